What follows belongs to an exercise in optimizing a design on an open flow for small area; a production flow would make more cautious choices.
At most, simulation tests tie the RTL to the original design; equivalence was not proved.
Runs are listed by start time; runs that overlapped did not see each other's results, and the first one shown may already differ from the original design.
Not every run is shown, and edits may drop behaviour that the tests do not exercise.
The RTL of runs 3 and 4 was laid out without a check of its function.

File: flow/design.v
`default_nettype none
package synth_pkg;
	localparam int SAMPLE_W      = 16;
	localparam int PHASE_W       = 32;
	localparam int SPI_WORD_BITS = 16;
	localparam int SPI_CNT_W     = $clog2(SPI_WORD_BITS + 2);	 
	typedef logic signed [SAMPLE_W-1:0] sample_t;
	typedef logic [SPI_WORD_BITS-1:0]   pitch_t;
	typedef logic [PHASE_W-1:0]         phase_t;
	typedef logic [SAMPLE_W-1:0]        level_t;	 
	localparam int N_SAWS       = 8;
	localparam int PITCH_SHIFT  = 8;	 
	localparam int SAW_TOP_BITS = 13;	 
	localparam logic [N_SAWS*PHASE_W-1:0] SAW_DETUNE = {
		32'd57612, 32'd56789, 32'd55336, 32'd54577,
		32'd53077, 32'd52777, 32'd51333, 32'd50000
	};
	localparam logic [SAMPLE_W-1:0] SAW_CENTER = 16'h8000;	 
	localparam level_t DECAY_START = 16'h7ffc;	 
	localparam level_t DECAY_STEP  = 16'h0040;	 
	localparam int     VCA_SHIFT   = 15;
	localparam int BCK_HALF   = 4;	 
	localparam int DIV_W      = $clog2(BCK_HALF);
	localparam int FRAME_BITS = 32;	 
	localparam int BIT_W      = $clog2(FRAME_BITS);
endpackage
`default_nettype wire
`timescale 1ns/1ns
`default_nettype none
module spi_word_rx
(
	input  logic   clk,
	input  logic   trigger,
	input  logic   sck,
	input  logic   mosi,
	input  logic   cs,	 
	output synth_pkg::pitch_t pitch,
	output logic   note_on
);
	logic [2:0] sck_sync;
	logic [1:0] mosi_sync;	 
	logic [2:0] cs_sync;
	logic sck_rise;
	logic cs_rise;
	logic cs_low;
	logic [synth_pkg::SPI_CNT_W-1:0] bit_cnt;
	synth_pkg::pitch_t               shreg;	 
	assign sck_rise = sck_sync[1] & ~sck_sync[2];
	assign cs_rise  = cs_sync[1] & ~cs_sync[2];
	assign cs_low   = ~cs_sync[1];
	always_ff @(posedge clk or posedge trigger) begin
		if (trigger) begin
			sck_sync  <= '0;
			mosi_sync <= '0;
			cs_sync   <= '1;	 
		end else begin
			sck_sync  <= {sck_sync[1:0], sck};
			mosi_sync <= {mosi_sync[0], mosi};
			cs_sync   <= {cs_sync[1:0], cs};
		end
	end
	always_ff @(posedge clk or posedge trigger) begin
		if (trigger) begin
			bit_cnt <= '0;
		end else if (!cs_low) begin
			bit_cnt <= '0;	 
		end else if (sck_rise && bit_cnt <= synth_pkg::SPI_CNT_W'(synth_pkg::SPI_WORD_BITS)) begin
			bit_cnt <= bit_cnt + 1'b1;
		end
	end
	always_ff @(posedge clk) begin
		if (sck_rise && cs_low)
			shreg <= {shreg[synth_pkg::SPI_WORD_BITS-2:0], mosi_sync[1]};
	end
	always_ff @(posedge clk or posedge trigger) begin
		if (trigger) begin
			pitch   <= '0;
			note_on <= 1'b0;
		end else begin
			note_on <= 1'b0;
			if (cs_rise && bit_cnt == synth_pkg::SPI_CNT_W'(synth_pkg::SPI_WORD_BITS)) begin
				pitch   <= shreg;
				note_on <= 1'b1;	 
			end
		end
	end
endmodule
`default_nettype wire
`timescale 1ns/1ns
`default_nettype none
module supersaw_osc
(
	input  logic    clk,
	input  logic    trigger,
	input  logic    frame_tick,
	input  synth_pkg::pitch_t  pitch,
	output synth_pkg::sample_t saw
);
	synth_pkg::phase_t acc [synth_pkg::N_SAWS];
	synth_pkg::phase_t inc;	 
	logic   tick_d;	 
	logic [synth_pkg::SAMPLE_W-1:0] saw_sum;
	assign inc = synth_pkg::phase_t'(pitch) << synth_pkg::PITCH_SHIFT;
	always_ff @(posedge clk or posedge trigger) begin
		if (trigger) begin
			for (int i = 0; i < synth_pkg::N_SAWS; i++)
				acc[i] <= '0;
		end else if (frame_tick) begin
			for (int i = 0; i < synth_pkg::N_SAWS; i++)
				acc[i] <= acc[i] + inc + synth_pkg::SAW_DETUNE[i*synth_pkg::PHASE_W +: synth_pkg::PHASE_W];	 
		end
	end
	always_comb begin
		saw_sum = '0;
		for (int i = 0; i < synth_pkg::N_SAWS; i++)
			saw_sum = saw_sum + synth_pkg::SAMPLE_W'(acc[i][synth_pkg::PHASE_W-1 -: synth_pkg::SAW_TOP_BITS]);
	end
	always_ff @(posedge clk or posedge trigger) begin
		if (trigger) begin
			tick_d <= 1'b0;
			saw    <= '0;
		end else begin
			tick_d <= frame_tick;
			if (tick_d)
				saw <= synth_pkg::sample_t'(saw_sum - synth_pkg::SAW_CENTER);	 
		end
	end
endmodule
`default_nettype wire
`timescale 1ns/1ns
`default_nettype none
module decay_vca
(
	input  logic    clk,
	input  logic    trigger,
	input  logic    frame_tick,
	input  logic    note_on,
	input  synth_pkg::sample_t saw,
	output synth_pkg::sample_t vca_out
);
	synth_pkg::level_t level;
	logic   note_pend;	 
	logic [2:0] tick_pipe;	 
	logic signed [2*synth_pkg::SAMPLE_W:0] prod;	 
	always_ff @(posedge clk or posedge trigger) begin
		if (trigger) begin
			level     <= '0;
			note_pend <= 1'b0;
		end else begin
			if (frame_tick) begin
				note_pend <= note_on;	 
				if (note_pend)
					level <= synth_pkg::DECAY_START;
				else if (level > synth_pkg::DECAY_STEP)
					level <= level - synth_pkg::DECAY_STEP;
				else
					level <= '0;	 
			end else if (note_on) begin
				note_pend <= 1'b1;
			end
		end
	end
	always_ff @(posedge clk or posedge trigger) begin
		if (trigger)
			tick_pipe <= '0;
		else
			tick_pipe <= {tick_pipe[1:0], frame_tick};
	end
	always_ff @(posedge clk) begin
		if (tick_pipe[1])
			prod <= saw * $signed({1'b0, level});	 
	end
	always_ff @(posedge clk or posedge trigger) begin
		if (trigger)
			vca_out <= '0;
		else if (tick_pipe[2])
			vca_out <= synth_pkg::sample_t'(prod >>> synth_pkg::VCA_SHIFT);
	end
endmodule
`default_nettype wire
`timescale 1ns/1ns
`default_nettype none
module i2s_tx
(
	input  logic    clk,
	input  logic    trigger,
	input  synth_pkg::sample_t left,
	input  synth_pkg::sample_t right,
	output logic    frame_tick,
	output logic    bck,
	output logic    lrck,
	output logic    din
);
	logic [synth_pkg::DIV_W-1:0] div;		 
	logic [synth_pkg::BIT_W-1:0] bit_cnt;	 
	logic [synth_pkg::BIT_W-1:0] next_bit;
	logic             first_fall;	 
	logic half_end;
	logic fall;
	logic rise;
	logic frame_end;
	logic [2*synth_pkg::SAMPLE_W-1:0] shreg;	 
	assign half_end  = div == synth_pkg::DIV_W'(synth_pkg::BCK_HALF - 1);
	assign fall      = half_end && (bck || first_fall);
	assign rise      = half_end && !bck && !first_fall;
	assign next_bit  = bit_cnt + 1'b1;	 
	assign frame_end = bit_cnt == synth_pkg::BIT_W'(synth_pkg::FRAME_BITS - 1);
	always_ff @(posedge clk or posedge trigger) begin
		if (trigger) begin
			div        <= synth_pkg::DIV_W'(synth_pkg::BCK_HALF - 1);
			bit_cnt    <= synth_pkg::BIT_W'(synth_pkg::FRAME_BITS - 1);	 
			first_fall <= 1'b1;
			bck        <= 1'b0;
			lrck       <= 1'b0;
			din        <= 1'b0;
			frame_tick <= 1'b0;
		end else begin
			frame_tick <= 1'b0;
			if (half_end)
				div <= '0;
			else
				div <= div + 1'b1;
			if (rise)
				bck <= 1'b1;	 
			if (fall) begin
				bck        <= 1'b0;
				first_fall <= 1'b0;
				bit_cnt    <= next_bit;
				lrck       <= next_bit[synth_pkg::BIT_W-1];	 
				if (frame_end) begin
					din        <= left[synth_pkg::SAMPLE_W-1];	 
					frame_tick <= 1'b1;	 
				end else begin
					din <= shreg[2*synth_pkg::SAMPLE_W-1];
				end
			end
		end
	end
	always_ff @(posedge clk) begin
		if (fall) begin
			if (frame_end)
				shreg <= {left[synth_pkg::SAMPLE_W-2:0], right, 1'b0};	 
			else
				shreg <= {shreg[2*synth_pkg::SAMPLE_W-2:0], 1'b0};
		end
	end
endmodule
`default_nettype wire
`timescale 1ns/1ns
`default_nettype none
module synth_top
(
	input  logic clk,
	input  logic trigger,
	input  logic sck,
	input  logic mosi,
	input  logic cs,
	output logic i2s_bck,
	output logic i2s_lrck,
	output logic i2s_din
);
	synth_pkg::pitch_t  pitch;
	logic    note_on;
	logic    frame_tick;	 
	synth_pkg::sample_t saw;
	synth_pkg::sample_t vca_out;
	spi_word_rx i_rx (
		.clk     (clk),
		.trigger (trigger),
		.sck     (sck),
		.mosi    (mosi),
		.cs      (cs),
		.pitch   (pitch),
		.note_on (note_on)
	);
	supersaw_osc i_osc (
		.clk        (clk),
		.trigger    (trigger),
		.frame_tick (frame_tick),
		.pitch      (pitch),
		.saw        (saw)
	);
	decay_vca i_vca (
		.clk        (clk),
		.trigger    (trigger),
		.frame_tick (frame_tick),
		.note_on    (note_on),
		.saw        (saw),
		.vca_out    (vca_out)
	);
	i2s_tx i_i2s (
		.clk        (clk),
		.trigger    (trigger),
		.left       (vca_out),
		.right      (saw),
		.frame_tick (frame_tick),
		.bck        (i2s_bck),
		.lrck       (i2s_lrck),
		.din        (i2s_din)
	);
endmodule
`default_nettype wire
File: flow/run.sh
#!/bin/bash
# synth_recipe.tcl (not shown) runs the flow's synth.tcl, then flattens the netlist and writes it again
# the make line also repeats each setting of config.mk as NAME=value (left out here)
make -C /OpenROAD-flow-scripts/flow DESIGN_CONFIG=/design/flow/config.mk WORK_HOME=/design/flow/orfs CLKGATE_MAP_FILE= SYNTH_SCRIPT=/design/flow/synth_recipe.tcl finish
File: flow/config.mk
export PLATFORM = sky130hd
export DESIGN_NAME = synth_top
export DESIGN_NICKNAME = synth_top
export VERILOG_FILES = /design/flow/design.v
export SDC_FILE = /design/flow/constraint.sdc
export NUM_CORES = 4
export LEC_CHECK = 0
export CAP_MARGIN = 20
export CORE_MARGIN = 2
export CORE_UTILIZATION = 40
export SLEW_MARGIN = 20
File: flow/constraint.sdc
create_clock -name core_clock -period 10.0 [get_ports {clk}]
set_input_delay 2.0000 -clock core_clock [delete_from_list [all_inputs] [get_ports {clk}]]
set_output_delay 2.0000 -clock core_clock [all_outputs]
set_load 0.01 [all_outputs]
==> impl_metrics.prom, run 1 <==
# TYPE chip_impl_metric gauge
chip_impl_info{name="outcome",value="no timing/DRC/antenna violations"} 1
chip_impl_metric{name="cts.repair_timing.setup_buffer_count",unit=""} 0
chip_impl_metric{name="timing_max_transition_violations_final",unit=""} 0
chip_impl_metric{name="synth.distinct_cells",unit=""} 80
chip_impl_metric{name="dr_total_vias",unit=""} 23700
chip_impl_metric{name="cts_made_buffers",unit=""} 47
chip_impl_metric{name="worstPathRequired",unit="ps"} 10370
chip_impl_metric{name="io_buffer_count",unit=""} 7
chip_impl_metric{name="grt_first_pass_wirelength",unit="mm"} 121
chip_impl_metric{name="layout-area-overhead-vs-synth",unit="%"} 8.82
chip_impl_metric{name="timing.setup.tns",unit="ps"} 0
chip_impl_metric{name="syn-instance-count",unit=""} 3526
chip_impl_metric{name="floorplan.core_area",unit="mm²"} 0.0865
chip_impl_metric{name="multiInputGateArea",unit="mm²"} 0.0222
chip_impl_info{name="worstSetupStartpointType",value="flip-flop"} 1
chip_impl_metric{name="globalplace.congestion",unit=""} 0.847
chip_impl_metric{name="viasPerCell",unit=""} 5.03
chip_impl_metric{name="wl_per_cell",unit="µm"} 15.2
chip_impl_metric{name="count_of_endpoints_failing_hold_in_the_final_timing_report",unit=""} 0
chip_impl_metric{name="drive_gt1_share",unit="%"} 8.15
chip_impl_info{name="worst-setup-path-type",value="flip-flop to flip-flop"} 1
chip_impl_metric{name="cts_buffer_depth",unit=""} 3
chip_impl_metric{name="clk_latency",unit="ps"} 610
chip_impl_info{name="rsz_0062_raised_after_global_routing",value="no"} 1
chip_impl_info{name="cts_tree",value="done"} 1
chip_impl_metric{name="io_pins",unit=""} 8
chip_impl_metric{name="ctsResizeCount",unit=""} 0
chip_impl_metric{name="grt_use_met1",unit="%"} 21.3
chip_impl_info{name="ys_top_cells_by_area",value="sky130_fd_sc_hd__dfrtp_1 23%, sky130_fd_sc_hd__ha_1 16%, sky130_fd_sc_hd__fa_1 14%"} 1
chip_impl_metric{name="tritoncts_num_sinks",unit=""} 399
chip_impl_metric{name="die_y",unit="µm"} 299
chip_impl_info{name="yosys.cell_count.top_type",value="sky130_fd_sc_hd__inv_1"} 1
chip_impl_metric{name="synthArstFlopShare",unit="%"} 84.2
chip_impl_metric{name="met3_usage",unit="%"} 2.04
chip_impl_info{name="synth_top_cell_by_area",value="sky130_fd_sc_hd__dfrtp_1"} 1
chip_impl_metric{name="timing.max_slew.rel_slack",unit="%"} 29.7
chip_impl_metric{name="drc",unit=""} 0
chip_impl_metric{name="use_met2",unit="%"} 28.6
chip_impl_metric{name="gr-total-overflow",unit=""} 0
chip_impl_info{name="grt_busiest_layer",value="met2"} 1
chip_impl_metric{name="ant_nets",unit=""} 0
chip_impl_metric{name="post-dp-hpwl",unit="mm"} 54.5
chip_impl_metric{name="post_cts_hold_buffer_count",unit=""} 0
chip_impl_info{name="synth_cell_count_leaders",value="514 x sky130_fd_sc_hd__inv_1, 453 x sky130_fd_sc_hd__ha_1, 325 x sky130_fd_sc_hd__dfrtp_1, 286 x sky130_fd_sc_hd__nand2_1, 237 x sky130_fd_sc_hd__fa_1"} 1
chip_impl_metric{name="largest_fanout_on_the_critical_path",unit=""} 24
chip_impl_metric{name="period_minus_ws_final",unit="ps"} 7320
chip_impl_metric{name="fin_worst_skew",unit="ps"} 60.7
chip_impl_metric{name="final.fill_count",unit=""} 8352
chip_impl_metric{name="clock.fmax",unit="MHz"} 137
chip_impl_metric{name="ys_seq_elements",unit=""} 399
chip_impl_metric{name="dr.pass1.iters",unit=""} 5
chip_impl_metric{name="synth.yosys.seq_area_share",unit="%"} 29.6
chip_impl_metric{name="cap_violations",unit=""} 0
chip_impl_metric{name="dr.first_iter.drc_count",unit=""} 1049
chip_impl_info{name="cts-root-buf",value="sky130_fd_sc_hd__clkbuf_16"} 1
chip_impl_metric{name="finalNetCount",unit=""} 4204
chip_impl_metric{name="worst-slew-pin-transition",unit="ps"} 1040
chip_impl_metric{name="pin_count_of_the_biggest_net_entering_global_routing",unit=""} 165
chip_impl_metric{name="floorplan.initialDensity",unit="%"} 40.2
chip_impl_metric{name="fp.dieArea",unit="mm²"} 0.0894
chip_impl_metric{name="yosysWarnings",unit=""} 5
chip_impl_metric{name="routed_wl",unit="mm"} 71.3
chip_impl_metric{name="die-width",unit="µm"} 299
chip_impl_metric{name="synthDominantCellAreaShare",unit="%"} 23.4
chip_impl_info{name="end_kind",value="flip-flop"} 1
chip_impl_metric{name="synth_area_per_cell",unit="µm²"} 9.87
chip_impl_metric{name="worstPathArrival",unit="ps"} 7690
chip_impl_metric{name="first_global_vias",unit=""} 24000
chip_impl_metric{name="antenna_cells",unit=""} 0
chip_impl_metric{name="cts-htree-levels",unit=""} 2
chip_impl_metric{name="rows",unit=""} 108
chip_impl_metric{name="timing.final.setup_violations",unit=""} 0
chip_impl_metric{name="synth.cell_area",unit="mm²"} 0.0348
chip_impl_metric{name="final_min_period_over_clock_period",unit="%"} 73.2
chip_impl_info{name="most_frequently_used_flop_master_after_synthesis",value="sky130_fd_sc_hd__dfrtp_1"} 1
chip_impl_metric{name="area_occupied_by_registers",unit="mm²"} 0.0103
chip_impl_metric{name="clk_pin_slew",unit="ps"} 60
chip_impl_info{name="hold_path_class",value="flip-flop to flip-flop"} 1
chip_impl_metric{name="antenna_found_initial",unit=""} 0
chip_impl_metric{name="synth_edf_count",unit=""} 63
chip_impl_metric{name="grt_use_total",unit="%"} 16.3
==> placed cells by master (no fill, tap or decap), types with 24 or more instances in the layout <==
cell,n
sky130_fd_sc_hd__fa_1,237
sky130_fd_sc_hd__nor2_1,154
sky130_fd_sc_hd__nor3_1,41
sky130_fd_sc_hd__a31oi_1,28
sky130_fd_sc_hd__and2_1,75
sky130_fd_sc_hd__inv_1,512
sky130_fd_sc_hd__dfrtp_1,324
sky130_fd_sc_hd__nand3_1,45
sky130_fd_sc_hd__edfxtp_1,63
sky130_fd_sc_hd__nand2b_1,26
sky130_fd_sc_hd__mux2_2,148
sky130_fd_sc_hd__clkbuf_16,50
sky130_fd_sc_hd__a21o_1,79
sky130_fd_sc_hd__nand2_1,286
sky130_fd_sc_hd__ha_1,453
sky130_fd_sc_hd__xnor2_1,176
sky130_fd_sc_hd__nor2b_1,30
sky130_fd_sc_hd__xor2_1,85
sky130_fd_sc_hd__and3_1,24
sky130_fd_sc_hd__o21a_1,24
sky130_fd_sc_hd__o21ai_0,156
sky130_fd_sc_hd__a21oi_1,170
==> cell type report <==
type	instances	area share [%]
multi-input combinational	2526	58.7
sequential	399	27.3
inverter	515	5.12
tap	1155	3.82
clock buffer	60	3.51
clock inverter	27	1.10
timing repair buffer	20	0.542
==> path summary, 6_finish.rpt <==
check                             startpoint           endpoint  slack [ps]  depth (start not counted)
max                           i_vca.level[4]     i_vca.prod[30]        2680                         26
min                        i_rx.mosi_sync[0]  i_rx.mosi_sync[1]         360                          0
max reg2reg                   i_vca.level[4]     i_vca.prod[30]        2680                         26
min reg2reg                i_rx.mosi_sync[0]  i_rx.mosi_sync[1]         360                          0
max in group asynchronous            trigger    i_osc.acc[0][8]        6420                          4
min in group asynchronous            trigger   i_osc.acc[2][21]        1700                          2
==> sequential cells by signal, summed over array words and instances (netlist names), 11 cells and up <==
signal	flops
i_osc.acc	247
i_vca.prod	16
i_osc.saw	16
i_rx.pitch	16
i_vca.level	11
i_rx.shreg	16
i_i2s.shreg	31
i_vca.vca_out	16
==> stage by stage <==
| stage | hold slack, ps | utilization [%] | instance area, µm² | cells | setup slack, ps |
|---|---|---|---|---|---|
| final | 355 | 43.8 | 37900 | 4702 | 2680 |
| after global routing | 358 | 43.8 | 37900 | 4702 | 1980 |
| after CTS | 358 | 43.8 | 37800 | 4701 | 2600 |
| after detailed placement | 343 | 41.7 | 36100 | 4614 | 2560 |
| after global placement | 339 | 41.7 | 36100 | 4614 | 2610 |
| after floorplan | 331 | - | 34900 | 3544 | 3520 |
==> critical path: stages (launching register included) <==
cell	delay, ps
sky130_fd_sc_hd__dfrtp_1	630
sky130_fd_sc_hd__and2_1	340
sky130_fd_sc_hd__ha_1	370
sky130_fd_sc_hd__inv_1	100
sky130_fd_sc_hd__nor3_1	180
sky130_fd_sc_hd__a21o_1	130
sky130_fd_sc_hd__o22ai_1	80
sky130_fd_sc_hd__a21o_1	180
sky130_fd_sc_hd__ha_1	180
sky130_fd_sc_hd__a311oi_1	340
sky130_fd_sc_hd__fa_1	490
sky130_fd_sc_hd__fa_1	540
sky130_fd_sc_hd__inv_1	50
sky130_fd_sc_hd__fa_1	470
sky130_fd_sc_hd__inv_1	50
sky130_fd_sc_hd__fa_1	470
sky130_fd_sc_hd__inv_1	40
sky130_fd_sc_hd__ha_1	310
sky130_fd_sc_hd__a2111oi_0	380
sky130_fd_sc_hd__o21a_1	180
sky130_fd_sc_hd__nor2_1	70
sky130_fd_sc_hd__a2111oi_2	560
sky130_fd_sc_hd__a211oi_1	250
sky130_fd_sc_hd__o21ai_0	270
sky130_fd_sc_hd__o21ai_0	170
sky130_fd_sc_hd__a21oi_1	210
sky130_fd_sc_hd__xnor2_1	80
==> cell families (layout without fill, tap and decap cells) <==
kind of cell	count (synthesis)	count (layout)	synth area share [%]
simple gates	779	779	10.8
fa+ha+maj	690	690	29.9
compound gates	619	619	11.2
buf+inv	619	622	6.73
flops	399	399	29.6
xor+xnor	261	261	6.57
mux	157	157	5.06
other cells	2	20	0.0216
==> layer usage <==
metal,share of wire (%),routed length [µm]
met4,2.1,1510
met3,2.9,2060
met2,48,34400
met5,0,0
met1,47,33300
Power of run 1 is not shown: the default activity estimate is doubtful for this run.
==> inputs of run 2 (changes only) <==
==> flow/design.v (replaced) <==
`default_nettype none
package synth_pkg;
	localparam int SAMPLE_W      = 16;
	localparam int PHASE_W       = 32;
	localparam int SPI_WORD_BITS = 16;
	localparam int SPI_CNT_W     = $clog2(SPI_WORD_BITS + 2);	 
	typedef logic signed [SAMPLE_W-1:0] sample_t;
	typedef logic [SPI_WORD_BITS-1:0]   pitch_t;
	typedef logic [PHASE_W-1:0]         phase_t;
	localparam logic [31:0] SAW_BASE = 32'd50000;	 
	localparam logic [7*13-1:0] SAW_DIFF = {
		13'd7612, 13'd6789, 13'd5336, 13'd4577,
		13'd3077, 13'd2777, 13'd1333
	};
endpackage
`default_nettype wire
`timescale 1ns/1ns
`default_nettype none
module spi_word_rx
(
	input  logic   clk,
	input  logic   trigger,
	input  logic   sck,
	input  logic   mosi,
	input  logic   cs,	 
	output synth_pkg::pitch_t pitch,
	output logic   note_on
);
	logic [2:0] sck_sync;
	logic [1:0] mosi_sync;	 
	logic [2:0] cs_sync;
	logic sck_rise;
	logic cs_rise;
	logic cs_low;
	logic [synth_pkg::SPI_CNT_W-1:0] bit_cnt;
	synth_pkg::pitch_t               shreg;	 
	assign sck_rise = sck_sync[1] & ~sck_sync[2];
	assign cs_rise  = cs_sync[1] & ~cs_sync[2];
	assign cs_low   = ~cs_sync[1];
	always_ff @(posedge clk or posedge trigger) begin
		if (trigger) begin
			sck_sync  <= '0;
			mosi_sync <= '0;
			cs_sync   <= '1;	 
		end else begin
			sck_sync  <= {sck_sync[1:0], sck};
			mosi_sync <= {mosi_sync[0], mosi};
			cs_sync   <= {cs_sync[1:0], cs};
		end
	end
	always_ff @(posedge clk or posedge trigger) begin
		if (trigger) begin
			bit_cnt <= '0;
		end else if (!cs_low) begin
			bit_cnt <= '0;	 
		end else if (sck_rise && bit_cnt <= synth_pkg::SPI_CNT_W'(synth_pkg::SPI_WORD_BITS)) begin
			bit_cnt <= bit_cnt + 1'b1;
		end
	end
	always_ff @(posedge clk) begin
		if (sck_rise && cs_low)
			shreg <= {shreg[synth_pkg::SPI_WORD_BITS-2:0], mosi_sync[1]};
	end
	always_ff @(posedge clk or posedge trigger) begin
		if (trigger) begin
			pitch   <= '0;
			note_on <= 1'b0;
		end else begin
			note_on <= 1'b0;
			if (cs_rise && bit_cnt == synth_pkg::SPI_CNT_W'(synth_pkg::SPI_WORD_BITS)) begin
				pitch   <= shreg;
				note_on <= 1'b1;	 
			end
		end
	end
endmodule
`default_nettype wire
`default_nettype none
`default_nettype wire
`default_nettype none
`default_nettype wire
`default_nettype none
`default_nettype wire
`timescale 1ns/1ns
`default_nettype none
module synth_top
(
	input  logic clk,
	input  logic trigger,
	input  logic sck,
	input  logic mosi,
	input  logic cs,
	output logic i2s_bck,
	output logic i2s_lrck,
	output logic i2s_din
);
	synth_pkg::pitch_t pitch;
	logic note_on;
	spi_word_rx i_rx (
		.clk     (clk),
		.trigger (trigger),
		.sck     (sck),
		.mosi    (mosi),
		.cs      (cs),
		.pitch   (pitch),
		.note_on (note_on)
	);
	logic [7:0] cnt;	 
	logic       first;	 
	logic       live;	 
	always_ff @(posedge clk or posedge trigger) begin
		if (trigger) begin
			cnt   <= 8'd255;
			first <= 1'b1;
			live  <= 1'b0;
		end else begin
			cnt   <= cnt + 1'b1;
			first <= 1'b0;
			if (cnt == 8'd254)
				live <= 1'b1;
		end
	end
	logic [4:0] j;		 
	logic [2:0] slot;	 
	logic       step;	 
	logic       vslot;	 
	assign j     = cnt[4:0];
	assign slot  = cnt[7:5];
	assign step  = slot == 3'd0;
	assign vslot = slot == 3'd7;
	logic [8:0] m;
	logic       nz;
	logic       note_pend;
	always_ff @(posedge clk or posedge trigger) begin
		if (trigger) begin
			m         <= '0;
			nz        <= 1'b0;
			note_pend <= 1'b0;
		end else begin
			if (cnt == 8'd0) begin
				note_pend <= note_on;	 
				if (note_pend) begin
					m  <= 9'd511;
					nz <= 1'b1;
				end else if (m != 9'd0) begin
					m <= m - 1'b1;
				end else begin
					nz <= 1'b0;
				end
			end else if (note_on) begin
				note_pend <= 1'b1;
			end
		end
	end
	logic [15:0] snap;
	always_ff @(posedge clk) begin
		if (cnt == 8'd0)
			snap <= {pitch[8:0], pitch[15:9]};
		else
			snap <= {snap[0], snap[15:1]};
	end
	logic [31:0] a_r;
	logic [31:0] k_r;
	logic        a_in;
	logic        k_in;
	logic        kc;		 
	logic [1:0]  ac;		 
	logic        k_old, a_old, kci, pbit, cbit;
	logic [1:0]  aci;
	logic [2:0]  a_sum;
	assign k_old = k_r[0] & live;	 
	assign a_old = a_r[0] & live;
	assign kci   = (j == 5'd0) ? 1'b1 : kc;
	assign aci   = (j == 5'd0) ? 2'd0 : ac;
	assign pbit  = snap[0] & (j >= 5'd8) & (j <= 5'd23);
	assign cbit  = synth_pkg::SAW_BASE[j];
	assign a_sum = a_old + pbit + cbit + aci;
	assign k_in = step ? (k_old ^ kci) : k_r[0];
	assign a_in = step ? a_sum[0] : a_r[0];
	always_ff @(posedge clk) begin
		k_r <= {k_in, k_r[31:1]};
		a_r <= {a_in, a_r[31:1]};
		kc  <= k_old & kci;
		ac  <= a_sum[2:1];
	end
	logic [15:0] dn;
	logic [1:0]  dc;
	logic [1:0]  dci;
	logic        add_y, add_a;
	logic [2:0]  d_sum;
	logic        y;		 
	assign add_y = !vslot && (j >= 5'd19);
	assign add_a = step && (j >= 5'd19);
	assign dci   = (cnt[3:0] == 4'd3) ? 2'd0 : dc;
	assign d_sum = dn[0] + (y & add_y) + (a_in & add_a) + dci;
	always_ff @(posedge clk) begin
		if (cnt >= 8'd3 && cnt <= 8'd18)
			dn <= {cnt == 8'd18, dn[15:1]};	 
		else
			dn <= {d_sum[0], dn[15:1]};
		dc <= d_sum[2:1];
	end
	logic        z;
	logic        x;
	logic [12:0] coef;
	logic [12:1] dl;	 
	logic [12:0] opnd;
	logic [3:0]  uc;
	logic [3:0]  uci;
	logic [4:0]  u_sum;
	assign z = vslot ? ((j >= 5'd16) ? dl[1] : dn[3]) : k_in;
	assign x = vslot ? 1'b0 : a_in;
	always_comb begin
		if (vslot)
			coef = {m, nz, nz, nz, nz};	 
		else
			coef = synth_pkg::SAW_DIFF[13*slot +: 13];
	end
	assign opnd = coef & {dl, z};
	assign uci  = (j == 5'd0) ? 4'd0 : uc;
	always_comb begin
		u_sum = {4'd0, x} + {1'b0, uci};
		for (int s = 0; s < 13; s++)
			u_sum = u_sum + {4'd0, opnd[s]};
	end
	assign y = u_sum[0];
	always_ff @(posedge clk) begin
		uc <= u_sum[4:1];
		if (j == 5'd31)
			dl <= '0;
		else
			dl <= {dl[11:1], z};
	end
	logic [31:0] out_r;
	logic        out_in;
	always_comb begin
		if (cnt >= 8'd237 && cnt <= 8'd252)
			out_in = y;		 
		else if (cnt >= 8'd253 || cnt <= 8'd12)
			out_in = dn[6];	 
		else
			out_in = out_r[0];
	end
	always_ff @(posedge clk)
		out_r <= {out_in, out_r[31:1]};
	logic [4:0] b;
	logic [4:0] pos;
	logic       din;
	assign b   = cnt[7:3] + 1'b1;
	assign pos = 5'd29 - b - {b[1:0], 3'b000};
	always_ff @(posedge clk or posedge trigger) begin
		if (trigger)
			din <= 1'b0;
		else if (cnt[2:0] == 3'd7)
			din <= live & out_r[pos];
	end
	assign i2s_bck  = cnt[2] & ~first;
	assign i2s_lrck = cnt[7] & ~first;
	assign i2s_din  = din;
endmodule
`default_nettype wire
==> run 2 against run 1 <==
Effect of this change:
- still clean
- final cell count down 81%
- clock skew is 41 ps lower
- synthesized cell count fell by 83%
==> impl_metrics.prom, run 2 <==
# TYPE chip_impl_metric gauge
chip_impl_info{name="outcome",value="no timing/DRC/antenna violations"} 1
chip_impl_metric{name="layout-area-overhead-vs-synth",unit="%"} 14.3
chip_impl_metric{name="globalplace.congestion",unit=""} 0.830
chip_impl_metric{name="worstPathArrival",unit="ps"} 7180
chip_impl_info{name="hold_path_class",value="flip-flop to flip-flop"} 1
chip_impl_metric{name="use_met2",unit="%"} 21.0
chip_impl_metric{name="pin_count_of_the_biggest_net_entering_global_routing",unit=""} 53
chip_impl_metric{name="fin_worst_skew",unit="ps"} 20.2
chip_impl_metric{name="fp.dieArea",unit="mm²"} 0.0202
chip_impl_metric{name="rows",unit=""} 50
chip_impl_metric{name="yosysWarnings",unit=""} 2
chip_impl_metric{name="dpl.cell_count",unit=""} 836
chip_impl_info{name="cts-root-buf",value="sky130_fd_sc_hd__clkbuf_16"} 1
chip_impl_metric{name="multiInputGateArea",unit="mm²"} 0.00259
chip_impl_metric{name="post-dp-hpwl",unit="mm"} 8.24
chip_impl_info{name="worst-setup-path-type",value="flip-flop to flip-flop"} 1
chip_impl_metric{name="cap_violations",unit=""} 0
chip_impl_metric{name="die-width",unit="µm"} 142
chip_impl_info{name="layout_commonest_cell",value="sky130_fd_sc_hd__dfxtp_1"} 1
chip_impl_info{name="crit_chain",value="inv_1, ha_1, a31oi_1, a41oi_1, a21oi_1, nand2_1, fa_1, inv_1, ha_1, mux2_2, nand2_1, fa_1, fa_1, fa_1, inv_1, fa_1, inv_1, fa_1, nor3_1, ha_1, inv_1, fa_1, inv_1"} 1
chip_impl_metric{name="count_of_endpoints_failing_hold_in_the_final_timing_report",unit=""} 0
chip_impl_metric{name="synth_xor_area_share",unit="%"} 2.41
chip_impl_metric{name="antenna_found_initial",unit=""} 0
chip_impl_metric{name="clock.fmax",unit="MHz"} 148
chip_impl_info{name="hold_path_startpoint",value="k_r[22]"} 1
chip_impl_info{name="layout_top_registers",value="a_r (32), k_r (32), out_r (32)"} 1
chip_impl_info{name="yosys.cell_count.top_type",value="sky130_fd_sc_hd__dfxtp_1"} 1
chip_impl_info{name="synth_comb_area_leader",value="simple AND/OR/NAND/NOR gates"} 1
chip_impl_metric{name="final.fill_count",unit=""} 1714
chip_impl_metric{name="antenna_cells",unit=""} 0
chip_impl_info{name="crit_slowest_cell",value="sky130_fd_sc_hd__dfstp_2"} 1
chip_impl_metric{name="worst-slew-pin-transition",unit="ps"} 711
chip_impl_metric{name="viasPerCell",unit=""} 4.77
chip_impl_metric{name="pre_cts_setup_slack",unit="ps"} 3170
chip_impl_metric{name="gr-total-overflow",unit=""} 0
chip_impl_info{name="cp_common_cell",value="sky130_fd_sc_hd__fa_1"} 1
chip_impl_metric{name="grt_use_met1",unit="%"} 18.6
chip_impl_metric{name="dr.first_iter.drc_count",unit=""} 212
chip_impl_metric{name="cts.repair_timing.setup_buffer_count",unit=""} 0
chip_impl_metric{name="grt_use_total",unit="%"} 13.3
chip_impl_metric{name="timing.max_slew.rel_slack",unit="%"} 52.6
chip_impl_metric{name="grt_first_pass_wirelength",unit="mm"} 21.8
chip_impl_metric{name="clk_latency",unit="ps"} 520
chip_impl_metric{name="period_minus_ws_final",unit="ps"} 6770
chip_impl_metric{name="final_min_period_over_clock_period",unit="%"} 67.7
chip_impl_metric{name="io_pins",unit=""} 8
chip_impl_metric{name="post_synth_fa_ha_maj_area_fraction",unit="%"} 8.76
chip_impl_metric{name="ys_seq_elements",unit=""} 217
chip_impl_metric{name="syn-instance-count",unit=""} 612
chip_impl_metric{name="area_occupied_by_registers",unit="mm²"} 0.00478
chip_impl_metric{name="synth.cell_area",unit="mm²"} 0.00763
chip_impl_info{name="worstSetupStartpointType",value="flip-flop"} 1
chip_impl_info{name="synth_cell_count_leaders",value="149 x sky130_fd_sc_hd__dfxtp_1, 92 x sky130_fd_sc_hd__nand2_1, 40 x sky130_fd_sc_hd__dfrtp_1, 38 x sky130_fd_sc_hd__inv_1, 31 x sky130_fd_sc_hd__ha_1"} 1
chip_impl_metric{name="timing.final.setup_violations",unit=""} 0
chip_impl_metric{name="synth_edf_count",unit=""} 16
chip_impl_metric{name="synthArstFlopShare",unit="%"} 24.0
chip_impl_metric{name="synthSimpleGateAreaFrac",unit="%"} 11.6
chip_impl_metric{name="fin_area",unit="mm²"} 0.00872
chip_impl_metric{name="timing_max_transition_violations_final",unit=""} 0
chip_impl_metric{name="synth.yosys.seq_area_share",unit="%"} 62.6
chip_impl_info{name="r2r-start",value="cnt[3]"} 1
chip_impl_metric{name="routed_wl",unit="mm"} 12.5
chip_impl_metric{name="detailed_place.area",unit="mm²"} 0.00790
chip_impl_metric{name="mux_share_of_post_synthesis_cell_area",unit="%"} 6.61
chip_impl_metric{name="worstPathRequired",unit="ps"} 10410
chip_impl_info{name="grt_busiest_layer",value="met2"} 1
chip_impl_metric{name="die_y",unit="µm"} 142
chip_impl_metric{name="synth_area_per_cell",unit="µm²"} 12.5
chip_impl_info{name="cts_tree",value="done"} 1
chip_impl_metric{name="ant_nets",unit=""} 0
chip_impl_metric{name="io_buffer_count",unit=""} 7
chip_impl_metric{name="drc",unit=""} 0
chip_impl_info{name="most_frequently_used_flop_master_after_synthesis",value="sky130_fd_sc_hd__dfxtp_1"} 1
chip_impl_info{name="rsz_0062_raised_after_global_routing",value="no"} 1
chip_impl_metric{name="dr_total_vias",unit=""} 4190
chip_impl_info{name="end_kind",value="flip-flop"} 1
chip_impl_metric{name="synthDominantCellAreaShare",unit="%"} 39.1
chip_impl_metric{name="largest_fanout_on_the_critical_path",unit=""} 23
chip_impl_metric{name="max_stage_delay",unit="ps"} 890
chip_impl_metric{name="wl_per_cell",unit="µm"} 14.2
chip_impl_metric{name="drive_gt1_share",unit="%"} 14.4
chip_impl_metric{name="floorplan.initialDensity",unit="%"} 40.8
chip_impl_metric{name="worst_slack",unit="ps"} 3230
chip_impl_metric{name="timing.setup.tns",unit="ps"} 0
chip_impl_info{name="synth_top_cell_by_area",value="sky130_fd_sc_hd__dfxtp_1"} 1
chip_impl_metric{name="cts_made_buffers",unit=""} 23
chip_impl_metric{name="tritoncts_num_sinks",unit=""} 217
chip_impl_metric{name="first_global_vias",unit=""} 4379
chip_impl_metric{name="post_cts_hold_buffer_count",unit=""} 0
chip_impl_metric{name="finalNonFillerCells",unit=""} 878
chip_impl_metric{name="dr.pass1.iters",unit=""} 4
chip_impl_metric{name="synth.distinct_cells",unit=""} 55
chip_impl_metric{name="cts_buffer_depth",unit=""} 3
chip_impl_metric{name="finalNetCount",unit=""} 677
chip_impl_metric{name="ctsResizeCount",unit=""} 0
chip_impl_info{name="ys_top_cells_by_area",value="sky130_fd_sc_hd__dfxtp_1 39%, sky130_fd_sc_hd__dfrtp_1 13%, sky130_fd_sc_hd__edfxtp_1 6.3%"} 1
chip_impl_info{name="timing.critical_path.from",value="cnt[3]"} 1
chip_impl_metric{name="synth_compound_area_share",unit="%"} 4.57
chip_impl_metric{name="cts-htree-levels",unit=""} 1
chip_impl_metric{name="clk_pin_slew",unit="ps"} 60
chip_impl_metric{name="met3_usage",unit="%"} 2.46
chip_impl_metric{name="floorplan.core_area",unit="mm²"} 0.0187
chip_impl_info{name="mostFrequentLayoutCells",value="149 x sky130_fd_sc_hd__dfxtp_1, 92 x sky130_fd_sc_hd__nand2_1, 40 x sky130_fd_sc_hd__dfrtp_1"} 1
-- run 2: area by class of cell --
type                       count  share of cell area, %
clock buffer                  29                   7.44
clock inverter                13                   1.98
inverter                      38                   1.63
multi-input combinational    337                   29.7
sequential                   217                   54.8
tap                          234                   3.36
timing repair buffer          10                   1.06
-- run 2: kinds of logic (layout without fill, tap and decap cells) --
| family | Yosys count | after routing |
|---|---|---|
| other cells | 1 | 1 |
| buf+inv | 58 | 90 |
| simple gates | 180 | 180 |
| xor+xnor | 21 | 21 |
| mux | 38 | 38 |
| flops | 217 | 217 |
| fa+ha+maj | 45 | 45 |
| compound gates | 52 | 52 |
-- run 2: layer usage --
metal  up-vias  share of wire (%)
met5         -                  0
met4         0                1.9
met3        22                3.3
met2        47                 47
li1       2059                  -
met1      2062                 48
-- run 2: path summary, 6_finish.rpt --
kind	depth (start not counted)	to	slack (ps)
max in group asynchronous	3	i_rx.pitch[14]	7520
max	23	dc[0]	3230
min	0	k_r[21]	320
min reg2reg	0	k_r[21]	320
min in group asynchronous	3	m[6]	2000
max reg2reg	23	dc[0]	3230
-- run 2: stage by stage --
step,utilization [%],hold WS [ps]
floorplan,-,310
global placement,42.2,310
detailed placement,42.2,312
CTS,46.6,326
global route,46.6,330
finish,46.6,323
-- run 2: critical path: cells and delay by family (launching register included) --
family	cells	cell delay [ps]
AOI/OAI and AO/OA	3	400
DFF	1	890
buffers and inverters	6	450
and+or+nand+nor	3	380
adders and majority gates	10	4250
muxes	1	290
Power of run 2 is not shown: the default activity estimate is doubtful for this run.
==> inputs of run 3 (changes only) <==
--- a/flow/design.v
+++ b/flow/design.v
@@ -24,7 +24,7 @@
 	input  logic   mosi,
 	input  logic   cs,	 
 	output synth_pkg::pitch_t pitch,
-	output logic   note_on
+	output logic   accept	 
 );
 	logic [2:0] sck_sync;
 	logic [1:0] mosi_sync;	 
@@ -61,17 +61,12 @@
 		if (sck_rise && cs_low)
 			shreg <= {shreg[synth_pkg::SPI_WORD_BITS-2:0], mosi_sync[1]};
 	end
-	always_ff @(posedge clk or posedge trigger) begin
-		if (trigger) begin
-			pitch   <= '0;
-			note_on <= 1'b0;
-		end else begin
-			note_on <= 1'b0;
-			if (cs_rise && bit_cnt == synth_pkg::SPI_CNT_W'(synth_pkg::SPI_WORD_BITS)) begin
-				pitch   <= shreg;
-				note_on <= 1'b1;	 
-			end
-		end
+	assign accept = cs_rise && bit_cnt == synth_pkg::SPI_CNT_W'(synth_pkg::SPI_WORD_BITS);
+	always_ff @(posedge clk or posedge trigger) begin
+		if (trigger)
+			pitch <= '0;
+		else if (accept)
+			pitch <= shreg;
 	end
 endmodule
 `default_nettype wire
@@ -95,7 +90,7 @@
 	output logic i2s_din
 );
 	synth_pkg::pitch_t pitch;
-	logic note_on;
+	logic accept;	 
 	spi_word_rx i_rx (
 		.clk     (clk),
 		.trigger (trigger),
@@ -103,7 +98,7 @@
 		.mosi    (mosi),
 		.cs      (cs),
 		.pitch   (pitch),
-		.note_on (note_on)
+		.accept  (accept)
 	);
 	logic [7:0] cnt;	 
 	logic       first;	 
@@ -137,8 +132,8 @@
 			nz        <= 1'b0;
 			note_pend <= 1'b0;
 		end else begin
-			if (cnt == 8'd0) begin
-				note_pend <= note_on;	 
+			if (cnt == 8'd255) begin
+				note_pend <= accept;	 
 				if (note_pend) begin
 					m  <= 9'd511;
 					nz <= 1'b1;
@@ -147,7 +142,7 @@
 				end else begin
 					nz <= 1'b0;
 				end
-			end else if (note_on) begin
+			end else if (accept) begin
 				note_pend <= 1'b1;
 			end
 		end
@@ -243,16 +238,26 @@
 	end
 	always_ff @(posedge clk)
 		out_r <= {out_in, out_r[31:1]};
-	logic [4:0] b;
-	logic [4:0] pos;
+	logic [4:0] nb;		 
+	logic [4:0] tp;		 
+	logic       st;
 	logic       din;
-	assign b   = cnt[7:3] + 1'b1;
-	assign pos = 5'd29 - b - {b[1:0], 3'b000};
+	assign nb = 5'(({1'b0, cnt} + 9'd9) >> 3);
+	assign tp = 5'd28 - nb - cnt[4:0];
+	always_ff @(posedge clk) begin
+		if (tp[2:0] == 3'd0)
+			case (tp[4:3])
+			2'd0:    st <= out_in;	 
+			2'd1:    st <= out_r[8];
+			2'd2:    st <= out_r[16];
+			default: st <= out_r[24];
+			endcase
+	end
 	always_ff @(posedge clk or posedge trigger) begin
 		if (trigger)
 			din <= 1'b0;
 		else if (cnt[2:0] == 3'd7)
-			din <= live & out_r[pos];
+			din <= live & st;
 	end
 	assign i2s_bck  = cnt[2] & ~first;
 	assign i2s_lrck = cnt[7] & ~first;
--- a/flow/config.mk
+++ b/flow/config.mk
@@ -7,5 +7,6 @@
 export LEC_CHECK = 0
 export CAP_MARGIN = 20
 export CORE_MARGIN = 2
-export CORE_UTILIZATION = 40
+export CORE_UTILIZATION = 60
+export CTS_BUF_LIST = sky130_fd_sc_hd__clkbuf_2 sky130_fd_sc_hd__clkbuf_4
 export SLEW_MARGIN = 20
==> run 3 against run 2 <==
Effect of this change:
- largest cell class unchanged
- global-route usage rose by 6.9 points
- non-clock buffer count did not move
- critical path depth is 3 lower
- critical endpoint unchanged
- worst setup slack gained 350 ps
- wire length down 2.8%
- sequential cell count stayed put
- fmax rose by 5.4%
- clock skew rose by 25 ps
- synthesized cell count is 7.7% lower
- count of clock-buffer cells in the layout rose by 51
- still clean on timing, DRC and antenna
- final area shrank 4.5%
==> impl_metrics.prom, run 3 <==
# TYPE chip_impl_metric gauge
chip_impl_info{name="outcome",value="no timing/DRC/antenna violations"} 1
chip_impl_metric{name="clock.fmax",unit="MHz"} 156
chip_impl_metric{name="max_stage_delay",unit="ps"} 590
chip_impl_metric{name="synth_edf_count",unit=""} 17
chip_impl_metric{name="gr-total-overflow",unit=""} 0
chip_impl_metric{name="globalplace.congestion",unit=""} 0.871
chip_impl_info{name="mostFrequentLayoutCells",value="149 x sky130_fd_sc_hd__dfxtp_1, 80 x sky130_fd_sc_hd__clkbuf_4, 42 x sky130_fd_sc_hd__inv_1"} 1
chip_impl_info{name="layout_commonest_cell",value="sky130_fd_sc_hd__dfxtp_1"} 1
chip_impl_metric{name="cts_made_buffers",unit=""} 53
chip_impl_info{name="end_kind",value="flip-flop"} 1
chip_impl_metric{name="hold_path_depth",unit=""} 0
chip_impl_metric{name="layout-area-overhead-vs-synth",unit="%"} 12.7
chip_impl_metric{name="worst-slew-pin-transition",unit="ps"} 736
chip_impl_metric{name="timing.max_slew.rel_slack",unit="%"} 50.8
chip_impl_metric{name="wl_per_cell",unit="µm"} 15.1
chip_impl_metric{name="fin_hold_ws",unit="ps"} 286
chip_impl_metric{name="post-dp-hpwl",unit="mm"} 7.80
chip_impl_metric{name="grt_use_total",unit="%"} 20.2
chip_impl_metric{name="period_minus_ws_final",unit="ps"} 6420
chip_impl_info{name="cts-root-buf",value="sky130_fd_sc_hd__clkbuf_4"} 1
chip_impl_info{name="critical_path.reg2reg.endpoint",value="dc[0]"} 1
chip_impl_metric{name="final.fill_count",unit=""} 917
chip_impl_metric{name="synth.cell_area",unit="mm²"} 0.00739
chip_impl_metric{name="largest_fanout_on_the_critical_path",unit=""} 8
chip_impl_metric{name="viasPerCell",unit=""} 5.16
chip_impl_metric{name="synth_area_per_cell",unit="µm²"} 13.1
chip_impl_info{name="worst-setup-path-type",value="flip-flop to flip-flop"} 1
chip_impl_info{name="timing.hold.worst_endpoint",value="a_r[26]"} 1
chip_impl_metric{name="antenna_found_initial",unit=""} 0
chip_impl_metric{name="reg2reg_slack",unit="ps"} 3580
chip_impl_metric{name="dr_total_vias",unit=""} 4149
chip_impl_metric{name="timing.final.setup_violations",unit=""} 0
chip_impl_metric{name="timing.setup.tns",unit="ps"} 0
chip_impl_metric{name="synthArstFlopShare",unit="%"} 23.5
chip_impl_info{name="top_delay_family_on_crit_path",value="adder cells"} 1
chip_impl_metric{name="fp.dieArea",unit="mm²"} 0.0132
chip_impl_metric{name="ys_seq_elements",unit=""} 217
chip_impl_metric{name="drc",unit=""} 0
chip_impl_metric{name="clk_pin_slew",unit="ps"} 70
chip_impl_info{name="r2r-start",value="cnt[0]"} 1
chip_impl_metric{name="pin_count_of_the_biggest_net_entering_global_routing",unit=""} 52
chip_impl_info{name="crit_slowest_cell",value="sky130_fd_sc_hd__nor4b_2"} 1
chip_impl_info{name="synth_top_cell_by_area",value="sky130_fd_sc_hd__dfxtp_1"} 1
chip_impl_info{name="ys_top_cells_by_area",value="sky130_fd_sc_hd__dfxtp_1 40%, sky130_fd_sc_hd__dfrtp_1 13%, sky130_fd_sc_hd__edfxtp_1 6.9%"} 1
chip_impl_metric{name="first_global_vias",unit=""} 4336
chip_impl_metric{name="ctsResizeCount",unit=""} 0
chip_impl_metric{name="synth.yosys.seq_area_share",unit="%"} 64.7
chip_impl_metric{name="dr.pass1.iters",unit=""} 4
chip_impl_metric{name="io_pins",unit=""} 8
chip_impl_info{name="most_frequently_used_flop_master_after_synthesis",value="sky130_fd_sc_hd__dfxtp_1"} 1
chip_impl_metric{name="fin_area",unit="mm²"} 0.00833
chip_impl_metric{name="drive_gt1_share",unit="%"} 21.8
chip_impl_info{name="worstSetupStartpointType",value="flip-flop"} 1
chip_impl_info{name="rsz_0062_raised_after_global_routing",value="no"} 1
chip_impl_metric{name="synth.distinct_cells",unit=""} 59
chip_impl_info{name="hold_path_startpoint",value="a_r[27]"} 1
chip_impl_info{name="layout_top_registers",value="a_r (32), k_r (32), out_r (32)"} 1
chip_impl_metric{name="dr.first_iter.drc_count",unit=""} 195
chip_impl_metric{name="floorplan.initialDensity",unit="%"} 61.6
chip_impl_metric{name="routed_wl",unit="mm"} 12.1
chip_impl_metric{name="cap_violations",unit=""} 0
chip_impl_metric{name="ant_nets",unit=""} 0
chip_impl_metric{name="finalNetCount",unit=""} 671
chip_impl_metric{name="rows",unit=""} 40
chip_impl_metric{name="cp.buffers_inverters",unit=""} 5
chip_impl_metric{name="clk_latency",unit="ps"} 650
chip_impl_metric{name="final_min_period_over_clock_period",unit="%"} 64.2
chip_impl_metric{name="tritoncts_num_sinks",unit=""} 217
chip_impl_metric{name="die_y",unit="µm"} 115
chip_impl_metric{name="worstPathRequired",unit="ps"} 10530
chip_impl_metric{name="antenna_cells",unit=""} 0
chip_impl_metric{name="die-width",unit="µm"} 115
chip_impl_info{name="yosys.cell_count.top_type",value="sky130_fd_sc_hd__dfxtp_1"} 1
chip_impl_metric{name="cts-htree-levels",unit=""} 2
chip_impl_metric{name="worstPathArrival",unit="ps"} 6950
chip_impl_info{name="cp_common_cell",value="sky130_fd_sc_hd__fa_1"} 1
chip_impl_metric{name="io_buffer_count",unit=""} 7
chip_impl_metric{name="post_cts_hold_buffer_count",unit=""} 0
chip_impl_metric{name="grt_first_pass_wirelength",unit="mm"} 20.9
chip_impl_metric{name="fin_worst_skew",unit="ps"} 45.3
chip_impl_metric{name="cts_buffer_depth",unit=""} 3
chip_impl_info{name="synth_cell_count_leaders",value="149 x sky130_fd_sc_hd__dfxtp_1, 43 x sky130_fd_sc_hd__inv_1, 39 x sky130_fd_sc_hd__dfrtp_1, 36 x sky130_fd_sc_hd__nand2_1, 34 x sky130_fd_sc_hd__ha_1"} 1
chip_impl_info{name="crit_chain",value="inv_1, ha_1, nor4b_2, nor2b_1, fa_1, ha_1, mux2_2, nand2_1, fa_1, inv_1, fa_1, fa_1, fa_1, inv_1, fa_1, nor3_1, ha_1, inv_1, fa_1, inv_1"} 1
chip_impl_metric{name="timing_max_transition_violations_final",unit=""} 0
chip_impl_metric{name="floorplan.core_area",unit="mm²"} 0.0120
chip_impl_metric{name="timing.reg2reg.worst_path_depth",unit=""} 20
chip_impl_info{name="hold_path_class",value="flip-flop to flip-flop"} 1
chip_impl_metric{name="yosysWarnings",unit=""} 2
chip_impl_metric{name="synthDominantCellAreaShare",unit="%"} 40.3
chip_impl_info{name="cts_tree",value="done"} 1
chip_impl_metric{name="cts.repair_timing.setup_buffer_count",unit=""} 0
chip_impl_metric{name="detailed_place.area",unit="mm²"} 0.00761
chip_impl_metric{name="syn-instance-count",unit=""} 565
chip_impl_metric{name="count_of_endpoints_failing_hold_in_the_final_timing_report",unit=""} 0
## run 3: worst max-delay path by stage
stage / depth (start not counted) / from / end / slack [ps]
after global routing: 20 / cnt[0] / dc[0] / 3170
after global placement: 20 / cnt[0] / dc[0] / 3810
after detailed placement: 20 / cnt[0] / dc[0] / 3600
final: 20 / cnt[0] / dc[0] / 3580
after CTS: 20 / cnt[0] / dc[0] / 3570
after floorplan: 20 / cnt[0] / dc[0] / 4190
## run 3: cell type report
class / instances / area, µm² / area share, %
timing repair buffer: 10 / 92.6 / 1.11
sequential: 217 / 4780 / 57.4
multi-input combinational: 292 / 2390 / 28.7
clock inverter: 15 / 120 / 1.44
tap: 147 / 184 / 2.21
clock buffer: 80 / 601 / 7.21
inverter: 43 / 161 / 1.94
## run 3: metrics by stage
step / std cells / utilization [%] / worst slack [ps]
3_5_place_dp: 709 / 63.4 / 3600
5_1_grt: 804 / 69.4 / 3170
6_report: 804 / 69.4 / 3580
3_3_place_gp: 709 / 63.4 / 3810
2_1_floorplan: 565 / - / 4190
4_1_cts: 804 / 69.4 / 3570
## run 3: layer usage
layer | share of wire, % | GRT usage, % | wire length [µm]
met5 | 0 | 0 | 0
met4 | 1.2 | 7.79 | 142
met3 | 4.4 | 6.59 | 532
met2 | 48 | 30.5 | 5800
met1 | 47 | 27.4 | 5640
## run 3: kinds of logic (layout without fill, tap and decap cells)
logic type / count (synthesis) / after routing / synth area share, %
other cells: 1 / 1 / 0.0507
fa+ha+maj: 49 / 49 / 9.81
mux: 40 / 40 / 6.02
simple gates: 130 / 130 / 9.34
xor+xnor: 23 / 23 / 2.91
compound gates: 49 / 49 / 4.20
buf+inv: 56 / 148 / 2.96
flops: 217 / 217 / 64.7
Power of run 3 is not shown: the default activity estimate is doubtful for this run.
==> inputs of run 4 (changes only) <==
--- a/flow/config.mk
+++ b/flow/config.mk
@@ -7,6 +7,7 @@
 export LEC_CHECK = 0
 export CAP_MARGIN = 20
 export CORE_MARGIN = 2
-export CORE_UTILIZATION = 60
-export CTS_BUF_LIST = sky130_fd_sc_hd__clkbuf_2 sky130_fd_sc_hd__clkbuf_4
+export CORE_UTILIZATION = 70
+export CTS_BUF_LIST = sky130_fd_sc_hd__clkbuf_4
+export CTS_CLUSTER_SIZE = 30
 export SLEW_MARGIN = 20
==> run 4 against run 3 <==
Effect of this change:
- critical path type unchanged
- register-to-register slack improved by 120 ps
- hold slack gained 35 ps
- die area is 14% lower
- sequential share of layout area rose by 0.42 points
- clock skew shrank 9.7 ps
- first-iteration DRC count fell by 1.5%
- highest routed layer unchanged
- final area shrank 0.72%
==> impl_metrics.prom, run 4 <==
# TYPE chip_impl_metric gauge
chip_impl_metric{name="ctsResizeCount",unit=""} 0
chip_impl_metric{name="synth.distinct_cells",unit=""} 59
chip_impl_metric{name="cts_made_buffers",unit=""} 50
chip_impl_metric{name="io_buffer_count",unit=""} 7
chip_impl_metric{name="period_minus_ws_final",unit="ps"} 6300
chip_impl_metric{name="pin_count_of_the_biggest_net_entering_global_routing",unit=""} 52
chip_impl_metric{name="gr-total-overflow",unit=""} 0
chip_impl_metric{name="wl_per_cell",unit="µm"} 15.4
chip_impl_metric{name="timing_max_transition_violations_final",unit=""} 0
chip_impl_metric{name="drive_gt1_share",unit="%"} 21.0
chip_impl_metric{name="timing.final.setup_violations",unit=""} 0
chip_impl_info{name="hold_path_class",value="flip-flop to flip-flop"} 1
chip_impl_info{name="worstSetupStartpointType",value="flip-flop"} 1
chip_impl_metric{name="antenna_cells",unit=""} 0
chip_impl_metric{name="timing.setup.tns",unit="ps"} 0
chip_impl_metric{name="fin_area",unit="mm²"} 0.00827
chip_impl_metric{name="dr_total_vias",unit=""} 4116
chip_impl_metric{name="floorplan.initialDensity",unit="%"} 72.0
chip_impl_info{name="mostFrequentLayoutCells",value="149 x sky130_fd_sc_hd__dfxtp_1, 76 x sky130_fd_sc_hd__clkbuf_4, 42 x sky130_fd_sc_hd__inv_1"} 1
chip_impl_metric{name="synthArstFlopShare",unit="%"} 23.5
chip_impl_metric{name="timing.max_slew.rel_slack",unit="%"} 49.5
chip_impl_metric{name="io_pins",unit=""} 8
chip_impl_metric{name="antenna_found_initial",unit=""} 0
chip_impl_metric{name="cts-htree-levels",unit=""} 2
chip_impl_info{name="cts_tree",value="done"} 1
chip_impl_metric{name="synth_area_per_cell",unit="µm²"} 13.1
chip_impl_metric{name="die-width",unit="µm"} 107
chip_impl_metric{name="worst-slew-pin-transition",unit="ps"} 755
chip_impl_info{name="layout_top_registers",value="a_r (32), k_r (32), out_r (32)"} 1
chip_impl_metric{name="syn-instance-count",unit=""} 565
chip_impl_metric{name="worstPathArrival",unit="ps"} 6760
chip_impl_metric{name="synthDominantCellAreaShare",unit="%"} 40.3
chip_impl_metric{name="cts_buffer_depth",unit=""} 3
chip_impl_metric{name="drc",unit=""} 0
chip_impl_info{name="yosys.cell_count.top_type",value="sky130_fd_sc_hd__dfxtp_1"} 1
chip_impl_metric{name="dr.pass1.iters",unit=""} 4
chip_impl_metric{name="synth_edf_count",unit=""} 17
chip_impl_metric{name="viasPerCell",unit=""} 5.23
chip_impl_metric{name="synth.cell_area",unit="mm²"} 0.00739
chip_impl_metric{name="ant_nets",unit=""} 0
chip_impl_metric{name="fin_worst_skew",unit="ps"} 35.6
chip_impl_metric{name="grt_first_pass_wirelength",unit="mm"} 20.2
chip_impl_metric{name="tritoncts_num_sinks",unit=""} 217
chip_impl_info{name="most_frequently_used_flop_master_after_synthesis",value="sky130_fd_sc_hd__dfxtp_1"} 1
chip_impl_metric{name="hold_path_depth",unit=""} 0
chip_impl_metric{name="area_occupied_by_registers",unit="mm²"} 0.00478
chip_impl_metric{name="cap_violations",unit=""} 0
chip_impl_metric{name="floorplan.core_area",unit="mm²"} 0.0103
chip_impl_metric{name="final.fill_count",unit=""} 619
chip_impl_metric{name="clk_latency",unit="ps"} 590
chip_impl_metric{name="globalplace.congestion",unit=""} 0.851
chip_impl_info{name="synth_cell_count_leaders",value="149 x sky130_fd_sc_hd__dfxtp_1, 43 x sky130_fd_sc_hd__inv_1, 39 x sky130_fd_sc_hd__dfrtp_1, 36 x sky130_fd_sc_hd__nand2_1, 34 x sky130_fd_sc_hd__ha_1"} 1
chip_impl_metric{name="clock.fmax",unit="MHz"} 159
chip_impl_metric{name="fp.dieArea",unit="mm²"} 0.0114
chip_impl_info{name="outcome",value="no timing/DRC/antenna violations"} 1
chip_impl_metric{name="first_global_vias",unit=""} 4208
chip_impl_metric{name="timing.reg2reg.worst_path_depth",unit=""} 20
chip_impl_metric{name="count_of_endpoints_failing_hold_in_the_final_timing_report",unit=""} 0
chip_impl_metric{name="synth.yosys.seq_area_share",unit="%"} 64.7
chip_impl_metric{name="ys_seq_elements",unit=""} 217
chip_impl_metric{name="cts.repair_timing.setup_buffer_count",unit=""} 0
chip_impl_info{name="cts-root-buf",value="sky130_fd_sc_hd__clkbuf_4"} 1
chip_impl_metric{name="grt_use_total",unit="%"} 22.5
chip_impl_metric{name="dr.first_iter.drc_count",unit=""} 192
chip_impl_metric{name="post_cts_hold_buffer_count",unit=""} 0
chip_impl_metric{name="reg2reg_slack",unit="ps"} 3700
chip_impl_metric{name="finalNetCount",unit=""} 668
chip_impl_metric{name="clk_pin_slew",unit="ps"} 70
chip_impl_metric{name="detailed_place.area",unit="mm²"} 0.00760
chip_impl_info{name="synth_top_cell_by_area",value="sky130_fd_sc_hd__dfxtp_1"} 1
chip_impl_info{name="layout_commonest_cell",value="sky130_fd_sc_hd__dfxtp_1"} 1
chip_impl_metric{name="largest_fanout_on_the_critical_path",unit=""} 8
chip_impl_info{name="ys_top_cells_by_area",value="sky130_fd_sc_hd__dfxtp_1 40%, sky130_fd_sc_hd__dfrtp_1 13%, sky130_fd_sc_hd__edfxtp_1 6.9%"} 1
chip_impl_metric{name="multiInputGateArea",unit="mm²"} 0.00239
chip_impl_metric{name="die_y",unit="µm"} 107
chip_impl_info{name="worst-setup-path-type",value="flip-flop to flip-flop"} 1
chip_impl_metric{name="worstPathRequired",unit="ps"} 10460
chip_impl_metric{name="final_min_period_over_clock_period",unit="%"} 63.0
chip_impl_metric{name="post-dp-hpwl",unit="mm"} 7.83
chip_impl_metric{name="yosysWarnings",unit=""} 2
chip_impl_metric{name="layout-area-overhead-vs-synth",unit="%"} 11.9
chip_impl_metric{name="routed_wl",unit="mm"} 12.1
chip_impl_info{name="end_kind",value="flip-flop"} 1
chip_impl_info{name="rsz_0062_raised_after_global_routing",value="no"} 1
chip_impl_metric{name="rows",unit=""} 37
[run 4: cell counts after synthesis]
Identical to the previous run, type by type.
[run 4: logic make-up (layout without fill, tap and decap cells)]
logic type               count (synthesis)  after routing  share of synthesized area, %
AO/OA/AOI/OAI                           49             49                          4.20
XOR/XNOR                                23             23                          2.91
adder cells (fa/ha/maj)                 49             49                          9.81
buffers and inverters                   56            142                          2.96
flip-flops                             217            217                          64.7
multiplexers                            40             40                          6.02
other                                    1              1                        0.0507
AND/OR/NAND/NOR                        130            130                          9.34
[run 4: layout make-up]
type | instances | area share [%]
tap | 136 | 2.06
sequential | 217 | 57.8
timing repair buffer | 10 | 1.12
inverter | 43 | 1.95
multi-input combinational | 292 | 28.9
clock inverter | 13 | 1.26
clock buffer | 76 | 6.90
[run 4: metal layers]
layer  global-route usage [%]  up-vias  wire, µm
met5                        0        -         0
met4                     7.24        0       182
met3                     4.86       17       425
met2                     36.0       80      5870
met1                     31.1     2020      5630
li1                         -     1999         -
[run 4: metrics by stage]
stage               utilization [%]  hold slack (ps)  setup WS (ps)  cells
floorplan                         -              310           4190    565
global placement               73.9              310           3850    698
detailed placement             73.9              312           3710    698
CTS                            80.5              320           3690    787
global route                   80.5              330           3310    787
finish                         80.5              321           3700    787
[run 4: path summary, 6_finish.rpt]
check | from | to
min | a_r[6] | a_r[5]
min in group asynchronous | trigger | m[8]
max | cnt[0] | dc[0]
max in group asynchronous | trigger | i_rx.pitch[11]
min reg2reg | a_r[6] | a_r[5]
max reg2reg | cnt[0] | dc[0]
[run 4: critical path, stage by stage (launching register included)]
cell                      delay, ps
sky130_fd_sc_hd__dfstp_2        390
sky130_fd_sc_hd__inv_1          170
sky130_fd_sc_hd__ha_1           210
sky130_fd_sc_hd__nor4b_2        620
sky130_fd_sc_hd__nor2b_1        150
sky130_fd_sc_hd__fa_1           460
sky130_fd_sc_hd__ha_1           300
sky130_fd_sc_hd__mux2_2         160
sky130_fd_sc_hd__nand2_1         70
sky130_fd_sc_hd__fa_1           540
sky130_fd_sc_hd__inv_1           50
sky130_fd_sc_hd__fa_1           500
sky130_fd_sc_hd__fa_1           510
sky130_fd_sc_hd__fa_1           540
sky130_fd_sc_hd__inv_1           50
sky130_fd_sc_hd__fa_1           520
sky130_fd_sc_hd__nor3_1         200
sky130_fd_sc_hd__ha_1           170
sky130_fd_sc_hd__inv_1           50
sky130_fd_sc_hd__fa_1           470
sky130_fd_sc_hd__inv_1           40
Power of run 4 is not shown: the default activity estimate is doubtful for this run.
==> inputs of run 5 (changes only) <==
--- a/flow/design.v
+++ b/flow/design.v
@@ -58,7 +58,7 @@
 		end
 	end
 	always_ff @(posedge clk) begin
-		if (sck_rise && cs_low)
+		if (sck_rise)
 			shreg <= {shreg[synth_pkg::SPI_WORD_BITS-2:0], mosi_sync[1]};
 	end
 	assign accept = cs_rise && bit_cnt == synth_pkg::SPI_CNT_W'(synth_pkg::SPI_WORD_BITS);
@@ -105,11 +105,11 @@
 	logic       live;	 
 	always_ff @(posedge clk or posedge trigger) begin
 		if (trigger) begin
-			cnt   <= 8'd255;
+			cnt   <= 8'd0;
 			first <= 1'b1;
 			live  <= 1'b0;
 		end else begin
-			cnt   <= cnt + 1'b1;
+			cnt   <= cnt + {7'd0, !first};
 			first <= 1'b0;
 			if (cnt == 8'd254)
 				live <= 1'b1;
@@ -179,21 +179,26 @@
 		ac  <= a_sum[2:1];
 	end
 	logic [15:0] dn;
-	logic [1:0]  dc;
-	logic [1:0]  dci;
-	logic        add_y, add_a;
-	logic [2:0]  d_sum;
+	logic        dc;
+	logic        dci;
+	logic        d_src;
+	logic        add_y;
+	logic [1:0]  d_sum;
 	logic        y;		 
+	always_comb begin
+		if (cnt >= 8'd19 && cnt <= 8'd31)
+			d_src = a_in;			 
+		else if (cnt >= 8'd32 && cnt <= 8'd34)
+			d_src = cnt == 8'd34;	 
+		else
+			d_src = dn[0];
+	end
 	assign add_y = !vslot && (j >= 5'd19);
-	assign add_a = step && (j >= 5'd19);
-	assign dci   = (cnt[3:0] == 4'd3) ? 2'd0 : dc;
-	assign d_sum = dn[0] + (y & add_y) + (a_in & add_a) + dci;
-	always_ff @(posedge clk) begin
-		if (cnt >= 8'd3 && cnt <= 8'd18)
-			dn <= {cnt == 8'd18, dn[15:1]};	 
-		else
-			dn <= {d_sum[0], dn[15:1]};
-		dc <= d_sum[2:1];
+	assign dci   = (cnt[3:0] == 4'd3) ? 1'b0 : dc;
+	assign d_sum = d_src + (y & add_y) + dci;
+	always_ff @(posedge clk) begin
+		dn <= {d_sum[0], dn[15:1]};
+		dc <= d_sum[1];
 	end
 	logic        z;
 	logic        x;
@@ -259,8 +264,8 @@
 		else if (cnt[2:0] == 3'd7)
 			din <= live & st;
 	end
-	assign i2s_bck  = cnt[2] & ~first;
-	assign i2s_lrck = cnt[7] & ~first;
+	assign i2s_bck  = cnt[2];	 
+	assign i2s_lrck = cnt[7];
 	assign i2s_din  = din;
 endmodule
 `default_nettype wire
--- a/flow/config.mk
+++ b/flow/config.mk
@@ -8,6 +8,7 @@
 export CAP_MARGIN = 20
 export CORE_MARGIN = 2
 export CORE_UTILIZATION = 70
-export CTS_BUF_LIST = sky130_fd_sc_hd__clkbuf_4
-export CTS_CLUSTER_SIZE = 30
+export CTS_BUF_LIST = sky130_fd_sc_hd__clkbuf_8
+export CTS_CLUSTER_DIAMETER = 300
+export CTS_CLUSTER_SIZE = 18
 export SLEW_MARGIN = 20
==> run 5 against run 4 <==
Effect of this change:
- critical path depth shrank 1
- register-to-register slack gained 120 ps
- via count shrank 7.5%
- worst setup slack gained 120 ps
- largest cell class unchanged
==> impl_metrics.prom, run 5 <==
# TYPE chip_impl_metric gauge
chip_impl_info{name="outcome",value="no timing/DRC/antenna violations"} 1
chip_impl_info{name="layout_commonest_cell",value="sky130_fd_sc_hd__dfxtp_1"} 1
chip_impl_metric{name="fp.dieArea",unit="mm²"} 0.0113
chip_impl_info{name="grt_busiest_layer",value="met2"} 1
chip_impl_metric{name="ctsResizeCount",unit=""} 0
chip_impl_info{name="crit_slowest_cell",value="sky130_fd_sc_hd__dfrtp_1"} 1
chip_impl_metric{name="synthDominantCellAreaShare",unit="%"} 40.4
chip_impl_metric{name="worstPathRequired",unit="ps"} 10230
chip_impl_metric{name="clk_pin_slew",unit="ps"} 110
chip_impl_metric{name="dr_total_vias",unit=""} 3809
chip_impl_metric{name="timing.max_slew.rel_slack",unit="%"} 42.6
chip_impl_metric{name="io_pins",unit=""} 8
chip_impl_info{name="rsz_0062_raised_after_global_routing",value="no"} 1
chip_impl_info{name="worstSetupStartpointType",value="flip-flop"} 1
chip_impl_metric{name="synth_area_per_cell",unit="µm²"} 13.2
chip_impl_metric{name="pin_count_of_the_biggest_net_entering_global_routing",unit=""} 32
chip_impl_metric{name="routed_wl",unit="mm"} 11.3
chip_impl_metric{name="layout-area-overhead-vs-synth",unit="%"} 5.79
chip_impl_metric{name="clk_latency",unit="ps"} 490
chip_impl_info{name="cts-root-buf",value="sky130_fd_sc_hd__clkbuf_8"} 1
chip_impl_metric{name="synth.distinct_cells",unit=""} 62
chip_impl_info{name="most_frequently_used_flop_master_after_synthesis",value="sky130_fd_sc_hd__dfxtp_1"} 1
chip_impl_metric{name="cts.repair_timing.setup_buffer_count",unit=""} 0
chip_impl_metric{name="cts_made_buffers",unit=""} 15
chip_impl_metric{name="cap_violations",unit=""} 0
chip_impl_metric{name="met3_usage",unit="%"} 3.37
chip_impl_metric{name="ant_nets",unit=""} 0
chip_impl_metric{name="ys_seq_elements",unit=""} 216
chip_impl_info{name="crit_chain",value="nor3_1, nand2_1, nand2_1, fa_1, inv_1, ha_1, mux2_2, nand2_1, fa_1, fa_1, fa_1, fa_1, inv_1, fa_1, and4_1, a211oi_1, o32ai_2, nand2b_1, a22oi_1"} 1
chip_impl_metric{name="drive_gt1_share",unit="%"} 12.1
chip_impl_info{name="layout_top_registers",value="a_r (32), k_r (32), out_r (32)"} 1
chip_impl_metric{name="floorplan.core_area",unit="mm²"} 0.0102
chip_impl_metric{name="drc",unit=""} 0
chip_impl_metric{name="worst_slack",unit="ps"} 3820
chip_impl_info{name="synth_top_cell_by_area",value="sky130_fd_sc_hd__dfxtp_1"} 1
chip_impl_metric{name="synth_edf_count",unit=""} 17
chip_impl_metric{name="cts_buffer_depth",unit=""} 3
chip_impl_metric{name="timing.setup.tns",unit="ps"} 0
chip_impl_metric{name="fin_worst_skew",unit="ps"} 24.8
chip_impl_metric{name="first_global_vias",unit=""} 4011
chip_impl_metric{name="post_cts_hold_buffer_count",unit=""} 0
chip_impl_metric{name="timing.final.setup_violations",unit=""} 0
chip_impl_metric{name="globalplace.congestion",unit=""} 0.810
chip_impl_info{name="synth_cell_count_leaders",value="148 x sky130_fd_sc_hd__dfxtp_1, 47 x sky130_fd_sc_hd__dfrtp_1, 39 x sky130_fd_sc_hd__inv_1, 36 x sky130_fd_sc_hd__mux2_2, 33 x sky130_fd_sc_hd__nand2_1"} 1
chip_impl_metric{name="cts-htree-levels",unit=""} 1
chip_impl_metric{name="timing_max_transition_violations_final",unit=""} 0
chip_impl_metric{name="final_min_period_over_clock_period",unit="%"} 61.8
chip_impl_metric{name="pre_cts_setup_slack",unit="ps"} 3860
chip_impl_metric{name="dr.pass1.iters",unit=""} 4
chip_impl_metric{name="rows",unit=""} 37
chip_impl_info{name="end_kind",value="flip-flop"} 1
chip_impl_metric{name="wl_per_cell",unit="µm"} 16.0
chip_impl_metric{name="floorplan.initialDensity",unit="%"} 71.6
chip_impl_metric{name="post-dp-hpwl",unit="mm"} 7.47
chip_impl_metric{name="die-width",unit="µm"} 106
chip_impl_metric{name="grt_use_total",unit="%"} 21.9
chip_impl_metric{name="yosysWarnings",unit=""} 2
chip_impl_info{name="ys_top_cells_by_area",value="sky130_fd_sc_hd__dfxtp_1 40%, sky130_fd_sc_hd__dfrtp_1 16%, sky130_fd_sc_hd__edfxtp_1 7.0%"} 1
chip_impl_metric{name="finalNetCount",unit=""} 610
chip_impl_metric{name="gr-total-overflow",unit=""} 0
chip_impl_info{name="mostFrequentLayoutCells",value="148 x sky130_fd_sc_hd__dfxtp_1, 47 x sky130_fd_sc_hd__inv_1, 47 x sky130_fd_sc_hd__dfrtp_1"} 1
chip_impl_metric{name="grt_first_pass_wirelength",unit="mm"} 19.5
chip_impl_metric{name="count_of_endpoints_failing_hold_in_the_final_timing_report",unit=""} 0
chip_impl_metric{name="antenna_cells",unit=""} 0
chip_impl_metric{name="worst-slew-pin-transition",unit="ps"} 859
chip_impl_info{name="cts_tree",value="done"} 1
chip_impl_metric{name="die_y",unit="µm"} 106
chip_impl_metric{name="clock.fmax",unit="MHz"} 162
chip_impl_metric{name="synthArstFlopShare",unit="%"} 23.6
chip_impl_metric{name="largest_fanout_on_the_critical_path",unit=""} 19
chip_impl_metric{name="antenna_found_initial",unit=""} 0
chip_impl_metric{name="max_stage_delay",unit="ps"} 630
chip_impl_info{name="yosys.cell_count.top_type",value="sky130_fd_sc_hd__dfxtp_1"} 1
chip_impl_metric{name="tritoncts_num_sinks",unit=""} 216
chip_impl_metric{name="worstPathArrival",unit="ps"} 6410
chip_impl_metric{name="viasPerCell",unit=""} 5.39
chip_impl_metric{name="use_met2",unit="%"} 35.3
chip_impl_metric{name="grt_use_met1",unit="%"} 31.6
chip_impl_info{name="cp_common_cell",value="sky130_fd_sc_hd__fa_1"} 1
chip_impl_metric{name="detailed_place.area",unit="mm²"} 0.00750
chip_impl_metric{name="fin_hold_ws",unit="ps"} 323
chip_impl_metric{name="syn-instance-count",unit=""} 553
chip_impl_info{name="hold_path_class",value="flip-flop to flip-flop"} 1
chip_impl_metric{name="synth.yosys.seq_area_share",unit="%"} 64.9
chip_impl_metric{name="period_minus_ws_final",unit="ps"} 6180
chip_impl_metric{name="synth.cell_area",unit="mm²"} 0.00733
chip_impl_metric{name="dr.first_iter.drc_count",unit=""} 224
chip_impl_metric{name="io_buffer_count",unit=""} 7
chip_impl_info{name="worst-setup-path-type",value="flip-flop to flip-flop"} 1
chip_impl_metric{name="fin_area",unit="mm²"} 0.00775
==> run 5: changes by cell type after synthesis, moves of 5 or more <==
cell and delta:
sky130_fd_sc_hd__ha_1 -6, sky130_fd_sc_hd__clkbuf_1 -5, sky130_fd_sc_hd__buf_2 +5, sky130_fd_sc_hd__dfstp_2 -8, sky130_fd_sc_hd__nor2_1 -5, sky130_fd_sc_hd__xnor2_1 +6
sky130_fd_sc_hd__a21oi_1 -6, sky130_fd_sc_hd__dfrtp_1 +8, sky130_fd_sc_hd__nor2b_1 -8
==> run 5: stage by stage <==
stage                     std cells  util [%]
after global routing            707      75.7
final                           707      75.7
after detailed placement        682      73.3
after global placement          682      73.3
after CTS                       707      75.7
after floorplan                 553         -
==> run 5: kinds of logic (layout without fill, tap and decap cells) <==
logic type | after synthesis | after routing | synth area share [%]
compound gates | 53 | 53 | 5.11
xor+xnor | 25 | 25 | 3.18
fa+ha+maj | 42 | 42 | 8.61
buf+inv | 55 | 73 | 3.07
flops | 216 | 216 | 64.9
mux | 40 | 40 | 6.08
other cells | 1 | 1 | 0.0512
simple gates | 121 | 121 | 9.00
==> run 5: worst paths after layout <==
kind | cells after the start | from | end | slack, ps
max in group asynchronous | 3 | trigger | i_rx.cs_sync[2] | 7390
worst max-delay path | 19 | cnt[3] | st | 3820
worst min register to register | 0 | a_r[27] | a_r[26] | 320
worst min-delay path | 0 | a_r[27] | a_r[26] | 320
worst max register to register | 19 | cnt[3] | st | 3820
min in group asynchronous | 2 | trigger | cnt[0] | 1820
==> run 5: layout make-up <==
type	count	area, µm²
multi-input cells	282	2350
well taps	136	170
clock buffers	15	206
inverters	39	146
clock inverters	10	41.3
repair buffers	9	85.1
flip-flops and latches	216	4750
fillers	672	2480
==> run 5: worst max-delay path, delay by kind of cell (launching register included) <==
| family | cells | cell delay, ps |
|---|---|---|
| adders and majority gates | 7 | 3210 |
| AOI/OAI and AO/OA | 3 | 430 |
| buffers and inverters | 2 | 130 |
| muxes | 1 | 280 |
| DFF | 1 | 630 |
| and+or+nand+nor | 6 | 1240 |
==> run 5: per-layer routing <==
| layer | vias up | wire (µm) |
|---|---|---|
| li1 | 1861 | - |
| met1 | 1873 | 5330 |
| met4 | 0 | 191 |
| met3 | 16 | 462 |
| met2 | 59 | 5330 |
| met5 | - | 0 |
Power of run 5 is not shown: the default activity estimate is doubtful for this run.
==> inputs of run 6 (changes only) <==
--- a/flow/config.mk
+++ b/flow/config.mk
@@ -7,7 +7,7 @@
 export LEC_CHECK = 0
 export CAP_MARGIN = 20
 export CORE_MARGIN = 2
-export CORE_UTILIZATION = 70
+export CORE_UTILIZATION = 85
 export CTS_BUF_LIST = sky130_fd_sc_hd__clkbuf_8
 export CTS_CLUSTER_DIAMETER = 300
 export CTS_CLUSTER_SIZE = 18
==> run 6 against run 5 <==
Effect of this change:
- final cell count is 4.2% lower
- die area decreased by 17%
- first-iteration DRC count increased by 98%
- count of clock-buffer cells in the layout is the same
- wire length rose by 47%
- sequential cell count is the same
- core utilization grew 17 points
- non-clock buffer count decreased by 1
- critical path depth is the same
- fmax down 8.6%
- clock skew shrank 6.6 ps
==> impl_metrics.prom, run 6 <==
# TYPE chip_impl_metric gauge
chip_impl_info{name="outcome",value="no timing/DRC/antenna violations"} 1
chip_impl_metric{name="cts_made_buffers",unit=""} 15
chip_impl_metric{name="synth_edf_count",unit=""} 17
chip_impl_metric{name="cts-htree-levels",unit=""} 1
chip_impl_info{name="cts-root-buf",value="sky130_fd_sc_hd__clkbuf_8"} 1
chip_impl_metric{name="synthDominantCellAreaShare",unit="%"} 40.4
chip_impl_metric{name="globalplace.congestion",unit=""} 0.873
chip_impl_metric{name="timing.setup.tns",unit="ps"} 0
chip_impl_metric{name="grt_first_pass_wirelength",unit="mm"} 26.0
chip_impl_metric{name="timing_max_transition_violations_final",unit=""} 0
chip_impl_metric{name="fin_hold_ws",unit="ps"} 330
chip_impl_info{name="end_kind",value="flip-flop"} 1
chip_impl_metric{name="max_stage_delay",unit="ps"} 660
chip_impl_metric{name="final_min_period_over_clock_period",unit="%"} 67.6
chip_impl_metric{name="rows",unit=""} 33
chip_impl_metric{name="grt_use_met1",unit="%"} 45.5
chip_impl_metric{name="die-width",unit="µm"} 96.8
chip_impl_info{name="synth_top_cell_by_area",value="sky130_fd_sc_hd__dfxtp_1"} 1
chip_impl_metric{name="pin_count_of_the_biggest_net_entering_global_routing",unit=""} 52
chip_impl_metric{name="met3_usage",unit="%"} 6.65
chip_impl_info{name="layout_top_registers",value="a_r (32), k_r (32), out_r (32)"} 1
chip_impl_metric{name="antenna_found_initial",unit=""} 1
chip_impl_metric{name="dr.pass1.iters",unit=""} 5
chip_impl_metric{name="first_global_vias",unit=""} 4649
chip_impl_info{name="rsz_0062_raised_after_global_routing",value="no"} 1
chip_impl_metric{name="tritoncts_num_sinks",unit=""} 216
chip_impl_metric{name="worstPathRequired",unit="ps"} 10320
chip_impl_metric{name="timing.final.setup_violations",unit=""} 0
chip_impl_metric{name="use_met2",unit="%"} 63.5
chip_impl_metric{name="post-dp-hpwl",unit="mm"} 9.46
chip_impl_metric{name="worst-slew-pin-transition",unit="ps"} 922
chip_impl_metric{name="yosysWarnings",unit=""} 2
chip_impl_metric{name="count_of_endpoints_failing_hold_in_the_final_timing_report",unit=""} 0
chip_impl_info{name="crit_slowest_cell",value="sky130_fd_sc_hd__dfrtp_1"} 1
chip_impl_metric{name="drive_gt1_share",unit="%"} 11.9
chip_impl_metric{name="io_pins",unit=""} 8
chip_impl_info{name="worst-setup-path-type",value="flip-flop to flip-flop"} 1
chip_impl_metric{name="drc",unit=""} 0
chip_impl_info{name="cp_common_cell",value="sky130_fd_sc_hd__fa_1"} 1
chip_impl_metric{name="floorplan.initialDensity",unit="%"} 88.3
chip_impl_metric{name="die_y",unit="µm"} 96.8
chip_impl_metric{name="ant_nets",unit=""} 0
chip_impl_metric{name="dr.first_iter.drc_count",unit=""} 443
chip_impl_metric{name="clk_latency",unit="ps"} 500
chip_impl_info{name="yosys.cell_count.top_type",value="sky130_fd_sc_hd__dfxtp_1"} 1
chip_impl_metric{name="cp.buffers_inverters",unit=""} 2
chip_impl_metric{name="period_minus_ws_final",unit="ps"} 6760
chip_impl_metric{name="synth.yosys.seq_area_share",unit="%"} 64.9
chip_impl_metric{name="fin_worst_skew",unit="ps"} 18.3
chip_impl_metric{name="synthArstFlopShare",unit="%"} 23.6
chip_impl_metric{name="syn-instance-count",unit=""} 553
chip_impl_metric{name="floorplan.core_area",unit="mm²"} 0.00830
chip_impl_metric{name="cts.repair_timing.setup_buffer_count",unit=""} 0
chip_impl_metric{name="detailed_place.area",unit="mm²"} 0.00746
chip_impl_info{name="layout_commonest_cell",value="sky130_fd_sc_hd__dfxtp_1"} 1
chip_impl_metric{name="synth.cell_area",unit="mm²"} 0.00733
chip_impl_metric{name="viasPerCell",unit=""} 6.47
chip_impl_metric{name="cap_violations",unit=""} 0
chip_impl_metric{name="largest_fanout_on_the_critical_path",unit=""} 19
chip_impl_info{name="mostFrequentLayoutCells",value="148 x sky130_fd_sc_hd__dfxtp_1, 48 x sky130_fd_sc_hd__inv_1, 47 x sky130_fd_sc_hd__dfrtp_1"} 1
chip_impl_info{name="grt_busiest_layer",value="met2"} 1
chip_impl_metric{name="synth_area_per_cell",unit="µm²"} 13.2
chip_impl_metric{name="synth.distinct_cells",unit=""} 62
chip_impl_metric{name="io_buffer_count",unit=""} 7
chip_impl_metric{name="worstPathArrival",unit="ps"} 7080
chip_impl_info{name="ys_top_cells_by_area",value="sky130_fd_sc_hd__dfxtp_1 40%, sky130_fd_sc_hd__dfrtp_1 16%, sky130_fd_sc_hd__edfxtp_1 7.0%"} 1
chip_impl_metric{name="fp.dieArea",unit="mm²"} 0.00938
chip_impl_info{name="worstSetupStartpointType",value="flip-flop"} 1
chip_impl_metric{name="ys_seq_elements",unit=""} 216
chip_impl_metric{name="timing.max_slew.rel_slack",unit="%"} 38.5
chip_impl_metric{name="finalNetCount",unit=""} 609
chip_impl_metric{name="clk_pin_slew",unit="ps"} 120
chip_impl_info{name="synth_cell_count_leaders",value="148 x sky130_fd_sc_hd__dfxtp_1, 47 x sky130_fd_sc_hd__dfrtp_1, 39 x sky130_fd_sc_hd__inv_1, 36 x sky130_fd_sc_hd__mux2_2, 33 x sky130_fd_sc_hd__nand2_1"} 1
chip_impl_metric{name="wl_per_cell",unit="µm"} 24.5
chip_impl_metric{name="cts_buffer_depth",unit=""} 3
chip_impl_info{name="top_delay_family_on_crit_path",value="adder cells"} 1
chip_impl_metric{name="ctsResizeCount",unit=""} 0
chip_impl_metric{name="routed_wl",unit="mm"} 16.6
chip_impl_info{name="cts_tree",value="done"} 1
chip_impl_metric{name="clock.fmax",unit="MHz"} 148
chip_impl_info{name="crit_chain",value="nor3_1, nand2_1, nand2_1, fa_1, inv_1, ha_1, mux2_2, nand2_1, fa_1, fa_1, fa_1, fa_1, inv_1, fa_1, and4_1, a211oi_1, o32ai_2, nand2b_1, a22oi_1"} 1
chip_impl_info{name="most_frequently_used_flop_master_after_synthesis",value="sky130_fd_sc_hd__dfxtp_1"} 1
chip_impl_metric{name="fin_area",unit="mm²"} 0.00771
chip_impl_metric{name="layout-area-overhead-vs-synth",unit="%"} 5.26
chip_impl_metric{name="post_cts_hold_buffer_count",unit=""} 0
chip_impl_metric{name="grt_use_total",unit="%"} 36.3
chip_impl_metric{name="gr-total-overflow",unit=""} 0
chip_impl_metric{name="dr_total_vias",unit=""} 4377
chip_impl_info{name="hold_path_class",value="flip-flop to flip-flop"} 1
[run 6: layout make-up]
cell class	instances	area, µm²
Clock inverter	11	45.0
Sequential cell	216	4750
Timing Repair Buffer	8	77.6
Tap cell	105	131
Antenna cell	1	2.50
Multi-Input combinational cell	282	2350
Clock buffer	15	206
Fill cell	236	588
Inverter	39	148
[run 6: final timing paths]
check	cells after the start	slack (ps)	end	from
setup / recovery	19	3240	st	cnt[3]
hold / removal	0	330	dn[12]	dn[13]
setup reg to reg	19	3240	st	cnt[3]
hold reg to reg	0	330	dn[12]	dn[13]
max in group asynchronous	2	7440	i_rx.pitch[14]	trigger
min in group asynchronous	2	2020	cnt[0]	trigger
[run 6: cells by family after synthesis]
group,synth area share (%)
AO/OA/AOI/OAI,5.11
AND/OR/NAND/NOR,9.00
flip-flops,64.9
other,0.0512
buffers and inverters,3.07
adder cells (fa/ha/maj),8.61
XOR/XNOR,3.18
multiplexers,6.08
[run 6: metrics by stage]
stage,setup slack (ps),cells,utilization (%)
floorplan,4350,553,-
global placement,4060,650,89.8
detailed placement,3540,650,89.8
CTS,3330,676,92.9
global route,3010,676,92.9
finish,3240,677,92.9
[run 6: per-layer routing]
layer | vias to the layer above | part of all wire [%]
li1 | 1861 | -
met1 | 2135 | 37
met2 | 296 | 50
met3 | 85 | 8.1
met4 | 0 | 4.8
met5 | - | 0
Power of run 6 is not shown: the default activity estimate is doubtful for this run.
==> inputs of run 7 (changes only) <==
--- a/flow/design.v
+++ b/flow/design.v
@@ -28,30 +28,28 @@
 );
 	logic [2:0] sck_sync;
 	logic [1:0] mosi_sync;	 
-	logic [2:0] cs_sync;
+	logic [2:0] ncs_sync;	 
 	logic sck_rise;
 	logic cs_rise;
 	logic cs_low;
 	logic [synth_pkg::SPI_CNT_W-1:0] bit_cnt;
 	synth_pkg::pitch_t               shreg;	 
 	assign sck_rise = sck_sync[1] & ~sck_sync[2];
-	assign cs_rise  = cs_sync[1] & ~cs_sync[2];
-	assign cs_low   = ~cs_sync[1];
+	assign cs_rise  = ~ncs_sync[1] & ncs_sync[2];
+	assign cs_low   = ncs_sync[1];
 	always_ff @(posedge clk or posedge trigger) begin
 		if (trigger) begin
-			sck_sync  <= '0;
-			mosi_sync <= '0;
-			cs_sync   <= '1;	 
+			sck_sync <= '0;
+			ncs_sync <= '0;	 
 		end else begin
-			sck_sync  <= {sck_sync[1:0], sck};
-			mosi_sync <= {mosi_sync[0], mosi};
-			cs_sync   <= {cs_sync[1:0], cs};
-		end
-	end
-	always_ff @(posedge clk or posedge trigger) begin
-		if (trigger) begin
-			bit_cnt <= '0;
-		end else if (!cs_low) begin
+			sck_sync <= {sck_sync[1:0], sck};
+			ncs_sync <= {ncs_sync[1:0], ~cs};
+		end
+	end
+	always_ff @(posedge clk)
+		mosi_sync <= {mosi_sync[0], mosi};
+	always_ff @(posedge clk) begin
+		if (!cs_low) begin
 			bit_cnt <= '0;	 
 		end else if (sck_rise && bit_cnt <= synth_pkg::SPI_CNT_W'(synth_pkg::SPI_WORD_BITS)) begin
 			bit_cnt <= bit_cnt + 1'b1;
@@ -101,16 +99,16 @@
 		.accept  (accept)
 	);
 	logic [7:0] cnt;	 
-	logic       first;	 
+	logic       run;	 
 	logic       live;	 
 	always_ff @(posedge clk or posedge trigger) begin
 		if (trigger) begin
 			cnt   <= 8'd0;
-			first <= 1'b1;
+			run   <= 1'b0;
 			live  <= 1'b0;
 		end else begin
-			cnt   <= cnt + {7'd0, !first};
-			first <= 1'b0;
+			cnt   <= cnt + {7'd0, run};
+			run   <= 1'b1;
 			if (cnt == 8'd254)
 				live <= 1'b1;
 		end
--- a/flow/config.mk
+++ b/flow/config.mk
@@ -7,7 +7,7 @@
 export LEC_CHECK = 0
 export CAP_MARGIN = 20
 export CORE_MARGIN = 2
-export CORE_UTILIZATION = 85
+export CORE_UTILIZATION = 70
 export CTS_BUF_LIST = sky130_fd_sc_hd__clkbuf_8
 export CTS_CLUSTER_DIAMETER = 300
 export CTS_CLUSTER_SIZE = 18
==> run 7 against run 6 <==
Effect of this change:
- worst setup slack improved by 630 ps
- final cell count increased by 5.6%
- count of clock-buffer cells in the layout did not move
- via count is 13% lower
- hold slack worse by 2.2 ps
- highest routed layer unchanged
==> impl_metrics.prom, run 7 <==
# TYPE chip_impl_metric gauge
chip_impl_metric{name="fp.dieArea",unit="mm²"} 0.0113
chip_impl_info{name="rsz_0062_raised_after_global_routing",value="no"} 1
chip_impl_info{name="layout_top_registers",value="a_r (32), k_r (32), out_r (32)"} 1
chip_impl_metric{name="grt_use_total",unit="%"} 21.9
chip_impl_info{name="synth_cell_count_leaders",value="155 x sky130_fd_sc_hd__dfxtp_1, 44 x sky130_fd_sc_hd__dfrtp_1, 42 x sky130_fd_sc_hd__inv_1, 40 x sky130_fd_sc_hd__nand2_1, 28 x sky130_fd_sc_hd__ha_1"} 1
chip_impl_metric{name="yosysWarnings",unit=""} 2
chip_impl_metric{name="cap_violations",unit=""} 0
chip_impl_metric{name="timing.setup.tns",unit="ps"} 0
chip_impl_metric{name="rows",unit=""} 37
chip_impl_metric{name="antenna_found_initial",unit=""} 0
chip_impl_metric{name="final_min_period_over_clock_period",unit="%"} 61.4
chip_impl_metric{name="dpl.cell_count",unit=""} 690
chip_impl_metric{name="timing_max_transition_violations_final",unit=""} 0
chip_impl_metric{name="count_of_endpoints_failing_hold_in_the_final_timing_report",unit=""} 0
chip_impl_metric{name="clk_latency",unit="ps"} 490
chip_impl_metric{name="io_pins",unit=""} 8
chip_impl_info{name="hold_path_class",value="flip-flop to flip-flop"} 1
chip_impl_metric{name="pin_count_of_the_biggest_net_entering_global_routing",unit=""} 45
chip_impl_metric{name="dr.first_iter.drc_count",unit=""} 265
chip_impl_metric{name="cp.buffers_inverters",unit=""} 3
chip_impl_metric{name="syn-instance-count",unit=""} 559
chip_impl_metric{name="cts-htree-levels",unit=""} 1
chip_impl_metric{name="final_core_utilization",unit="%"} 75.6
chip_impl_metric{name="drc",unit=""} 0
chip_impl_metric{name="wl_per_cell",unit="µm"} 16.0
chip_impl_metric{name="die_y",unit="µm"} 106
chip_impl_metric{name="synth_area_per_cell",unit="µm²"} 13.1
chip_impl_metric{name="grt_first_pass_wirelength",unit="mm"} 19.6
chip_impl_info{name="critical_path.reg2reg.endpoint",value="dn[15]"} 1
chip_impl_info{name="ys_top_cells_by_area",value="sky130_fd_sc_hd__dfxtp_1 42%, sky130_fd_sc_hd__dfrtp_1 15%, sky130_fd_sc_hd__edfxtp_1 7.0%"} 1
chip_impl_info{name="hold_path_startpoint",value="a_r[3]"} 1
chip_impl_metric{name="gr-total-overflow",unit=""} 0
chip_impl_metric{name="largest_fanout_on_the_critical_path",unit=""} 14
chip_impl_metric{name="max_stage_delay",unit="ps"} 570
chip_impl_metric{name="synth.yosys.seq_area_share",unit="%"} 64.5
chip_impl_info{name="cp_common_cell",value="sky130_fd_sc_hd__fa_1"} 1
chip_impl_metric{name="synth.cell_area",unit="mm²"} 0.00731
chip_impl_metric{name="fin_worst_skew",unit="ps"} 16.2
chip_impl_metric{name="finalNonFillerCells",unit=""} 715
chip_impl_info{name="crit_chain",value="ha_1, o211ai_1, nand2_1, mux2i_1, nand2_1, fa_1, inv_1, ha_1, mux2_2, nand2_1, fa_1, inv_1, fa_1, fa_1, fa_1, inv_1, fa_1, nand3b_1, a21oi_1, fa_1"} 1
chip_impl_info{name="layout_commonest_cell",value="sky130_fd_sc_hd__dfxtp_1"} 1
chip_impl_metric{name="viasPerCell",unit=""} 5.31
chip_impl_metric{name="cts.repair_timing.setup_buffer_count",unit=""} 0
chip_impl_metric{name="synthArstFlopShare",unit="%"} 20.4
chip_impl_metric{name="clock.fmax",unit="MHz"} 163
chip_impl_metric{name="timing.final.setup_violations",unit=""} 0
chip_impl_metric{name="first_global_vias",unit=""} 3938
chip_impl_metric{name="ys_seq_elements",unit=""} 216
chip_impl_metric{name="tritoncts_num_sinks",unit=""} 216
chip_impl_metric{name="synthDominantCellAreaShare",unit="%"} 42.5
chip_impl_info{name="top_delay_family_on_crit_path",value="adder cells"} 1
chip_impl_metric{name="die-width",unit="µm"} 106
chip_impl_info{name="cts-root-buf",value="sky130_fd_sc_hd__clkbuf_8"} 1
chip_impl_metric{name="period_minus_ws_final",unit="ps"} 6140
chip_impl_info{name="yosys.cell_count.top_type",value="sky130_fd_sc_hd__dfxtp_1"} 1
chip_impl_metric{name="synth.distinct_cells",unit=""} 60
chip_impl_metric{name="reg2reg_slack",unit="ps"} 3860
chip_impl_metric{name="dr.pass1.iters",unit=""} 5
chip_impl_metric{name="dr_total_vias",unit=""} 3795
chip_impl_metric{name="floorplan.core_area",unit="mm²"} 0.0102
chip_impl_info{name="mostFrequentLayoutCells",value="155 x sky130_fd_sc_hd__dfxtp_1, 50 x sky130_fd_sc_hd__inv_1, 44 x sky130_fd_sc_hd__dfrtp_1"} 1
chip_impl_metric{name="globalplace.congestion",unit=""} 0.848
chip_impl_info{name="crit_slowest_cell",value="sky130_fd_sc_hd__dfrtp_1"} 1
chip_impl_metric{name="worstPathRequired",unit="ps"} 10380
chip_impl_metric{name="timing.max_slew.rel_slack",unit="%"} 40.3
chip_impl_metric{name="post_cts_hold_buffer_count",unit=""} 0
chip_impl_metric{name="drive_gt1_share",unit="%"} 8.98
chip_impl_metric{name="cts_made_buffers",unit=""} 15
chip_impl_info{name="worst-setup-path-type",value="flip-flop to flip-flop"} 1
chip_impl_info{name="synth_top_cell_by_area",value="sky130_fd_sc_hd__dfxtp_1"} 1
chip_impl_metric{name="antenna_cells",unit=""} 0
chip_impl_metric{name="clk_pin_slew",unit="ps"} 100
chip_impl_metric{name="detailed_place.area",unit="mm²"} 0.00749
chip_impl_metric{name="ctsResizeCount",unit=""} 0
chip_impl_metric{name="floorplan.initialDensity",unit="%"} 71.4
chip_impl_metric{name="io_buffer_count",unit=""} 7
chip_impl_metric{name="cts_buffer_depth",unit=""} 3
chip_impl_metric{name="routed_wl",unit="mm"} 11.4
chip_impl_metric{name="finalNetCount",unit=""} 618
chip_impl_metric{name="hold_path_depth",unit=""} 0
chip_impl_metric{name="timing.reg2reg.worst_path_depth",unit=""} 20
chip_impl_info{name="worstSetupStartpointType",value="flip-flop"} 1
chip_impl_metric{name="post-dp-hpwl",unit="mm"} 7.61
chip_impl_info{name="cts_tree",value="done"} 1
chip_impl_info{name="r2r-start",value="cnt[2]"} 1
chip_impl_metric{name="worst-slew-pin-transition",unit="ps"} 892
chip_impl_metric{name="synth_edf_count",unit=""} 17
chip_impl_info{name="most_frequently_used_flop_master_after_synthesis",value="sky130_fd_sc_hd__dfxtp_1"} 1
chip_impl_metric{name="layout-area-overhead-vs-synth",unit="%"} 5.91
chip_impl_info{name="end_kind",value="flip-flop"} 1
chip_impl_info{name="timing.hold.worst_endpoint",value="a_r[2]"} 1
chip_impl_metric{name="fin_area",unit="mm²"} 0.00774
chip_impl_metric{name="ant_nets",unit=""} 0
chip_impl_metric{name="worstPathArrival",unit="ps"} 6510
chip_impl_info{name="outcome",value="no timing/DRC/antenna violations"} 1
[run 7: cell types whose count changed after synthesis, moves of 4 or more]
| cell | previous run | this run |
|---|---|---|
| sky130_fd_sc_hd__a21oi_1 | 7 | 12 |
| sky130_fd_sc_hd__dfstp_2 | 4 | 0 |
| sky130_fd_sc_hd__dfxtp_1 | 148 | 155 |
| sky130_fd_sc_hd__mux2_1 | 0 | 9 |
| sky130_fd_sc_hd__mux2_2 | 36 | 27 |
| sky130_fd_sc_hd__nand2_1 | 33 | 40 |
| sky130_fd_sc_hd__nand2b_1 | 6 | 2 |
| sky130_fd_sc_hd__nor2b_1 | 15 | 21 |
| sky130_fd_sc_hd__nor3_1 | 7 | 3 |
[run 7: logic make-up (layout without fill, tap and decap cells)]
group,Yosys count,count (layout),synth area share (%)
AO/OA/AOI/OAI,53,53,4.83
XOR/XNOR,25,25,3.19
adder cells (fa/ha/maj),42,42,8.63
buffers and inverters,56,76,3.13
flip-flops,216,216,64.5
multiplexers,43,43,6.68
other,1,1,0.0513
AND/OR/NAND/NOR,123,123,8.96
[run 7: per-layer routing]
metal,GRT usage [%],share of wire (%)
met1,31.8,49
met3,3.25,3.7
met4,6.77,2.7
met5,0,0
met2,34.6,45
[run 7: layout make-up]
type | instances | area [µm²]
tap | 136 | 170
clock buffer | 15 | 206
sequential | 216 | 4710
timing repair buffer | 9 | 85.1
fill | 656 | 2490
multi-input combinational | 287 | 2360
clock inverter | 10 | 41.3
inverter | 42 | 158
[run 7: how the worst max path moves through the flow]
stage / slack, ps / cells past startpoint / start / to
6_report: 3860 / 20 / cnt[2] / dn[15]
5_1_grt: 3600 / 20 / cnt[2] / dn[15]
4_1_cts: 3890 / 20 / cnt[2] / dn[15]
3_5_place_dp: 3890 / 20 / cnt[2] / dn[15]
3_3_place_gp: 4020 / 20 / cnt[2] / dn[15]
2_1_floorplan: 4250 / 21 / cnt[1] / dn[15]
[run 7: stage by stage]
step                      hold slack, ps  setup slack, ps
after floorplan                      310             4250
after global placement               310             4020
after detailed placement             312             3890
after CTS                            334             3890
after global routing                 336             3600
final                                328             3860
Power of run 7 is not shown: the default activity estimate is doubtful for this run.
==> inputs of run 8 (changes only) <==
==> flow/flow/run.sh (new file) <==
#!/bin/bash
# The standard layout, with the clock tree built without balancing dummy loads
# and with larger sink clusters; every step's output goes to flow.log here.
set -euo pipefail
export CTS_ARGS="-sink_clustering_enable -repair_clock_nets -sink_clustering_size 18 -sink_clustering_max_diameter 300 -buf_list sky130_fd_sc_hd__clkbuf_8 -dont_use_dummy_load"
bash standard.sh > flow.log 2>&1
==> flow/standard.sh (new file) <==
#!/bin/bash
# synth_recipe.tcl (not shown) runs the flow's synth.tcl, then flattens the netlist and writes it again
# the make line also repeats each setting of config.mk as NAME=value (left out here)
make -C /OpenROAD-flow-scripts/flow DESIGN_CONFIG=/design/flow/config.mk WORK_HOME=/design/flow/orfs CLKGATE_MAP_FILE= SYNTH_SCRIPT=/design/flow/synth_recipe.tcl "${@:-finish}"
removed: flow/run.sh
==> run 8 against run 7 <==
Effect of this change:
- still clean on timing, DRC and antenna
- sequential cell count did not move
- count of clock-buffer cells in the layout unchanged
- critical path depth stayed put
- hold slack got worse by 2.9 ps
==> impl_metrics.prom, run 8 <==
# TYPE chip_impl_metric gauge
chip_impl_metric{name="finalNetCount",unit=""} 618
chip_impl_metric{name="largest_fanout_on_the_critical_path",unit=""} 14
chip_impl_info{name="synth_cell_count_leaders",value="155 x sky130_fd_sc_hd__dfxtp_1, 44 x sky130_fd_sc_hd__dfrtp_1, 42 x sky130_fd_sc_hd__inv_1, 40 x sky130_fd_sc_hd__nand2_1, 28 x sky130_fd_sc_hd__ha_1"} 1
chip_impl_metric{name="post_cts_hold_buffer_count",unit=""} 0
chip_impl_metric{name="syn-instance-count",unit=""} 559
chip_impl_metric{name="viasPerCell",unit=""} 5.43
chip_impl_metric{name="synth.yosys.seq_area_share",unit="%"} 64.5
chip_impl_info{name="crit_chain",value="ha_1, o211ai_1, nand2_1, mux2i_1, nand2_1, fa_1, inv_1, ha_1, mux2_2, nand2_1, fa_1, inv_1, fa_1, fa_1, fa_1, inv_1, fa_1, nand3b_1, a21oi_1, fa_1"} 1
chip_impl_metric{name="worstPathRequired",unit="ps"} 10350
chip_impl_metric{name="fp.dieArea",unit="mm²"} 0.0113
chip_impl_info{name="yosys.cell_count.top_type",value="sky130_fd_sc_hd__dfxtp_1"} 1
chip_impl_metric{name="yosysWarnings",unit=""} 2
chip_impl_metric{name="globalplace.congestion",unit=""} 0.848
chip_impl_metric{name="grt_use_total",unit="%"} 21.9
chip_impl_metric{name="max_stage_delay",unit="ps"} 580
chip_impl_metric{name="cts.repair_timing.setup_buffer_count",unit=""} 0
chip_impl_metric{name="die_y",unit="µm"} 106
chip_impl_metric{name="tritoncts_num_sinks",unit=""} 216
chip_impl_metric{name="timing.final.setup_violations",unit=""} 0
chip_impl_info{name="top_delay_family_on_crit_path",value="adder cells"} 1
chip_impl_metric{name="pin_count_of_the_biggest_net_entering_global_routing",unit=""} 45
chip_impl_metric{name="cts_buffer_depth",unit=""} 3
chip_impl_metric{name="floorplan.core_area",unit="mm²"} 0.0102
chip_impl_metric{name="worstPathArrival",unit="ps"} 6500
chip_impl_metric{name="antenna_cells",unit=""} 0
chip_impl_info{name="most_frequently_used_flop_master_after_synthesis",value="sky130_fd_sc_hd__dfxtp_1"} 1
chip_impl_metric{name="count_of_endpoints_failing_hold_in_the_final_timing_report",unit=""} 0
chip_impl_metric{name="layout-area-overhead-vs-synth",unit="%"} 5.34
chip_impl_info{name="cts-root-buf",value="sky130_fd_sc_hd__clkbuf_8"} 1
chip_impl_info{name="timing.critical_path.from",value="cnt[2]"} 1
chip_impl_metric{name="drc",unit=""} 0
chip_impl_info{name="synth_top_cell_by_area",value="sky130_fd_sc_hd__dfxtp_1"} 1
chip_impl_metric{name="die-width",unit="µm"} 106
chip_impl_metric{name="cts_made_buffers",unit=""} 15
chip_impl_metric{name="synth.cell_area",unit="mm²"} 0.00731
chip_impl_metric{name="routed_wl",unit="mm"} 11.4
chip_impl_metric{name="cp.buffers_inverters",unit=""} 3
chip_impl_metric{name="synthArstFlopShare",unit="%"} 20.4
chip_impl_metric{name="timing.setup.tns",unit="ps"} 0
chip_impl_metric{name="timing_max_transition_violations_final",unit=""} 0
chip_impl_metric{name="clk_pin_slew",unit="ps"} 100
chip_impl_info{name="outcome",value="no timing/DRC/antenna violations"} 1
chip_impl_metric{name="dr.first_iter.drc_count",unit=""} 263
chip_impl_metric{name="period_minus_ws_final",unit="ps"} 6140
chip_impl_metric{name="synthDominantCellAreaShare",unit="%"} 42.5
chip_impl_metric{name="synth.distinct_cells",unit=""} 60
chip_impl_info{name="r2r-start",value="cnt[2]"} 1
chip_impl_info{name="hold_path_class",value="flip-flop to flip-flop"} 1
chip_impl_metric{name="wl_per_cell",unit="µm"} 16.2
chip_impl_metric{name="clk_latency",unit="ps"} 480
chip_impl_metric{name="synth_area_per_cell",unit="µm²"} 13.1
chip_impl_info{name="rsz_0062_raised_after_global_routing",value="no"} 1
chip_impl_info{name="mostFrequentLayoutCells",value="155 x sky130_fd_sc_hd__dfxtp_1, 44 x sky130_fd_sc_hd__dfrtp_1, 41 x sky130_fd_sc_hd__inv_1"} 1
chip_impl_metric{name="dr.pass1.iters",unit=""} 4
chip_impl_info{name="end_kind",value="flip-flop"} 1
chip_impl_metric{name="first_global_vias",unit=""} 3909
chip_impl_metric{name="io_buffer_count",unit=""} 7
chip_impl_metric{name="timing.max_slew.rel_slack",unit="%"} 39.5
chip_impl_info{name="ys_top_cells_by_area",value="sky130_fd_sc_hd__dfxtp_1 42%, sky130_fd_sc_hd__dfrtp_1 15%, sky130_fd_sc_hd__edfxtp_1 7.0%"} 1
chip_impl_metric{name="fin_worst_skew",unit="ps"} 22.9
chip_impl_info{name="crit_slowest_cell",value="sky130_fd_sc_hd__dfrtp_1"} 1
chip_impl_metric{name="rows",unit=""} 37
chip_impl_info{name="cts_tree",value="done"} 1
chip_impl_metric{name="cts-htree-levels",unit=""} 1
chip_impl_metric{name="cap_violations",unit=""} 0
chip_impl_metric{name="clock.fmax",unit="MHz"} 163
chip_impl_info{name="worstSetupStartpointType",value="flip-flop"} 1
chip_impl_metric{name="final.fill_count",unit=""} 662
chip_impl_metric{name="ant_nets",unit=""} 0
chip_impl_info{name="hold_path_startpoint",value="out_r[6]"} 1
chip_impl_info{name="worst-setup-path-type",value="flip-flop to flip-flop"} 1
chip_impl_metric{name="ctsResizeCount",unit=""} 0
chip_impl_info{name="layout_commonest_cell",value="sky130_fd_sc_hd__dfxtp_1"} 1
chip_impl_metric{name="worst-slew-pin-transition",unit="ps"} 905
chip_impl_metric{name="io_pins",unit=""} 8
chip_impl_metric{name="final_min_period_over_clock_period",unit="%"} 61.4
chip_impl_metric{name="post-dp-hpwl",unit="mm"} 7.61
chip_impl_metric{name="dr_total_vias",unit=""} 3826
chip_impl_metric{name="drive_gt1_share",unit="%"} 8.96
chip_impl_metric{name="ys_seq_elements",unit=""} 216
chip_impl_info{name="cp_common_cell",value="sky130_fd_sc_hd__fa_1"} 1
chip_impl_metric{name="floorplan.initialDensity",unit="%"} 71.4
chip_impl_metric{name="antenna_found_initial",unit=""} 0
chip_impl_metric{name="synth_edf_count",unit=""} 17
chip_impl_metric{name="grt_first_pass_wirelength",unit="mm"} 19.5
chip_impl_info{name="layout_top_registers",value="a_r (32), k_r (32), out_r (32)"} 1
chip_impl_metric{name="gr-total-overflow",unit=""} 0
==> run 8: kinds of logic after synthesis <==
logic type | share of synthesized area [%]
AOI/OAI and AO/OA | 4.83
xor gates and xnor gates | 3.19
adders and majority gates | 8.63
buffers and inverters | 3.13
DFF | 64.5
muxes | 6.68
other | 0.0513
and+or+nand+nor | 8.96
==> run 8: final cells by class <==
type / count / area, µm² / share of cell area [%]
repair buffers: 9 / 85.1 / 1.11
clock buffers: 15 / 206 / 2.68
inverters: 42 / 158 / 2.05
flip-flops and latches: 216 / 4710 / 61.3
multi-input cells: 287 / 2360 / 30.7
well taps: 136 / 170 / 2.21
==> run 8: through the flow <==
step / instance area (µm²) / setup slack, ps / hold slack, ps / instances / utilization, %
floorplan: 7310 / 4250 / 310 / 559 / -
global route: 7700 / 3600 / 330 / 705 / 75.2
CTS: 7700 / 3880 / 317 / 705 / 75.2
detailed placement: 7490 / 3890 / 312 / 690 / 73.2
finish: 7700 / 3860 / 325 / 705 / 75.2
global placement: 7490 / 4020 / 310 / 690 / 73.2
==> run 8: layer usage <==
layer  global-route usage (%)  part of all wire, %  wire length, µm
met4                     6.86                  3.3              381
met2                     34.5                   44             5020
met1                     31.7                   49             5550
met3                     3.19                  4.2              480
met5                        0                    0                0
==> run 8: path summary, 6_finish.rpt <==
kind,to,slack [ps],cells after the start
min,out_r[5],330,0
max,dn[15],3860,20
min in group asynchronous,i_rx.ncs_sync[1],1950,3
max reg2reg,dn[15],3860,20
max in group asynchronous,cnt[0],7610,3
min reg2reg,out_r[5],330,0
==> run 8: worst register-to-register path, stage by stage (launching register included) <==
cell                       delay [ps]
sky130_fd_sc_hd__dfrtp_1          580
sky130_fd_sc_hd__ha_1             360
sky130_fd_sc_hd__o211ai_1         110
sky130_fd_sc_hd__nand2_1           80
sky130_fd_sc_hd__mux2i_1          170
sky130_fd_sc_hd__nand2_1          100
sky130_fd_sc_hd__fa_1             500
sky130_fd_sc_hd__inv_1             40
sky130_fd_sc_hd__ha_1             260
sky130_fd_sc_hd__mux2_2           160
sky130_fd_sc_hd__nand2_1           80
sky130_fd_sc_hd__fa_1             540
sky130_fd_sc_hd__inv_1             60
sky130_fd_sc_hd__fa_1             510
sky130_fd_sc_hd__fa_1             530
sky130_fd_sc_hd__fa_1             550
sky130_fd_sc_hd__inv_1             50
sky130_fd_sc_hd__fa_1             550
sky130_fd_sc_hd__nand3b_1         190
sky130_fd_sc_hd__a21oi_1          180
sky130_fd_sc_hd__fa_1             420
Power of run 8 is not shown: the default activity estimate is doubtful for this run.
==> inputs of run 9 (changes only) <==
==> flow/flow/run.sh (replaced) <==
#!/bin/bash
# The standard layout (standard.sh), with one change: the clock tree is
# built without balancing dummy loads, in sink clusters of up to 18 behind
# clkbuf_8 buffers, from a clkbuf_4 root. Each tool's output goes to flow.log.
set -euo pipefail
export CTS_ARGS="-sink_clustering_enable -repair_clock_nets -sink_clustering_size 18 -sink_clustering_max_diameter 300 -buf_list sky130_fd_sc_hd__clkbuf_8 -root_buf sky130_fd_sc_hd__clkbuf_4 -dont_use_dummy_load"
bash standard.sh > flow.log 2>&1
==> run 9 against run 8 <==
Effect of this change:
- clock skew increased by 15 ps
- sequential share of layout area grew 0.13 points
- synthesized cell count unchanged
- area after synthesis is the same
- final area down 0.21%
- still clean on timing, DRC and antenna
- register-to-register slack improved by 20 ps
- first-iteration DRC count fell by 9.5%
- core utilization shrank 0.16 points
- fmax grew 0.33%
- count of clock-buffer cells in the layout stayed put
- sequential cell count unchanged
- hold slack lost 16 ps
==> impl_metrics.prom, run 9 <==
# TYPE chip_impl_metric gauge
chip_impl_metric{name="cp.buffers_inverters",unit=""} 3
chip_impl_metric{name="viasPerCell",unit=""} 5.35
chip_impl_metric{name="floorplan.initialDensity",unit="%"} 71.4
chip_impl_metric{name="dr_total_vias",unit=""} 3779
chip_impl_metric{name="tritoncts_num_sinks",unit=""} 216
chip_impl_info{name="r2r-start",value="cnt[2]"} 1
chip_impl_info{name="worst-setup-path-type",value="flip-flop to flip-flop"} 1
chip_impl_metric{name="synth_area_per_cell",unit="µm²"} 13.1
chip_impl_metric{name="syn-instance-count",unit=""} 559
chip_impl_info{name="cts-root-buf",value="sky130_fd_sc_hd__clkbuf_4"} 1
chip_impl_metric{name="finalNetCount",unit=""} 618
chip_impl_metric{name="post_cts_hold_buffer_count",unit=""} 0
chip_impl_info{name="worstSetupEndpoint",value="dn[15]"} 1
chip_impl_metric{name="grt_use_total",unit="%"} 22.0
chip_impl_metric{name="first_global_vias",unit=""} 3907
chip_impl_metric{name="globalplace.congestion",unit=""} 0.848
chip_impl_info{name="critical_path.reg2reg.endpoint",value="dn[15]"} 1
chip_impl_metric{name="synthArstFlopShare",unit="%"} 20.4
chip_impl_info{name="mostFrequentLayoutCells",value="155 x sky130_fd_sc_hd__dfxtp_1, 44 x sky130_fd_sc_hd__dfrtp_1, 41 x sky130_fd_sc_hd__inv_1"} 1
chip_impl_metric{name="layout-area-overhead-vs-synth",unit="%"} 5.12
chip_impl_metric{name="cp_num_cells",unit=""} 20
chip_impl_info{name="timing.critical_path.from",value="cnt[2]"} 1
chip_impl_metric{name="ys_seq_elements",unit=""} 216
chip_impl_metric{name="ctsResizeCount",unit=""} 0
chip_impl_info{name="layout_top_registers",value="a_r (32), k_r (32), out_r (32)"} 1
chip_impl_metric{name="largest_fanout_on_the_critical_path",unit=""} 14
chip_impl_metric{name="synthDominantCellAreaShare",unit="%"} 42.5
chip_impl_metric{name="clock.fmax",unit="MHz"} 163
chip_impl_metric{name="drc",unit=""} 0
chip_impl_metric{name="reg2reg_slack",unit="ps"} 3880
chip_impl_metric{name="synth.cell_area",unit="mm²"} 0.00731
chip_impl_metric{name="final_min_period_over_clock_period",unit="%"} 61.2
chip_impl_metric{name="wl_per_cell",unit="µm"} 16.1
chip_impl_metric{name="synth.yosys.seq_area_share",unit="%"} 64.5
chip_impl_metric{name="synth.distinct_cells",unit=""} 60
chip_impl_metric{name="max_stage_delay",unit="ps"} 570
chip_impl_metric{name="hold_path_depth",unit=""} 0
chip_impl_metric{name="cts-htree-levels",unit=""} 1
chip_impl_info{name="layout_commonest_cell",value="sky130_fd_sc_hd__dfxtp_1"} 1
chip_impl_metric{name="synth_edf_count",unit=""} 17
chip_impl_metric{name="pin_count_of_the_biggest_net_entering_global_routing",unit=""} 45
chip_impl_metric{name="timing.max_slew.rel_slack",unit="%"} 41.2
chip_impl_metric{name="dr.pass1.iters",unit=""} 5
chip_impl_metric{name="floorplan.core_area",unit="mm²"} 0.0102
chip_impl_info{name="ys_top_cells_by_area",value="sky130_fd_sc_hd__dfxtp_1 42%, sky130_fd_sc_hd__dfrtp_1 15%, sky130_fd_sc_hd__edfxtp_1 7.0%"} 1
chip_impl_metric{name="clk_pin_slew",unit="ps"} 100
chip_impl_metric{name="die_y",unit="µm"} 106
chip_impl_info{name="crit_chain",value="ha_1, o211ai_1, nand2_1, mux2i_1, nand2_1, fa_1, inv_1, ha_1, mux2_2, nand2_1, fa_1, inv_1, fa_1, fa_1, fa_1, inv_1, fa_1, nand3b_1, a21oi_1, fa_1"} 1
chip_impl_info{name="synth_cell_count_leaders",value="155 x sky130_fd_sc_hd__dfxtp_1, 44 x sky130_fd_sc_hd__dfrtp_1, 42 x sky130_fd_sc_hd__inv_1, 40 x sky130_fd_sc_hd__nand2_1, 28 x sky130_fd_sc_hd__ha_1"} 1
chip_impl_metric{name="final.fill_count",unit=""} 674
chip_impl_info{name="end_kind",value="flip-flop"} 1
chip_impl_metric{name="grt_first_pass_wirelength",unit="mm"} 19.5
chip_impl_info{name="crit_slowest_cell",value="sky130_fd_sc_hd__dfrtp_1"} 1
chip_impl_metric{name="io_buffer_count",unit=""} 7
chip_impl_info{name="most_frequently_used_flop_master_after_synthesis",value="sky130_fd_sc_hd__dfxtp_1"} 1
chip_impl_metric{name="antenna_found_initial",unit=""} 1
chip_impl_metric{name="cap_violations",unit=""} 0
chip_impl_metric{name="worst-slew-pin-transition",unit="ps"} 879
chip_impl_info{name="top_delay_family_on_crit_path",value="adder cells"} 1
chip_impl_metric{name="routed_wl",unit="mm"} 11.4
chip_impl_metric{name="post-dp-hpwl",unit="mm"} 7.61
chip_impl_info{name="cp_common_cell",value="sky130_fd_sc_hd__fa_1"} 1
chip_impl_metric{name="rows",unit=""} 37
chip_impl_info{name="worstSetupStartpointType",value="flip-flop"} 1
chip_impl_metric{name="cts_made_buffers",unit=""} 15
chip_impl_metric{name="timing.reg2reg.worst_path_depth",unit=""} 20
chip_impl_metric{name="worstPathRequired",unit="ps"} 10430
chip_impl_metric{name="fin_worst_skew",unit="ps"} 38.3
chip_impl_metric{name="yosysWarnings",unit=""} 2
chip_impl_metric{name="gr-total-overflow",unit=""} 0
chip_impl_metric{name="die-width",unit="µm"} 106
chip_impl_metric{name="timing.setup.tns",unit="ps"} 0
chip_impl_metric{name="dr.first_iter.drc_count",unit=""} 238
chip_impl_metric{name="fp.dieArea",unit="mm²"} 0.0113
chip_impl_metric{name="worstPathArrival",unit="ps"} 6550
chip_impl_metric{name="ant_nets",unit=""} 0
chip_impl_metric{name="cts.repair_timing.setup_buffer_count",unit=""} 0
chip_impl_info{name="hold_path_class",value="flip-flop to flip-flop"} 1
chip_impl_metric{name="timing.final.setup_violations",unit=""} 0
chip_impl_info{name="outcome",value="no timing/DRC/antenna violations"} 1
chip_impl_info{name="yosys.cell_count.top_type",value="sky130_fd_sc_hd__dfxtp_1"} 1
chip_impl_metric{name="clk_latency",unit="ps"} 580
chip_impl_metric{name="drive_gt1_share",unit="%"} 8.96
chip_impl_metric{name="count_of_endpoints_failing_hold_in_the_final_timing_report",unit=""} 0
chip_impl_info{name="cts_tree",value="done"} 1
chip_impl_metric{name="period_minus_ws_final",unit="ps"} 6120
chip_impl_metric{name="cts_buffer_depth",unit=""} 3
chip_impl_info{name="synth_top_cell_by_area",value="sky130_fd_sc_hd__dfxtp_1"} 1
chip_impl_info{name="rsz_0062_raised_after_global_routing",value="no"} 1
chip_impl_metric{name="timing_max_transition_violations_final",unit=""} 0
chip_impl_metric{name="io_pins",unit=""} 8
-- run 9: cell counts after synthesis --
Identical to the previous run, type by type.
-- run 9: kinds of logic after synthesis --
kind of cell | count (synthesis) | share of synthesized area, %
AOI/OAI and AO/OA | 53 | 4.83
muxes | 43 | 6.68
DFF | 216 | 64.5
xor gates and xnor gates | 25 | 3.19
and+or+nand+nor | 123 | 8.96
buffers and inverters | 56 | 3.13
other | 1 | 0.0513
adders and majority gates | 42 | 8.63
-- run 9: worst register-to-register path, delay by kind of cell (launching register included) --
| kind | cells | cell delay (ps) |
|---|---|---|
| adder cells (fa/ha/maj) | 9 | 4210 |
| flip-flops | 1 | 570 |
| AND/OR/NAND/NOR | 4 | 450 |
| multiplexers | 2 | 330 |
| AO/OA/AOI/OAI | 2 | 290 |
| buffers and inverters | 3 | 150 |
-- run 9: area by class of cell --
| cell class | instances | area (µm²) | area share (%) |
|---|---|---|---|
| tap | 136 | 170 | 2.22 |
| clock buffer | 15 | 188 | 2.44 |
| sequential | 216 | 4710 | 61.4 |
| multi-input combinational | 287 | 2360 | 30.8 |
| timing repair buffer | 9 | 85.1 | 1.11 |
| antenna | 1 | 2.50 | 0.0326 |
| inverter | 42 | 158 | 2.05 |
-- run 9: per-stage QoR --
step / setup WS [ps] / utilization [%] / hold WS [ps] / instances / area [µm²]
after floorplan: 4250 / - / 310 / 559 / 7310
after global placement: 4020 / 73.2 / 310 / 690 / 7490
after detailed placement: 3890 / 73.2 / 312 / 690 / 7490
after CTS: 3880 / 75.0 / 302 / 705 / 7680
after global routing: 3600 / 75.1 / 318 / 706 / 7680
final: 3880 / 75.1 / 309 / 706 / 7680
-- run 9: worst min path at each step --
stage / start / endpoint / slack [ps]
after global placement: out_r[17] / out_r[16] / 310
final: out_r[6] / out_r[5] / 310
after CTS: out_r[1] / out_r[0] / 300
after detailed placement: out_r[18] / out_r[17] / 310
after global routing: out_r[6] / out_r[5] / 320
after floorplan: a_r[1] / a_r[0] / 310
-- run 9: per-layer routing --
layer	GRT usage (%)	up-vias	routed length (µm)
li1	-	1865	-
met1	31.7	1815	5500
met2	34.4	74	5110
met3	3.25	25	412
met4	7.89	0	341
met5	0	-	0
Power of run 9 is not shown: the default activity estimate is doubtful for this run.
==> inputs of run 10 (changes only) <==
--- a/flow/flow/run.sh
+++ b/flow/flow/run.sh
@@ -4,4 +4,5 @@
 # clkbuf_8 buffers, from a clkbuf_4 root. Each tool's output goes to flow.log.
 set -euo pipefail
 export CTS_ARGS="-sink_clustering_enable -repair_clock_nets -sink_clustering_size 18 -sink_clustering_max_diameter 300 -buf_list sky130_fd_sc_hd__clkbuf_8 -root_buf sky130_fd_sc_hd__clkbuf_4 -dont_use_dummy_load"
+export BUFFER_PORTS_ARGS="-buffer_cell sky130_fd_sc_hd__buf_1"
 bash standard.sh > flow.log 2>&1
==> run 10 against run 9 <==
Effect of this change:
- area after synthesis unchanged
- final cell count decreased by 0.14%
- final area decreased by 0.60%
- wire length decreased by 1.2%
- fmax decreased by 1.7%
- die area unchanged
- non-clock buffer count unchanged
- core utilization decreased by 0.45 points
==> impl_metrics.prom, run 10 <==
# TYPE chip_impl_metric gauge
chip_impl_metric{name="drive_gt1_share",unit="%"} 8.96
chip_impl_metric{name="synth.cell_area",unit="mm²"} 0.00731
chip_impl_metric{name="floorplan.initialDensity",unit="%"} 71.4
chip_impl_metric{name="gr-total-overflow",unit=""} 0
chip_impl_metric{name="wl_per_cell",unit="µm"} 15.9
chip_impl_info{name="mostFrequentLayoutCells",value="155 x sky130_fd_sc_hd__dfxtp_1, 44 x sky130_fd_sc_hd__dfrtp_1, 41 x sky130_fd_sc_hd__inv_1"} 1
chip_impl_info{name="ys_top_cells_by_area",value="sky130_fd_sc_hd__dfxtp_1 42%, sky130_fd_sc_hd__dfrtp_1 15%, sky130_fd_sc_hd__edfxtp_1 7.0%"} 1
chip_impl_metric{name="cts_made_buffers",unit=""} 15
chip_impl_metric{name="grt_use_total",unit="%"} 22.0
chip_impl_metric{name="post_cts_hold_buffer_count",unit=""} 0
chip_impl_metric{name="timing.setup.tns",unit="ps"} 0
chip_impl_metric{name="clk_pin_slew",unit="ps"} 100
chip_impl_metric{name="dr.first_iter.drc_count",unit=""} 196
chip_impl_metric{name="final.fill_count",unit=""} 675
chip_impl_metric{name="synth.distinct_cells",unit=""} 60
chip_impl_metric{name="cts.repair_timing.setup_buffer_count",unit=""} 0
chip_impl_metric{name="syn-instance-count",unit=""} 559
chip_impl_metric{name="final_core_utilization",unit="%"} 74.6
chip_impl_metric{name="tritoncts_num_sinks",unit=""} 216
chip_impl_metric{name="synth_edf_count",unit=""} 17
chip_impl_info{name="top_delay_family_on_crit_path",value="adder cells"} 1
chip_impl_metric{name="dr_total_vias",unit=""} 3833
chip_impl_metric{name="max_stage_delay",unit="ps"} 570
chip_impl_info{name="outcome",value="no timing/DRC/antenna violations"} 1
chip_impl_metric{name="fin_worst_skew",unit="ps"} 27.4
chip_impl_info{name="layout_commonest_cell",value="sky130_fd_sc_hd__dfxtp_1"} 1
chip_impl_info{name="synth_top_cell_by_area",value="sky130_fd_sc_hd__dfxtp_1"} 1
chip_impl_info{name="most_frequently_used_flop_master_after_synthesis",value="sky130_fd_sc_hd__dfxtp_1"} 1
chip_impl_metric{name="synthArstFlopShare",unit="%"} 20.4
chip_impl_metric{name="layout-area-overhead-vs-synth",unit="%"} 4.49
chip_impl_metric{name="grt_first_pass_wirelength",unit="mm"} 19.7
chip_impl_metric{name="clock.fmax",unit="MHz"} 161
chip_impl_metric{name="viasPerCell",unit=""} 5.44
chip_impl_info{name="crit_slowest_cell",value="sky130_fd_sc_hd__dfrtp_1"} 1
chip_impl_metric{name="first_global_vias",unit=""} 3988
chip_impl_metric{name="io_buffer_count",unit=""} 7
chip_impl_metric{name="timing.max_slew.rel_slack",unit="%"} 43.6
chip_impl_metric{name="post-dp-hpwl",unit="mm"} 7.56
chip_impl_metric{name="yosysWarnings",unit=""} 2
chip_impl_metric{name="antenna_found_initial",unit=""} 0
chip_impl_metric{name="globalplace.congestion",unit=""} 0.892
chip_impl_metric{name="timing.final.setup_violations",unit=""} 0
chip_impl_info{name="hold_path_class",value="flip-flop to flip-flop"} 1
chip_impl_metric{name="pin_count_of_the_biggest_net_entering_global_routing",unit=""} 45
chip_impl_metric{name="largest_fanout_on_the_critical_path",unit=""} 14
chip_impl_metric{name="ys_seq_elements",unit=""} 216
chip_impl_metric{name="die_y",unit="µm"} 106
chip_impl_metric{name="synth_area_per_cell",unit="µm²"} 13.1
chip_impl_metric{name="cap_violations",unit=""} 0
chip_impl_metric{name="cts-htree-levels",unit=""} 1
chip_impl_metric{name="routed_wl",unit="mm"} 11.2
chip_impl_info{name="cp_common_cell",value="sky130_fd_sc_hd__fa_1"} 1
chip_impl_metric{name="final_min_period_over_clock_period",unit="%"} 62.3
chip_impl_metric{name="dr.pass1.iters",unit=""} 4
chip_impl_info{name="worst-setup-path-type",value="flip-flop to flip-flop"} 1
chip_impl_metric{name="cp.buffers_inverters",unit=""} 3
chip_impl_metric{name="reg2reg_slack",unit="ps"} 3770
chip_impl_metric{name="floorplan.core_area",unit="mm²"} 0.0102
chip_impl_metric{name="count_of_endpoints_failing_hold_in_the_final_timing_report",unit=""} 0
chip_impl_info{name="layout_top_registers",value="a_r (32), k_r (32), out_r (32)"} 1
chip_impl_metric{name="synth.yosys.seq_area_share",unit="%"} 64.5
chip_impl_metric{name="fp.dieArea",unit="mm²"} 0.0113
chip_impl_metric{name="worst-slew-pin-transition",unit="ps"} 843
chip_impl_metric{name="period_minus_ws_final",unit="ps"} 6230
chip_impl_info{name="rsz_0062_raised_after_global_routing",value="no"} 1
chip_impl_info{name="yosys.cell_count.top_type",value="sky130_fd_sc_hd__dfxtp_1"} 1
chip_impl_metric{name="antenna_cells",unit=""} 0
chip_impl_info{name="cts_tree",value="done"} 1
chip_impl_metric{name="synthDominantCellAreaShare",unit="%"} 42.5
chip_impl_metric{name="ctsResizeCount",unit=""} 0
chip_impl_metric{name="timing_max_transition_violations_final",unit=""} 0
chip_impl_metric{name="clk_latency",unit="ps"} 560
chip_impl_info{name="synth_cell_count_leaders",value="155 x sky130_fd_sc_hd__dfxtp_1, 44 x sky130_fd_sc_hd__dfrtp_1, 42 x sky130_fd_sc_hd__inv_1, 40 x sky130_fd_sc_hd__nand2_1, 28 x sky130_fd_sc_hd__ha_1"} 1
chip_impl_info{name="cts-root-buf",value="sky130_fd_sc_hd__clkbuf_4"} 1
chip_impl_metric{name="worstPathArrival",unit="ps"} 6650
chip_impl_metric{name="die-width",unit="µm"} 106
chip_impl_metric{name="drc",unit=""} 0
chip_impl_metric{name="finalNetCount",unit=""} 618
chip_impl_metric{name="io_pins",unit=""} 8
chip_impl_info{name="crit_chain",value="ha_1, o211ai_1, nand2_1, mux2i_1, nand2_1, fa_1, inv_1, ha_1, mux2_2, nand2_1, fa_1, inv_1, fa_1, fa_1, fa_1, inv_1, fa_1, nand3b_1, a21oi_1, fa_1"} 1
chip_impl_info{name="end_kind",value="flip-flop"} 1
chip_impl_metric{name="rows",unit=""} 37
chip_impl_metric{name="worstPathRequired",unit="ps"} 10430
chip_impl_metric{name="ant_nets",unit=""} 0
chip_impl_metric{name="cts_buffer_depth",unit=""} 3
chip_impl_info{name="worstSetupStartpointType",value="flip-flop"} 1
[run 10: cell count changes in the layout (fill, tap and decap cells not counted), sizes merged]
| cell | delta |
|---|---|
| buf | +7 |
| clkdlybuf4s50 | -7 |
| diode | -1 |
[run 10: kinds of logic after synthesis]
kind of cell | count (synthesis) | synth area share [%]
AOI/OAI and AO/OA | 53 | 4.83
xor gates and xnor gates | 25 | 3.19
adders and majority gates | 42 | 8.63
buffers and inverters | 56 | 3.13
DFF | 216 | 64.5
muxes | 43 | 6.68
other | 1 | 0.0513
and+or+nand+nor | 123 | 8.96
[run 10: layout make-up]
type / instances / area [µm²] / area share [%]
Multi-Input combinational cell: 287 / 2360 / 30.9
Clock buffer: 15 / 188 / 2.46
Tap cell: 136 / 170 / 2.23
Inverter: 42 / 158 / 2.07
Sequential cell: 216 / 4710 / 61.8
Timing Repair Buffer: 9 / 41.3 / 0.541
[run 10: final timing paths]
kind / from / end / depth (start not counted)
max: cnt[2] / dn[15] / 20
min: dn[4] / dn[3] / 0
max reg2reg: cnt[2] / dn[15] / 20
min reg2reg: dn[4] / dn[3] / 0
max in group asynchronous: trigger / cnt[0] / 3
min in group asynchronous: trigger / i_rx.pitch[0] / 3
[run 10: through the flow]
| step | setup slack (ps) | instances | instance area [µm²] | hold slack (ps) |
|---|---|---|---|---|
| after CTS | 3780 | 705 | 7630 | 305 |
| after detailed placement | 3790 | 690 | 7450 | 312 |
| final | 3770 | 705 | 7630 | 320 |
| after floorplan | 4250 | 559 | 7310 | 310 |
| after global placement | 4010 | 690 | 7450 | 311 |
| after global routing | 3480 | 705 | 7630 | 318 |
[run 10: routing by layer]
layer  vias up  global-route usage (%)  wire, µm  part of all wire, %
li1       1870                       -         -                    -
met1      1859                    31.6      5250                   47
met2        78                    35.0      5200                   46
met3        26                    3.56       443                  3.9
met4         0                    6.39       327                  2.9
met5         -                       0         0                    0
Power of run 10 is not shown: the default activity estimate is doubtful for this run.
==> inputs of run 11 (changes only) <==
--- a/flow/design.v
+++ b/flow/design.v
@@ -124,25 +124,27 @@
 	logic [8:0] m;
 	logic       nz;
 	logic       note_pend;
+	logic tick;	 
+	logic m_set;	 
+	logic m_dec;	 
+	assign tick  = cnt == 8'd255;
+	assign m_set = tick & note_pend;
+	assign m_dec = tick & (m != 9'd0);
 	always_ff @(posedge clk or posedge trigger) begin
 		if (trigger) begin
 			m         <= '0;
 			nz        <= 1'b0;
 			note_pend <= 1'b0;
 		end else begin
-			if (cnt == 8'd255) begin
+			m <= (m - {8'd0, m_dec}) | {9{m_set}};
+			if (m_set)
+				nz <= 1'b1;
+			else if (tick && m == 9'd0)
+				nz <= 1'b0;
+			if (tick)
 				note_pend <= accept;	 
-				if (note_pend) begin
-					m  <= 9'd511;
-					nz <= 1'b1;
-				end else if (m != 9'd0) begin
-					m <= m - 1'b1;
-				end else begin
-					nz <= 1'b0;
-				end
-			end else if (accept) begin
+			else if (accept)
 				note_pend <= 1'b1;
-			end
 		end
 	end
 	logic [15:0] snap;
@@ -241,15 +243,17 @@
 	end
 	always_ff @(posedge clk)
 		out_r <= {out_in, out_r[31:1]};
-	logic [4:0] nb;		 
-	logic [4:0] tp;		 
+	logic [7:0] v;
+	logic [3:0] lo;
+	logic [1:0] tap;
 	logic       st;
 	logic       din;
-	assign nb = 5'(({1'b0, cnt} + 9'd9) >> 3);
-	assign tp = 5'd28 - nb - cnt[4:0];
-	always_ff @(posedge clk) begin
-		if (tp[2:0] == 3'd0)
-			case (tp[4:3])
+	assign v   = cnt + 1'b1;
+	assign lo  = {1'b0, v[2:0]} + {1'b0, v[5:3]};
+	assign tap = ~(v[7:6] + v[4:3] + {1'b0, lo[3]});
+	always_ff @(posedge clk) begin
+		if (lo[2:0] == 3'd4)
+			case (tap)
 			2'd0:    st <= out_in;	 
 			2'd1:    st <= out_r[8];
 			2'd2:    st <= out_r[16];
==> flow/flow/run.sh (replaced) <==
#!/bin/bash
# The standard layout (standard.sh), with two changes: the clock tree is
# built without balancing dummy loads, in sink clusters of up to 18 behind
# clkbuf_8 buffers, from a clkbuf_4 root, and the ports are buffered with
# buf_1 cells. Each tool's output goes to flow.log.
set -euo pipefail
export CTS_ARGS="-sink_clustering_enable -repair_clock_nets -sink_clustering_size 18 -sink_clustering_max_diameter 300 -buf_list sky130_fd_sc_hd__clkbuf_8 -root_buf sky130_fd_sc_hd__clkbuf_4 -dont_use_dummy_load"
export BUFFER_PORTS_ARGS="-buffer_cell sky130_fd_sc_hd__buf_1"
bash standard.sh > flow.log 2>&1
==> run 11 against run 10 <==
Effect of this change:
- still clean
- critical path depth decreased by 1
- sequential cell count unchanged
- global-route usage decreased by 0.90 points
- hold slack improved by 10 ps
- wire length decreased by 1.6%
- final cell count decreased by 1.4%
- fmax decreased by 2.2%
- die area decreased by 0.35%
- synthesized cell count decreased by 2.0%
- register-to-register slack got worse by 140 ps
- count of clock-buffer cells in the layout unchanged
- core utilization decreased by 0.16 points
- critical endpoint is now st
==> impl_metrics.prom, run 11 <==
# TYPE chip_impl_metric gauge
chip_impl_info{name="cts-root-buf",value="sky130_fd_sc_hd__clkbuf_4"} 1
chip_impl_metric{name="viasPerCell",unit=""} 5.35
chip_impl_metric{name="cts.repair_timing.setup_buffer_count",unit=""} 0
chip_impl_metric{name="clk_pin_slew",unit="ps"} 110
chip_impl_metric{name="finalNetCount",unit=""} 613
chip_impl_metric{name="timing_max_transition_violations_final",unit=""} 0
chip_impl_metric{name="synth.cell_area",unit="mm²"} 0.00728
chip_impl_metric{name="dr.first_iter.drc_count",unit=""} 211
chip_impl_metric{name="post_cts_hold_buffer_count",unit=""} 0
chip_impl_metric{name="dr.pass1.iters",unit=""} 5
chip_impl_metric{name="timing.max_slew.rel_slack",unit="%"} 42.6
chip_impl_metric{name="floorplan.core_area",unit="mm²"} 0.0102
chip_impl_metric{name="cts_made_buffers",unit=""} 15
chip_impl_metric{name="dpl.cell_count",unit=""} 679
chip_impl_metric{name="rows",unit=""} 37
chip_impl_metric{name="pin_count_of_the_biggest_net_entering_global_routing",unit=""} 45
chip_impl_metric{name="drc",unit=""} 0
chip_impl_metric{name="die-width",unit="µm"} 106
chip_impl_metric{name="floorplan.initialDensity",unit="%"} 71.2
chip_impl_metric{name="final.fill_count",unit=""} 666
chip_impl_metric{name="fin_area",unit="mm²"} 0.00762
chip_impl_info{name="hold_path_class",value="flip-flop to flip-flop"} 1
chip_impl_metric{name="finalNonFillerCells",unit=""} 695
chip_impl_info{name="most_frequently_used_flop_master_after_synthesis",value="sky130_fd_sc_hd__dfxtp_1"} 1
chip_impl_metric{name="worst-slew-pin-transition",unit="ps"} 858
chip_impl_metric{name="fp.dieArea",unit="mm²"} 0.0112
chip_impl_metric{name="clk_latency",unit="ps"} 550
chip_impl_metric{name="ctsResizeCount",unit=""} 0
chip_impl_metric{name="wl_per_cell",unit="µm"} 15.9
chip_impl_metric{name="synth_edf_count",unit=""} 17
chip_impl_metric{name="period_minus_ws_final",unit="ps"} 6370
chip_impl_metric{name="cap_violations",unit=""} 0
chip_impl_metric{name="gr-total-overflow",unit=""} 0
chip_impl_info{name="ys_top_cells_by_area",value="sky130_fd_sc_hd__dfxtp_1 43%, sky130_fd_sc_hd__dfrtp_1 15%, sky130_fd_sc_hd__edfxtp_1 7.0%"} 1
chip_impl_metric{name="post-dp-hpwl",unit="mm"} 7.51
chip_impl_metric{name="dr_total_vias",unit=""} 3716
chip_impl_metric{name="layout-area-overhead-vs-synth",unit="%"} 4.64
chip_impl_metric{name="grt_use_total",unit="%"} 21.1
chip_impl_metric{name="synthDominantCellAreaShare",unit="%"} 42.6
chip_impl_metric{name="yosysWarnings",unit=""} 2
chip_impl_metric{name="clock.fmax",unit="MHz"} 157
chip_impl_metric{name="io_buffer_count",unit=""} 7
chip_impl_metric{name="tritoncts_num_sinks",unit=""} 216
chip_impl_metric{name="antenna_found_initial",unit=""} 0
chip_impl_info{name="synth_cell_count_leaders",value="155 x sky130_fd_sc_hd__dfxtp_1, 44 x sky130_fd_sc_hd__dfrtp_1, 43 x sky130_fd_sc_hd__nand2_1, 37 x sky130_fd_sc_hd__mux2_2"} 1
chip_impl_metric{name="first_global_vias",unit=""} 3826
chip_impl_info{name="worst-setup-path-type",value="flip-flop to flip-flop"} 1
chip_impl_metric{name="globalplace.congestion",unit=""} 0.851
chip_impl_metric{name="io_pins",unit=""} 8
chip_impl_metric{name="timing.final.setup_violations",unit=""} 0
chip_impl_metric{name="synthArstFlopShare",unit="%"} 20.4
chip_impl_info{name="layout_top_registers",value="a_r (32), k_r (32), out_r (32)"} 1
chip_impl_info{name="rsz_0062_raised_after_global_routing",value="no"} 1
chip_impl_metric{name="ant_nets",unit=""} 0
chip_impl_info{name="outcome",value="no timing/DRC/antenna violations"} 1
chip_impl_info{name="layout_commonest_cell",value="sky130_fd_sc_hd__dfxtp_1"} 1
chip_impl_metric{name="worstPathRequired",unit="ps"} 10310
chip_impl_metric{name="drive_gt1_share",unit="%"} 11.6
chip_impl_metric{name="die_y",unit="µm"} 106
chip_impl_info{name="end_kind",value="flip-flop"} 1
chip_impl_metric{name="ys_seq_elements",unit=""} 216
chip_impl_metric{name="synth.yosys.seq_area_share",unit="%"} 64.8
chip_impl_metric{name="largest_fanout_on_the_critical_path",unit=""} 17
chip_impl_metric{name="syn-instance-count",unit=""} 548
chip_impl_metric{name="cts_buffer_depth",unit=""} 3
chip_impl_metric{name="detailed_place.area",unit="mm²"} 0.00741
chip_impl_metric{name="synth_area_per_cell",unit="µm²"} 13.3
chip_impl_metric{name="routed_wl",unit="mm"} 11.0
chip_impl_metric{name="final_min_period_over_clock_period",unit="%"} 63.7
chip_impl_metric{name="antenna_cells",unit=""} 0
chip_impl_metric{name="count_of_endpoints_failing_hold_in_the_final_timing_report",unit=""} 0
chip_impl_metric{name="synth.distinct_cells",unit=""} 52
chip_impl_info{name="mostFrequentLayoutCells",value="155 x sky130_fd_sc_hd__dfxtp_1, 44 x sky130_fd_sc_hd__dfrtp_1, 43 x sky130_fd_sc_hd__nand2_1"} 1
chip_impl_metric{name="cts-htree-levels",unit=""} 1
chip_impl_metric{name="grt_first_pass_wirelength",unit="mm"} 18.7
chip_impl_metric{name="worstPathArrival",unit="ps"} 6670
chip_impl_metric{name="timing.setup.tns",unit="ps"} 0
chip_impl_info{name="worstSetupStartpointType",value="flip-flop"} 1
chip_impl_info{name="yosys.cell_count.top_type",value="sky130_fd_sc_hd__dfxtp_1"} 1
chip_impl_info{name="cts_tree",value="done"} 1
chip_impl_metric{name="fin_worst_skew",unit="ps"} 22.0
chip_impl_info{name="synth_top_cell_by_area",value="sky130_fd_sc_hd__dfxtp_1"} 1
-- run 11: cell families (layout without fill, tap and decap cells) --
family	after synthesis	count (layout)	share of synthesized area (%)
flops	216	216	64.8
simple gates	129	129	9.44
fa+ha+maj	47	47	9.63
buf+inv	45	56	2.66
compound gates	44	44	4.19
mux	39	39	6.02
xor+xnor	27	27	3.25
other cells	1	1	0.0515
-- run 11: per-layer routing --
metal | vias up | GRT usage (%) | routed length [µm]
met5 | - | 0 | 0
met4 | 0 | 5.36 | 166
met1 | 1813 | 30.9 | 5350
li1 | 1829 | - | -
met3 | 15 | 3.43 | 439
met2 | 59 | 33.5 | 5080
-- run 11: stage by stage --
stage                     setup slack, ps  utilization [%]  hold WS, ps
after global routing                 3240             74.5          338
final                                3630             74.5          330
after floorplan                      4140                -          310
after global placement               3870             72.4          312
after detailed placement             3660             72.4          312
after CTS                            3620             74.3          333
-- run 11: path summary, 6_finish.rpt --
path,endpoint,cells after the start,startpoint,slack (ps)
max,st,19,cnt[2],3630
min,k_r[3],0,k_r[4],330
max reg2reg,st,19,cnt[2],3630
min reg2reg,k_r[3],0,k_r[4],330
max in group asynchronous,din,3,trigger,8160
min in group asynchronous,i_rx.pitch[3],2,trigger,1350
-- run 11: critical path, stage by stage (launching register included) --
cell and delay (ps):
sky130_fd_sc_hd__dfrtp_1 700, sky130_fd_sc_hd__ha_1 370, sky130_fd_sc_hd__nand2_1 130, sky130_fd_sc_hd__a21oi_1 140
sky130_fd_sc_hd__nor3b_1 60, sky130_fd_sc_hd__o21ai_0 300, sky130_fd_sc_hd__fa_1 480, sky130_fd_sc_hd__inv_1 70
sky130_fd_sc_hd__ha_1 220, sky130_fd_sc_hd__mux2_2 290, sky130_fd_sc_hd__nand2_1 110, sky130_fd_sc_hd__fa_1 430
sky130_fd_sc_hd__fa_1 520, sky130_fd_sc_hd__fa_1 520, sky130_fd_sc_hd__fa_1 540, sky130_fd_sc_hd__inv_1 50
sky130_fd_sc_hd__fa_1 520, sky130_fd_sc_hd__nor3_1 230, sky130_fd_sc_hd__a31oi_1 80, sky130_fd_sc_hd__a221o_1 360
-- run 11: layout make-up --
cell class              instances  area (µm²)  area share, %
multi-input cells             287        2370           31.1
well taps                     136         170           2.23
inverters                      32         120           1.58
flip-flops and latches        216        4710           61.9
clock buffers                  15         188           2.46
repair buffers                  9        53.8          0.706
Power of run 11 is not shown: the default activity estimate is doubtful for this run.
==> inputs of run 12 (changes only) <==
==> flow/flow/run.sh (replaced) <==
#!/bin/bash
# The standard layout (standard.sh), with two changes: the clock tree is
# built without balancing dummy loads, in sink clusters of up to 18 behind
# clkbuf_8 buffers, from a clkbuf_4 root, and the ports are buffered with
# buf_1 cells. Each tool's output goes to flow.log.
set -euo pipefail
export CTS_ARGS="-sink_clustering_enable -repair_clock_nets -sink_clustering_size 20 -sink_clustering_max_diameter 300 -buf_list sky130_fd_sc_hd__clkbuf_8 -root_buf sky130_fd_sc_hd__clkbuf_4 -dont_use_dummy_load"
export BUFFER_PORTS_ARGS="-buffer_cell sky130_fd_sc_hd__buf_1"
bash standard.sh > flow.log 2>&1
--- a/flow/config.mk
+++ b/flow/config.mk
@@ -7,7 +7,7 @@
 export LEC_CHECK = 0
 export CAP_MARGIN = 20
 export CORE_MARGIN = 2
-export CORE_UTILIZATION = 70
+export CORE_UTILIZATION = 80
 export CTS_BUF_LIST = sky130_fd_sc_hd__clkbuf_8
 export CTS_CLUSTER_DIAMETER = 300
 export CTS_CLUSTER_SIZE = 18
==> run 12 against run 11 <==
Effect of this change:
- still clean
- area after synthesis did not move
- first-iteration DRC count is 11% higher
- sequential share of layout area up 0.50 points
- synthesized cell count unchanged
- global-route usage is 6.7 points higher
- fmax down 1.0%
- count of clock-buffer cells in the layout fell by 1
- critical path type unchanged
==> impl_metrics.prom, run 12 <==
# TYPE chip_impl_metric gauge
chip_impl_info{name="outcome",value="no timing/DRC/antenna violations"} 1
chip_impl_metric{name="ant_nets",unit=""} 0
chip_impl_metric{name="largest_fanout_on_the_critical_path",unit=""} 17
chip_impl_metric{name="final_core_utilization",unit="%"} 86.2
chip_impl_info{name="crit_slowest_cell",value="sky130_fd_sc_hd__dfrtp_1"} 1
chip_impl_metric{name="cts-htree-levels",unit=""} 1
chip_impl_metric{name="timing.setup.tns",unit="ps"} 0
chip_impl_metric{name="antenna_cells",unit=""} 0
chip_impl_metric{name="synthDominantCellAreaShare",unit="%"} 42.6
chip_impl_metric{name="synth.distinct_cells",unit=""} 52
chip_impl_metric{name="max_stage_delay",unit="ps"} 710
chip_impl_metric{name="period_minus_ws_final",unit="ps"} 6430
chip_impl_metric{name="final.fill_count",unit=""} 422
chip_impl_metric{name="synth.yosys.seq_area_share",unit="%"} 64.8
chip_impl_metric{name="antenna_found_initial",unit=""} 0
chip_impl_metric{name="fin_hold_ws",unit="ps"} 322
chip_impl_metric{name="final_min_period_over_clock_period",unit="%"} 64.3
chip_impl_metric{name="syn-instance-count",unit=""} 548
chip_impl_metric{name="yosysWarnings",unit=""} 2
chip_impl_metric{name="clk_latency",unit="ps"} 560
chip_impl_metric{name="floorplan.core_area",unit="mm²"} 0.00876
chip_impl_metric{name="routed_wl",unit="mm"} 13.0
chip_impl_metric{name="gr-total-overflow",unit=""} 0
chip_impl_metric{name="cap_violations",unit=""} 0
chip_impl_info{name="cts_tree",value="done"} 1
chip_impl_metric{name="post_cts_hold_buffer_count",unit=""} 0
chip_impl_metric{name="finalNetCount",unit=""} 612
chip_impl_info{name="worst-setup-path-type",value="flip-flop to flip-flop"} 1
chip_impl_metric{name="dpl.cell_count",unit=""} 652
chip_impl_metric{name="dr.first_iter.drc_count",unit=""} 234
chip_impl_metric{name="dr_total_vias",unit=""} 3908
chip_impl_metric{name="layout-area-overhead-vs-synth",unit="%"} 3.80
chip_impl_metric{name="io_buffer_count",unit=""} 7
chip_impl_metric{name="synthArstFlopShare",unit="%"} 20.4
chip_impl_metric{name="worstPathRequired",unit="ps"} 10320
chip_impl_metric{name="globalplace.congestion",unit=""} 0.872
chip_impl_metric{name="timing.reg2reg.worst_path_depth",unit=""} 19
chip_impl_info{name="cts-root-buf",value="sky130_fd_sc_hd__clkbuf_4"} 1
chip_impl_info{name="crit_chain",value="ha_1, nand2_1, a21oi_1, nor3b_1, o21ai_0, fa_1, inv_1, ha_1, mux2_2, nand2_1, fa_1, fa_1, fa_1, fa_1, inv_1, fa_1, nor3_1, a31oi_1, a221o_1"} 1
chip_impl_metric{name="count_of_endpoints_failing_hold_in_the_final_timing_report",unit=""} 0
chip_impl_metric{name="timing_max_transition_violations_final",unit=""} 0
chip_impl_info{name="ys_top_cells_by_area",value="sky130_fd_sc_hd__dfxtp_1 43%, sky130_fd_sc_hd__dfrtp_1 15%, sky130_fd_sc_hd__edfxtp_1 7.0%"} 1
chip_impl_metric{name="multiInputGateArea",unit="mm²"} 0.00237
chip_impl_info{name="most_frequently_used_flop_master_after_synthesis",value="sky130_fd_sc_hd__dfxtp_1"} 1
chip_impl_metric{name="die-width",unit="µm"} 99.4
chip_impl_metric{name="worst-slew-pin-transition",unit="ps"} 848
chip_impl_metric{name="cts_buffer_depth",unit=""} 3
chip_impl_info{name="worstSetupStartpointType",value="flip-flop"} 1
chip_impl_metric{name="ys_seq_elements",unit=""} 216
chip_impl_metric{name="finalNonFillerCells",unit=""} 666
chip_impl_info{name="layout_commonest_cell",value="sky130_fd_sc_hd__dfxtp_1"} 1
chip_impl_info{name="rsz_0062_raised_after_global_routing",value="no"} 1
chip_impl_metric{name="viasPerCell",unit=""} 5.87
chip_impl_metric{name="synth_area_per_cell",unit="µm²"} 13.3
chip_impl_metric{name="fin_worst_skew",unit="ps"} 14.9
chip_impl_metric{name="clk_pin_slew",unit="ps"} 110
chip_impl_metric{name="timing.max_slew.rel_slack",unit="%"} 43.3
chip_impl_metric{name="synth_edf_count",unit=""} 17
chip_impl_metric{name="io_pins",unit=""} 8
chip_impl_info{name="synth_top_cell_by_area",value="sky130_fd_sc_hd__dfxtp_1"} 1
chip_impl_metric{name="wl_per_cell",unit="µm"} 19.5
chip_impl_metric{name="pin_count_of_the_biggest_net_entering_global_routing",unit=""} 45
chip_impl_metric{name="timing.final.setup_violations",unit=""} 0
chip_impl_info{name="yosys.cell_count.top_type",value="sky130_fd_sc_hd__dfxtp_1"} 1
chip_impl_metric{name="fp.dieArea",unit="mm²"} 0.00988
chip_impl_metric{name="tritoncts_num_sinks",unit=""} 216
chip_impl_info{name="layout_top_registers",value="a_r (32), k_r (32), out_r (32)"} 1
chip_impl_metric{name="drc",unit=""} 0
chip_impl_metric{name="hold_path_depth",unit=""} 0
chip_impl_info{name="end_kind",value="flip-flop"} 1
chip_impl_metric{name="grt_use_total",unit="%"} 27.8
chip_impl_metric{name="dr.pass1.iters",unit=""} 5
chip_impl_info{name="cp_common_cell",value="sky130_fd_sc_hd__fa_1"} 1
chip_impl_metric{name="worstPathArrival",unit="ps"} 6750
chip_impl_metric{name="floorplan.initialDensity",unit="%"} 83.1
chip_impl_metric{name="first_global_vias",unit=""} 4116
chip_impl_info{name="hold_path_class",value="flip-flop to flip-flop"} 1
chip_impl_metric{name="synth.cell_area",unit="mm²"} 0.00728
chip_impl_metric{name="area_occupied_by_registers",unit="mm²"} 0.00471
chip_impl_metric{name="cts_made_buffers",unit=""} 14
chip_impl_metric{name="grt_first_pass_wirelength",unit="mm"} 21.0
chip_impl_info{name="mostFrequentLayoutCells",value="155 x sky130_fd_sc_hd__dfxtp_1, 44 x sky130_fd_sc_hd__dfrtp_1, 43 x sky130_fd_sc_hd__nand2_1"} 1
chip_impl_metric{name="post-dp-hpwl",unit="mm"} 9.08
chip_impl_metric{name="clock.fmax",unit="MHz"} 155
chip_impl_metric{name="rows",unit=""} 34
chip_impl_metric{name="drive_gt1_share",unit="%"} 11.3
chip_impl_metric{name="cts.repair_timing.setup_buffer_count",unit=""} 0
chip_impl_metric{name="ctsResizeCount",unit=""} 0
chip_impl_info{name="synth_cell_count_leaders",value="155 x sky130_fd_sc_hd__dfxtp_1, 44 x sky130_fd_sc_hd__dfrtp_1, 43 x sky130_fd_sc_hd__nand2_1, 37 x sky130_fd_sc_hd__mux2_2"} 1
chip_impl_metric{name="die_y",unit="µm"} 99.4
[run 12: critical path: cells and delay by family (launching register included)]
family	cells	cell delay [ps]
fa+ha+maj	8	3620
compound gates	4	910
flops	1	710
simple gates	4	530
mux	1	300
buf+inv	2	130
[run 12: final timing paths]
check	startpoint	end	slack (ps)
setup / recovery	cnt[2]	st	3570
min in group asynchronous	trigger	i_rx.sck_sync[0]	1560
hold reg to reg	dn[2]	dn[1]	320
max in group asynchronous	trigger	m[4]	8040
setup reg to reg	cnt[2]	st	3570
hold / removal	dn[2]	dn[1]	320
[run 12: metrics by stage]
stage          cell area [µm²]  setup slack [ps]
4_1_cts                   7560              3630
3_5_place_dp              7380              3650
5_1_grt                   7560              3240
6_report                  7560              3570
2_1_floorplan             7280              4140
3_3_place_gp              7380              3860
[run 12: logic make-up (layout without fill, tap and decap cells)]
kind of cell,count (synthesis),count (layout),synth area share [%]
flops,216,216,64.8
simple gates,129,129,9.44
fa+ha+maj,47,47,9.63
buf+inv,45,55,2.66
compound gates,44,44,4.19
mux,39,39,6.02
xor+xnor,27,27,3.25
other cells,1,1,0.0515
[run 12: cell type report]
cell class                      instances  share of cell area (%)
Inverter                               32                    1.59
Sequential cell                       216                    62.4
Tap cell                              108                    1.79
Multi-Input combinational cell        287                    31.4
Clock buffer                           14                    2.30
Timing Repair Buffer                    9                   0.546
[run 12: routing by layer]
metal  share of wire [%]  track usage (%)  vias to the layer above  routed length [µm]
met4                 3.2             9.17                        0                 419
met2                  51             48.8                      111                6660
met1                  42             36.4                     1934                5470
met5                   0                0                        -                   0
li1                    -                -                     1828                   -
met3                 3.5             3.37                       35                 449
Power of run 12 is not shown: the default activity estimate is doubtful for this run.
==> inputs of run 13 (changes only) <==
--- a/flow/design.v
+++ b/flow/design.v
@@ -24,7 +24,8 @@
 	input  logic   mosi,
 	input  logic   cs,	 
 	output synth_pkg::pitch_t pitch,
-	output logic   accept	 
+	output logic   accept,	 
+	output logic   pitch_ok	 
 );
 	logic [2:0] sck_sync;
 	logic [1:0] mosi_sync;	 
@@ -60,11 +61,15 @@
 			shreg <= {shreg[synth_pkg::SPI_WORD_BITS-2:0], mosi_sync[1]};
 	end
 	assign accept = cs_rise && bit_cnt == synth_pkg::SPI_CNT_W'(synth_pkg::SPI_WORD_BITS);
+	always_ff @(posedge clk) begin
+		if (accept)
+			pitch <= shreg;
+	end
 	always_ff @(posedge clk or posedge trigger) begin
 		if (trigger)
-			pitch <= '0;
+			pitch_ok <= 1'b0;
 		else if (accept)
-			pitch <= shreg;
+			pitch_ok <= 1'b1;
 	end
 endmodule
 `default_nettype wire
@@ -89,6 +94,7 @@
 );
 	synth_pkg::pitch_t pitch;
 	logic accept;	 
+	logic pitch_ok;	 
 	spi_word_rx i_rx (
 		.clk     (clk),
 		.trigger (trigger),
@@ -96,7 +102,8 @@
 		.mosi    (mosi),
 		.cs      (cs),
 		.pitch   (pitch),
-		.accept  (accept)
+		.accept  (accept),
+		.pitch_ok(pitch_ok)
 	);
 	logic [7:0] cnt;	 
 	logic       run;	 
@@ -148,11 +155,14 @@
 		end
 	end
 	logic [15:0] snap;
-	always_ff @(posedge clk) begin
-		if (cnt == 8'd0)
-			snap <= {pitch[8:0], pitch[15:9]};
-		else
-			snap <= {snap[0], snap[15:1]};
+	logic        snap_ok;
+	always_ff @(posedge clk) begin
+		if (cnt == 8'd0) begin
+			snap    <= {pitch[8:0], pitch[15:9]};
+			snap_ok <= pitch_ok;
+		end else begin
+			snap    <= {snap[0], snap[15:1]};
+		end
 	end
 	logic [31:0] a_r;
 	logic [31:0] k_r;
@@ -167,7 +177,7 @@
 	assign a_old = a_r[0] & live;
 	assign kci   = (j == 5'd0) ? 1'b1 : kc;
 	assign aci   = (j == 5'd0) ? 2'd0 : ac;
-	assign pbit  = snap[0] & (j >= 5'd8) & (j <= 5'd23);
+	assign pbit  = snap[0] & snap_ok & (j >= 5'd8) & (j <= 5'd23);
 	assign cbit  = synth_pkg::SAW_BASE[j];
 	assign a_sum = a_old + pbit + cbit + aci;
 	assign k_in = step ? (k_old ^ kci) : k_r[0];
==> run 13 against run 12 <==
Effect of this change:
- area after synthesis down 1.3%
- worst setup slack worse by 350 ps
- synthesized cell count shrank 3.3%
- critical path type unchanged
- first-iteration DRC count fell by 24%
- via count up 0.13%
==> impl_metrics.prom, run 13 <==
# TYPE chip_impl_metric gauge
chip_impl_info{name="outcome",value="no timing/DRC/antenna violations"} 1
chip_impl_metric{name="yosysWarnings",unit=""} 2
chip_impl_metric{name="finalNonFillerCells",unit=""} 651
chip_impl_metric{name="antenna_cells",unit=""} 0
chip_impl_metric{name="max_stage_delay",unit="ps"} 580
chip_impl_metric{name="die-width",unit="µm"} 98.8
chip_impl_metric{name="rows",unit=""} 34
chip_impl_metric{name="cap_violations",unit=""} 0
chip_impl_metric{name="gr-total-overflow",unit=""} 0
chip_impl_info{name="layout_commonest_cell",value="sky130_fd_sc_hd__dfxtp_1"} 1
chip_impl_metric{name="floorplan.core_area",unit="mm²"} 0.00872
chip_impl_info{name="top_delay_family_on_crit_path",value="adder cells"} 1
chip_impl_info{name="cts_tree",value="done"} 1
chip_impl_metric{name="post-dp-hpwl",unit="mm"} 8.72
chip_impl_metric{name="synth.distinct_cells",unit=""} 53
chip_impl_metric{name="count_of_endpoints_failing_hold_in_the_final_timing_report",unit=""} 0
chip_impl_info{name="cts-root-buf",value="sky130_fd_sc_hd__clkbuf_4"} 1
chip_impl_metric{name="multiInputGateArea",unit="mm²"} 0.00216
chip_impl_metric{name="period_minus_ws_final",unit="ps"} 6780
chip_impl_metric{name="ys_seq_elements",unit=""} 218
chip_impl_info{name="mostFrequentLayoutCells",value="155 x sky130_fd_sc_hd__dfxtp_1, 41 x sky130_fd_sc_hd__nand2_1, 34 x sky130_fd_sc_hd__inv_1, 34 x sky130_fd_sc_hd__edfxtp_1, 32 x sky130_fd_sc_hd__ha_1"} 1
chip_impl_metric{name="synth_compound_area_share",unit="%"} 4.13
chip_impl_metric{name="grt_use_met1",unit="%"} 35.9
chip_impl_metric{name="antenna_found_initial",unit=""} 0
chip_impl_metric{name="cp.buffers_inverters",unit=""} 2
chip_impl_metric{name="worstPathRequired",unit="ps"} 10310
chip_impl_metric{name="synth_edf_count",unit=""} 34
chip_impl_metric{name="cts_made_buffers",unit=""} 14
chip_impl_metric{name="wl_per_cell",unit="µm"} 20.4
chip_impl_info{name="synth_top_cell_by_area",value="sky130_fd_sc_hd__dfxtp_1"} 1
chip_impl_metric{name="synth_area_per_cell",unit="µm²"} 13.6
chip_impl_metric{name="fp.dieArea",unit="mm²"} 0.00976
chip_impl_metric{name="worst-slew-pin-transition",unit="ps"} 812
chip_impl_metric{name="area_occupied_by_registers",unit="mm²"} 0.00485
chip_impl_metric{name="finalNetCount",unit=""} 597
chip_impl_metric{name="synthArstFlopShare",unit="%"} 13.3
chip_impl_metric{name="synth_xor_area_share",unit="%"} 3.05
chip_impl_metric{name="dr_total_vias",unit=""} 3913
chip_impl_info{name="grt_busiest_layer",value="met2"} 1
chip_impl_info{name="cp_common_cell",value="sky130_fd_sc_hd__fa_1"} 1
chip_impl_metric{name="mux_share_of_post_synthesis_cell_area",unit="%"} 3.73
chip_impl_metric{name="ctsResizeCount",unit=""} 0
chip_impl_metric{name="viasPerCell",unit=""} 6.01
chip_impl_metric{name="syn-instance-count",unit=""} 530
chip_impl_metric{name="routed_wl",unit="mm"} 13.3
chip_impl_info{name="synth_cell_count_leaders",value="155 x sky130_fd_sc_hd__dfxtp_1, 41 x sky130_fd_sc_hd__nand2_1, 34 x sky130_fd_sc_hd__edfxtp_1, 34 x sky130_fd_sc_hd__inv_1, 32 x sky130_fd_sc_hd__ha_1"} 1
chip_impl_metric{name="worstPathArrival",unit="ps"} 7080
chip_impl_info{name="timing.critical_path.from",value="cnt[2]"} 1
chip_impl_metric{name="dr.pass1.iters",unit=""} 6
chip_impl_metric{name="use_met2",unit="%"} 49.5
chip_impl_metric{name="clk_latency",unit="ps"} 550
chip_impl_metric{name="clock.fmax",unit="MHz"} 148
chip_impl_metric{name="first_global_vias",unit=""} 4186
chip_impl_metric{name="final.fill_count",unit=""} 372
chip_impl_metric{name="dpl.cell_count",unit=""} 637
chip_impl_metric{name="fin_worst_skew",unit="ps"} 29.3
chip_impl_metric{name="largest_fanout_on_the_critical_path",unit=""} 16
chip_impl_metric{name="drive_gt1_share",unit="%"} 8.66
chip_impl_metric{name="grt_first_pass_wirelength",unit="mm"} 21.5
chip_impl_info{name="ys_top_cells_by_area",value="sky130_fd_sc_hd__dfxtp_1 43%, sky130_fd_sc_hd__edfxtp_1 14%, sky130_fd_sc_hd__dfrtp_1 10%"} 1
chip_impl_metric{name="io_pins",unit=""} 8
chip_impl_metric{name="synthDominantCellAreaShare",unit="%"} 43.2
chip_impl_metric{name="cts-htree-levels",unit=""} 1
chip_impl_info{name="crit_slowest_cell",value="sky130_fd_sc_hd__dfrtp_1"} 1
chip_impl_metric{name="final_min_period_over_clock_period",unit="%"} 67.8
chip_impl_metric{name="clk_pin_slew",unit="ps"} 130
chip_impl_info{name="layout_top_registers",value="a_r (32), k_r (32), out_r (32)"} 1
chip_impl_metric{name="floorplan.initialDensity",unit="%"} 82.4
chip_impl_info{name="yosys.cell_count.top_type",value="sky130_fd_sc_hd__dfxtp_1"} 1
chip_impl_info{name="most_frequently_used_flop_master_after_synthesis",value="sky130_fd_sc_hd__dfxtp_1"} 1
chip_impl_metric{name="timing_max_transition_violations_final",unit=""} 0
chip_impl_info{name="end_kind",value="flip-flop"} 1
chip_impl_metric{name="synth.cell_area",unit="mm²"} 0.00719
chip_impl_metric{name="timing.max_slew.rel_slack",unit="%"} 45.8
chip_impl_metric{name="layout-area-overhead-vs-synth",unit="%"} 4.30
chip_impl_metric{name="grt_use_total",unit="%"} 28.8
chip_impl_metric{name="post_cts_hold_buffer_count",unit=""} 0
chip_impl_metric{name="die_y",unit="µm"} 98.8
chip_impl_metric{name="fin_hold_ws",unit="ps"} 321
chip_impl_metric{name="dr.first_iter.drc_count",unit=""} 177
chip_impl_metric{name="ant_nets",unit=""} 0
chip_impl_metric{name="post_synth_fa_ha_maj_area_fraction",unit="%"} 9.75
chip_impl_info{name="hold_path_startpoint",value="i_rx.mosi_sync[0]"} 1
chip_impl_metric{name="globalplace.congestion",unit=""} 0.890
chip_impl_metric{name="synthSimpleGateAreaFrac",unit="%"} 9.30
chip_impl_metric{name="timing.final.setup_violations",unit=""} 0
chip_impl_metric{name="met3_usage",unit="%"} 5.18
chip_impl_info{name="crit_chain",value="ha_1, nand2_1, a21oi_1, nor3_1, a21oi_1, nand3b_1, fa_1, inv_1, ha_1, mux2_2, nand2_1, fa_1, fa_1, fa_1, fa_1, inv_1, fa_1, a2111oi_0, a31oi_2, a221o_1"} 1
chip_impl_metric{name="io_buffer_count",unit=""} 7
chip_impl_metric{name="pin_count_of_the_biggest_net_entering_global_routing",unit=""} 30
chip_impl_info{name="rsz_0062_raised_after_global_routing",value="no"} 1
chip_impl_info{name="worstSetupStartpointType",value="flip-flop"} 1
chip_impl_info{name="r2r-start",value="cnt[2]"} 1
chip_impl_info{name="synth_comb_area_leader",value="adder cells"} 1
chip_impl_info{name="hold_path_class",value="flip-flop to flip-flop"} 1
chip_impl_metric{name="cts.repair_timing.setup_buffer_count",unit=""} 0
chip_impl_metric{name="synth.yosys.seq_area_share",unit="%"} 67.5
chip_impl_metric{name="timing.setup.tns",unit="ps"} 0
chip_impl_metric{name="cts_buffer_depth",unit=""} 3
chip_impl_metric{name="tritoncts_num_sinks",unit=""} 218
chip_impl_metric{name="drc",unit=""} 0
chip_impl_info{name="worst-setup-path-type",value="flip-flop to flip-flop"} 1
-- run 13: final timing paths --
check,end,slack (ps),cells past startpoint
worst max-delay path,st,3220,20
min in group asynchronous,i_rx.ncs_sync[2],1500,3
worst min register to register,i_rx.mosi_sync[1],320,0
worst min-delay path,i_rx.mosi_sync[1],320,0
max in group asynchronous,m[2],8190,3
worst max register to register,st,3220,20
-- run 13: per-layer routing --
layer	share of wire, %	up-vias
met3	5.1	53
met2	51	158
met1	40	1918
li1	-	1784
met4	4.6	0
met5	0	-
-- run 13: metrics by stage --
step | instance area [µm²] | setup WS (ps) | utilization (%)
after floorplan | 7190 | 3920 | -
after global placement | 7320 | 3570 | 84.0
after detailed placement | 7320 | 3350 | 84.0
after CTS | 7500 | 3310 | 86.0
after global routing | 7500 | 3090 | 86.0
final | 7500 | 3220 | 86.0
-- run 13: cell families (layout without fill, tap and decap cells) --
family                   count (synthesis)  after routing
flip-flops                             218            218
AND/OR/NAND/NOR                        128            128
adder cells (fa/ha/maj)                 47             47
buffers and inverters                   45             58
AO/OA/AOI/OAI                           42             42
XOR/XNOR                                25             25
multiplexers                            24             24
other                                    1              1
-- run 13: layout make-up --
type,instances,share of cell area (%)
Multi-Input combinational cell,267,28.8
Inverter,34,1.70
Tap cell,108,1.80
Sequential cell,218,64.7
Timing Repair Buffer,10,0.651
Clock buffer,14,2.32
Power of run 13 is not shown: the default activity estimate is doubtful for this run.
==> inputs of run 14 (changes only) <==
--- a/flow/design.v
+++ b/flow/design.v
@@ -106,15 +106,17 @@
 		.pitch_ok(pitch_ok)
 	);
 	logic [7:0] cnt;	 
+	logic [7:0] v;		 
 	logic       run;	 
 	logic       live;	 
+	assign v = cnt + 1'b1;
 	always_ff @(posedge clk or posedge trigger) begin
 		if (trigger) begin
-			cnt   <= 8'd0;
+			cnt   <= 8'd255;
 			run   <= 1'b0;
 			live  <= 1'b0;
 		end else begin
-			cnt   <= cnt + {7'd0, run};
+			cnt   <= v;
 			run   <= 1'b1;
 			if (cnt == 8'd254)
 				live <= 1'b1;
@@ -253,12 +255,10 @@
 	end
 	always_ff @(posedge clk)
 		out_r <= {out_in, out_r[31:1]};
-	logic [7:0] v;
 	logic [3:0] lo;
 	logic [1:0] tap;
 	logic       st;
 	logic       din;
-	assign v   = cnt + 1'b1;
 	assign lo  = {1'b0, v[2:0]} + {1'b0, v[5:3]};
 	assign tap = ~(v[7:6] + v[4:3] + {1'b0, lo[3]});
 	always_ff @(posedge clk) begin
@@ -276,8 +276,8 @@
 		else if (cnt[2:0] == 3'd7)
 			din <= live & st;
 	end
-	assign i2s_bck  = cnt[2];	 
-	assign i2s_lrck = cnt[7];
+	assign i2s_bck  = cnt[2] & run;
+	assign i2s_lrck = cnt[7] & run;
 	assign i2s_din  = din;
 endmodule
 `default_nettype wire
==> flow/flow/run.sh (replaced) <==
#!/bin/bash
# The standard layout (standard.sh), with two changes: the clock tree is
# built without balancing dummy loads, in sink clusters of up to 18 behind
# clkbuf_8 buffers, from a clkbuf_4 root, and the ports are buffered with
# buf_1 cells. Each tool's output goes to flow.log.
set -euo pipefail
export CTS_ARGS="-sink_clustering_enable -repair_clock_nets -sink_clustering_size 18 -sink_clustering_max_diameter 300 -buf_list sky130_fd_sc_hd__clkbuf_8 -root_buf sky130_fd_sc_hd__clkbuf_4 -dont_use_dummy_load"
export BUFFER_PORTS_ARGS="-buffer_cell sky130_fd_sc_hd__buf_1"
bash standard.sh > flow.log 2>&1
==> run 14 against run 13 <==
Effect of this change:
- largest cell class unchanged
- via count grew 1.3%
- sequential share of layout area grew 0.21 points
- clock skew grew 50 ps
- register-to-register slack gained 600 ps
- final area shrank 0.12%
- critical path type unchanged
- critical endpoint is now uc[3]
- hold slack lost 67 ps
- final cell count grew 3.4%
==> impl_metrics.prom, run 14 <==
# TYPE chip_impl_metric gauge
chip_impl_info{name="outcome",value="no timing/DRC/antenna violations"} 1
chip_impl_metric{name="antenna_cells",unit=""} 0
chip_impl_metric{name="final.fill_count",unit=""} 422
chip_impl_info{name="worstSetupStartpointType",value="flip-flop"} 1
chip_impl_metric{name="floorplan.core_area",unit="mm²"} 0.00868
chip_impl_metric{name="pin_count_of_the_biggest_net_entering_global_routing",unit=""} 30
chip_impl_info{name="rsz_0062_raised_after_global_routing",value="no"} 1
chip_impl_metric{name="cts_buffer_depth",unit=""} 3
chip_impl_metric{name="cts-htree-levels",unit=""} 1
chip_impl_metric{name="post_cts_hold_buffer_count",unit=""} 0
chip_impl_metric{name="rows",unit=""} 34
chip_impl_metric{name="ant_nets",unit=""} 0
chip_impl_metric{name="fp.dieArea",unit="mm²"} 0.00970
chip_impl_info{name="cts_tree",value="done"} 1
chip_impl_metric{name="worst-slew-pin-transition",unit="ps"} 602
chip_impl_metric{name="period_minus_ws_final",unit="ps"} 6180
chip_impl_metric{name="die_y",unit="µm"} 98.5
chip_impl_info{name="end_kind",value="flip-flop"} 1
chip_impl_metric{name="drc",unit=""} 0
chip_impl_info{name="layout_top_registers",value="a_r (32), k_r (32), out_r (32)"} 1
chip_impl_metric{name="die-width",unit="µm"} 98.5
chip_impl_info{name="synth_cell_count_leaders",value="155 x sky130_fd_sc_hd__dfxtp_1, 85 x sky130_fd_sc_hd__nand2_1, 34 x sky130_fd_sc_hd__edfxtp_1, 33 x sky130_fd_sc_hd__inv_1, 30 x sky130_fd_sc_hd__ha_1"} 1
chip_impl_metric{name="synthDominantCellAreaShare",unit="%"} 43.5
chip_impl_metric{name="fin_worst_skew",unit="ps"} 79.1
chip_impl_metric{name="synth.distinct_cells",unit=""} 61
chip_impl_info{name="layout_commonest_cell",value="sky130_fd_sc_hd__dfxtp_1"} 1
chip_impl_metric{name="worstPathArrival",unit="ps"} 6660
chip_impl_info{name="cp_common_cell",value="sky130_fd_sc_hd__fa_1"} 1
chip_impl_metric{name="grt_first_pass_wirelength",unit="mm"} 21.6
chip_impl_metric{name="yosysWarnings",unit=""} 2
chip_impl_metric{name="count_of_endpoints_failing_hold_in_the_final_timing_report",unit=""} 0
chip_impl_metric{name="max_stage_delay",unit="ps"} 670
chip_impl_metric{name="post-dp-hpwl",unit="mm"} 8.89
chip_impl_info{name="ys_top_cells_by_area",value="sky130_fd_sc_hd__dfxtp_1 43%, sky130_fd_sc_hd__edfxtp_1 14%, sky130_fd_sc_hd__dfrtp_1 7.4%"} 1
chip_impl_metric{name="largest_fanout_on_the_critical_path",unit=""} 9
chip_impl_info{name="crit_chain",value="inv_1, ha_1, nand3b_1, nand2_1, fa_1, inv_1, ha_1, mux2_2, nand2_1, fa_1, fa_1, fa_1, fa_1, inv_1, fa_1, fa_1, a21o_1, a21oi_1, xnor2_1"} 1
chip_impl_metric{name="syn-instance-count",unit=""} 550
chip_impl_metric{name="final_min_period_over_clock_period",unit="%"} 61.8
chip_impl_metric{name="clk_pin_slew",unit="ps"} 110
chip_impl_metric{name="timing_max_transition_violations_final",unit=""} 0
chip_impl_metric{name="cap_violations",unit=""} 0
chip_impl_metric{name="reg2reg_slack",unit="ps"} 3820
chip_impl_metric{name="globalplace.congestion",unit=""} 0.844
chip_impl_metric{name="dr.pass1.iters",unit=""} 5
chip_impl_info{name="crit_slowest_cell",value="sky130_fd_sc_hd__dfstp_2"} 1
chip_impl_metric{name="worstPathRequired",unit="ps"} 10490
chip_impl_metric{name="gr-total-overflow",unit=""} 0
chip_impl_metric{name="final_core_utilization",unit="%"} 86.3
chip_impl_metric{name="drive_gt1_share",unit="%"} 7.96
chip_impl_metric{name="timing.setup.tns",unit="ps"} 0
chip_impl_metric{name="ys_seq_elements",unit=""} 218
chip_impl_metric{name="clock.fmax",unit="MHz"} 162
chip_impl_metric{name="viasPerCell",unit=""} 5.89
chip_impl_info{name="worst-setup-path-type",value="flip-flop to flip-flop"} 1
chip_impl_metric{name="antenna_found_initial",unit=""} 0
chip_impl_metric{name="dr_total_vias",unit=""} 3963
chip_impl_metric{name="ctsResizeCount",unit=""} 0
chip_impl_metric{name="synthArstFlopShare",unit="%"} 13.3
chip_impl_metric{name="cts_made_buffers",unit=""} 16
chip_impl_metric{name="dr.first_iter.drc_count",unit=""} 310
chip_impl_metric{name="synth_area_per_cell",unit="µm²"} 13.0
chip_impl_metric{name="clk_latency",unit="ps"} 560
chip_impl_metric{name="timing.final.setup_violations",unit=""} 0
chip_impl_metric{name="first_global_vias",unit=""} 4198
chip_impl_info{name="synth_top_cell_by_area",value="sky130_fd_sc_hd__dfxtp_1"} 1
chip_impl_metric{name="timing.max_slew.rel_slack",unit="%"} 59.4
chip_impl_metric{name="tritoncts_num_sinks",unit=""} 218
chip_impl_info{name="most_frequently_used_flop_master_after_synthesis",value="sky130_fd_sc_hd__dfxtp_1"} 1
chip_impl_metric{name="cts.repair_timing.setup_buffer_count",unit=""} 0
chip_impl_metric{name="synth.cell_area",unit="mm²"} 0.00714
chip_impl_info{name="cts-root-buf",value="sky130_fd_sc_hd__clkbuf_4"} 1
chip_impl_metric{name="finalNetCount",unit=""} 617
chip_impl_metric{name="grt_use_total",unit="%"} 29.0
chip_impl_metric{name="floorplan.initialDensity",unit="%"} 82.3
chip_impl_metric{name="synth_edf_count",unit=""} 34
chip_impl_metric{name="io_buffer_count",unit=""} 7
chip_impl_info{name="hold_path_class",value="flip-flop to flip-flop"} 1
chip_impl_metric{name="layout-area-overhead-vs-synth",unit="%"} 4.85
chip_impl_metric{name="io_pins",unit=""} 8
chip_impl_metric{name="synth.yosys.seq_area_share",unit="%"} 68.1
chip_impl_metric{name="wl_per_cell",unit="µm"} 19.7
chip_impl_info{name="yosys.cell_count.top_type",value="sky130_fd_sc_hd__dfxtp_1"} 1
chip_impl_metric{name="routed_wl",unit="mm"} 13.2
chip_impl_info{name="mostFrequentLayoutCells",value="155 x sky130_fd_sc_hd__dfxtp_1, 85 x sky130_fd_sc_hd__nand2_1, 34 x sky130_fd_sc_hd__edfxtp_1"} 1
-- run 14: cell types whose count changed in the layout (fill, tap and decap cells not counted), moves of 4 or more --
cell                      change
sky130_fd_sc_hd__nand2_1     +44
sky130_fd_sc_hd__mux2_2      -17
sky130_fd_sc_hd__dfrtp_1      -8
sky130_fd_sc_hd__dfstp_2      +8
sky130_fd_sc_hd__o21ai_0      -5
sky130_fd_sc_hd__nand3_1      -4
-- run 14: layout make-up --
class | count | area, µm² | area share, %
Clock buffer | 16 | 201 | 2.69
Tap cell | 108 | 135 | 1.80
Inverter | 34 | 128 | 1.70
Sequential cell | 218 | 4860 | 64.9
Multi-Input combinational cell | 287 | 2110 | 28.2
Timing Repair Buffer | 10 | 48.8 | 0.652
-- run 14: logic make-up (layout without fill, tap and decap cells) --
| family | count (synthesis) | after routing | share of synthesized area (%) |
|---|---|---|---|
| DFF | 218 | 218 | 68.1 |
| xor gates and xnor gates | 21 | 21 | 2.77 |
| adders and majority gates | 45 | 45 | 9.46 |
| and+or+nand+nor | 170 | 170 | 11.7 |
| other | 1 | 1 | 0.0525 |
| AOI/OAI and AO/OA | 44 | 44 | 4.63 |
| buffers and inverters | 45 | 60 | 2.40 |
| muxes | 6 | 6 | 0.929 |
-- run 14: layer usage --
| metal | vias up | wire, µm | GRT usage (%) |
|---|---|---|---|
| met2 | 166 | 6700 | 49.1 |
| met4 | 0 | 631 | 13.0 |
| met3 | 50 | 800 | 4.40 |
| met5 | - | 0 | 0 |
| li1 | 1826 | - | - |
| met1 | 1921 | 5090 | 37.6 |
-- run 14: worst paths after layout --
path / cells past startpoint / start / end
setup reg to reg: 19 / cnt[0] / uc[3]
max in group asynchronous: 3 / trigger / cnt[2]
setup / recovery: 19 / cnt[0] / uc[3]
min in group asynchronous: 3 / trigger / i_rx.ncs_sync[1]
hold / removal: 0 / k_r[30] / k_r[29]
hold reg to reg: 0 / k_r[30] / k_r[29]
-- run 14: worst max-delay path: cells and delay by family, from the launching register on --
family                   cells  cell delay (ps)
AND/OR/NAND/NOR              3              370
flip-flops                   1              670
AO/OA/AOI/OAI                2              370
buffers and inverters        3              290
adder cells (fa/ha/maj)      9             3960
XOR/XNOR                     1              140
multiplexers                 1              300
-- run 14: per-stage QoR --
stage	instances	hold WS [ps]	setup slack, ps	instance area (µm²)
global placement	657	310	4220	7290
floorplan	550	310	4210	7140
CTS	673	259	3810	7490
finish	673	254	3820	7490
global route	673	261	3550	7490
detailed placement	657	312	4000	7290
Power of run 14 is not shown: the default activity estimate is doubtful for this run.
==> inputs of run 15 (changes only) <==
==> flow/flow/run.sh (replaced) <==
#!/bin/bash
# The standard layout (standard.sh), with two changes: the clock tree is
# built without balancing dummy loads, in sink clusters of up to 19 behind
# clkbuf_8 buffers, from a clkbuf_2 root, and the ports are buffered with
# buf_1 cells. Each tool's output goes to flow.log.
set -euo pipefail
export CTS_ARGS="-sink_clustering_enable -repair_clock_nets -sink_clustering_size 19 -sink_clustering_max_diameter 300 -buf_list sky130_fd_sc_hd__clkbuf_8 -root_buf sky130_fd_sc_hd__clkbuf_2 -dont_use_dummy_load"
export BUFFER_PORTS_ARGS="-buffer_cell sky130_fd_sc_hd__buf_1"
bash standard.sh > flow.log 2>&1
==> run 15 against run 14 <==
Effect of this change:
- hold slack improved by 24 ps
- non-clock buffer count unchanged
- register-to-register slack improved by 130 ps
- sequential share of layout area increased by 0.18 points
- clock skew increased by 51 ps
- area after synthesis unchanged
- global-route usage decreased by 1.8 points
- worst setup slack improved by 130 ps
- largest cell class unchanged
- highest routed layer unchanged
==> impl_metrics.prom, run 15 <==
# TYPE chip_impl_metric gauge
chip_impl_metric{name="clk_pin_slew",unit="ps"} 110
chip_impl_metric{name="timing.max_slew.rel_slack",unit="%"} 59.7
chip_impl_metric{name="cts_buffer_depth",unit=""} 3
chip_impl_metric{name="timing_max_transition_violations_final",unit=""} 0
chip_impl_metric{name="io_pins",unit=""} 8
chip_impl_metric{name="die_y",unit="µm"} 98.5
chip_impl_metric{name="synth.yosys.seq_area_share",unit="%"} 68.1
chip_impl_metric{name="dr.first_iter.drc_count",unit=""} 389
chip_impl_metric{name="floorplan.core_area",unit="mm²"} 0.00868
chip_impl_info{name="timing.critical_path.from",value="cnt[0]"} 1
chip_impl_info{name="crit_chain",value="inv_1, ha_1, nand3b_1, nand2_1, fa_1, inv_1, ha_1, mux2_2, nand2_1, fa_1, fa_1, fa_1, fa_1, inv_1, fa_1, fa_1, a21o_1, a21oi_1, xnor2_1"} 1
chip_impl_info{name="cts_tree",value="done"} 1
chip_impl_metric{name="drive_gt1_share",unit="%"} 7.80
chip_impl_metric{name="reg2reg_slack",unit="ps"} 3950
chip_impl_info{name="rsz_0062_raised_after_global_routing",value="no"} 1
chip_impl_info{name="worstSetupStartpointType",value="flip-flop"} 1
chip_impl_metric{name="clk_latency",unit="ps"} 660
chip_impl_metric{name="period_minus_ws_final",unit="ps"} 6050
chip_impl_metric{name="synthDominantCellAreaShare",unit="%"} 43.5
chip_impl_metric{name="rows",unit=""} 34
chip_impl_info{name="timing.hold.worst_endpoint",value="k_r[28]"} 1
chip_impl_metric{name="layout-area-overhead-vs-synth",unit="%"} 4.56
chip_impl_metric{name="viasPerCell",unit=""} 5.77
chip_impl_info{name="r2r-start",value="cnt[0]"} 1
chip_impl_metric{name="ys_seq_elements",unit=""} 218
chip_impl_metric{name="post_cts_hold_buffer_count",unit=""} 0
chip_impl_info{name="synth_cell_count_leaders",value="155 x sky130_fd_sc_hd__dfxtp_1, 85 x sky130_fd_sc_hd__nand2_1, 34 x sky130_fd_sc_hd__edfxtp_1, 33 x sky130_fd_sc_hd__inv_1, 30 x sky130_fd_sc_hd__ha_1"} 1
chip_impl_info{name="most_frequently_used_flop_master_after_synthesis",value="sky130_fd_sc_hd__dfxtp_1"} 1
chip_impl_metric{name="detailed_place.area",unit="mm²"} 0.00729
chip_impl_metric{name="worst_slack",unit="ps"} 3950
chip_impl_metric{name="first_global_vias",unit=""} 3994
chip_impl_info{name="critical_path.reg2reg.endpoint",value="uc[3]"} 1
chip_impl_metric{name="fin_hold_ws",unit="ps"} 278
chip_impl_metric{name="worst-slew-pin-transition",unit="ps"} 605
chip_impl_metric{name="count_of_endpoints_failing_hold_in_the_final_timing_report",unit=""} 0
chip_impl_metric{name="cts.repair_timing.setup_buffer_count",unit=""} 0
chip_impl_metric{name="die-width",unit="µm"} 98.5
chip_impl_metric{name="worstPathArrival",unit="ps"} 6630
chip_impl_metric{name="dr_total_vias",unit=""} 3875
chip_impl_metric{name="synth.cell_area",unit="mm²"} 0.00714
chip_impl_info{name="synth_top_cell_by_area",value="sky130_fd_sc_hd__dfxtp_1"} 1
chip_impl_metric{name="cts_made_buffers",unit=""} 15
chip_impl_metric{name="timing.setup.tns",unit="ps"} 0
chip_impl_info{name="crit_slowest_cell",value="sky130_fd_sc_hd__dfstp_2"} 1
chip_impl_metric{name="worstPathRequired",unit="ps"} 10590
chip_impl_metric{name="grt_use_total",unit="%"} 27.2
chip_impl_metric{name="tritoncts_num_sinks",unit=""} 218
chip_impl_metric{name="synth_area_per_cell",unit="µm²"} 13.0
chip_impl_metric{name="ctsResizeCount",unit=""} 0
chip_impl_metric{name="antenna_cells",unit=""} 0
chip_impl_metric{name="cts-htree-levels",unit=""} 1
chip_impl_metric{name="fin_worst_skew",unit="ps"} 130
chip_impl_metric{name="globalplace.congestion",unit=""} 0.844
chip_impl_metric{name="gr-total-overflow",unit=""} 0
chip_impl_metric{name="io_buffer_count",unit=""} 7
chip_impl_metric{name="timing.reg2reg.worst_path_depth",unit=""} 19
chip_impl_info{name="hold_path_class",value="flip-flop to flip-flop"} 1
chip_impl_metric{name="yosysWarnings",unit=""} 2
chip_impl_info{name="end_kind",value="flip-flop"} 1
chip_impl_info{name="hold_path_startpoint",value="k_r[29]"} 1
chip_impl_metric{name="max_stage_delay",unit="ps"} 640
chip_impl_info{name="ys_top_cells_by_area",value="sky130_fd_sc_hd__dfxtp_1 43%, sky130_fd_sc_hd__edfxtp_1 14%, sky130_fd_sc_hd__dfrtp_1 7.4%"} 1
chip_impl_metric{name="wl_per_cell",unit="µm"} 18.5
chip_impl_metric{name="largest_fanout_on_the_critical_path",unit=""} 9
chip_impl_info{name="layout_top_registers",value="a_r (32), k_r (32), out_r (32)"} 1
chip_impl_info{name="outcome",value="no timing/DRC/antenna violations"} 1
chip_impl_metric{name="fp.dieArea",unit="mm²"} 0.00970
chip_impl_info{name="cts-root-buf",value="sky130_fd_sc_hd__clkbuf_2"} 1
chip_impl_metric{name="dr.pass1.iters",unit=""} 5
chip_impl_metric{name="floorplan.initialDensity",unit="%"} 82.3
chip_impl_metric{name="grt_first_pass_wirelength",unit="mm"} 20.4
chip_impl_metric{name="hold_path_depth",unit=""} 0
chip_impl_metric{name="synthArstFlopShare",unit="%"} 13.3
chip_impl_metric{name="final_min_period_over_clock_period",unit="%"} 60.5
chip_impl_metric{name="clock.fmax",unit="MHz"} 165
chip_impl_metric{name="antenna_found_initial",unit=""} 0
chip_impl_metric{name="pin_count_of_the_biggest_net_entering_global_routing",unit=""} 30
chip_impl_metric{name="pre_cts_setup_slack",unit="ps"} 4000
chip_impl_metric{name="post-dp-hpwl",unit="mm"} 8.89
chip_impl_metric{name="cap_violations",unit=""} 0
chip_impl_info{name="layout_commonest_cell",value="sky130_fd_sc_hd__dfxtp_1"} 1
chip_impl_metric{name="synth_edf_count",unit=""} 34
chip_impl_metric{name="drc",unit=""} 0
chip_impl_metric{name="finalNetCount",unit=""} 616
chip_impl_metric{name="syn-instance-count",unit=""} 550
chip_impl_info{name="worst-setup-path-type",value="flip-flop to flip-flop"} 1
chip_impl_info{name="yosys.cell_count.top_type",value="sky130_fd_sc_hd__dfxtp_1"} 1
chip_impl_info{name="mostFrequentLayoutCells",value="155 x sky130_fd_sc_hd__dfxtp_1, 85 x sky130_fd_sc_hd__nand2_1, 34 x sky130_fd_sc_hd__edfxtp_1"} 1
chip_impl_metric{name="timing.final.setup_violations",unit=""} 0
chip_impl_metric{name="ant_nets",unit=""} 0
chip_impl_metric{name="synth.distinct_cells",unit=""} 61
chip_impl_info{name="cp_common_cell",value="sky130_fd_sc_hd__fa_1"} 1
chip_impl_metric{name="fin_area",unit="mm²"} 0.00747
chip_impl_metric{name="routed_wl",unit="mm"} 12.4
==> run 15: metrics by stage <==
stage               util [%]  cells
finish                  86.0    672
global route            86.0    672
CTS                     86.0    672
detailed placement      84.0    657
global placement        84.0    657
floorplan                  -    550
==> run 15: per-layer routing <==
| metal | up-vias | GRT usage, % | share of wire, % |
|---|---|---|---|
| met3 | 27 | 4.75 | 6.1 |
| met2 | 147 | 45.8 | 51 |
| met1 | 1881 | 36.9 | 40 |
| met5 | - | 2.05 | 0 |
| met4 | 0 | 8.22 | 2.5 |
| li1 | 1820 | - | - |
==> run 15: logic make-up after synthesis <==
kind of cell             count (synthesis)  share of synthesized area, %
multiplexers                             6                         0.929
other                                    1                        0.0525
AO/OA/AOI/OAI                           44                          4.63
XOR/XNOR                                21                          2.77
AND/OR/NAND/NOR                        170                          11.7
adder cells (fa/ha/maj)                 45                          9.46
flip-flops                             218                          68.1
buffers and inverters                   45                          2.40
==> run 15: layout make-up <==
cell class                 instances  area [µm²]
fill                             433        1210
clock buffer                      15         180
multi-input combinational        287        2110
sequential                       218        4860
inverter                          34         128
tap                              108         135
timing repair buffer              10        48.8
==> run 15: worst max-delay path, delay by kind of cell, from the launching register on <==
family,cells,cell delay [ps]
adders and majority gates,9,3930
DFF,1,640
and+or+nand+nor,3,360
AOI/OAI and AO/OA,2,360
muxes,1,290
buffers and inverters,3,260
xor gates and xnor gates,1,140
==> run 15: how the worst max path moves through the flow <==
stage / end / slack, ps / cells after the start
finish: uc[3] / 3950 / 19
global route: uc[3] / 3620 / 19
CTS: uc[3] / 3960 / 19
detailed placement: uc[3] / 4000 / 19
global placement: uc[3] / 4220 / 19
floorplan: uc[3] / 4210 / 19
Power of run 15 is not shown: the default activity estimate is doubtful for this run.

separate check: timing with driven ports:
The results above use ideal ports. As a check the final layouts listed here were re-extracted and re-timed, cells and wires unchanged. Step 1 assumes that a clkbuf_16 drives the clock port and a buf_2 every other input. Step 2 adds t to the input delays and takes it off the output delays; t is the mean of the earliest and latest rising clock arrival at the registers after step 1. Input paths then give back, and output paths get back, about the clock's delay inside the block. a / b / c = ideal / step 1 / step 2; a / b = the first two.
run	shift t [ns]	setup slack, ns	worst data-port slew with drivers (ns)
run 1	0.649	2.676 / 2.676 / 2.676	0.04
run 2	0.550	3.231 / 3.231 / 3.231	0.03
run 3	0.664	3.578 / 3.578 / 3.578	0.03
run 4	0.602	3.702 / 3.702 / 3.702	0.03
run 5	0.515	3.820 / 3.820 / 3.820	0.03
run 6	0.525	3.235 / 3.235 / 3.235	0.05
run 7	0.522	3.864 / 3.864 / 3.864	0.04
run 8	0.508	3.859 / 3.859 / 3.859	0.04
run 9	0.591	3.879 / 3.879 / 3.879	0.04
run 10	0.575	3.775 / 3.775 / 3.775	0.03
run 11	0.573	3.635 / 3.635 / 3.635	0.03
run 12	0.585	3.569 / 3.569 / 3.569	0.03
run 13	0.572	3.223 / 3.223 / 3.223	0.03
run 14	0.551	3.821 / 3.821 / 3.821	0.03
run 15	0.623	3.951 / 3.951 / 3.951	0.03
After both steps every run listed still meets setup and hold.
